Source: an optimization exercise on an open RTL-to-GDS flow (aim: small area, a short achievable clock period and few clock cycles per item). Production flows keep margins and buffers that such runs may drop.
Where RTL was checked, it was by simulation tests only, not by an equivalence proof against the original.
Order is by start time. A run may have started before the one above it ended, and the first run may already hold edits.
Not every run is shown, and edits may drop behaviour that the tests do not exercise.
Function not checked in runs 3, 6 and 8: the RTL went through the layout flow alone.
Power figures rest on the tool's default switching activity, not on a simulated workload.

==> flow/design.v <==
package rau_pkg;
  localparam int unsigned DefValueWidth = 32;
  localparam int unsigned FieldWidth    = 32;
  localparam int unsigned DenOutWidth   = 31;
  typedef enum logic [1:0] {
    CMD_ADD = 2'd0,
    CMD_SUB = 2'd1,
    CMD_MUL = 2'd2,
    CMD_DIV = 2'd3
  } cmd_t;
  typedef enum logic [1:0] {
    ST_OK       = 2'd0,
    ST_ZERO_DEN = 2'd1,
    ST_DIV_ZERO = 2'd2,
    ST_OVERFLOW = 2'd3
  } status_t;
  typedef enum logic [3:0] {
    S_IDLE,
    S_MUL0,
    S_MUL1,
    S_MUL2,
    S_COMB,
    S_GCD_START,
    S_GCD_WAIT,
    S_QN_START,
    S_QN_WAIT,
    S_QD_START,
    S_QD_WAIT,
    S_CHECK,
    S_OUT
  } state_t;
  typedef enum logic [1:0] {
    D_IDLE,
    D_RUN,
    D_DONE
  } div_state_t;
  typedef struct packed {
    logic start;
    logic take;
  } div_ctrl_t;
  typedef struct packed {
    logic busy;
    logic done;
  } div_stat_t;
endpackage
module rau_divider #(
  parameter int unsigned W = 64
) (
  input  logic                 clk,
  input  logic                 rst_n,
  input  rau_pkg::div_ctrl_t   ctrl,
  input  logic [W-1:0]         dividend,
  input  logic [W-1:0]         divisor,
  output rau_pkg::div_stat_t   stat,
  output logic [W-1:0]         quotient,
  output logic [W-1:0]         remainder
);
  localparam int unsigned CW = $clog2(W + 1);
  rau_pkg::div_state_t   state_r, state_nxt;
  logic [W-1:0] q_r, q_nxt;
  logic [W-1:0] rem_r, rem_nxt;
  logic [W-1:0] dvs_r, dvs_nxt;
  logic [CW-1:0] cnt_r, cnt_nxt;
  logic [W:0]   trial;
  logic [W:0]   shifted;
  always_ff @(posedge clk) begin
    if (!rst_n) begin
      state_r <= rau_pkg::D_IDLE;
      cnt_r   <= '0;
    end else begin
      state_r <= state_nxt;
      cnt_r   <= cnt_nxt;
    end
  end
  always_ff @(posedge clk) begin
    q_r   <= q_nxt;
    rem_r <= rem_nxt;
    dvs_r <= dvs_nxt;
  end
  always_comb begin
    state_nxt = state_r;
    cnt_nxt   = cnt_r;
    q_nxt     = q_r;
    rem_nxt   = rem_r;
    dvs_nxt   = dvs_r;
    shifted   = {rem_r, q_r[W-1]};
    trial     = shifted - {1'b0, dvs_r};
    unique case (state_r)
      rau_pkg::D_IDLE: begin
        if (ctrl.start) begin
          q_nxt     = dividend;
          rem_nxt   = '0;
          dvs_nxt   = divisor;
          cnt_nxt   = CW'(W);
          state_nxt = rau_pkg::D_RUN;
        end
      end
      rau_pkg::D_RUN: begin
        if (!trial[W]) begin
          rem_nxt = trial[W-1:0];
          q_nxt   = {q_r[W-2:0], 1'b1};
        end else begin
          rem_nxt = shifted[W-1:0];
          q_nxt   = {q_r[W-2:0], 1'b0};
        end
        cnt_nxt = cnt_r - 1'b1;
        if (cnt_r == CW'(1)) begin
          state_nxt = rau_pkg::D_DONE;
        end
      end
      rau_pkg::D_DONE: begin
        if (ctrl.take) begin
          state_nxt = rau_pkg::D_IDLE;
        end
      end
      default: state_nxt = rau_pkg::D_IDLE;
    endcase
  end
  assign stat.busy  = (state_r != rau_pkg::D_IDLE);
  assign stat.done  = (state_r == rau_pkg::D_DONE);
  assign quotient   = q_r;
  assign remainder  = rem_r;
endmodule
module rational_arithmetic_unit_core #(
  parameter int unsigned VALUE_WIDTH = rau_pkg::DefValueWidth
) (
  input  logic                                clk,
  input  logic                                rst_n,
  input  logic                                in_valid,
  output logic                                in_ready,
  input  logic [1:0]                          in_command,
  input  logic signed [rau_pkg::FieldWidth-1:0] in_left_num,
  input  logic signed [rau_pkg::FieldWidth-1:0] in_left_den,
  input  logic signed [rau_pkg::FieldWidth-1:0] in_right_num,
  input  logic signed [rau_pkg::FieldWidth-1:0] in_right_den,
  output logic                                out_valid,
  input  logic                                out_ready,
  output logic signed [rau_pkg::FieldWidth-1:0] out_result_num,
  output logic [rau_pkg::DenOutWidth-1:0]     out_result_den,
  output logic [1:0]                          out_status
);
  localparam int unsigned VW = VALUE_WIDTH;
  localparam int unsigned WW = 2 * VW;
  localparam int unsigned FW = rau_pkg::FieldWidth;
  rau_pkg::state_t state_r, state_nxt;
  logic [1:0]    cmd_r, cmd_nxt;
  logic [VW-1:0] ma_r, da_r, mc_r, dc_r;
  logic [VW-1:0] ma_nxt, da_nxt, mc_nxt, dc_nxt;
  logic          sa_r, sc_r, sa_nxt, sc_nxt;
  logic [WW-1:0] x_r, y_r, den_r, mag_r;
  logic [WW-1:0] x_nxt, y_nxt, den_nxt, mag_nxt;
  logic          neg_r, neg_nxt;
  logic [WW-1:0] ga_r, gb_r, ga_nxt, gb_nxt;
  logic [WW-1:0] g_r, g_nxt;
  logic signed [FW-1:0]  res_num_r, res_num_nxt;
  logic [rau_pkg::DenOutWidth-1:0] res_den_r, res_den_nxt;
  rau_pkg::status_t       res_st_r, res_st_nxt;
  logic signed [FW-1:0]  onum_r, onum_nxt;
  logic [rau_pkg::DenOutWidth-1:0] oden_r, oden_nxt;
  rau_pkg::status_t       ost_r, ost_nxt;
  logic          ovalid_r, ovalid_nxt;
  logic [VW-1:0] mul_a, mul_b;
  logic [WW-1:0] mul_p;
  rau_pkg::div_ctrl_t     dctrl;
  rau_pkg::div_stat_t     dstat;
  logic [WW-1:0] div_n, div_d, div_q, div_r;
  function automatic logic [VW:0] split_fn(input logic [FW-1:0] raw);
    logic [VW-1:0] v;
    logic [VW-1:0] m;
    v = raw[VW-1:0];
    m = v[VW-1] ? (~v + 1'b1) : v;
    split_fn = {v[VW-1], m};
  endfunction
  logic [VW:0] sp_ln, sp_ld, sp_rn, sp_rd;
  assign sp_ln = split_fn(in_left_num);
  assign sp_ld = split_fn(in_left_den);
  assign sp_rn = split_fn(in_right_num);
  assign sp_rd = split_fn(in_right_den);
  assign mul_p = WW'(mul_a) * WW'(mul_b);
  rau_divider #(.W(WW)) u_div (
    .clk       (clk),
    .rst_n     (rst_n),
    .ctrl      (dctrl),
    .dividend  (div_n),
    .divisor   (div_d),
    .stat      (dstat),
    .quotient  (div_q),
    .remainder (div_r)
  );
  always_ff @(posedge clk) begin
    if (!rst_n) begin
      state_r  <= rau_pkg::S_IDLE;
      ovalid_r <= 1'b0;
    end else begin
      state_r  <= state_nxt;
      ovalid_r <= ovalid_nxt;
    end
  end
  always_ff @(posedge clk) begin
    cmd_r     <= cmd_nxt;
    ma_r      <= ma_nxt;
    da_r      <= da_nxt;
    mc_r      <= mc_nxt;
    dc_r      <= dc_nxt;
    sa_r      <= sa_nxt;
    sc_r      <= sc_nxt;
    x_r       <= x_nxt;
    y_r       <= y_nxt;
    den_r     <= den_nxt;
    mag_r     <= mag_nxt;
    neg_r     <= neg_nxt;
    ga_r      <= ga_nxt;
    gb_r      <= gb_nxt;
    g_r       <= g_nxt;
    res_num_r <= res_num_nxt;
    res_den_r <= res_den_nxt;
    res_st_r  <= res_st_nxt;
    onum_r    <= onum_nxt;
    oden_r    <= oden_nxt;
    ost_r     <= ost_nxt;
  end
  localparam logic [WW-1:0] Half = WW'(1) << (VW - 1);
  logic sy_w;
  logic [WW-1:0] signed_mag;
  always_comb begin
    state_nxt   = state_r;
    cmd_nxt     = cmd_r;
    ma_nxt      = ma_r;
    da_nxt      = da_r;
    mc_nxt      = mc_r;
    dc_nxt      = dc_r;
    sa_nxt      = sa_r;
    sc_nxt      = sc_r;
    x_nxt       = x_r;
    y_nxt       = y_r;
    den_nxt     = den_r;
    mag_nxt     = mag_r;
    neg_nxt     = neg_r;
    ga_nxt      = ga_r;
    gb_nxt      = gb_r;
    g_nxt       = g_r;
    res_num_nxt = res_num_r;
    res_den_nxt = res_den_r;
    res_st_nxt  = res_st_r;
    onum_nxt    = onum_r;
    oden_nxt    = oden_r;
    ost_nxt     = ost_r;
    ovalid_nxt  = ovalid_r;
    mul_a       = ma_r;
    mul_b       = dc_r;
    dctrl       = '0;
    div_n       = ga_r;
    div_d       = gb_r;
    sy_w        = 1'b0;
    signed_mag  = '0;
    in_ready = 1'b0;
    if (ovalid_r && out_ready) begin
      ovalid_nxt = 1'b0;
    end
    unique case (state_r)
      rau_pkg::S_IDLE: begin
        in_ready = 1'b1;
        if (in_valid) begin
          cmd_nxt = in_command;
          ma_nxt  = sp_ln[VW-1:0];
          da_nxt  = sp_ld[VW-1:0];
          mc_nxt  = sp_rn[VW-1:0];
          dc_nxt  = sp_rd[VW-1:0];
          sa_nxt  = (sp_ln[VW] != sp_ld[VW]) && (sp_ln[VW-1:0] != '0);
          sc_nxt  = (sp_rn[VW] != sp_rd[VW]) && (sp_rn[VW-1:0] != '0);
          res_num_nxt = '0;
          res_den_nxt = '0;
          if (sp_ld[VW-1:0] == '0 || sp_rd[VW-1:0] == '0) begin
            res_st_nxt = rau_pkg::ST_ZERO_DEN;
            state_nxt  = rau_pkg::S_OUT;
          end else if (rau_pkg::cmd_t'(in_command) == rau_pkg::CMD_DIV && sp_rn[VW-1:0] == '0) begin
            res_st_nxt = rau_pkg::ST_DIV_ZERO;
            state_nxt  = rau_pkg::S_OUT;
          end else begin
            state_nxt = rau_pkg::S_MUL0;
          end
        end
      end
      rau_pkg::S_MUL0: begin
        mul_a = ma_r;
        mul_b = (rau_pkg::cmd_t'(cmd_r) == rau_pkg::CMD_MUL) ? mc_r : dc_r;
        x_nxt = mul_p;
        state_nxt = rau_pkg::S_MUL1;
      end
      rau_pkg::S_MUL1: begin
        mul_a = mc_r;
        mul_b = da_r;
        y_nxt = mul_p;
        state_nxt = rau_pkg::S_MUL2;
      end
      rau_pkg::S_MUL2: begin
        mul_a = da_r;
        mul_b = (rau_pkg::cmd_t'(cmd_r) == rau_pkg::CMD_DIV) ? mc_r : dc_r;
        den_nxt = mul_p;
        state_nxt = rau_pkg::S_COMB;
      end
      rau_pkg::S_COMB: begin
        if (rau_pkg::cmd_t'(cmd_r) == rau_pkg::CMD_ADD || rau_pkg::cmd_t'(cmd_r) == rau_pkg::CMD_SUB) begin
          sy_w = (rau_pkg::cmd_t'(cmd_r) == rau_pkg::CMD_SUB) ? !sc_r : sc_r;
          if (y_r == '0) sy_w = 1'b0;
          if (sa_r == sy_w) begin
            mag_nxt = x_r + y_r;
            neg_nxt = sa_r;
          end else if (x_r >= y_r) begin
            mag_nxt = x_r - y_r;
            neg_nxt = sa_r;
          end else begin
            mag_nxt = y_r - x_r;
            neg_nxt = sy_w;
          end
        end else begin
          mag_nxt = x_r;
          neg_nxt = sa_r != sc_r;
        end
        state_nxt = rau_pkg::S_GCD_START;
      end
      rau_pkg::S_GCD_START: begin
        if (mag_r == '0) begin
          res_num_nxt = '0;
          res_den_nxt = rau_pkg::DenOutWidth'(1);
          res_st_nxt  = rau_pkg::ST_OK;
          state_nxt   = rau_pkg::S_OUT;
        end else begin
          ga_nxt    = mag_r;
          gb_nxt    = den_r;
          state_nxt = rau_pkg::S_GCD_WAIT;
        end
      end
      rau_pkg::S_GCD_WAIT: begin
        if (gb_r == '0) begin
          g_nxt     = ga_r;
          state_nxt = rau_pkg::S_QN_START;
        end else if (!dstat.busy) begin
          dctrl.start = 1'b1;
        end else if (dstat.done) begin
          dctrl.take = 1'b1;
          ga_nxt = gb_r;
          gb_nxt = div_r;
        end
      end
      rau_pkg::S_QN_START: begin
        div_n = mag_r;
        div_d = g_r;
        dctrl.start = 1'b1;
        state_nxt = rau_pkg::S_QN_WAIT;
      end
      rau_pkg::S_QN_WAIT: begin
        if (dstat.done) begin
          dctrl.take = 1'b1;
          mag_nxt = div_q;
          state_nxt = rau_pkg::S_QD_START;
        end
      end
      rau_pkg::S_QD_START: begin
        div_n = den_r;
        div_d = g_r;
        dctrl.start = 1'b1;
        state_nxt = rau_pkg::S_QD_WAIT;
      end
      rau_pkg::S_QD_WAIT: begin
        if (dstat.done) begin
          dctrl.take = 1'b1;
          den_nxt = div_q;
          state_nxt = rau_pkg::S_CHECK;
        end
      end
      rau_pkg::S_CHECK: begin
        signed_mag = neg_r ? (~mag_r + 1'b1) : mag_r;
        if (den_r > Half - 1'b1 || (neg_r ? (mag_r > Half) : (mag_r > Half - 1'b1))) begin
          res_num_nxt = '0;
          res_den_nxt = '0;
          res_st_nxt  = rau_pkg::ST_OVERFLOW;
        end else begin
          res_num_nxt = FW'(signed'(signed_mag[VW-1:0]));
          res_den_nxt = rau_pkg::DenOutWidth'(den_r);
          res_st_nxt  = rau_pkg::ST_OK;
        end
        state_nxt = rau_pkg::S_OUT;
      end
      rau_pkg::S_OUT: begin
        if (!ovalid_r || out_ready) begin
          onum_nxt   = res_num_r;
          oden_nxt   = res_den_r;
          ost_nxt    = res_st_r;
          ovalid_nxt = 1'b1;
          state_nxt  = rau_pkg::S_IDLE;
        end
      end
      default: state_nxt = rau_pkg::S_IDLE;
    endcase
  end
  assign out_valid      = ovalid_r;
  assign out_result_num = onum_r;
  assign out_result_den = oden_r;
  assign out_status     = ost_r;
endmodule
==> flow/run.sh <==
#!/bin/bash
# synth_recipe.tcl (not shown) runs the flow's synth.tcl, then flattens the netlist and writes it again
# the make line also repeats each setting of config.mk as NAME=value (left out here)
make -C /OpenROAD-flow-scripts/flow DESIGN_CONFIG=/design/flow/config.mk WORK_HOME=/design/flow/orfs CLKGATE_MAP_FILE= SYNTH_SCRIPT=/design/flow/synth_recipe.tcl finish
==> flow/config.mk <==
export PLATFORM = sky130hd
export DESIGN_NAME = rational_arithmetic_unit_core
export DESIGN_NICKNAME = rational_arithmetic_unit_core
export VERILOG_FILES = /design/flow/design.v
export SDC_FILE = /design/flow/constraint.sdc
export NUM_CORES = 4
export LEC_CHECK = 0
export CAP_MARGIN = 20
export CORE_MARGIN = 2
export CORE_UTILIZATION = 30
export SLEW_MARGIN = 20
==> flow/constraint.sdc <==
create_clock -name core_clock -period 12.0 [get_ports {clk}]
set_input_delay 2.4000 -clock core_clock [delete_from_list [all_inputs] [get_ports {clk}]]
set_output_delay 2.4000 -clock core_clock [all_outputs]
set_load 0.01 [all_outputs]
==> flow_summary.yaml, run 1 <==
outcome:
  status: "timing/DRC/antenna clean"
setup_path:
  path_delay_family: "adder cells"
  slowest_stage: "dfxtp_1"
  worstSetupStartpointType: "flop"
  worstPathBufferInverterCount: 6
  cp_num_cells: 29
  worstPathArrival_ns: 11.57
  crit_type: "reg2reg"
  r2r_slack_ns: 0.94
  critPathRequiredTime_ns: 12.51
  endpoint_kind: "flop"
  r2r_cells: 29
  max_stage_delay_ns: 0.80
  crit_fanout: 31
  crit_top_cell: "fa_1"
finish:
  layout_common_cells: "inv_1, nor2_1, nand2_1"
  layout-drive-gt1-share_pct: 6.90
  syn_to_final_growth_pct: 11.3
  fillers: 29800
  fin_nets: 10800
  layout_commonest_cell: "inv_1"
  multi_input_area_sq_um: 54400
  seqCellArea_sq_um: 27400
logic_synthesis:
  synth_edf_count: 903
  postSynthAreaPerCell_sq_um: 9.51
  synth_seq_area_share_pct: 31.2
  syn_inst: 9236
  yosys_warnings: 2
  yosys.cell_types.count: 82
  async_reset_ff_share_pct: 0
  synth_top_flop_cell: "edfxtp_1"
  syn-num-nets: 10800
  synth_area_sq_um: 87800
  synth-seq-cells: 917
sta:
  fin_crit_ns: 11.06
  hold_viol: 0
  report.final.slew_viol_count: 0
  worst_pin_slew_ns: 1.24
  fin_tns_setup_ns: 0
  rsz0062_at_grt: "no"
  slew_headroom_pct: 17.0
  final.period_utilization_pct: 92.2
  final-setup-viol-count: 0
  fmax_mhz: 90.4
  fin_skew_ns: 0.0663
clocking:
  cts-resized-gates: 0
  tritoncts: "done"
  clk_latency_ns: 0.78
  cts.sinks: 917
  path_clk_slew_ns: 0.07
  cts_hold_buf: 0
  h-tree-depth: 3
  post_cts_buffers: 0
  cts_buffers: 99
  cts_buffer_depth: 3
  cts_root_buf: "clkbuf_16"
die:
  die_x_um: 545
  core_area_sq_um: 291000
  rows: 198
  start_util_pct: 30.2
  dieArea_sq_um: 297000
  die_height_um: 545
  pin_count: 201
drt:
  routedWlPerCell_um: 23.1
  wl_mm: 304
  drt_iter0_drc: 7623
  ant_nets: 0
  drt_pass1_iterations: 9
  via_count: 69800
  drc: 0
  vias_per_cell: 5.29
place:
  place_congestion: 0.990
  hpwl_mm: 239
  port_buffers: 200
min_path:
  min_path_cells: 0
  min_path_type: "reg2reg"
global_route:
  grt.total_usage_pct: 20.2
  grt_max_degree: 82
  grt_pass1_wl_mm: 451
  grt_antenna_before_repair: 10
  grt.overflow.total: 0
  grt_pass1_vias: 69200
job:
  cap_violations: 0
registers in the layout, indices dropped and copies added (netlist names), 64 cells and up:
name         flops
u_div.dvs_r     64
y_r             64
den_r           64
ga_r            64
g_r             64
mag_r           64
x_r             64
u_div.q_r       64
u_div.rem_r     64
gb_r            64
cell usage after synthesis (43+ instances only):
cell type	instances	area (sq um)
a211oi_1	51	383
a21o_1	166	1250
a21oi_1	566	2830
a22oi_1	95	713
a31oi_1	112	701
and2_1	50	313
and3_1	68	425
clkbuf_1	451	1690
edfxtp_1	903	27100
fa_1	900	18000
ha_1	524	6560
inv_1	1162	4360
mux2_2	222	2500
mux2i_1	61	611
nand2_1	1053	3950
nand2b_1	53	332
nand3_1	96	480
nand4_1	80	500
nor2_1	1068	4010
nor3_1	103	515
nor4_1	105	657
o21ai_0	335	1680
o21bai_1	75	563
o31ai_1	67	503
or3_1	43	269
xnor2_1	241	2110
xor2_1	89	780
routing by layer:
metal	share of wire [%]	track usage, %
met1	43	28.1
met2	43	30.7
met4	4.5	8.29
met5	0.038	0.211
met3	9.1	3.61
kinds of logic after synthesis:
logic type	count (synthesis)	synth area share, %
buf+inv	1659	7.10
compound gates	1747	12.6
xor+xnor	330	3.29
simple gates	2876	14.3
flops	917	31.2
fa+ha+maj	1424	28.0
mux	283	3.54
final timing paths:
| check | endpoint | startpoint |
|---|---|---|
| setup / recovery | den_r[60] | state_r[1] |
| setup reg to reg | den_r[60] | state_r[1] |
| hold reg to reg | onum_r[3] | res_num_r[3] |
| hold / removal | onum_r[3] | res_num_r[3] |
through the flow:
step	setup slack (ns)	area, sq um	hold WS [ns]	util [%]	std cells
finish	0.937	97800	0.414	33.6	13200
global route	0.338	97800	0.420	33.6	13200
CTS	0.990	97800	0.416	33.6	13200
detailed placement	0.979	94400	0.405	32.4	13000
global placement	1.17	94300	0.403	32.4	13000
floorplan	0.901	87800	0.400	-	9236
cell type report:
class                           count  share of cell area [%]
Clock inverter                     72                   0.909
Tap cell                         3900                    4.99
Antenna cell                        2                 0.00512
Inverter                         1167                    4.48
Multi-Input combinational cell   6660                    55.6
Timing Repair Buffer              370                    3.36
Clock buffer                      112                    2.58
Sequential cell                   917                    28.0
Testbench counts, summed over its fixed seeds: cycles 2,618,474, items 2,400.
Power of run 1 is not shown: default switching activity piles up to over one toggle a cycle in this logic, so the estimate is an artifact.
==> inputs of run 2 (changes only) <==
==> flow/design.v (replaced) <==
package rau_pkg;
  localparam int unsigned FieldWidth  = 32;
  localparam int unsigned DenOutWidth = 31;
  localparam logic [1:0] CMD_ADD = 2'd0;
  localparam logic [1:0] CMD_SUB = 2'd1;
  localparam logic [1:0] CMD_MUL = 2'd2;
  localparam logic [1:0] CMD_DIV = 2'd3;
  localparam logic [1:0] ST_OK       = 2'd0;
  localparam logic [1:0] ST_ZERO_DEN = 2'd1;
  localparam logic [1:0] ST_DIV_ZERO = 2'd2;
  localparam logic [1:0] ST_OVERFLOW = 2'd3;
endpackage
module rau_booth (
  input  logic [2:0] bits,
  input  logic       flip,
  output logic       one,
  output logic       two,
  output logic       neg
);
  assign one = bits[1] ^ bits[0];
  assign two = (bits[2] & ~bits[1] & ~bits[0]) | (~bits[2] & bits[1] & bits[0]);
  assign neg = (bits[2] & ~(bits[1] & bits[0])) ^ flip;
endmodule
module rational_arithmetic_unit_core #(
  parameter int unsigned VALUE_WIDTH = 32
) (
  input  logic                                clk,
  input  logic                                rst_n,
  input  logic                                in_valid,
  output logic                                in_ready,
  input  logic [1:0]                          in_command,
  input  logic signed [rau_pkg::FieldWidth-1:0] in_left_num,
  input  logic signed [rau_pkg::FieldWidth-1:0] in_left_den,
  input  logic signed [rau_pkg::FieldWidth-1:0] in_right_num,
  input  logic signed [rau_pkg::FieldWidth-1:0] in_right_den,
  output logic                                out_valid,
  input  logic                                out_ready,
  output logic signed [rau_pkg::FieldWidth-1:0] out_result_num,
  output logic [rau_pkg::DenOutWidth-1:0]     out_result_den,
  output logic [1:0]                          out_status
);
  localparam logic [1:0] P_IDLE = 2'd0;
  localparam logic [1:0] P_MUL  = 2'd1;
  localparam logic [1:0] P_ABS  = 2'd2;
  localparam logic [1:0] P_GCD  = 2'd3;
  logic [1:0]  ph_r, ph_nxt;
  logic [3:0]  cnt_r, cnt_nxt;
  logic        pend_r, pend_nxt;      
  logic        ovalid_r, ovalid_nxt;
  logic [1:0]  ost_r, ost_nxt;
  logic [1:0]  cmd_r, cmd_nxt;
  logic        rds_r, rds_nxt;        
  logic        rns_r, rns_nxt;        
  logic        zden_r, zden_nxt;      
  logic        dz_r, dz_nxt;          
  logic        pu_r, pu_nxt;          
  logic        pv_r, pv_nxt;
  logic        ovx_r, ovx_nxt;       
  logic signed [35:0] uh_r, uh_nxt;
  logic [31:0]        ul_r, ul_nxt;
  logic signed [34:0] vh_r, vh_nxt;
  logic [31:0]        vl_r, vl_nxt;
  logic signed [34:0] m11_r, m11_nxt, m12_r, m12_nxt;
  logic [33:0]        m21_r, m21_nxt, m22_r, m22_nxt;
  always_ff @(posedge clk) begin
    if (!rst_n) begin
      ph_r     <= P_IDLE;
      pend_r   <= 1'b0;
      ovalid_r <= 1'b0;
    end else begin
      ph_r     <= ph_nxt;
      pend_r   <= pend_nxt;
      ovalid_r <= ovalid_nxt;
    end
  end
  always_ff @(posedge clk) begin
    cnt_r  <= cnt_nxt;
    ost_r  <= ost_nxt;
    cmd_r  <= cmd_nxt;
    rds_r  <= rds_nxt;
    rns_r  <= rns_nxt;
    zden_r <= zden_nxt;
    dz_r   <= dz_nxt;
    pu_r   <= pu_nxt;
    pv_r   <= pv_nxt;
    ovx_r  <= ovx_nxt;
    uh_r   <= uh_nxt;
    ul_r   <= ul_nxt;
    vh_r   <= vh_nxt;
    vl_r   <= vl_nxt;
    m11_r  <= m11_nxt;
    m12_r  <= m12_nxt;
    m21_r  <= m21_nxt;
    m22_r  <= m22_nxt;
  end
  logic        lns, lds;
  assign lns = m12_r[31];
  assign lds = m22_r[31];
  logic is_add, is_sub, is_mul, is_div;
  assign is_add = (cmd_r == rau_pkg::CMD_ADD);
  assign is_sub = (cmd_r == rau_pkg::CMD_SUB);
  assign is_mul = (cmd_r == rau_pkg::CMD_MUL);
  assign is_div = (cmd_r == rau_pkg::CMD_DIV);
  logic [2:0] bits_rd, bits_rn;
  assign bits_rd = {ul_r[1:0], pu_r};
  assign bits_rn = {vl_r[1:0], pv_r};
  logic       sgn_d;      
  logic       flip_a, flip_b, flip_c;
  logic [2:0] bits_a, bits_b, bits_c;
  always_comb begin
    sgn_d  = is_div ? (lds ^ rns_r) : (lds ^ rds_r);
    bits_a = is_mul ? bits_rn : bits_rd;
    flip_a = is_mul ? (lns ^ rns_r) : is_div ? (lns ^ rds_r) : sgn_d;
    bits_b = (is_add || is_sub) ? bits_rn : 3'b000;
    flip_b = sgn_d ^ is_sub;
    bits_c = is_div ? bits_rn : bits_rd;
    flip_c = sgn_d;
  end
  logic one_a, two_a, neg_a, one_b, two_b, neg_b, one_c, two_c, neg_c;
  rau_booth u_ba (.bits(bits_a), .flip(flip_a), .one(one_a), .two(two_a), .neg(neg_a));
  rau_booth u_bb (.bits(bits_b), .flip(flip_b & (is_add | is_sub)), .one(one_b), .two(two_b), .neg(neg_b));
  rau_booth u_bc (.bits(bits_c), .flip(flip_c), .one(one_c), .two(two_c), .neg(neg_c));
  logic signed [33:0] xln, xld;
  assign xln = 34'(signed'(m12_r[31:0]));
  assign xld = 34'(signed'(m22_r[31:0]));
  logic signed [33:0] pp_a, pp_b, pp_c;
  assign pp_a = ((one_a ? xln : 34'sd0) | (two_a ? (xln <<< 1) : 34'sd0)) ^ {34{neg_a}};
  assign pp_b = ((one_b ? xld : 34'sd0) | (two_b ? (xld <<< 1) : 34'sd0)) ^ {34{neg_b}};
  assign pp_c = ((one_c ? xld : 34'sd0) | (two_c ? (xld <<< 1) : 34'sd0)) ^ {34{neg_c}};
  logic signed [37:0] su;
  logic signed [36:0] sv;
  assign su = 38'(uh_r) + 38'(pp_a) + 38'(pp_b) + 38'(neg_a) + 38'(neg_b);
  assign sv = 37'(vh_r) + 37'(pp_c) + 37'(neg_c);
  logic [63:0] gu, gv;
  assign gu = {uh_r[31:0], ul_r};
  assign gv = {vh_r[31:0], vl_r};
  logic [64:0] d1, d2;       
  assign d1 = {1'b0, gv} - {1'b0, gu};
  assign d2 = {1'b0, gu} - {1'b0, gv};
  logic ge;                  
  assign ge = ~d1[64];
  logic uz, vz, ueq;
  assign uz  = (gu == 64'd0);
  assign vz  = (gv == 64'd0);
  assign ueq = (gu == gv);
  logic [64:0] uneg;
  assign uneg = -{uh_r[32:0], ul_r};
  logic signed [34:0] s1;    
  logic [33:0]        s2;    
  assign s1 = m11_r + m12_r;
  assign s2 = m21_r + m22_r;
  logic ovf_e;
  assign ovf_e = (m11_r[34:32] != 3'b000 && m11_r[34:32] != 3'b111)
              || (m12_r[34:32] != 3'b000 && m12_r[34:32] != 3'b111)
              || (m21_r[33:31] != 3'b000) || (m22_r[33:31] != 3'b000);
  logic ovf_f;
  assign ovf_f = (m11_r[34:31] != 4'b0000 && m11_r[34:31] != 4'b1111)
              || (m21_r[33:31] != 3'b000);
  logic mul_neg;    
  assign mul_neg = is_mul ? (lns ^ rns_r ^ lds ^ rds_r) : (lns ^ rds_r ^ lds ^ rns_r);
  always_comb begin
    ph_nxt     = ph_r;
    cnt_nxt    = cnt_r;
    pend_nxt   = pend_r;
    ovalid_nxt = ovalid_r & ~out_ready;
    ost_nxt    = ost_r;
    cmd_nxt    = cmd_r;
    rds_nxt    = rds_r;
    rns_nxt    = rns_r;
    zden_nxt   = zden_r;
    dz_nxt     = dz_r;
    pu_nxt     = pu_r;
    pv_nxt     = pv_r;
    ovx_nxt    = ovx_r;
    uh_nxt     = uh_r;
    ul_nxt     = ul_r;
    vh_nxt     = vh_r;
    vl_nxt     = vl_r;
    m11_nxt    = m11_r;
    m12_nxt    = m12_r;
    m21_nxt    = m21_r;
    m22_nxt    = m22_r;
    in_ready   = 1'b0;
    unique case (ph_r)
      P_IDLE: begin
        in_ready = 1'b1;
        if (pend_r) begin
          pend_nxt   = 1'b0;
          ovalid_nxt = 1'b1;
          if (zden_r || dz_r) begin
            ost_nxt = zden_r ? rau_pkg::ST_ZERO_DEN : rau_pkg::ST_DIV_ZERO;
            m11_nxt = '0;
            m21_nxt = '0;
          end else if (uz) begin
            ost_nxt = rau_pkg::ST_OK;
            m11_nxt = '0;
            m21_nxt = 34'd1;
          end else if (ovf_f || ovx_r) begin
            ost_nxt = rau_pkg::ST_OVERFLOW;
            m11_nxt = '0;
            m21_nxt = '0;
          end else begin
            ost_nxt = rau_pkg::ST_OK;
          end
        end
        cmd_nxt = in_command;
        rds_nxt = in_right_den[31];
        rns_nxt = in_right_num[31];
        uh_nxt  = '0;
        ul_nxt  = in_right_den;
        vh_nxt  = '0;
        vl_nxt  = in_right_num;
        m12_nxt = 35'(signed'(in_left_num));
        m22_nxt = 34'(signed'(in_left_den));
        pu_nxt  = 1'b0;
        pv_nxt  = 1'b0;
        ovx_nxt = 1'b0;
        cnt_nxt = '0;
        if (in_valid) begin
          ph_nxt = P_MUL;
        end
      end
      P_MUL: begin
        if (cnt_r == 4'd0) begin
          zden_nxt = (m22_r[31:0] == 32'd0) || (ul_r == 32'd0);
          dz_nxt   = is_div && (vl_r == 32'd0);
        end
        if (!(cnt_r == 4'd15 && ovalid_r)) begin
          uh_nxt  = 36'(su >>> 2);
          ul_nxt  = {su[1:0], ul_r[31:2]};
          vh_nxt  = 35'(sv >>> 2);
          vl_nxt  = {sv[1:0], vl_r[31:2]};
          pu_nxt  = ul_r[1];
          pv_nxt  = vl_r[1];
          cnt_nxt = cnt_r + 4'd1;
          if (cnt_r == 4'd15) begin
            m11_nxt = ((is_mul || is_div) && mul_neg) ? -35'sd1 : 35'sd1;
            m12_nxt = '0;
            m21_nxt = '0;
            m22_nxt = 34'd1;
            ph_nxt  = ((is_add || is_sub) && su[37]) ? P_ABS : P_GCD;
          end
        end
      end
      P_ABS: begin
        uh_nxt  = 36'(uneg[64:32]);
        ul_nxt  = uneg[31:0];
        m11_nxt = -35'sd1;
        ph_nxt  = P_GCD;
      end
      P_GCD: begin
        if (uz || vz || ovf_e) begin
          ph_nxt   = P_IDLE;
          pend_nxt = 1'b1;
          ovx_nxt  = ovf_e;
        end else begin
          if (!gu[0] && !gv[0]) begin
            if (!gu[1] && !gv[1]) begin
              uh_nxt = 36'(gu[63:34]); ul_nxt = gu[33:2];
              vh_nxt = 35'(gv[63:34]); vl_nxt = gv[33:2];
            end else begin
              uh_nxt = 36'(gu[63:33]); ul_nxt = gu[32:1];
              vh_nxt = 35'(gv[63:33]); vl_nxt = gv[32:1];
            end
          end else if (!gu[0]) begin
            if (!gu[1]) begin
              uh_nxt = 36'(gu[63:34]); ul_nxt = gu[33:2];
              m11_nxt = m11_r <<< 2; m21_nxt = m21_r << 2;
            end else begin
              uh_nxt = 36'(gu[63:33]); ul_nxt = gu[32:1];
              m11_nxt = m11_r <<< 1; m21_nxt = m21_r << 1;
            end
          end else if (!gv[0]) begin
            if (!gv[1]) begin
              vh_nxt = 35'(gv[63:34]); vl_nxt = gv[33:2];
              m12_nxt = m12_r <<< 2; m22_nxt = m22_r << 2;
            end else begin
              vh_nxt = 35'(gv[63:33]); vl_nxt = gv[32:1];
              m12_nxt = m12_r <<< 1; m22_nxt = m22_r << 1;
            end
          end else if (ge) begin
            m11_nxt = s1;
            m21_nxt = s2;
            if (!d1[1]) begin
              vh_nxt = 35'(d1[63:34]); vl_nxt = d1[33:2];
              m12_nxt = m12_r <<< 2; m22_nxt = m22_r << 2;
            end else begin
              vh_nxt = 35'(d1[63:33]); vl_nxt = d1[32:1];
              m12_nxt = m12_r <<< 1; m22_nxt = m22_r << 1;
            end
            if (ueq) begin
              ph_nxt   = P_IDLE;
              pend_nxt = 1'b1;
            end
          end else begin
            m12_nxt = s1;
            m22_nxt = s2;
            if (!d2[1]) begin
              uh_nxt = 36'(d2[63:34]); ul_nxt = d2[33:2];
              m11_nxt = m11_r <<< 2; m21_nxt = m21_r << 2;
            end else begin
              uh_nxt = 36'(d2[63:33]); ul_nxt = d2[32:1];
              m11_nxt = m11_r <<< 1; m21_nxt = m21_r << 1;
            end
          end
        end
      end
      default: ph_nxt = P_IDLE;
    endcase
  end
  assign out_valid      = ovalid_r;
  assign out_result_num = m11_r[31:0];
  assign out_result_den = m21_r[30:0];
  assign out_status     = ost_r;
endmodule
==> run 2 against run 1 <==
- still clean on timing, DRC and antenna
- flip-flop and latch count fell by 625
- cell count decreased by 49%
- clock-buffer cell count is 57 lower
- clock skew decreased by 0.031 ns
- first-iteration DRC count shrank 19%
- register-to-register slack improved by 4.4 ns
- utilization decreased by 0.22 points
- highest routed layer unchanged
==> flow_summary.yaml, run 2 <==
outcome:
  status: "timing/DRC/antenna clean"
global_route:
  grt.total_usage_pct: 24.9
  grt_antenna_before_repair: 2
  grt_pass1_vias: 39000
  grt_max_degree: 142
  grt.overflow.total: 0
  grt_pass1_wl_mm: 262
drt:
  drt-met1-wl_mm: 74.7
  drt_pass1_iterations: 9
  drt_iter0_drc: 6153
  wl_met3_mm: 20.8
  top_layer_used: "met5"
  via_count: 41700
  routed-wl-met2_mm: 76.4
  routedWlPerCell_um: 26.5
  vias_per_cell: 6.16
  wl_mm: 179
  drc: 0
  ant_nets: 0
setup_path:
  rr_endpoint: "uh_r[34]"
  worstPathBufferInverterCount: 3
  r2r_cells: 21
  max_stage_delay_ns: 0.81
  endpoint_kind: "flop"
  crit_chain: "clkinv_1, buf_4, o21ai_0, or3_1, nand2_1, a22oi_1, xnor2_1, fa_1, inv_1, ha_1, nor2b_1, o31ai_1, a21oi_1, o31a_1, o2111ai_1, or2_2, a32oi_1, a21o_1, a221oi_1, xor2_1, nor2_1"
  r2r_slack_ns: 5.35
  crit_fanout: 32
  crit_type: "reg2reg"
  path_delay_family: "compound AO/OA/AOI/OAI gates"
  slowest_stage: "nand2_1"
  critPathRequiredTime_ns: 12.37
  crit-reg2reg-launch: "vl_r[0]"
  worstSetupStartpointType: "flop"
  worstPathArrival_ns: 7.02
die:
  start_util_pct: 30.1
  die_x_um: 372
  pin_count: 201
  dieArea_sq_um: 138000
  core_area_sq_um: 135000
  rows: 135
  die_height_um: 372
clocking:
  cts-resized-gates: 0
  tritoncts: "done"
  h-tree-depth: 2
  post_cts_buffers: 0
  clk_latency_ns: 0.63
  cts_buffer_depth: 3
  path_clk_slew_ns: 0.07
  cts_root_buf: "clkbuf_16"
  cts_hold_buf: 0
  cts_buffers: 43
  cts.sinks: 292
finish:
  layout-drive-gt1-share_pct: 5.90
  fillers: 14100
  largest_register: "uh_r"
  antennaDiodeCount: 0
  fin_nets: 5411
  layout_common_cells: "a21oi_1, o21ai_0, nand2_1"
  seqCellArea_sq_um: 8730
  largest_reg_flops: 36
  post-route-util_pct: 33.4
  syn_to_final_growth_pct: 10.8
  layout_commonest_cell: "a21oi_1"
  multi_input_area_sq_um: 29200
logic_synthesis:
  synth_seq_area_share_pct: 21.5
  synth_most_common_cell: "a21oi_1"
  yosys_warnings: 1
  synth_area_leaders: "edfxtp_1, ha_1, a21oi_1, xnor2_1, mux2i_1"
  synth_top_area_share_pct: 21.3
  synth_top_flop_cell: "edfxtp_1"
  synth_top_cell_by_area: "edfxtp_1"
  syn_inst: 5093
  netlist_top_cells_count: "a21oi_1, o21ai_0, nand2_1"
  async_reset_ff_share_pct: 0
  synth_area_sq_um: 40700
  postSynthAreaPerCell_sq_um: 7.98
  syn-num-nets: 5547
  synth_edf_count: 288
  yosys.cell_types.count: 87
  synth-seq-cells: 292
job:
  cap_violations: 0
min_path:
  min_path_cells: 2
  min_path_type: "reg2reg"
  min_to: "ovalid_r"
  min_from: "pend_r"
sta:
  fin_crit_ns: 6.65
  rsz0062_at_grt: "no"
  holdWs_ns: 0.481
  report.final.slew_viol_count: 0
  slew_headroom_pct: 22.7
  final.period_utilization_pct: 55.4
  fmax_mhz: 150
  hold_viol: 0
  final-setup-viol-count: 0
  worst_pin_slew_ns: 1.16
  fin_skew_ns: 0.0349
  fin_tns_setup_ns: 0
place:
  hpwl_mm: 135
  place_congestion: 1.04
  port_buffers: 200
## run 2: through the flow
| stage | setup slack [ns] | std cells | area, sq um |
|---|---|---|---|
| floorplan | 4.90 | 5093 | 40700 |
| global placement | 5.52 | 6691 | 43600 |
| detailed placement | 5.45 | 6693 | 43600 |
| CTS | 5.45 | 6768 | 45000 |
| global route | 5.00 | 6768 | 45000 |
| finish | 5.35 | 6768 | 45000 |
## run 2: worst reg2reg max path: stages, from the launching register on
cell,delay [ns]
edfxtp_1,0.41
clkinv_1,0.06
buf_4,0.47
o21ai_0,0.30
or3_1,0.41
nand2_1,0.81
a22oi_1,0.19
xnor2_1,0.22
fa_1,0.53
inv_1,0.05
ha_1,0.37
nor2b_1,0.18
o31ai_1,0.39
a21oi_1,0.16
o31a_1,0.32
o2111ai_1,0.40
or2_2,0.21
a32oi_1,0.13
a21o_1,0.24
a221oi_1,0.32
xor2_1,0.18
nor2_1,0.06
## run 2: worst max-delay path by stage
stage                 start  slack, ns  cells after the start       end
floorplan           vl_r[0]       4.90                     17   vh_r[0]
global placement    vl_r[0]       5.52                     21  uh_r[34]
detailed placement  vl_r[0]       5.45                     21  uh_r[34]
CTS                 vl_r[0]       5.45                     20  uh_r[33]
global route        vl_r[0]       5.00                     20  uh_r[33]
finish              vl_r[0]       5.35                     21  uh_r[34]
## run 2: area by class of cell
class	count	area share, %
inverter	266	2.22
clock inverter	20	0.492
multi-input combinational	4092	64.8
clock buffer	55	2.56
sequential	292	19.4
tap	1781	4.95
timing repair buffer	262	5.61
## run 2: per-layer routing
layer  vias to the layer above  GRT usage (%)
met3                       373           5.49
met2                      2575           37.3
met1                     20100           34.4
li1                      18700              -
met4                         4           9.55
met5                         -              0
## run 2: cell families (layout without fill, tap and decap cells)
group	count (synthesis)	after routing	share of synthesized area (%)
AND/OR/NAND/NOR	1153	1153	13.3
buffers and inverters	709	603	7.19
AO/OA/AOI/OAI	1869	1869	29.9
flip-flops	292	292	21.5
adder cells (fa/ha/maj)	320	320	10.6
XOR/XNOR	412	412	8.91
multiplexers	338	338	8.63
Testbench counts for the RTL of run 2, summed over its fixed seeds: cycles 101,322, items 2,400.
Power of run 2 is left out for the same reason.
==> inputs of run 3 (changes only) <==
==> flow/design.v (replaced) <==
package rau_pkg;
  localparam int unsigned FieldWidth  = 32;
  localparam int unsigned DenOutWidth = 31;
  localparam logic [1:0] CMD_ADD = 2'd0;
  localparam logic [1:0] CMD_SUB = 2'd1;
  localparam logic [1:0] CMD_MUL = 2'd2;
  localparam logic [1:0] CMD_DIV = 2'd3;
  localparam logic [1:0] ST_OK       = 2'd0;
  localparam logic [1:0] ST_ZERO_DEN = 2'd1;
  localparam logic [1:0] ST_DIV_ZERO = 2'd2;
  localparam logic [1:0] ST_OVERFLOW = 2'd3;
endpackage
module rau_booth (
  input  logic [2:0] bits,
  input  logic       flip,
  output logic       one,
  output logic       two,
  output logic       neg
);
  assign one = bits[1] ^ bits[0];
  assign two = (bits[2] & ~bits[1] & ~bits[0]) | (~bits[2] & bits[1] & bits[0]);
  assign neg = (bits[2] & ~(bits[1] & bits[0])) ^ flip;
endmodule
module rau_bk #(
  parameter int W = 64
) (
  input  logic [W-1:0] g,
  input  logic [W-1:0] p,
  output logic [W-1:0] go,
  output logic [W-1:0] po
);
  localparam int L = $clog2(W);
  logic [W-1:0] G [0:2*L];
  logic [W-1:0] P [0:2*L];
  assign G[0] = g;
  assign P[0] = p;
  genvar l, i;
  generate
    for (l = 0; l < L; l++) begin : up
      for (i = 0; i < W; i++) begin : bt
        if ((i % (2 << l)) == (2 << l) - 1) begin : nd
          assign G[l+1][i] = G[l][i] | (P[l][i] & G[l][i-(1<<l)]);
          assign P[l+1][i] = P[l][i] & P[l][i-(1<<l)];
        end else begin : th
          assign G[l+1][i] = G[l][i];
          assign P[l+1][i] = P[l][i];
        end
      end
    end
    for (l = L - 1; l > 0; l--) begin : dn
      for (i = 0; i < W; i++) begin : bt
        if ((i % (1 << l)) == (1 << (l - 1)) - 1 && i >= (1 << l)) begin : nd
          assign G[2*L-l][i] = G[2*L-l-1][i] | (P[2*L-l-1][i] & G[2*L-l-1][i-(1<<(l-1))]);
          assign P[2*L-l][i] = P[2*L-l-1][i] & P[2*L-l-1][i-(1<<(l-1))];
        end else begin : th
          assign G[2*L-l][i] = G[2*L-l-1][i];
          assign P[2*L-l][i] = P[2*L-l-1][i];
        end
      end
    end
  endgenerate
  assign go = G[2*L-1];
  assign po = P[2*L-1];
endmodule
module rau_add #(
  parameter int W = 36
) (
  input  logic [W-1:0] a,
  input  logic [W-1:0] b,
  input  logic         cin,
  output logic [W-1:0] s
);
  logic [W-1:0] g, p, go, po;
  assign g = a & b;
  assign p = a ^ b;
  rau_bk #(.W(W)) u_bk (.g(g), .p(p), .go(go), .po(po));
  logic [W-1:0] c;
  assign c = {go[W-2:0] | (po[W-2:0] & {(W-1){cin}}), cin};
  assign s = p ^ c;
endmodule
module rau_sub2 #(
  parameter int W = 64
) (
  input  logic [W-1:0] a,
  input  logic [W-1:0] b,
  output logic [W-1:0] d,
  output logic [W-1:0] dn,
  output logic         ge,
  output logic         eq
);
  logic [W-1:0] g, p, go, po;
  assign g = a & ~b;
  assign p = ~(a ^ b);
  rau_bk #(.W(W)) u_bk (.g(g), .p(p), .go(go), .po(po));
  logic [W-1:0] c1, c0;
  assign c1 = {go[W-2:0] | po[W-2:0], 1'b1};
  assign c0 = {go[W-2:0], 1'b0};
  assign d  = p ^ c1;
  assign dn = ~(p ^ c0);
  assign ge = go[W-1] | po[W-1];
  assign eq = po[W-1];
endmodule
module rational_arithmetic_unit_core #(
  parameter int unsigned VALUE_WIDTH = 32
) (
  input  logic                                clk,
  input  logic                                rst_n,
  input  logic                                in_valid,
  output logic                                in_ready,
  input  logic [1:0]                          in_command,
  input  logic signed [rau_pkg::FieldWidth-1:0] in_left_num,
  input  logic signed [rau_pkg::FieldWidth-1:0] in_left_den,
  input  logic signed [rau_pkg::FieldWidth-1:0] in_right_num,
  input  logic signed [rau_pkg::FieldWidth-1:0] in_right_den,
  output logic                                out_valid,
  input  logic                                out_ready,
  output logic signed [rau_pkg::FieldWidth-1:0] out_result_num,
  output logic [rau_pkg::DenOutWidth-1:0]     out_result_den,
  output logic [1:0]                          out_status
);
  localparam logic [1:0] A_IDLE = 2'd0;
  localparam logic [1:0] A_MUL  = 2'd1;
  localparam logic [1:0] A_DONE = 2'd2;
  localparam logic [1:0] B_IDLE = 2'd0;
  localparam logic [1:0] B_GCD  = 2'd1;
  localparam logic [1:0] B_FIN  = 2'd2;
  logic [1:0]  a_st_r, a_st_nxt;
  logic [1:0]  b_st_r, b_st_nxt;
  logic        rdy_r, rdy_nxt;
  logic        ovalid_r, ovalid_nxt;
  always_ff @(posedge clk) begin
    if (!rst_n) begin
      a_st_r   <= A_IDLE;
      b_st_r   <= B_IDLE;
      rdy_r    <= 1'b1;
      ovalid_r <= 1'b0;
    end else begin
      a_st_r   <= a_st_nxt;
      b_st_r   <= b_st_nxt;
      rdy_r    <= rdy_nxt;
      ovalid_r <= ovalid_nxt;
    end
  end
  logic [3:0]         cnt_r, cnt_nxt;
  logic [1:0]         cmd_r, cmd_nxt;
  logic               rds_r, rds_nxt;       
  logic               rns_r, rns_nxt;       
  logic               pu_r, pu_nxt;         
  logic               pv_r, pv_nxt;
  logic               zd_r, zd_nxt;         
  logic               dz_r, dz_nxt;         
  logic [31:0]        ln_r, ln_nxt;
  logic [31:0]        ld_r, ld_nxt;
  logic signed [35:0] uah_r, uah_nxt;
  logic [31:0]        ual_r, ual_nxt;
  logic signed [34:0] vah_r, vah_nxt;
  logic [31:0]        val_r, val_nxt;
  logic [63:0]        u_r, u_nxt;
  logic [62:0]        v_r, v_nxt;
  logic signed [35:0] m11_r, m11_nxt, m12_r, m12_nxt;    
  logic [34:0]        m21_r, m21_nxt, m22_r, m22_nxt;    
  logic               bzd_r, bzd_nxt;
  logic               bdz_r, bdz_nxt;
  logic               ovx_r, ovx_nxt;       
  logic [31:0]        onum_r, onum_nxt;
  logic [30:0]        oden_r, oden_nxt;
  logic [1:0]         ost_r, ost_nxt;
  always_ff @(posedge clk) begin
    cnt_r  <= cnt_nxt;
    cmd_r  <= cmd_nxt;
    rds_r  <= rds_nxt;
    rns_r  <= rns_nxt;
    pu_r   <= pu_nxt;
    pv_r   <= pv_nxt;
    zd_r   <= zd_nxt;
    dz_r   <= dz_nxt;
    ln_r   <= ln_nxt;
    ld_r   <= ld_nxt;
    uah_r  <= uah_nxt;
    ual_r  <= ual_nxt;
    vah_r  <= vah_nxt;
    val_r  <= val_nxt;
    u_r    <= u_nxt;
    v_r    <= v_nxt;
    m11_r  <= m11_nxt;
    m12_r  <= m12_nxt;
    m21_r  <= m21_nxt;
    m22_r  <= m22_nxt;
    bzd_r  <= bzd_nxt;
    bdz_r  <= bdz_nxt;
    ovx_r  <= ovx_nxt;
    onum_r <= onum_nxt;
    oden_r <= oden_nxt;
    ost_r  <= ost_nxt;
  end
  logic lns, lds;
  assign lns = ln_r[31];
  assign lds = ld_r[31];
  logic is_as, is_sub, is_mul, is_div;
  assign is_as  = ~cmd_r[1];
  assign is_sub = (cmd_r == rau_pkg::CMD_SUB);
  assign is_mul = (cmd_r == rau_pkg::CMD_MUL);
  assign is_div = (cmd_r == rau_pkg::CMD_DIV);
  logic [2:0] bits_rd, bits_rn;
  assign bits_rd = {ual_r[1:0], pu_r};
  assign bits_rn = {val_r[1:0], pv_r};
  logic       sgn_d;
  logic       flip_a, flip_b, flip_c;
  logic [2:0] bits_a, bits_b, bits_c;
  always_comb begin
    sgn_d  = is_div ? (lds ^ rns_r) : (lds ^ rds_r);
    bits_a = is_mul ? bits_rn : bits_rd;
    flip_a = is_mul ? (lns ^ rns_r) : is_div ? (lns ^ rds_r) : sgn_d;
    bits_b = is_as ? bits_rn : 3'b000;
    flip_b = is_as & (sgn_d ^ is_sub);
    bits_c = is_div ? bits_rn : bits_rd;
    flip_c = sgn_d;
  end
  logic one_a, two_a, neg_a, one_b, two_b, neg_b, one_c, two_c, neg_c;
  rau_booth u_ba (.bits(bits_a), .flip(flip_a), .one(one_a), .two(two_a), .neg(neg_a));
  rau_booth u_bb (.bits(bits_b), .flip(flip_b), .one(one_b), .two(two_b), .neg(neg_b));
  rau_booth u_bc (.bits(bits_c), .flip(flip_c), .one(one_c), .two(two_c), .neg(neg_c));
  logic signed [33:0] xln, xld;
  assign xln = 34'(signed'(ln_r));
  assign xld = 34'(signed'(ld_r));
  logic signed [33:0] pp_a, pp_b, pp_c;
  assign pp_a = ((one_a ? xln : 34'sd0) | (two_a ? (xln <<< 1) : 34'sd0)) ^ {34{neg_a}};
  assign pp_b = ((one_b ? xld : 34'sd0) | (two_b ? (xld <<< 1) : 34'sd0)) ^ {34{neg_b}};
  assign pp_c = ((one_c ? xld : 34'sd0) | (two_c ? (xld <<< 1) : 34'sd0)) ^ {34{neg_c}};
  logic [37:0] csa_x, csa_y, csa_s, csa_c;
  logic [37:0] su;
  logic [36:0] sv;
  assign csa_x = 38'(signed'(pp_a));
  assign csa_y = 38'(signed'(pp_b));
  assign csa_s = 38'(uah_r) ^ csa_x ^ csa_y;
  assign csa_c = (38'(uah_r) & csa_x) | (38'(uah_r) & csa_y) | (csa_x & csa_y);
  rau_add #(.W(38)) u_addu (.a(csa_s), .b({csa_c[36:0], neg_a}), .cin(neg_b), .s(su));
  rau_add #(.W(37)) u_addv (.a(37'(vah_r)), .b(37'(signed'(pp_c))), .cin(neg_c), .s(sv));
  logic mul_neg;    
  assign mul_neg = lns ^ lds ^ rds_r ^ rns_r;
  logic        ua_neg;
  logic [63:0] ua_abs;
  assign ua_neg = uah_r[35];
  logic [63:0] ua_inv;
  assign ua_inv = {uah_r[31:0], ual_r} ^ {64{ua_neg}};
  rau_add #(.W(64)) u_abs (.a(ua_inv), .b(64'd0), .cin(ua_neg), .s(ua_abs));
  logic [63:0] d1, d2;       
  logic ge;                  
  logic ueq;
  rau_sub2 #(.W(64)) u_sub (.a({1'b0, v_r}), .b(u_r), .d(d1), .dn(d2), .ge(ge), .eq(ueq));
  logic uz, vz;
  assign uz  = (u_r == 64'd0);
  assign vz  = (v_r == 63'd0);
  function automatic logic [1:0] tz3(input logic [3:1] b);
    tz3 = b[1] ? 2'd1 : b[2] ? 2'd2 : 2'd3;
  endfunction
  logic [1:0] s_uv, s_u, s_v, s_d;
  assign s_uv = tz3(u_r[3:1] | v_r[3:1]);
  assign s_u  = tz3(u_r[3:1]);
  assign s_v  = tz3(v_r[3:1]);
  assign s_d  = tz3(d1[3:1]);
  logic signed [35:0] s1;    
  logic [34:0]        s2;    
  rau_add #(.W(36)) u_s1 (.a(m11_r), .b(m12_r), .cin(1'b0), .s(s1));
  rau_add #(.W(35)) u_s2 (.a(m21_r), .b(m22_r), .cin(1'b0), .s(s2));
  function automatic logic [63:0] shr(input logic [63:0] x, input logic [1:0] s);
    shr = (s == 2'd1) ? (x >> 1) : (s == 2'd2) ? (x >> 2) : (x >> 3);
  endfunction
  function automatic logic [35:0] shl1(input logic [35:0] x, input logic [1:0] s);
    shl1 = (s == 2'd1) ? (x << 1) : (s == 2'd2) ? (x << 2) : (x << 3);
  endfunction
  function automatic logic [34:0] shl2(input logic [34:0] x, input logic [1:0] s);
    shl2 = (s == 2'd1) ? (x << 1) : (s == 2'd2) ? (x << 2) : (x << 3);
  endfunction
  logic ovf_e;
  assign ovf_e = (m11_r[35:32] != 4'b0000 && m11_r[35:32] != 4'b1111)
              || (m12_r[35:32] != 4'b0000 && m12_r[35:32] != 4'b1111)
              || (m21_r[34:31] != 4'b0000) || (m22_r[34:31] != 4'b0000);
  logic ovf_f;
  assign ovf_f = (m11_r[35:31] != 5'b00000 && m11_r[35:31] != 5'b11111)
              || (m21_r[34:31] != 4'b0000);
  logic be, ue, ve, oo;
  assign be = ~u_r[0] & ~v_r[0];
  assign ue = ~u_r[0] &  v_r[0];
  assign ve =  u_r[0] & ~v_r[0];
  assign oo =  u_r[0] &  v_r[0];
  logic g_stop;
  assign g_stop = uz | vz | ovf_e;
  logic u_upd, v_upd, c1_upd, c2_upd;
  assign u_upd  = be | ue | (oo & ~ge);
  assign v_upd  = be | ve | (oo & ge);
  assign c1_upd = ue | oo;
  assign c2_upd = ve | oo;
  logic [1:0] u_sh, v_sh, c1_sh, c2_sh;
  assign u_sh  = be ? s_uv : ue ? s_u : s_d;
  assign v_sh  = be ? s_uv : ve ? s_v : s_d;
  assign c1_sh = ue ? s_u : s_d;
  assign c2_sh = ve ? s_v : s_d;
  logic [63:0] u_new, v_new64;
  logic [62:0] v_new;
  assign u_new   = shr(oo ? d2 : u_r, u_sh);
  assign v_new64 = shr(oo ? d1 : {1'b0, v_r}, v_sh);
  assign v_new   = v_new64[62:0];
  logic signed [35:0] m11_new, m12_new;
  logic [34:0]        m21_new, m22_new;
  assign m11_new = (oo & ge)  ? s1 : shl1(m11_r, c1_sh);
  assign m21_new = (oo & ge)  ? s2 : shl2(m21_r, c1_sh);
  assign m12_new = (oo & ~ge) ? s1 : shl1(m12_r, c2_sh);
  assign m22_new = (oo & ~ge) ? s2 : shl2(m22_r, c2_sh);
  logic xfer;      
  logic fin;       
  assign xfer = (a_st_r == A_DONE) && rdy_r;
  assign fin  = (b_st_r == B_FIN) && !ovalid_r;
  always_comb begin
    a_st_nxt   = a_st_r;
    b_st_nxt   = b_st_r;
    ovalid_nxt = (ovalid_r & ~out_ready) | fin;
    cnt_nxt    = cnt_r;
    cmd_nxt    = cmd_r;
    rds_nxt    = rds_r;
    rns_nxt    = rns_r;
    pu_nxt     = pu_r;
    pv_nxt     = pv_r;
    zd_nxt     = zd_r;
    dz_nxt     = dz_r;
    ln_nxt     = ln_r;
    ld_nxt     = ld_r;
    uah_nxt    = uah_r;
    ual_nxt    = ual_r;
    vah_nxt    = vah_r;
    val_nxt    = val_r;
    u_nxt      = u_r;
    v_nxt      = v_r;
    m11_nxt    = m11_r;
    m12_nxt    = m12_r;
    m21_nxt    = m21_r;
    m22_nxt    = m22_r;
    bzd_nxt    = bzd_r;
    bdz_nxt    = bdz_r;
    ovx_nxt    = ovx_r;
    onum_nxt   = onum_r;
    oden_nxt   = oden_r;
    ost_nxt    = ost_r;
    if (rdy_r) begin
      cmd_nxt = in_command;
      rds_nxt = in_right_den[31];
      rns_nxt = in_right_num[31];
      uah_nxt = '0;
      ual_nxt = in_right_den;
      vah_nxt = '0;
      val_nxt = in_right_num;
      ln_nxt  = in_left_num;
      ld_nxt  = in_left_den;
      pu_nxt  = 1'b0;
      pv_nxt  = 1'b0;
      cnt_nxt = '0;
      a_st_nxt = in_valid ? A_MUL : A_IDLE;
    end else if (a_st_r == A_MUL) begin
      if (cnt_r == 4'd0) begin
        zd_nxt = (ld_r == 32'd0) || (ual_r == 32'd0);
        dz_nxt = is_div && (val_r == 32'd0);
      end
      uah_nxt = su[37:2];
      ual_nxt = {su[1:0], ual_r[31:2]};
      vah_nxt = sv[36:2];
      val_nxt = {sv[1:0], val_r[31:2]};
      pu_nxt  = ual_r[1];
      pv_nxt  = val_r[1];
      cnt_nxt = cnt_r + 4'd1;
      if (cnt_r == 4'd15) a_st_nxt = A_DONE;
    end
    if (fin) begin
      if (bzd_r || bdz_r) begin
        ost_nxt  = bzd_r ? rau_pkg::ST_ZERO_DEN : rau_pkg::ST_DIV_ZERO;
        onum_nxt = '0;
        oden_nxt = '0;
      end else if (uz) begin
        ost_nxt  = rau_pkg::ST_OK;
        onum_nxt = '0;
        oden_nxt = 31'd1;
      end else if (ovf_f || ovx_r) begin
        ost_nxt  = rau_pkg::ST_OVERFLOW;
        onum_nxt = '0;
        oden_nxt = '0;
      end else begin
        ost_nxt  = rau_pkg::ST_OK;
        onum_nxt = m11_r[31:0];
        oden_nxt = m21_r[30:0];
      end
      b_st_nxt = B_IDLE;
    end
    if (xfer) begin
      u_nxt   = ua_abs;
      v_nxt   = {vah_r[30:0], val_r};
      m11_nxt = (is_as ? ua_neg : mul_neg) ? -36'sd1 : 36'sd1;
      m12_nxt = '0;
      m21_nxt = '0;
      m22_nxt = 35'd1;
      bzd_nxt = zd_r;
      bdz_nxt = dz_r;
      ovx_nxt = 1'b0;
      b_st_nxt = B_GCD;
    end else if (b_st_r == B_GCD) begin
      if (g_stop) begin
        b_st_nxt = B_FIN;
        ovx_nxt  = ovf_e;
      end else begin
        if (u_upd) u_nxt = u_new;
        if (v_upd) v_nxt = v_new;
        if (c1_upd) begin
          m11_nxt = m11_new;
          m21_nxt = m21_new;
        end
        if (c2_upd) begin
          m12_nxt = m12_new;
          m22_nxt = m22_new;
        end
        if (oo && ueq) b_st_nxt = B_FIN;
      end
    end
  end
  always_comb begin
    rdy_nxt = (a_st_nxt == A_IDLE)
           || (a_st_nxt == A_DONE && (b_st_nxt == B_IDLE || (b_st_nxt == B_FIN && !ovalid_nxt)));
  end
  assign in_ready       = rdy_r;
  assign out_valid      = ovalid_r;
  assign out_result_num = onum_r;
  assign out_result_den = oden_r;
  assign out_status     = ost_r;
endmodule
--- a/flow/config.mk
+++ b/flow/config.mk
@@ -7,5 +7,6 @@
 export LEC_CHECK = 0
 export CAP_MARGIN = 20
 export CORE_MARGIN = 2
-export CORE_UTILIZATION = 30
+export CORE_UTILIZATION = 50
+export PLACE_DENSITY = 0.65
 export SLEW_MARGIN = 20
==> run 3 against run 2 <==
- flip-flop and latch count up 262
- area after synthesis up 5.7%
- first-iteration DRC count down 36%
- die area down 36%
- cell count down 12%
- sequential share of layout area up 11 points
- synthesized cell count down 6.1%
- highest routed layer is now met4
==> flow_summary.yaml, run 3 <==
logic_synthesis:
  async_reset_ff_share_pct: 0
  syn-num-nets: 5229
  yosys.cell_types.count: 95
  synth-seq-cells: 554
  synth_area_sq_um: 43000
  synth_most_common_cell: "nand2_1"
  synth_edf_count: 364
  syn_inst: 4782
  synth_top_area_share_pct: 25.4
  postSynthAreaPerCell_sq_um: 8.99
  netlist_top_cells_count: "nand2_1, nor2_1, edfxtp_1"
  synth_area_leaders: "edfxtp_1, dfxtp_1, ha_1, fa_1, a21oi_1"
  synth_top_cell_by_area: "edfxtp_1"
  synth_seq_area_share_pct: 34.3
  synth_top_flop_cell: "edfxtp_1"
  yosys_warnings: 16
clocking:
  cts_buffer_depth: 3
  cts.sinks: 554
  path_clk_slew_ns: 0.06
  cts_root_buf: "clkbuf_16"
  h-tree-depth: 3
  tritoncts: "done"
  cts_hold_buf: 0
  clk_latency_ns: 0.65
  cts_buffers: 69
  cts-resized-gates: 0
  post_cts_buffers: 0
sta:
  fmax_mhz: 152
  rsz0062_at_grt: "no"
  hold_viol: 0
  report.final.slew_viol_count: 0
  slew_headroom_pct: 30.8
  setup_slack_ns: 5.40
  final.period_utilization_pct: 55.0
  fin_crit_ns: 6.60
  final-setup-viol-count: 0
  fin_skew_ns: 0.0313
  fin_tns_setup_ns: 0
  worst_pin_slew_ns: 1.03
finish:
  largest_register: "u_r"
  largest_reg_flops: 64
  fillers: 7765
  syn_to_final_growth_pct: 11.7
  fin_nets: 5225
  largest_registers: "u_r (64), v_r (63)"
  layout-drive-gt1-share_pct: 6.54
  seqCellArea_sq_um: 14700
  layout_commonest_cell: "nand2_1"
  multi_input_area_sq_um: 26400
  layout_common_cells: "nand2_1, nor2_1, edfxtp_1"
setup_path:
  worstSetupStartpointType: "flop"
  crit_fanout: 36
  endpoint: "uah_r[35]"
  crit_type: "reg2reg"
  critPathRequiredTime_ns: 12.54
  worstPathArrival_ns: 7.13
  r2r_slack_ns: 5.40
  crit_start: "cmd_r[1]"
  endpoint_kind: "flop"
  crit-reg2reg-launch: "cmd_r[1]"
  r2r_cells: 21
  rr_endpoint: "uah_r[35]"
power_and_ir_drop:
  leakage_nw: 19.3
  irDropWorstVdd_mv: 0.129
  finalPower_mw: 6.20
  power_density_nw_per_um2: 129
job:
  cap_violations: 0
drt:
  via_count: 37900
  vias_per_cell: 6.34
  drc: 0
  drt_iter0_drc: 3915
  routedWlPerCell_um: 22.6
  wl_mm: 135
  drt_pass1_iterations: 6
  ant_nets: 0
global_route:
  grt_pass1_wl_mm: 211
  grt_pass1_vias: 35800
  grt_antenna_before_repair: 1
  grt.overflow.total: 0
  grt_max_degree: 167
  grt.total_usage_pct: 29.9
die:
  die_height_um: 297
  start_util_pct: 50.5
  pin_count: 201
  core_area_sq_um: 85100
  dieArea_sq_um: 88300
  rows: 107
  die_x_um: 297
place:
  place_congestion: 0.951
  dp_slack_ns: 5.26
  port_buffers: 200
  hpwl_mm: 95.0
min_path:
  min_path_cells: 0
  min_path_type: "reg2reg"
outcome:
  status: "timing/DRC/antenna clean"
run 3: cell count changes after synthesis, sizes merged, moves of 76 or more:
cell	change
o21ai	-249
dfxtp	+186
a21oi	-134
xnor2	-108
and3	+103
mux2i	-101
nor3	+88
inv	-84
edfxtp	+76
nor2	+76
run 3: worst max-delay path, cell delays in order, from the launching register on:
cell and delay (ns):
edfxtp_1 0.58, nand2b_1 0.24, mux2_2 0.38, ha_1 0.22, nor2_1 0.28, xnor2_2 0.15, buf_4 0.48, xnor2_1 0.18
fa_1 0.53, inv_1 0.04, ha_1 0.34, a21o_1 0.20, a21o_1 0.20, a2111oi_2 0.46, o21bai_1 0.14, a221o_1 0.42
and3_1 0.20, a21oi_2 0.30, o211a_1 0.29, a2111oi_2 0.11, or4b_1 0.48, a311oi_1 0.24
run 3: final cells by class:
| cell class | count | area share, % |
|---|---|---|
| Sequential cell | 554 | 30.7 |
| Clock buffer | 90 | 4.04 |
| Timing Repair Buffer | 255 | 5.13 |
| Antenna cell | 1 | 0.00521 |
| Tap cell | 1144 | 2.98 |
| Inverter | 180 | 1.42 |
| Clock inverter | 38 | 0.738 |
| Multi-Input combinational cell | 3718 | 55.0 |
run 3: metal layers:
metal	vias up	global-route usage, %	routed length (um)
li1	17800	-	-
met1	18400	41.8	59400
met2	1480	47.8	62000
met3	242	4.00	9190
met4	0	10.1	4670
met5	-	0	0
run 3: worst min path at each step:
stage | startpoint | to | slack (ns)
6_report | zd_r | bzd_r | 0.43
5_1_grt | dz_r | bdz_r | 0.45
2_1_floorplan | dz_r | bdz_r | 0.40
4_1_cts | zd_r | bzd_r | 0.42
3_3_place_gp | zd_r | bzd_r | 0.40
3_5_place_dp | dz_r | bdz_r | 0.41
run 3: logic make-up (layout without fill, tap and decap cells):
kind of cell,after synthesis,after routing,share of synthesized area [%]
adder cells (fa/ha/maj),313,313,10.9
flip-flops,554,554,34.3
buffers and inverters,510,563,4.69
XOR/XNOR,361,361,7.39
AND/OR/NAND/NOR,1493,1493,16.7
AO/OA/AOI/OAI,1337,1337,20.8
multiplexers,214,214,5.21
other,0,1,0
run 3: through the flow:
step / hold WS (ns) / utilization, % / area, sq um / instances
global placement: 0.403 / 53.6 / 45700 / 5850
CTS: 0.425 / 56.3 / 48000 / 5978
finish: 0.425 / 56.4 / 48000 / 5980
detailed placement: 0.410 / 53.6 / 45700 / 5850
global route: 0.454 / 56.4 / 48000 / 5980
floorplan: 0.400 / - / 43000 / 4782
run 3: where the power goes:
group          switching (mW)  internal, mW  total [mW]
logic                    1.03         0.797        1.83
registers               0.123          2.10        2.23
clock network           0.888          1.26        2.14
total                    2.04          4.16        6.20
==> inputs of run 4 (changes only) <==
--- a/flow/design.v
+++ b/flow/design.v
@@ -123,7 +123,6 @@
   localparam logic [1:0] A_DONE = 2'd2;
   localparam logic [1:0] B_IDLE = 2'd0;
   localparam logic [1:0] B_GCD  = 2'd1;
-  localparam logic [1:0] B_FIN  = 2'd2;
   logic [1:0]  a_st_r, a_st_nxt;
   logic [1:0]  b_st_r, b_st_nxt;
   logic        rdy_r, rdy_nxt;
@@ -145,8 +144,6 @@
   logic [1:0]         cmd_r, cmd_nxt;
   logic               rds_r, rds_nxt;       
   logic               rns_r, rns_nxt;       
-  logic               pu_r, pu_nxt;         
-  logic               pv_r, pv_nxt;
   logic               zd_r, zd_nxt;         
   logic               dz_r, dz_nxt;         
   logic [31:0]        ln_r, ln_nxt;
@@ -161,7 +158,6 @@
   logic [34:0]        m21_r, m21_nxt, m22_r, m22_nxt;    
   logic               bzd_r, bzd_nxt;
   logic               bdz_r, bdz_nxt;
-  logic               ovx_r, ovx_nxt;       
   logic [31:0]        onum_r, onum_nxt;
   logic [30:0]        oden_r, oden_nxt;
   logic [1:0]         ost_r, ost_nxt;
@@ -170,8 +166,7 @@
     cmd_r  <= cmd_nxt;
     rds_r  <= rds_nxt;
     rns_r  <= rns_nxt;
-    pu_r   <= pu_nxt;
-    pv_r   <= pv_nxt;
+    dec_r  <= dec_nxt;
     zd_r   <= zd_nxt;
     dz_r   <= dz_nxt;
     ln_r   <= ln_nxt;
@@ -188,7 +183,6 @@
     m22_r  <= m22_nxt;
     bzd_r  <= bzd_nxt;
     bdz_r  <= bdz_nxt;
-    ovx_r  <= ovx_nxt;
     onum_r <= onum_nxt;
     oden_r <= oden_nxt;
     ost_r  <= ost_nxt;
@@ -201,25 +195,31 @@
   assign is_sub = (cmd_r == rau_pkg::CMD_SUB);
   assign is_mul = (cmd_r == rau_pkg::CMD_MUL);
   assign is_div = (cmd_r == rau_pkg::CMD_DIV);
-  logic [2:0] bits_rd, bits_rn;
-  assign bits_rd = {ual_r[1:0], pu_r};
-  assign bits_rn = {val_r[1:0], pv_r};
-  logic       sgn_d;
-  logic       flip_a, flip_b, flip_c;
-  logic [2:0] bits_a, bits_b, bits_c;
-  always_comb begin
-    sgn_d  = is_div ? (lds ^ rns_r) : (lds ^ rds_r);
-    bits_a = is_mul ? bits_rn : bits_rd;
-    flip_a = is_mul ? (lns ^ rns_r) : is_div ? (lns ^ rds_r) : sgn_d;
-    bits_b = is_as ? bits_rn : 3'b000;
-    flip_b = is_as & (sgn_d ^ is_sub);
-    bits_c = is_div ? bits_rn : bits_rd;
-    flip_c = sgn_d;
-  end
+  function automatic logic [8:0] booth_dec(input logic [1:0] cmd,
+                                           input logic ln_s, input logic ld_s,
+                                           input logic rd_s, input logic rn_s,
+                                           input logic [2:0] brd, input logic [2:0] brn);
+    logic       as, sub, mul, dv, sgn;
+    logic [2:0] ba, bb, bc;
+    logic       fa, fb, fc;
+    as  = ~cmd[1];
+    sub = (cmd == rau_pkg::CMD_SUB);
+    mul = (cmd == rau_pkg::CMD_MUL);
+    dv  = (cmd == rau_pkg::CMD_DIV);
+    sgn = dv ? (ld_s ^ rn_s) : (ld_s ^ rd_s);
+    ba  = mul ? brn : brd;
+    fa  = mul ? (ln_s ^ rn_s) : dv ? (ln_s ^ rd_s) : sgn;
+    bb  = as ? brn : 3'b000;
+    fb  = as & (sgn ^ sub);
+    bc  = dv ? brn : brd;
+    fc  = sgn;
+    booth_dec = {ba[1] ^ ba[0], (ba[2] & ~ba[1] & ~ba[0]) | (~ba[2] & ba[1] & ba[0]), (ba[2] & ~(ba[1] & ba[0])) ^ fa,
+                 bb[1] ^ bb[0], (bb[2] & ~bb[1] & ~bb[0]) | (~bb[2] & bb[1] & bb[0]), (bb[2] & ~(bb[1] & bb[0])) ^ fb,
+                 bc[1] ^ bc[0], (bc[2] & ~bc[1] & ~bc[0]) | (~bc[2] & bc[1] & bc[0]), (bc[2] & ~(bc[1] & bc[0])) ^ fc};
+  endfunction
+  logic [8:0] dec_r, dec_nxt;
   logic one_a, two_a, neg_a, one_b, two_b, neg_b, one_c, two_c, neg_c;
-  rau_booth u_ba (.bits(bits_a), .flip(flip_a), .one(one_a), .two(two_a), .neg(neg_a));
-  rau_booth u_bb (.bits(bits_b), .flip(flip_b), .one(one_b), .two(two_b), .neg(neg_b));
-  rau_booth u_bc (.bits(bits_c), .flip(flip_c), .one(one_c), .two(two_c), .neg(neg_c));
+  assign {one_a, two_a, neg_a, one_b, two_b, neg_b, one_c, two_c, neg_c} = dec_r;
   logic signed [33:0] xln, xld;
   assign xln = 34'(signed'(ln_r));
   assign xld = 34'(signed'(ld_r));
@@ -272,20 +272,15 @@
   function automatic logic [34:0] shl2(input logic [34:0] x, input logic [1:0] s);
     shl2 = (s == 2'd1) ? (x << 1) : (s == 2'd2) ? (x << 2) : (x << 3);
   endfunction
-  logic ovf_e;
-  assign ovf_e = (m11_r[35:32] != 4'b0000 && m11_r[35:32] != 4'b1111)
-              || (m12_r[35:32] != 4'b0000 && m12_r[35:32] != 4'b1111)
-              || (m21_r[34:31] != 4'b0000) || (m22_r[34:31] != 4'b0000);
-  logic ovf_f;
-  assign ovf_f = (m11_r[35:31] != 5'b00000 && m11_r[35:31] != 5'b11111)
-              || (m21_r[34:31] != 4'b0000);
+  logic ovf_now;
+  assign ovf_now = (s1[35:31] != 5'b00000 && s1[35:31] != 5'b11111) || (s2[34:31] != 4'b0000);
   logic be, ue, ve, oo;
   assign be = ~u_r[0] & ~v_r[0];
   assign ue = ~u_r[0] &  v_r[0];
   assign ve =  u_r[0] & ~v_r[0];
   assign oo =  u_r[0] &  v_r[0];
   logic g_stop;
-  assign g_stop = uz | vz | ovf_e;
+  assign g_stop = uz | vz | ovf_now | (oo & ueq);
   logic u_upd, v_upd, c1_upd, c2_upd;
   assign u_upd  = be | ue | (oo & ~ge);
   assign v_upd  = be | ve | (oo & ge);
@@ -307,10 +302,10 @@
   assign m21_new = (oo & ge)  ? s2 : shl2(m21_r, c1_sh);
   assign m12_new = (oo & ~ge) ? s1 : shl1(m12_r, c2_sh);
   assign m22_new = (oo & ~ge) ? s2 : shl2(m22_r, c2_sh);
-  logic xfer;      
   logic fin;       
-  assign xfer = (a_st_r == A_DONE) && rdy_r;
-  assign fin  = (b_st_r == B_FIN) && !ovalid_r;
+  logic xfer;      
+  assign fin  = (b_st_r == B_GCD) && g_stop && !ovalid_r;
+  assign xfer = (a_st_r == A_DONE) && (b_st_r == B_IDLE || fin);
   always_comb begin
     a_st_nxt   = a_st_r;
     b_st_nxt   = b_st_r;
@@ -319,8 +314,7 @@
     cmd_nxt    = cmd_r;
     rds_nxt    = rds_r;
     rns_nxt    = rns_r;
-    pu_nxt     = pu_r;
-    pv_nxt     = pv_r;
+    dec_nxt    = dec_r;
     zd_nxt     = zd_r;
     dz_nxt     = dz_r;
     ln_nxt     = ln_r;
@@ -337,7 +331,6 @@
     m22_nxt    = m22_r;
     bzd_nxt    = bzd_r;
     bdz_nxt    = bdz_r;
-    ovx_nxt    = ovx_r;
     onum_nxt   = onum_r;
     oden_nxt   = oden_r;
     ost_nxt    = ost_r;
@@ -351,8 +344,9 @@
       val_nxt = in_right_num;
       ln_nxt  = in_left_num;
       ld_nxt  = in_left_den;
-      pu_nxt  = 1'b0;
-      pv_nxt  = 1'b0;
+      dec_nxt = booth_dec(in_command, in_left_num[31], in_left_den[31],
+                          in_right_den[31], in_right_num[31],
+                          {in_right_den[1:0], 1'b0}, {in_right_num[1:0], 1'b0});
       cnt_nxt = '0;
       a_st_nxt = in_valid ? A_MUL : A_IDLE;
     end else if (a_st_r == A_MUL) begin
@@ -364,8 +358,7 @@
       ual_nxt = {su[1:0], ual_r[31:2]};
       vah_nxt = sv[36:2];
       val_nxt = {sv[1:0], val_r[31:2]};
-      pu_nxt  = ual_r[1];
-      pv_nxt  = val_r[1];
+      dec_nxt = booth_dec(cmd_r, lns, lds, rds_r, rns_r, ual_r[3:1], val_r[3:1]);
       cnt_nxt = cnt_r + 4'd1;
       if (cnt_r == 4'd15) a_st_nxt = A_DONE;
     end
@@ -378,14 +371,14 @@
         ost_nxt  = rau_pkg::ST_OK;
         onum_nxt = '0;
         oden_nxt = 31'd1;
-      end else if (ovf_f || ovx_r) begin
+      end else if (ovf_now) begin
         ost_nxt  = rau_pkg::ST_OVERFLOW;
         onum_nxt = '0;
         oden_nxt = '0;
       end else begin
         ost_nxt  = rau_pkg::ST_OK;
-        onum_nxt = m11_r[31:0];
-        oden_nxt = m21_r[30:0];
+        onum_nxt = s1[31:0];
+        oden_nxt = s2[30:0];
       end
       b_st_nxt = B_IDLE;
     end
@@ -398,30 +391,23 @@
       m22_nxt = 35'd1;
       bzd_nxt = zd_r;
       bdz_nxt = dz_r;
-      ovx_nxt = 1'b0;
       b_st_nxt = B_GCD;
-    end else if (b_st_r == B_GCD) begin
-      if (g_stop) begin
-        b_st_nxt = B_FIN;
-        ovx_nxt  = ovf_e;
-      end else begin
-        if (u_upd) u_nxt = u_new;
-        if (v_upd) v_nxt = v_new;
-        if (c1_upd) begin
-          m11_nxt = m11_new;
-          m21_nxt = m21_new;
-        end
-        if (c2_upd) begin
-          m12_nxt = m12_new;
-          m22_nxt = m22_new;
-        end
-        if (oo && ueq) b_st_nxt = B_FIN;
+      a_st_nxt = A_IDLE;
+    end else if (b_st_r == B_GCD && !g_stop) begin
+      if (u_upd) u_nxt = u_new;
+      if (v_upd) v_nxt = v_new;
+      if (c1_upd) begin
+        m11_nxt = m11_new;
+        m21_nxt = m21_new;
+      end
+      if (c2_upd) begin
+        m12_nxt = m12_new;
+        m22_nxt = m22_new;
       end
     end
   end
   always_comb begin
-    rdy_nxt = (a_st_nxt == A_IDLE)
-           || (a_st_nxt == A_DONE && (b_st_nxt == B_IDLE || (b_st_nxt == B_FIN && !ovalid_nxt)));
+    rdy_nxt = (a_st_nxt == A_IDLE);
   end
   assign in_ready       = rdy_r;
   assign out_valid      = ovalid_r;
==> flow/flow/run.sh (new file) <==
#!/bin/bash
# standard layout, with repair_timing asked for more setup slack than the
# clock needs so that the critical paths are sized and buffered
cp standard.sh standard_sh.txt
export SETUP_SLACK_MARGIN=8.0
bash standard.sh > standard.log 2>&1
==> flow/standard.sh (new file) <==
#!/bin/bash
# synth_recipe.tcl (not shown) runs the flow's synth.tcl, then flattens the netlist and writes it again
# the make line also repeats each setting of config.mk as NAME=value (left out here)
make -C /OpenROAD-flow-scripts/flow DESIGN_CONFIG=/design/flow/config.mk WORK_HOME=/design/flow/orfs CLKGATE_MAP_FILE= SYNTH_SCRIPT=/design/flow/synth_recipe.tcl "${@:-finish}"
removed: flow/run.sh
==> run 4 against run 3 <==
- hold slack worse by 0.0059 ns
- register-to-register slack better by 0.93 ns
- global-route usage up 4.0 points
- cell count up 2.7%
- die area down 0.73%
- critical path depth up 2
- first-iteration DRC count up 16%
- critical path type unchanged
- largest cell class unchanged
- largest power group unchanged
- highest routed layer unchanged
==> flow_summary.yaml, run 4 <==
logic_synthesis:
  netlist_top_cells_count: "nand2_1, nor2_1, edfxtp_1"
  synth-seq-cells: 559
  synth_most_common_cell: "nand2_1"
  synth_area_sq_um: 42700
  synth_top_cell_by_area: "edfxtp_1"
  synth_top_flop_cell: "edfxtp_1"
  yosys.cell_types.count: 93
  async_reset_ff_share_pct: 0
  synth_area_leaders: "edfxtp_1, dfxtp_1, ha_1, fa_1, xnor2_1"
  synth_top_area_share_pct: 26.3
  syn-num-nets: 5126
  synth_seq_area_share_pct: 35.0
  postSynthAreaPerCell_sq_um: 9.12
  yosys_warnings: 16
  syn_inst: 4677
  synth_edf_count: 373
setup_path:
  worstPathBufferInverterCount: 5
  path_delay_family: "compound AO/OA/AOI/OAI gates"
  worstSetupStartpointType: "flop"
  crit-reg2reg-launch: "m21_r[0]"
  crit_type: "reg2reg"
  worstPathArrival_ns: 6.06
  crit_top_cell: "a21o_1"
  crit_chain: "ha_2, fa_2, a211oi_2, o21ai_1, a31o_2, a2111oi_4, o31ai_4, a21o_1, a21o_1, a21o_1, fa_2, xor2_1, or3_4, nor3_4, nand4_1, nor3_4, or2_4, buf_6, buf_6, o21ai_4, buf_12, buf_12, buf_16"
  critPathRequiredTime_ns: 12.40
  slowest_stage: "a2111oi_4"
  crit_fanout: 8
  endpoint_kind: "flop"
  max_stage_delay_ns: 0.46
  crit_start: "m21_r[0]"
global_route:
  grt.overflow.total: 0
  grt_antenna_before_repair: 1
  grt_max_degree: 83
  grt.total_usage_pct: 33.9
  grt_pass1_vias: 37500
  grt_pass1_wl_mm: 229
die:
  rows: 107
  dieArea_sq_um: 87700
  die_x_um: 296
  pin_count: 201
  start_util_pct: 50.3
  die_height_um: 296
  core_area_sq_um: 84900
power_and_ir_drop:
  finalPower_mw: 6.51
  internal-power_mw: 4.39
  power_frac_clock_pct: 34.0
  leakage_nw: 21.0
  irDropWorstVdd_mv: 0.143
  power_switching_mw: 2.13
  power_density_nw_per_um2: 120
  power_frac_comb_pct: 30.8
  pwr-share-seq_pct: 35.3
  swShare_pct: 32.7
drt:
  routedWlPerCell_um: 25.6
  ant_nets: 0
  drt_pass1_iterations: 6
  via_count: 40100
  drc: 0
  wl_mm: 157
  vias_per_cell: 6.54
  drt_iter0_drc: 4558
finish:
  syn_to_final_growth_pct: 26.8
  largest_registers: "u_r (64), v_r (63)"
  largest_register: "u_r"
  layout_commonest_cell: "nand2_1"
  fin_nets: 5387
  layout-drive-gt1-share_pct: 17.1
  largest_reg_flops: 64
  layout_common_cells: "nand2_1, edfxtp_1, nor2_1"
sta:
  slew_headroom_pct: 18.9
  fin_tns_setup_ns: 0
  fin_crit_ns: 5.66
  fin_skew_ns: 0.0253
  hold_viol: 0
  worst_pin_slew_ns: 1.21
  rsz0062_at_grt: "yes"
  final.period_utilization_pct: 47.2
  report.final.slew_viol_count: 0
  fmax_mhz: 177
  final-setup-viol-count: 0
clocking:
  cts_root_buf: "clkbuf_16"
  path_clk_slew_ns: 0.06
  cts_buffer_depth: 3
  clk_latency_ns: 0.65
  tritoncts: "done"
  h-tree-depth: 3
  cts_buffers: 68
  cts_hold_buf: 0
  cts.sinks: 559
place:
  port_buffers: 200
  hpwl_mm: 96.7
  place_congestion: 0.981
min_path:
  min_from: "dz_r"
  min_path_type: "reg2reg"
outcome:
  status: "timing/DRC/antenna clean"
job:
  cap_violations: 0
==> run 4: path summary, 6_finish.rpt <==
path,to,slack (ns),cells after the start
worst max-delay path,v_r[24],6.34,23
worst min-delay path,bdz_r,0.42,0
worst max register to register,v_r[24],6.34,23
worst min register to register,bdz_r,0.42,0
==> run 4: per-layer routing <==
layer / global-route usage (%) / share of wire [%]
met1: 44.7 / 39
met2: 53.3 / 44
met3: 6.06 / 9.8
met4: 17.7 / 6.8
met5: 0 / 0
==> run 4: power groups by stage <==
| stage | registers (mW) | clock network (mW) | logic (mW) |
|---|---|---|---|
| 4_1_cts | 2.29 | 2.23 | 1.85 |
| 2_1_floorplan | 2.27 | 0 | 1.40 |
| 3_5_place_dp | 2.35 | 0 | 1.72 |
| 6_report | 2.30 | 2.21 | 2.00 |
| 3_3_place_gp | 2.35 | 0 | 1.70 |
| 5_1_grt | 2.31 | 2.31 | 2.22 |
==> run 4: layout make-up <==
cell class,instances,area (sq um)
fillers,6876,30800
multi-input cells,3653,28000
flip-flops and latches,559,14900
repair buffers,491,6620
clock buffers,84,1840
well taps,1144,1430
inverters,158,614
clock inverters,41,522
repair inverters,7,111
diodes,2,5.00
==> run 4: worst register-to-register path, delay by kind of cell, from the launching register on <==
kind            cells  cell delay [ns]
simple gates        5             1.21
compound gates      9             1.96
xor+xnor            1             0.20
buf+inv             5             0.71
flops               1             0.34
fa+ha+maj           3             1.00
==> run 4: cells by family (layout without fill, tap and decap cells) <==
group	count (synthesis)	count (layout)	synth area share (%)
adders and majority gates	315	315	11.1
DFF	559	559	35.0
muxes	228	231	5.56
AOI/OAI and AO/OA	1421	1421	21.9
buffers and inverters	471	781	4.44
xor gates and xnor gates	358	358	7.38
and+or+nand+nor	1325	1328	14.7
other	0	2	0
==> run 4: stage by stage <==
stage / utilization [%] / hold WS (ns) / instances / area [sq um] / setup WS [ns]
2_1_floorplan: - / 0.400 / 4677 / 43500 / 5.94
3_3_place_gp: 54.0 / 0.403 / 5765 / 45800 / 4.85
3_5_place_dp: 54.0 / 0.407 / 5765 / 45800 / 4.80
4_1_cts: 61.4 / 0.422 / 6079 / 52100 / 6.46
5_1_grt: 63.7 / 0.439 / 6137 / 54100 / 6.21
6_report: 63.7 / 0.419 / 6139 / 54100 / 6.34
==> run 4: what timing repair did <==
| item | in CTS | in global routing |
|---|---|---|
| gates resized for setup | 287 | 241 |
| setup buffers | 124 | 36 |
| pin swaps | 43 | 54 |
| setup endpoints to repair | 620 | 594 |
| gates cloned | 65 | 21 |
Testbench counts for the RTL of run 4, summed over its fixed seeds: cycles 53,264, items 2,400.
==> inputs of run 5 (changes only) <==
==> flow/run.sh (new file) <==
#!/bin/bash
# synth_recipe.tcl (not shown) runs the flow's synth.tcl, then flattens the netlist and writes it again
# the make line also repeats each setting of config.mk as NAME=value (left out here)
make -C /OpenROAD-flow-scripts/flow DESIGN_CONFIG=/design/flow/config.mk WORK_HOME=/design/flow/orfs CLKGATE_MAP_FILE= SYNTH_SCRIPT=/design/flow/synth_recipe.tcl finish
removed: flow/flow/run.sh
removed: flow/standard.sh
==> run 5 against run 4 <==
- total power fell by 4.1%
- clock-buffer cell count rose by 9
- die area did not move
- clock skew fell by 0.0030 ns
- utilization fell by 7.4 points
- area after synthesis did not move
- setup slack got worse by 2.1 ns
- via count fell by 7.4%
- clock power barely moved
- first-iteration DRC count fell by 17%
==> flow_summary.yaml, run 5 <==
die:
  pin_count: 201
  die_height_um: 296
  start_util_pct: 50.3
  core_area_sq_um: 84900
  die_x_um: 296
  rows: 107
  dieArea_sq_um: 87700
clocking:
  post_cts_buffers: 0
  cts-resized-gates: 0
  cts_buffer_depth: 3
  cts_root_buf: "clkbuf_16"
  cts.sinks: 559
  clk_latency_ns: 0.64
  path_clk_slew_ns: 0.06
  cts_buffers: 72
  h-tree-depth: 3
  tritoncts: "done"
  cts_hold_buf: 0
global_route:
  grt.overflow.total: 0
  grt_pass1_wl_mm: 210
  grt_antenna_before_repair: 2
  grt.total_usage_pct: 30.7
  grt_max_degree: 133
  grt_pass1_vias: 35100
power_and_ir_drop:
  power_density_nw_per_um2: 131
  finalPower_mw: 6.25
  leakage_nw: 18.6
  irDropWorstVdd_mv: 0.135
sta:
  fin_crit_ns: 7.74
  worst_pin_slew_ns: 1.15
  report.final.slew_viol_count: 0
  fin_skew_ns: 0.0223
  hold_viol: 0
  final.period_utilization_pct: 64.5
  fmax_mhz: 129
  holdWs_ns: 0.431
  setup_slack_ns: 4.26
  fin_tns_setup_ns: 0
  final-setup-viol-count: 0
  slew_headroom_pct: 22.6
  rsz0062_at_grt: "no"
drt:
  drc: 0
  drt_pass1_iterations: 6
  wl_mm: 136
  ant_nets: 0
  drt_iter0_drc: 3802
  vias_per_cell: 6.30
  via_count: 37200
  routedWlPerCell_um: 23.1
finish:
  layout-drive-gt1-share_pct: 6.42
  layout_common_cells: "nand2_1, nor2_1, edfxtp_1"
  fillers: 7759
  fin_nets: 5147
  seqCellArea_sq_um: 14900
  multi_input_area_sq_um: 26000
  largest_registers: "u_r (64), v_r (63)"
  syn_to_final_growth_pct: 12.1
  layout_commonest_cell: "nand2_1"
  largest_register: "u_r"
  largest_reg_flops: 64
  antennaDiodeCount: 0
logic_synthesis:
  synth_area_leaders: "edfxtp_1, dfxtp_1, ha_1, fa_1, xnor2_1"
  synth_top_cell_by_area: "edfxtp_1"
  synth_top_flop_cell: "edfxtp_1"
  syn_inst: 4677
  synth_area_sq_um: 42700
  postSynthAreaPerCell_sq_um: 9.12
  synth_edf_count: 373
  yosys.cell_types.count: 93
  syn-num-nets: 5126
  yosys_warnings: 16
  async_reset_ff_share_pct: 0
  synth_seq_area_share_pct: 35.0
  synth_top_area_share_pct: 26.3
  synth_most_common_cell: "nand2_1"
  netlist_top_cells_count: "nand2_1, nor2_1, edfxtp_1"
  synth-seq-cells: 559
outcome:
  status: "timing/DRC/antenna clean"
setup_path:
  r2r_cells: 22
  endpoint_kind: "flop"
  crit_type: "reg2reg"
  worstSetupStartpointType: "flop"
  worstPathArrival_ns: 8.27
  crit_fanout: 35
  critPathRequiredTime_ns: 12.53
place:
  port_buffers: 200
  hpwl_mm: 97.9
  place_congestion: 1.01
  dp_slack_ns: 4.40
min_path:
  min_path_cells: 0
  min_path_type: "reg2reg"
job:
  cap_violations: 0
-- run 5: per-stage QoR --
stage                     utilization [%]  instances  instance area, sq um
after floorplan                         -       4677                 42700
after global placement               53.5       5768                 45400
after detailed placement             53.5       5768                 45400
after CTS                            56.3       5898                 47800
after global routing                 56.3       5898                 47800
final                                56.3       5898                 47800
-- run 5: cell families after synthesis --
family / synth area share [%]
simple gates: 14.7
buf+inv: 4.44
compound gates: 21.9
flops: 35.0
fa+ha+maj: 11.1
xor+xnor: 7.38
mux: 5.56
-- run 5: per-layer routing --
layer / vias to the layer above / share of wire [%] / wire, um / global-route usage [%]
met3: 265 / 7.9 / 10800 / 4.82
met4: 0 / 4.3 / 5880 / 12.8
li1: 17400 / - / - / -
met1: 17800 / 44 / 59600 / 43.2
met5: - / 0 / 0 / 0
met2: 1615 / 44 / 60100 / 47.1
-- run 5: critical path, stage by stage (launching register included) --
cell and delay, ns:
edfxtp_1 0.42, ha_1 0.24, fa_1 0.41, a211oi_1 0.33
o21ai_0 0.21, nand4_1 0.18, a21oi_1 0.12, o2111ai_1 0.25
a31oi_1 0.19, a221o_1 0.33, a21o_1 0.20, a31o_2 0.25
fa_1 0.39, xnor3_1 0.40, nor4_1 0.29, a41oi_1 0.14
nor3_1 0.33, nor3b_4 0.63, buf_4 0.46, nand4b_1 0.97
buf_4 0.62, a21oi_1 0.19, nand2_1 0.06
-- run 5: path summary, 6_finish.rpt --
check             end  slack (ns)      from
max reg2reg  m22_r[0]        4.26  m11_r[0]
min reg2reg     bzd_r        0.43      zd_r
max          m22_r[0]        4.26  m11_r[0]
min             bzd_r        0.43      zd_r
-- run 5: final cells by class --
cell class / count / share of cell area, %
multi-input cells: 3647 / 54.4
flip-flops and latches: 559 / 31.2
repair buffers: 260 / 5.16
clock buffers: 93 / 4.20
well taps: 1144 / 2.99
inverters: 158 / 1.25
clock inverters: 37 / 0.764
-- run 5: report_power, final --
part           internal [mW]  leakage, nW  switching [mW]
clock network           1.31         1.14           0.882
registers               2.15         4.79           0.161
logic                  0.800         12.7           0.946
total                   4.26         18.6            1.99
==> inputs of run 6 (changes only) <==
--- a/flow/design.v
+++ b/flow/design.v
@@ -274,13 +274,17 @@
   endfunction
   logic ovf_now;
   assign ovf_now = (s1[35:31] != 5'b00000 && s1[35:31] != 5'b11111) || (s2[34:31] != 4'b0000);
+  logic ovf_bits;
+  assign ovf_bits = (m11_r[35:31] != 5'b00000 && m11_r[35:31] != 5'b11111)
+                 || (m12_r[35:31] != 5'b00000 && m12_r[35:31] != 5'b11111)
+                 || (m21_r[34:31] != 4'b0000) || (m22_r[34:31] != 4'b0000);
   logic be, ue, ve, oo;
   assign be = ~u_r[0] & ~v_r[0];
   assign ue = ~u_r[0] &  v_r[0];
   assign ve =  u_r[0] & ~v_r[0];
   assign oo =  u_r[0] &  v_r[0];
   logic g_stop;
-  assign g_stop = uz | vz | ovf_now | (oo & ueq);
+  assign g_stop = uz | vz | ovf_bits | (oo & ueq);
   logic u_upd, v_upd, c1_upd, c2_upd;
   assign u_upd  = be | ue | (oo & ~ge);
   assign v_upd  = be | ve | (oo & ge);
@@ -371,7 +375,7 @@
         ost_nxt  = rau_pkg::ST_OK;
         onum_nxt = '0;
         oden_nxt = 31'd1;
-      end else if (ovf_now) begin
+      end else if (ovf_bits || ovf_now) begin
         ost_nxt  = rau_pkg::ST_OVERFLOW;
         onum_nxt = '0;
         oden_nxt = '0;
@@ -393,7 +397,7 @@
       bdz_nxt = dz_r;
       b_st_nxt = B_GCD;
       a_st_nxt = A_IDLE;
-    end else if (b_st_r == B_GCD && !g_stop) begin
+    end else if (b_st_r == B_GCD && !(g_stop && ovalid_r)) begin
       if (u_upd) u_nxt = u_new;
       if (v_upd) v_nxt = v_new;
       if (c1_upd) begin
==> flow/flow/run.sh (new file) <==
#!/bin/bash
# standard layout, with repair_timing asked for more setup slack than the
# clock needs so that the critical paths are sized and buffered
cp standard.sh standard_sh.txt
export SETUP_SLACK_MARGIN=8.0
bash standard.sh > standard.log 2>&1
==> flow/standard.sh (new file) <==
#!/bin/bash
# synth_recipe.tcl (not shown) runs the flow's synth.tcl, then flattens the netlist and writes it again
# the make line also repeats each setting of config.mk as NAME=value (left out here)
make -C /OpenROAD-flow-scripts/flow DESIGN_CONFIG=/design/flow/config.mk WORK_HOME=/design/flow/orfs CLKGATE_MAP_FILE= SYNTH_SCRIPT=/design/flow/synth_recipe.tcl "${@:-finish}"
removed: flow/run.sh
==> run 6 against run 5 <==
- still clean on timing, DRC and antenna
- die area fell by 0.63%
- flip-flop and latch count unchanged
- clock-buffer cell count grew 1
- largest cell class unchanged
- largest power group unchanged
==> flow_summary.yaml, run 6 <==
clocking:
  cts_buffers: 70
  cts_hold_buf: 0
  clk_latency_ns: 0.64
  path_clk_slew_ns: 0.05
  h-tree-depth: 3
  cts_root_buf: "clkbuf_16"
  cts.sinks: 559
  tritoncts: "done"
  cts_buffer_depth: 3
sta:
  fmax_mhz: 209
  rsz0062_at_grt: "yes"
  final.period_utilization_pct: 39.9
  worst_pin_slew_ns: 1.26
  fin_crit_ns: 4.79
  fin_skew_ns: 0.0260
  fin_tns_setup_ns: 0
  setup_slack_ns: 7.21
  report.final.slew_viol_count: 0
  slew_headroom_pct: 16.1
  hold_viol: 0
  final-setup-viol-count: 0
logic_synthesis:
  syn-num-nets: 5151
  postSynthAreaPerCell_sq_um: 9.01
  yosys.cell_types.count: 89
  synth-seq-cells: 559
  synth_top_flop_cell: "edfxtp_1"
  synth_area_leaders: "edfxtp_1, dfxtp_1, ha_1, fa_1, xnor2_1"
  netlist_top_cells_count: "nand2_1, nor2_1, edfxtp_1"
  syn_inst: 4702
  synth_top_area_share_pct: 26.4
  synth_most_common_cell: "nand2_1"
  synth_top_cell_by_area: "edfxtp_1"
  synth_area_sq_um: 42400
  yosys_warnings: 16
  synth_seq_area_share_pct: 35.2
  async_reset_ff_share_pct: 0
  synth_edf_count: 373
finish:
  largest_reg_flops: 64
  largest_registers: "u_r (64), v_r (63)"
  largest_register: "u_r"
  layout-drive-gt1-share_pct: 18.7
  fin_nets: 5404
  syn_to_final_growth_pct: 24.2
  layout_commonest_cell: "nand2_1"
  layout_common_cells: "nand2_1, nor2_1, edfxtp_1"
place:
  dp_slack_ns: 6.19
  place_congestion: 0.973
  hpwl_mm: 95.3
  port_buffers: 200
power_and_ir_drop:
  power_frac_comb_pct: 31.8
  irDropWorstVdd_mv: 0.139
  power_density_nw_per_um2: 125
  swShare_pct: 33.4
  power_frac_clock_pct: 32.8
  power_switching_mw: 2.19
  pwr-share-seq_pct: 35.4
  internal-power_mw: 4.38
  leakage_nw: 19.8
die:
  rows: 106
  die_height_um: 295
  start_util_pct: 50.6
  pin_count: 201
  core_area_sq_um: 83800
  die_x_um: 295
  dieArea_sq_um: 87100
drt:
  ant_nets: 0
  drt_pass1_iterations: 5
  drc: 0
  routedWlPerCell_um: 24.3
  via_count: 39800
  vias_per_cell: 6.47
  wl_mm: 149
  drt_iter0_drc: 4374
global_route:
  grt_pass1_wl_mm: 222
  grt_pass1_vias: 37200
  grt_antenna_before_repair: 3
  grt.total_usage_pct: 32.7
  grt.overflow.total: 0
  grt_max_degree: 89
setup_path:
  critPathRequiredTime_ns: 12.50
  crit_fanout: 8
  worstPathArrival_ns: 5.29
  endpoint_kind: "flop"
  crit_type: "reg2reg"
  worstSetupStartpointType: "flop"
min_path:
  min_path_type: "reg2reg"
outcome:
  status: "timing/DRC/antenna clean"
job:
  cap_violations: 0
## run 6: cell count changes in the layout (fill, tap and decap cells not counted), moves of 40 or more
| cell | delta |
|---|---|
| and3_1 | -45 |
| o31ai_1 | +40 |
| a21oi_1 | -93 |
| o21ai_0 | -83 |
| buf_4 | +139 |
| mux2i_1 | -111 |
| a21oi_2 | +57 |
| ha_1 | -49 |
| a22oi_1 | -40 |
## run 6: worst max-delay path: stages (launching register included)
cell,delay [ns]
edfxtp_1,0.44
ha_4,0.30
and4_1,0.21
or4b_4,0.46
a211oi_2,0.16
o21ba_4,0.20
a211oi_4,0.27
o31ai_4,0.09
o2111ai_2,0.21
a21o_1,0.16
a21oi_2,0.06
fa_2,0.55
inv_2,0.06
nor4_4,0.16
mux2i_2,0.17
nor3_4,0.23
inv_2,0.08
nor3b_4,0.23
buf_4,0.16
buf_12,0.13
buf_16,0.15
and2_4,0.14
## run 6: power groups by stage
stage	Combinational [mW]	Clock, mW	Sequential [mW]
final	2.09	2.16	2.32
after CTS	1.99	2.18	2.32
after floorplan	1.52	0	2.29
after global placement	1.88	0	2.38
after global routing	2.31	2.25	2.34
after detailed placement	1.90	0	2.38
## run 6: metrics by stage
step	instance area (sq um)	instances	hold WS [ns]	utilization [%]	total power, mW
6_report	52700	6147	0.418	62.8	6.57
2_1_floorplan	42600	4702	0.400	-	3.81
3_3_place_gp	45300	5779	0.405	54.1	4.26
5_1_grt	52700	6146	0.442	62.8	6.89
3_5_place_dp	45300	5779	0.405	54.1	4.28
4_1_cts	50700	6068	0.417	60.5	6.49
## run 6: final cells by class
class	instances	area (sq um)
inverters	185	707
well taps	1134	1420
fillers	6959	31200
flip-flops and latches	559	14900
repair buffers	479	5010
multi-input cells	3660	28300
clock inverters	35	317
clock buffers	94	1980
diodes	1	2.50
## run 6: final timing paths
kind | from | endpoint | slack [ns] | cells past startpoint
min reg2reg | dz_r | bdz_r | 0.42 | 0
min | dz_r | bdz_r | 0.42 | 0
max reg2reg | m11_r[13] | oden_r[11] | 7.21 | 21
max | m11_r[13] | oden_r[11] | 7.21 | 21
## run 6: logic make-up after synthesis
group	Yosys count	synth area share, %
flip-flops	559	35.2
XOR/XNOR	357	7.38
multiplexers	138	3.50
buffers and inverters	495	4.67
AO/OA/AOI/OAI	1420	22.3
adder cells (fa/ha/maj)	315	11.1
AND/OR/NAND/NOR	1418	15.8
## run 6: repair_timing
| action | in CTS | in global routing |
|---|---|---|
| gates cloned | 21 | 9 |
| setup endpoints to repair | 542 | 452 |
| setup buffers | 139 | 69 |
| resized for setup | 355 | 267 |
| pin swaps | 129 | 131 |
## run 6: per-layer routing
| metal | wire length (um) | track usage (%) |
|---|---|---|
| met5 | 13 | 0 |
| met4 | 8360 | 15.7 |
| met3 | 13900 | 5.84 |
| met2 | 68000 | 52.1 |
| met1 | 58900 | 43.1 |
==> inputs of run 7 (changes only) <==
--- a/flow/design.v
+++ b/flow/design.v
@@ -161,6 +161,7 @@
   logic [31:0]        onum_r, onum_nxt;
   logic [30:0]        oden_r, oden_nxt;
   logic [1:0]         ost_r, ost_nxt;
+  logic               ook_r, ook_nxt;       
   always_ff @(posedge clk) begin
     cnt_r  <= cnt_nxt;
     cmd_r  <= cmd_nxt;
@@ -186,6 +187,7 @@
     onum_r <= onum_nxt;
     oden_r <= oden_nxt;
     ost_r  <= ost_nxt;
+    ook_r  <= ook_nxt;
   end
   logic lns, lds;
   assign lns = ln_r[31];
@@ -338,6 +340,7 @@
     onum_nxt   = onum_r;
     oden_nxt   = oden_r;
     ost_nxt    = ost_r;
+    ook_nxt    = ook_r;
     if (rdy_r) begin
       cmd_nxt = in_command;
       rds_nxt = in_right_den[31];
@@ -367,22 +370,20 @@
       if (cnt_r == 4'd15) a_st_nxt = A_DONE;
     end
     if (fin) begin
+      onum_nxt = uz ? 32'd0 : s1[31:0];
+      oden_nxt = uz ? 31'd1 : s2[30:0];
       if (bzd_r || bdz_r) begin
-        ost_nxt  = bzd_r ? rau_pkg::ST_ZERO_DEN : rau_pkg::ST_DIV_ZERO;
-        onum_nxt = '0;
-        oden_nxt = '0;
+        ost_nxt = bzd_r ? rau_pkg::ST_ZERO_DEN : rau_pkg::ST_DIV_ZERO;
+        ook_nxt = 1'b0;
       end else if (uz) begin
-        ost_nxt  = rau_pkg::ST_OK;
-        onum_nxt = '0;
-        oden_nxt = 31'd1;
+        ost_nxt = rau_pkg::ST_OK;
+        ook_nxt = 1'b1;
       end else if (ovf_bits || ovf_now) begin
-        ost_nxt  = rau_pkg::ST_OVERFLOW;
-        onum_nxt = '0;
-        oden_nxt = '0;
+        ost_nxt = rau_pkg::ST_OVERFLOW;
+        ook_nxt = 1'b0;
       end else begin
-        ost_nxt  = rau_pkg::ST_OK;
-        onum_nxt = s1[31:0];
-        oden_nxt = s2[30:0];
+        ost_nxt = rau_pkg::ST_OK;
+        ook_nxt = 1'b1;
       end
       b_st_nxt = B_IDLE;
     end
@@ -415,7 +416,7 @@
   end
   assign in_ready       = rdy_r;
   assign out_valid      = ovalid_r;
-  assign out_result_num = onum_r;
-  assign out_result_den = oden_r;
+  assign out_result_num = onum_r & {32{ook_r}};
+  assign out_result_den = oden_r & {31{ook_r}};
   assign out_status     = ost_r;
 endmodule
==> flow/flow/run.sh (replaced) <==
#!/bin/bash
# standard layout, with repair_timing asked for more setup slack than the
# clock needs so that the critical paths are sized and buffered, and the
# port buffers made with the smallest buffer cell
cp standard.sh standard_sh.txt
export SETUP_SLACK_MARGIN=8.5
export BUFFER_PORTS_ARGS="-buffer_cell sky130_fd_sc_hd__buf_1"
bash standard.sh > standard.log 2>&1
--- a/flow/config.mk
+++ b/flow/config.mk
@@ -10,3 +10,4 @@
 export CORE_UTILIZATION = 50
 export PLACE_DENSITY = 0.65
 export SLEW_MARGIN = 20
+export TNS_END_PERCENT = 0
==> run 7 against run 6 <==
- cell count fell by 4.0%
- wire length fell by 11%
- global-route usage fell by 2.7 points
- area after synthesis rose by 0.30%
- first-iteration DRC count fell by 19%
- final area fell by 11%
- critical path type unchanged
- critical endpoint is now u_r[28]
- highest routed layer is now met4
==> flow_summary.yaml, run 7 <==
setup_path:
  crit_type: "reg2reg"
  r2r_cells: 18
  crit-reg2reg-launch: "v_r[0]"
  critPathRequiredTime_ns: 12.31
  endpoint_kind: "flop"
  slowest_stage: "edfxtp_1"
  crit_chain: "ha_4, fa_2, nor2b_1, o21ai_1, a21boi_2, o211ai_2, buf_4, a21oi_1, or2_2, a21o_1, a21o_1, fa_1, xor2_1, nor2_1, a21oi_1, o211ai_1, o211ai_1, o21ai_0"
  crit_start: "v_r[0]"
  worstSetupStartpointType: "flop"
  cp_num_cells: 18
  worstPathBufferInverterCount: 1
  max_stage_delay_ns: 0.45
  path_delay_family: "compound AO/OA/AOI/OAI gates"
  rr_endpoint: "u_r[28]"
  worstPathArrival_ns: 4.97
  endpoint: "u_r[28]"
  crit_fanout: 6
  r2r_slack_ns: 7.34
global_route:
  grt_pass1_vias: 34900
  grt.total_usage_pct: 30.0
  grt_pass1_wl_mm: 206
  grt_max_degree: 88
  grt_antenna_before_repair: 1
  grt.overflow.total: 0
logic_synthesis:
  postSynthAreaPerCell_sq_um: 9.10
  yosys_warnings: 16
  synth_most_common_cell: "nor2_1"
  synth_top_area_share_pct: 26.4
  synth_edf_count: 374
  synth_top_flop_cell: "edfxtp_1"
  synth_top_cell_by_area: "edfxtp_1"
  synth_seq_area_share_pct: 35.2
  synth_area_sq_um: 42500
  yosys.cell_types.count: 94
  async_reset_ff_share_pct: 0
  netlist_top_cells_count: "nor2_1, nand2_1, a21oi_1"
  syn-num-nets: 5120
  synth-seq-cells: 560
  syn_inst: 4671
  synth_area_leaders: "edfxtp_1, dfxtp_1, ha_1, fa_1, xnor2_1"
clocking:
  cts_root_buf: "clkbuf_16"
  cts_hold_buf: 0
  clk_latency_ns: 0.63
  cts_buffers: 69
  cts_buffer_depth: 3
  h-tree-depth: 3
  path_clk_slew_ns: 0.06
  tritoncts: "done"
  cts.sinks: 560
sta:
  report.final.slew_viol_count: 0
  final-setup-viol-count: 0
  slew_headroom_pct: 19.0
  fin_tns_setup_ns: 0
  worst_pin_slew_ns: 1.21
  rsz0062_at_grt: "yes"
  fmax_mhz: 215
  fin_crit_ns: 4.66
  fin_skew_ns: 0.0328
  setup_slack_ns: 7.34
  final.period_utilization_pct: 38.8
  hold_viol: 0
drt:
  vias_per_cell: 6.28
  wl_mm: 133
  via_count: 37000
  drt_pass1_iterations: 5
  ant_nets: 0
  drt_iter0_drc: 3547
  drc: 0
  routedWlPerCell_um: 22.5
power_and_ir_drop:
  irDropWorstVdd_mv: 0.147
  leakage_nw: 17.9
  power_frac_comb_pct: 25.9
  power_density_nw_per_um2: 128
  finalPower_mw: 5.99
  pwr-share-seq_pct: 37.7
  swShare_pct: 31.3
  power_frac_clock_pct: 36.4
  power_switching_mw: 1.88
  internal-power_mw: 4.12
place:
  hpwl_mm: 92.9
  place_congestion: 0.942
  port_buffers: 200
  dp_slack_ns: 6.10
finish:
  layout-drive-gt1-share_pct: 8.06
  largest_register: "u_r"
  largest_reg_flops: 64
  antennaDiodeCount: 0
  fin_nets: 5158
  fillers: 7667
  syn_to_final_growth_pct: 10.0
  layout_commonest_cell: "nor2_1"
  largest_registers: "u_r (64), v_r (63)"
  layout_common_cells: "nor2_1, nand2_1, edfxtp_1"
die:
  pin_count: 201
  rows: 106
  dieArea_sq_um: 87400
  die_height_um: 296
  die_x_um: 296
  start_util_pct: 50.6
  core_area_sq_um: 84000
outcome:
  status: "timing/DRC/antenna clean"
min_path:
  min_path_type: "reg2reg"
job:
  cap_violations: 0
==> run 7: how the worst min path moves through the flow <==
stage / to / cells after the start / slack, ns / startpoint
4_1_cts: bdz_r / 0 / 0.42 / dz_r
3_5_place_dp: bdz_r / 0 / 0.41 / dz_r
3_3_place_gp: bdz_r / 0 / 0.40 / dz_r
5_1_grt: bdz_r / 0 / 0.43 / dz_r
6_report: bdz_r / 0 / 0.43 / dz_r
2_1_floorplan: bdz_r / 0 / 0.40 / dz_r
==> run 7: timing repair <==
| action | 4_1_cts | 5_1_grt |
|---|---|---|
| endpoints found under the setup margin | 710 | 718 |
| gates resized for setup | 33 | 22 |
| pin swaps | 20 | 19 |
| cloned | 5 | 0 |
| setup buffers | 15 | 10 |
==> run 7: through the flow <==
stage / instance area, sq um / hold WS [ns] / cells / utilization (%)
detailed placement: 43900 / 0.406 / 5741 / 52.3
global route: 46800 / 0.433 / 5899 / 55.7
finish: 46800 / 0.425 / 5899 / 55.7
global placement: 43900 / 0.403 / 5741 / 52.3
floorplan: 42500 / 0.400 / 4671 / -
CTS: 46500 / 0.423 / 5888 / 55.4
==> run 7: final cells by class <==
class                      instances  area [sq um]  area share (%)
sequential                       560         15000            32.0
clock inverter                    43           479            1.02
clock buffer                      84          1830            3.92
tap                             1134          1420            3.03
inverter                         168           648            1.39
multi-input combinational       3636         26000            55.6
timing repair buffer             274          1410            3.01
==> run 7: worst register-to-register path, stage by stage (launching register included) <==
cell	delay [ns]
edfxtp_1	0.45
ha_4	0.23
fa_2	0.41
nor2b_1	0.17
o21ai_1	0.18
a21boi_2	0.11
o211ai_2	0.24
buf_4	0.18
a21oi_1	0.10
or2_2	0.34
a21o_1	0.19
a21o_1	0.18
fa_1	0.43
xor2_1	0.35
nor2_1	0.07
a21oi_1	0.31
o211ai_1	0.12
o211ai_1	0.12
o21ai_0	0.18
==> run 7: per-layer routing <==
| layer | up-vias | track usage, % | share of wire [%] |
|---|---|---|---|
| met5 | - | 0 | 0 |
| met4 | 0 | 11.7 | 4.2 |
| met3 | 265 | 4.10 | 7.2 |
| met2 | 1529 | 48.1 | 46 |
| met1 | 17900 | 41.2 | 43 |
| li1 | 17400 | - | - |
==> run 7: cell families (layout without fill, tap and decap cells) <==
group	Yosys count	in the layout	share of synthesized area (%)
compound gates	1400	1400	21.8
simple gates	1366	1371	15.1
flops	560	560	35.2
buf+inv	480	569	4.61
xor+xnor	373	373	7.69
fa+ha+maj	315	315	11.1
mux	177	177	4.45
==> run 7: power groups by stage <==
stage | sequential [mW] | combinational [mW] | clock, mW
after floorplan | 2.23 | 1.24 | 0
after global placement | 2.31 | 1.49 | 0
after detailed placement | 2.31 | 1.51 | 0
after CTS | 2.26 | 1.53 | 2.21
after global routing | 2.27 | 1.74 | 2.28
final | 2.26 | 1.55 | 2.18
Testbench counts for the RTL of run 7, summed over its fixed seeds: cycles 53,907, items 2,400.
==> inputs of run 8 (changes only) <==
--- a/flow/design.v
+++ b/flow/design.v
@@ -91,7 +91,7 @@
   logic [W-1:0] g, p, go, po;
   assign g = a & ~b;
   assign p = ~(a ^ b);
-  rau_bk #(.W(W)) u_bk (.g(g), .p(p), .go(go), .po(po));
+  rau_ks #(.W(W)) u_ks (.g(g), .p(p), .go(go), .po(po));
   logic [W-1:0] c1, c0;
   assign c1 = {go[W-2:0] | po[W-2:0], 1'b1};
   assign c0 = {go[W-2:0], 1'b0};
@@ -100,6 +100,36 @@
   assign ge = go[W-1] | po[W-1];
   assign eq = po[W-1];
 endmodule
+module rau_ks #(
+  parameter int W = 64
+) (
+  input  logic [W-1:0] g,
+  input  logic [W-1:0] p,
+  output logic [W-1:0] go,
+  output logic [W-1:0] po
+);
+  localparam int L = $clog2(W);
+  logic [W-1:0] G [0:L];
+  logic [W-1:0] P [0:L];
+  assign G[0] = g;
+  assign P[0] = p;
+  genvar l, i;
+  generate
+    for (l = 0; l < L; l++) begin : lv
+      for (i = 0; i < W; i++) begin : bt
+        if (i >= (1 << l)) begin : nd
+          assign G[l+1][i] = G[l][i] | (P[l][i] & G[l][i-(1<<l)]);
+          assign P[l+1][i] = P[l][i] & P[l][i-(1<<l)];
+        end else begin : th
+          assign G[l+1][i] = G[l][i];
+          assign P[l+1][i] = P[l][i];
+        end
+      end
+    end
+  endgenerate
+  assign go = G[L];
+  assign po = P[L];
+endmodule
 module rational_arithmetic_unit_core #(
   parameter int unsigned VALUE_WIDTH = 32
 ) (
@@ -297,11 +327,17 @@
   assign v_sh  = be ? s_uv : ve ? s_v : s_d;
   assign c1_sh = ue ? s_u : s_d;
   assign c2_sh = ve ? s_v : s_d;
-  logic [63:0] u_new, v_new64;
+  logic [63:0] u_new;
   logic [62:0] v_new;
-  assign u_new   = shr(oo ? d2 : u_r, u_sh);
-  assign v_new64 = shr(oo ? d1 : {1'b0, v_r}, v_sh);
-  assign v_new   = v_new64[62:0];
+  logic [2:0]  u_selr, u_seld, v_selr, v_seld;
+  assign u_selr = {3{~oo}} & {u_sh == 2'd3, u_sh == 2'd2, u_sh == 2'd1};
+  assign u_seld = {3{oo}}  & {s_d == 2'd3, s_d == 2'd2, s_d == 2'd1};
+  assign v_selr = {3{~oo}} & {v_sh == 2'd3, v_sh == 2'd2, v_sh == 2'd1};
+  assign v_seld = {3{oo}}  & {s_d == 2'd3, s_d == 2'd2, s_d == 2'd1};
+  assign u_new = ({64{u_selr[0]}} & (u_r >> 1)) | ({64{u_selr[1]}} & (u_r >> 2)) | ({64{u_selr[2]}} & (u_r >> 3))
+               | ({64{u_seld[0]}} & (d2 >> 1))  | ({64{u_seld[1]}} & (d2 >> 2))  | ({64{u_seld[2]}} & (d2 >> 3));
+  assign v_new = ({63{v_selr[0]}} & (v_r >> 1)) | ({63{v_selr[1]}} & (v_r >> 2)) | ({63{v_selr[2]}} & (v_r >> 3))
+               | ({63{v_seld[0]}} & d1[63:1]) | ({63{v_seld[1]}} & {1'b0, d1[63:2]}) | ({63{v_seld[2]}} & {2'b0, d1[63:3]});
   logic signed [35:0] m11_new, m12_new;
   logic [34:0]        m21_new, m22_new;
   assign m11_new = (oo & ge)  ? s1 : shl1(m11_r, c1_sh);
==> run 8 against run 7 <==
- highest routed layer is now met5
- setup slack improved by 0.11 ns
- still clean
- utilization rose by 0.18 points
- die area rose by 6.2%
- critical endpoint is now u_r[45]
==> flow_summary.yaml, run 8 <==
setup_path:
  cp_num_cells: 12
  worstPathBufferInverterCount: 1
  crit_chain: "inv_1, ha_1, fa_2, nand2b_1, a211oi_4, o211ai_1, nand3_2, a221o_1, a21oi_1, xor2_1, a221oi_1, a22oi_1"
  max_stage_delay_ns: 0.71
  critPathRequiredTime_ns: 12.36
  r2r_cells: 12
  crit-reg2reg-launch: "u_r[0]"
  r2r_slack_ns: 7.46
  crit_type: "reg2reg"
  path_delay_family: "compound AO/OA/AOI/OAI gates"
  crit_start: "u_r[0]"
  rr_endpoint: "u_r[45]"
  worstSetupStartpointType: "flop"
  worstPathArrival_ns: 4.91
  endpoint_kind: "flop"
  slowest_stage: "a221oi_1"
  crit_fanout: 9
finish:
  layout_commonest_cell: "a21oi_1"
  layout_common_cells: "a21oi_1, nand2_1, edfxtp_1"
  syn_to_final_growth_pct: 11.0
  fin_nets: 5654
  fillers: 8223
  largest_registers: "u_r (64), v_r (63)"
  largest_reg_flops: 64
  layout-drive-gt1-share_pct: 8.35
  largest_register: "u_r"
min_path:
  min_from: "dz_r"
  min_to: "bdz_r"
  min_path_cells: 0
  min_path_type: "reg2reg"
clocking:
  tritoncts: "done"
  path_clk_slew_ns: 0.07
  cts.sinks: 560
  cts_buffer_depth: 3
  cts_buffers: 70
  clk_latency_ns: 0.66
  cts_root_buf: "clkbuf_16"
  h-tree-depth: 3
die:
  die_height_um: 305
  start_util_pct: 50.3
  die_x_um: 305
  rows: 110
  dieArea_sq_um: 92800
  pin_count: 201
  core_area_sq_um: 89700
sta:
  rsz0062_at_grt: "yes"
  fin_skew_ns: 0.0247
  slew_headroom_pct: 26.2
  fin_crit_ns: 4.54
  worst_pin_slew_ns: 1.10
  hold_viol: 0
  final.period_utilization_pct: 37.9
  final-setup-viol-count: 0
  report.final.slew_viol_count: 0
  setup_slack_ns: 7.46
  fmax_mhz: 220
  fin_tns_setup_ns: 0
global_route:
  grt_antenna_before_repair: 2
  grt.overflow.total: 0
  grt.total_usage_pct: 35.3
  grt_pass1_vias: 41200
  grt_pass1_wl_mm: 255
  grt_max_degree: 123
power_and_ir_drop:
  pwr-share-seq_pct: 35.6
  leakage_nw: 18.6
  irDropWorstVdd_mv: 0.152
  power_switching_mw: 2.24
  swShare_pct: 33.2
  power_frac_clock_pct: 34.4
  finalPower_mw: 6.74
  power_density_nw_per_um2: 134
  power_frac_comb_pct: 30.1
  internal-power_mw: 4.50
drt:
  drt_iter0_drc: 6129
  via_count: 43700
  wl_mm: 170
  ant_nets: 0
  routedWlPerCell_um: 26.2
  drc: 0
  drt_pass1_iterations: 10
  vias_per_cell: 6.76
logic_synthesis:
  synth_top_area_share_pct: 24.9
  netlist_top_cells_count: "a21oi_1, nand2_1, o21ai_0"
  syn-num-nets: 5650
  synth_top_cell_by_area: "edfxtp_1"
  synth_most_common_cell: "a21oi_1"
  synth_area_sq_um: 45200
  yosys.cell_types.count: 98
  synth_top_flop_cell: "edfxtp_1"
  synth_seq_area_share_pct: 33.1
  postSynthAreaPerCell_sq_um: 8.63
  synth-seq-cells: 560
  async_reset_ff_share_pct: 0
  synth_area_leaders: "edfxtp_1, dfxtp_1, ha_1, a21oi_1, xnor2_1"
  syn_inst: 5231
  synth_edf_count: 374
  yosys_warnings: 19
place:
  place_congestion: 1.09
  hpwl_mm: 121
  dp_slack_ns: 6.63
  port_buffers: 200
outcome:
  status: "timing/DRC/antenna clean"
job:
  cap_violations: 0
[run 8: power groups by stage]
stage	clock network, mW	registers [mW]	logic, mW
2_1_floorplan	0	2.35	1.56
3_3_place_gp	0	2.44	1.91
3_5_place_dp	0	2.44	1.95
4_1_cts	2.35	2.39	2.01
5_1_grt	2.41	2.41	2.26
6_report	2.31	2.40	2.03
[run 8: layer usage]
| layer | vias to the layer above | routed length [um] | global-route usage (%) |
|---|---|---|---|
| met3 | 491 | 16900 | 6.51 |
| met4 | 2 | 10600 | 20.0 |
| li1 | 19800 | - | - |
| met2 | 2448 | 74400 | 54.0 |
| met1 | 21000 | 67800 | 46.9 |
| met5 | - | 13 | 0 |
[run 8: metrics by stage]
step                instance area (sq um)  instances  hold slack, ns  utilization [%]
global route                        50100       6468           0.441             55.9
floorplan                           45200       5231           0.400                -
CTS                                 50000       6463           0.432             55.8
finish                              50100       6469           0.437             55.9
global placement                    46700       6299           0.403             52.0
detailed placement                  46700       6299           0.414             52.0
[run 8: how the worst max path moves through the flow]
stage	slack, ns	endpoint
floorplan	7.90	oden_r[0]
global placement	6.66	m11_r[34]
detailed placement	6.63	m11_r[34]
CTS	7.69	ook_r
global route	7.50	ook_r
finish	7.46	u_r[45]
[run 8: cell type report]
cell class	count	area (sq um)	share of cell area, %
inverters	229	868	1.73
repair buffers	301	1800	3.60
clock inverters	40	478	0.953
well taps	1176	1470	2.93
multi-input cells	4073	28500	56.9
flip-flops and latches	560	15000	29.8
diodes	1	2.50	0.00499
clock buffers	89	2010	4.01
[run 8: logic make-up after synthesis]
| kind of cell | share of synthesized area [%] |
|---|---|
| fa+ha+maj | 9.11 |
| simple gates | 16.1 |
| compound gates | 25.9 |
| buf+inv | 5.14 |
| flops | 33.1 |
| xor+xnor | 7.76 |
| mux | 2.88 |
[run 8: timing repair]
action,CTS,global route
resized for setup,98,17
setup buffers,29,4
pin swaps,17,4
cloned,6,1
setup endpoints to repair,631,632
hold buffers,0,0
==> inputs of run 9 (changes only) <==
==> flow/design.v: back to that of run 7 <==
==> flow/flow/run.sh (replaced) <==
#!/bin/bash
# standard layout, with repair_timing asked for more setup slack than the
# clock needs so that the critical paths are sized and buffered, and the
# port buffers made with the smallest buffer cell
cp standard.sh standard_sh.txt
export SETUP_SLACK_MARGIN=9.5
export BUFFER_PORTS_ARGS="-buffer_cell sky130_fd_sc_hd__buf_1"
bash standard.sh > standard.log 2>&1
==> run 9 against run 8 <==
- still clean on timing, DRC and antenna
- area after synthesis down 5.9%
- fmax shrank 2.4%
- flip-flop and latch count unchanged
- wire length fell by 22%
- clock-buffer cell count decreased by 5
==> flow_summary.yaml, run 9 <==
sta:
  report.final.slew_viol_count: 0
  final-setup-viol-count: 0
  slew_headroom_pct: 19.0
  fin_skew_ns: 0.0328
  fin_crit_ns: 4.66
  fmax_mhz: 215
  fin_tns_setup_ns: 0
  final.period_utilization_pct: 38.8
  worst_pin_slew_ns: 1.21
  hold_viol: 0
  rsz0062_at_grt: "yes"
  setup_slack_ns: 7.34
power_and_ir_drop:
  power_switching_mw: 1.88
  irDropWorstVdd_mv: 0.147
  power_density_nw_per_um2: 128
  leakage_nw: 17.9
  power_frac_comb_pct: 25.9
  finalPower_mw: 5.99
  internal-power_mw: 4.12
  power_frac_clock_pct: 36.4
  swShare_pct: 31.3
  pwr-share-seq_pct: 37.7
clocking:
  tritoncts: "done"
  clk_latency_ns: 0.63
  cts_hold_buf: 0
  cts_buffer_depth: 3
  path_clk_slew_ns: 0.06
  cts_root_buf: "clkbuf_16"
  h-tree-depth: 3
  cts_buffers: 69
  cts.sinks: 560
place:
  placed_cells: 5741
  place_congestion: 0.942
  port_buffers: 200
  hpwl_mm: 92.9
  dp_slack_ns: 6.10
logic_synthesis:
  synth_most_common_cell: "nor2_1"
  yosys_warnings: 16
  synth-seq-cells: 560
  synth_area_sq_um: 42500
  netlist_top_cells_count: "nor2_1, nand2_1, a21oi_1"
  synth_edf_count: 374
  async_reset_ff_share_pct: 0
  postSynthAreaPerCell_sq_um: 9.10
  synth_seq_area_share_pct: 35.2
  synth_top_area_share_pct: 26.4
  synth_area_leaders: "edfxtp_1, dfxtp_1, ha_1, fa_1, xnor2_1"
  synth_top_cell_by_area: "edfxtp_1"
  yosys.cell_types.count: 94
  synth_top_flop_cell: "edfxtp_1"
  syn_inst: 4671
  syn-num-nets: 5120
drt:
  vias_per_cell: 6.28
  routed-wl-met2_mm: 60.8
  drt-met1-wl_mm: 56.6
  routedWlPerCell_um: 22.5
  wl_mm: 133
  wl_met3_mm: 9.58
  ant_nets: 0
  drc: 0
  via_count: 37000
  top_layer_used: "met4"
  drt_pass1_iterations: 5
  drt_iter0_drc: 3547
min_path:
  min_path_cells: 0
  min_path_type: "reg2reg"
setup_path:
  crit_fanout: 6
  worstSetupStartpointType: "flop"
  worstPathArrival_ns: 4.97
  crit_type: "reg2reg"
  r2r_cells: 18
  critPathRequiredTime_ns: 12.31
  endpoint_kind: "flop"
global_route:
  grt.total_usage_pct: 30.0
  grt_pass1_wl_mm: 206
  grt.overflow.total: 0
  grt_pass1_vias: 34900
  grt_max_degree: 88
  grt_antenna_before_repair: 1
finish:
  fillers: 7667
  fin_cells: 5899
  antennaDiodeCount: 0
  layout_commonest_cell: "nor2_1"
  post-route-util_pct: 55.7
  fin_nets: 5158
  layout-drive-gt1-share_pct: 8.06
  largest_register: "u_r"
  layout_common_cells: "nor2_1, nand2_1, edfxtp_1"
  largest_reg_flops: 64
  largest_registers: "u_r (64), v_r (63)"
  syn_to_final_growth_pct: 10.0
die:
  core_area_sq_um: 84000
  start_util_pct: 50.6
  die_height_um: 296
  rows: 106
  die_x_um: 296
  dieArea_sq_um: 87400
  pin_count: 201
job:
  cap_violations: 0
outcome:
  status: "timing/DRC/antenna clean"
[run 9: area by class of cell]
cell class	instances	area [sq um]	share of cell area [%]
Multi-Input combinational cell	3636	26000	55.6
Sequential cell	560	15000	32.0
Clock buffer	84	1830	3.92
Tap cell	1134	1420	3.03
Timing Repair Buffer	274	1410	3.01
Inverter	168	648	1.39
Clock inverter	43	479	1.02
[run 9: routing by layer]
metal  track usage (%)  vias to the layer above
met5                 0                        -
li1                  -                    17400
met3              4.10                      265
met2              48.1                     1529
met4              11.7                        0
met1              41.2                    17900
[run 9: final timing paths]
check             startpoint      end  slack [ns]
hold reg to reg         dz_r    bdz_r        0.43
setup reg to reg      v_r[0]  u_r[28]        7.34
hold / removal          dz_r    bdz_r        0.43
setup / recovery      v_r[0]  u_r[28]        7.34
[run 9: kinds of logic after synthesis]
| group | share of synthesized area [%] |
|---|---|
| buf+inv | 4.61 |
| compound gates | 21.8 |
| simple gates | 15.1 |
| mux | 4.45 |
| fa+ha+maj | 11.1 |
| xor+xnor | 7.69 |
| flops | 35.2 |
[run 9: timing repair]
item                       in CTS  in global routing
cloned                          5                  0
setup buffers                  15                 10
pin swaps                      20                 19
gates resized for setup        33                 22
setup endpoints to repair     793                842
[run 9: critical path, cell delays in order (launching register included)]
cell	delay, ns
edfxtp_1	0.45
ha_4	0.23
fa_2	0.41
nor2b_1	0.17
o21ai_1	0.18
a21boi_2	0.11
o211ai_2	0.24
buf_4	0.18
a21oi_1	0.10
or2_2	0.34
a21o_1	0.19
a21o_1	0.18
fa_1	0.43
xor2_1	0.35
nor2_1	0.07
a21oi_1	0.31
o211ai_1	0.12
o211ai_1	0.12
o21ai_0	0.18
[run 9: power by group through the flow]
stage / Clock (mW) / Combinational, mW / Sequential, mW
3_3_place_gp: 0 / 1.49 / 2.31
3_5_place_dp: 0 / 1.51 / 2.31
6_report: 2.18 / 1.55 / 2.26
2_1_floorplan: 0 / 1.24 / 2.23
4_1_cts: 2.21 / 1.53 / 2.26
5_1_grt: 2.28 / 1.74 / 2.27
[run 9: per-stage QoR]
stage	area (sq um)	hold slack, ns
finish	46800	0.425
global route	46800	0.433
CTS	46500	0.423
detailed placement	43900	0.406
global placement	43900	0.403
floorplan	42500	0.400
Testbench counts for the RTL of run 9, summed over its fixed seeds: cycles 53,907, items 2,400.
==> inputs of run 10 (changes only) <==
--- a/flow/design.v
+++ b/flow/design.v
@@ -148,14 +148,15 @@
   logic               dz_r, dz_nxt;         
   logic [31:0]        ln_r, ln_nxt;
   logic [31:0]        ld_r, ld_nxt;
-  logic signed [35:0] uah_r, uah_nxt;
+  logic signed [32:0] uah_r, uah_nxt;
   logic [31:0]        ual_r, ual_nxt;
-  logic signed [34:0] vah_r, vah_nxt;
+  logic signed [31:0] vah_r, vah_nxt;
   logic [31:0]        val_r, val_nxt;
   logic [63:0]        u_r, u_nxt;
   logic [62:0]        v_r, v_nxt;
-  logic signed [35:0] m11_r, m11_nxt, m12_r, m12_nxt;    
-  logic [34:0]        m21_r, m21_nxt, m22_r, m22_nxt;    
+  logic signed [31:0] m11_r, m11_nxt, m12_r, m12_nxt;    
+  logic [30:0]        m21_r, m21_nxt, m22_r, m22_nxt;    
+  logic               mov_r, mov_nxt;       
   logic               bzd_r, bzd_nxt;
   logic               bdz_r, bdz_nxt;
   logic [31:0]        onum_r, onum_nxt;
@@ -182,6 +183,7 @@
     m12_r  <= m12_nxt;
     m21_r  <= m21_nxt;
     m22_r  <= m22_nxt;
+    mov_r  <= mov_nxt;
     bzd_r  <= bzd_nxt;
     bdz_r  <= bdz_nxt;
     onum_r <= onum_nxt;
@@ -229,20 +231,20 @@
   assign pp_a = ((one_a ? xln : 34'sd0) | (two_a ? (xln <<< 1) : 34'sd0)) ^ {34{neg_a}};
   assign pp_b = ((one_b ? xld : 34'sd0) | (two_b ? (xld <<< 1) : 34'sd0)) ^ {34{neg_b}};
   assign pp_c = ((one_c ? xld : 34'sd0) | (two_c ? (xld <<< 1) : 34'sd0)) ^ {34{neg_c}};
-  logic [37:0] csa_x, csa_y, csa_s, csa_c;
-  logic [37:0] su;
-  logic [36:0] sv;
-  assign csa_x = 38'(signed'(pp_a));
-  assign csa_y = 38'(signed'(pp_b));
-  assign csa_s = 38'(uah_r) ^ csa_x ^ csa_y;
-  assign csa_c = (38'(uah_r) & csa_x) | (38'(uah_r) & csa_y) | (csa_x & csa_y);
-  rau_add #(.W(38)) u_addu (.a(csa_s), .b({csa_c[36:0], neg_a}), .cin(neg_b), .s(su));
-  rau_add #(.W(37)) u_addv (.a(37'(vah_r)), .b(37'(signed'(pp_c))), .cin(neg_c), .s(sv));
+  logic [34:0] csa_x, csa_y, csa_s, csa_c;
+  logic [34:0] su;
+  logic [33:0] sv;
+  assign csa_x = 35'(signed'(pp_a));
+  assign csa_y = 35'(signed'(pp_b));
+  assign csa_s = 35'(uah_r) ^ csa_x ^ csa_y;
+  assign csa_c = (35'(uah_r) & csa_x) | (35'(uah_r) & csa_y) | (csa_x & csa_y);
+  rau_add #(.W(35)) u_addu (.a(csa_s), .b({csa_c[33:0], neg_a}), .cin(neg_b), .s(su));
+  rau_add #(.W(34)) u_addv (.a(34'(vah_r)), .b(34'(signed'(pp_c))), .cin(neg_c), .s(sv));
   logic mul_neg;    
   assign mul_neg = lns ^ lds ^ rds_r ^ rns_r;
   logic        ua_neg;
   logic [63:0] ua_abs;
-  assign ua_neg = uah_r[35];
+  assign ua_neg = uah_r[32];
   logic [63:0] ua_inv;
   assign ua_inv = {uah_r[31:0], ual_r} ^ {64{ua_neg}};
   rau_add #(.W(64)) u_abs (.a(ua_inv), .b(64'd0), .cin(ua_neg), .s(ua_abs));
@@ -261,25 +263,26 @@
   assign s_u  = tz3(u_r[3:1]);
   assign s_v  = tz3(v_r[3:1]);
   assign s_d  = tz3(d1[3:1]);
-  logic signed [35:0] s1;    
-  logic [34:0]        s2;    
-  rau_add #(.W(36)) u_s1 (.a(m11_r), .b(m12_r), .cin(1'b0), .s(s1));
-  rau_add #(.W(35)) u_s2 (.a(m21_r), .b(m22_r), .cin(1'b0), .s(s2));
+  logic signed [31:0] s1;    
+  logic [31:0]        s2;    
+  rau_add #(.W(32)) u_s1 (.a(m11_r), .b(m12_r), .cin(1'b0), .s(s1));
+  rau_add #(.W(32)) u_s2 (.a({1'b0, m21_r}), .b({1'b0, m22_r}), .cin(1'b0), .s(s2));
+  logic s1_ov, s2_ov;
+  assign s1_ov = (m11_r[31] == m12_r[31]) && (s1[31] != m11_r[31]);
+  assign s2_ov = s2[31];
   function automatic logic [63:0] shr(input logic [63:0] x, input logic [1:0] s);
     shr = (s == 2'd1) ? (x >> 1) : (s == 2'd2) ? (x >> 2) : (x >> 3);
   endfunction
-  function automatic logic [35:0] shl1(input logic [35:0] x, input logic [1:0] s);
+  function automatic logic [31:0] shl1(input logic [31:0] x, input logic [1:0] s);
     shl1 = (s == 2'd1) ? (x << 1) : (s == 2'd2) ? (x << 2) : (x << 3);
   endfunction
-  function automatic logic [34:0] shl2(input logic [34:0] x, input logic [1:0] s);
+  function automatic logic [30:0] shl2(input logic [30:0] x, input logic [1:0] s);
     shl2 = (s == 2'd1) ? (x << 1) : (s == 2'd2) ? (x << 2) : (x << 3);
   endfunction
   logic ovf_now;
-  assign ovf_now = (s1[35:31] != 5'b00000 && s1[35:31] != 5'b11111) || (s2[34:31] != 4'b0000);
+  assign ovf_now = s1_ov | s2_ov;
   logic ovf_bits;
-  assign ovf_bits = (m11_r[35:31] != 5'b00000 && m11_r[35:31] != 5'b11111)
-                 || (m12_r[35:31] != 5'b00000 && m12_r[35:31] != 5'b11111)
-                 || (m21_r[34:31] != 4'b0000) || (m22_r[34:31] != 4'b0000);
+  assign ovf_bits = mov_r;
   logic be, ue, ve, oo;
   assign be = ~u_r[0] & ~v_r[0];
   assign ue = ~u_r[0] &  v_r[0];
@@ -302,12 +305,23 @@
   assign u_new   = shr(oo ? d2 : u_r, u_sh);
   assign v_new64 = shr(oo ? d1 : {1'b0, v_r}, v_sh);
   assign v_new   = v_new64[62:0];
-  logic signed [35:0] m11_new, m12_new;
-  logic [34:0]        m21_new, m22_new;
+  logic signed [31:0] m11_new, m12_new;
+  logic [30:0]        m21_new, m22_new;
+  function automatic logic sh_ov1(input logic [31:0] x, input logic [1:0] s);
+    sh_ov1 = (s == 2'd1) ? (x[31:30] != 2'b00 && x[31:30] != 2'b11)
+           : (s == 2'd2) ? (x[31:29] != 3'b000 && x[31:29] != 3'b111)
+           :               (x[31:28] != 4'b0000 && x[31:28] != 4'b1111);
+  endfunction
+  function automatic logic sh_ov2(input logic [30:0] x, input logic [1:0] s);
+    sh_ov2 = (s == 2'd1) ? x[30] : (s == 2'd2) ? (x[30:29] != 2'b00) : (x[30:28] != 3'b000);
+  endfunction
+  logic c1_ov, c2_ov;
+  assign c1_ov = (oo & ge)  ? (s1_ov | s2_ov) : (sh_ov1(m11_r, c1_sh) | sh_ov2(m21_r, c1_sh));
+  assign c2_ov = (oo & ~ge) ? (s1_ov | s2_ov) : (sh_ov1(m12_r, c2_sh) | sh_ov2(m22_r, c2_sh));
   assign m11_new = (oo & ge)  ? s1 : shl1(m11_r, c1_sh);
-  assign m21_new = (oo & ge)  ? s2 : shl2(m21_r, c1_sh);
+  assign m21_new = (oo & ge)  ? s2[30:0] : shl2(m21_r, c1_sh);
   assign m12_new = (oo & ~ge) ? s1 : shl1(m12_r, c2_sh);
-  assign m22_new = (oo & ~ge) ? s2 : shl2(m22_r, c2_sh);
+  assign m22_new = (oo & ~ge) ? s2[30:0] : shl2(m22_r, c2_sh);
   logic fin;       
   logic xfer;      
   assign fin  = (b_st_r == B_GCD) && g_stop && !ovalid_r;
@@ -335,6 +349,7 @@
     m12_nxt    = m12_r;
     m21_nxt    = m21_r;
     m22_nxt    = m22_r;
+    mov_nxt    = mov_r;
     bzd_nxt    = bzd_r;
     bdz_nxt    = bdz_r;
     onum_nxt   = onum_r;
@@ -361,9 +376,9 @@
         zd_nxt = (ld_r == 32'd0) || (ual_r == 32'd0);
         dz_nxt = is_div && (val_r == 32'd0);
       end
-      uah_nxt = su[37:2];
+      uah_nxt = su[34:2];
       ual_nxt = {su[1:0], ual_r[31:2]};
-      vah_nxt = sv[36:2];
+      vah_nxt = sv[33:2];
       val_nxt = {sv[1:0], val_r[31:2]};
       dec_nxt = booth_dec(cmd_r, lns, lds, rds_r, rns_r, ual_r[3:1], val_r[3:1]);
       cnt_nxt = cnt_r + 4'd1;
@@ -390,10 +405,11 @@
     if (xfer) begin
       u_nxt   = ua_abs;
       v_nxt   = {vah_r[30:0], val_r};
-      m11_nxt = (is_as ? ua_neg : mul_neg) ? -36'sd1 : 36'sd1;
+      m11_nxt = (is_as ? ua_neg : mul_neg) ? -32'sd1 : 32'sd1;
       m12_nxt = '0;
       m21_nxt = '0;
-      m22_nxt = 35'd1;
+      m22_nxt = 31'd1;
+      mov_nxt = 1'b0;
       bzd_nxt = zd_r;
       bdz_nxt = dz_r;
       b_st_nxt = B_GCD;
@@ -401,6 +417,7 @@
     end else if (b_st_r == B_GCD && !(g_stop && ovalid_r)) begin
       if (u_upd) u_nxt = u_new;
       if (v_upd) v_nxt = v_new;
+      mov_nxt = (c1_upd & c1_ov) | (c2_upd & c2_ov);
       if (c1_upd) begin
         m11_nxt = m11_new;
         m21_nxt = m21_new;
==> flow/flow/run.sh (replaced) <==
#!/bin/bash
# standard layout, with repair_timing asked for more setup slack than the
# clock needs so that the critical paths are sized and buffered, and the
# port buffers made with the smallest buffer cell
cp standard.sh standard_sh.txt
export SETUP_SLACK_MARGIN=8.5
export BUFFER_PORTS_ARGS="-buffer_cell sky130_fd_sc_hd__buf_1"
bash standard.sh > standard.log 2>&1
==> run 10 against run 9 <==
- synthesized cell count down 1.4%
- clock-buffer cell count down 3
- clock power down 6%
- critical path type unchanged
- setup slack worse by 0.023 ns
- utilization up 0.42 points
- highest routed layer is now met5
- cell count down 2.0%
- non-clock buffer count up 26
==> flow_summary.yaml, run 10 <==
setup_path:
  endpoint_kind: "flop"
  crit_fanout: 4
  worstSetupStartpointType: "flop"
  slowest_stage: "or4b_4"
  worstPathArrival_ns: 5.02
  crit_type: "reg2reg"
  crit_chain: "inv_2, ha_4, fa_2, nor2b_4, o21ai_2, or4b_4, nand3_4, nand2_4, a21boi_4, inv_2, a21oi_4, buf_4, o21bai_2, nand2_1, nand2_1, fa_1, a31oi_2, xnor2_1, mux2i_1, o21ai_0, a221oi_2, a21oi_1"
  max_stage_delay_ns: 0.51
  critPathRequiredTime_ns: 12.34
global_route:
  grt_antenna_before_repair: 3
  grt.overflow.total: 0
  grt.total_usage_pct: 29.6
  grt_pass1_wl_mm: 200
  grt_max_degree: 88
  grt_pass1_vias: 34300
power_and_ir_drop:
  irDropWorstVdd_mv: 0.166
  power_frac_clock_pct: 34.1
  power_density_nw_per_um2: 133
  swShare_pct: 32.7
  pwr-share-seq_pct: 36.8
  internal-power_mw: 4.07
  power_frac_comb_pct: 29.1
  power_switching_mw: 1.97
  leakage_nw: 17.3
logic_synthesis:
  synth_top_cell_by_area: "edfxtp_1"
  synth_top_area_share_pct: 27.1
  async_reset_ff_share_pct: 0
  syn-num-nets: 5038
  synth_most_common_cell: "nor2_1"
  synth_area_leaders: "edfxtp_1, dfxtp_1, ha_1, fa_1, xnor2_1"
  postSynthAreaPerCell_sq_um: 8.90
  synth_edf_count: 370
  syn_inst: 4604
  yosys.cell_types.count: 97
  synth-seq-cells: 539
  synth_area_sq_um: 41000
  yosys_warnings: 13
  netlist_top_cells_count: "nor2_1, nand2_1, edfxtp_1"
  synth_seq_area_share_pct: 35.4
  synth_top_flop_cell: "edfxtp_1"
die:
  dieArea_sq_um: 84200
  die_x_um: 290
  rows: 104
  core_area_sq_um: 80800
  pin_count: 201
  die_height_um: 290
  start_util_pct: 50.7
clocking:
  cts_buffer_depth: 3
  h-tree-depth: 3
  path_clk_slew_ns: 0.07
  cts_root_buf: "clkbuf_16"
  cts_buffers: 66
  tritoncts: "done"
  cts_hold_buf: 0
  cts.sinks: 539
  clk_latency_ns: 0.62
sta:
  report.final.slew_viol_count: 0
  final.period_utilization_pct: 39.0
  slew_headroom_pct: 25.7
  fin_skew_ns: 0.0366
  holdWs_ns: 0.437
  hold_viol: 0
  rsz0062_at_grt: "yes"
  fmax_mhz: 214
  worst_pin_slew_ns: 1.10
  final-setup-viol-count: 0
  fin_tns_setup_ns: 0
  fin_crit_ns: 4.68
drt:
  drt_pass1_iterations: 6
  routedWlPerCell_um: 22.2
  via_count: 36200
  wl_mm: 128
  drc: 0
  drt_iter0_drc: 3193
  ant_nets: 0
  vias_per_cell: 6.27
finish:
  largest_register: "u_r"
  layout_common_cells: "nor2_1, nand2_1, edfxtp_1"
  largest_reg_flops: 64
  fillers: 7453
  largest_registers: "u_r (64), v_r (63), uah_r (33)"
  fin_nets: 5103
  layout_commonest_cell: "nor2_1"
  layout-drive-gt1-share_pct: 8.81
  syn_to_final_growth_pct: 10.7
min_path:
  min_path_type: "reg2reg"
place:
  hpwl_mm: 89.8
  port_buffers: 200
  place_congestion: 0.944
job:
  cap_violations: 0
outcome:
  status: "timing/DRC/antenna clean"
==> run 10: cells by family after synthesis <==
group,Yosys count,synth area share [%]
AND/OR/NAND/NOR,1408,16.3
AO/OA/AOI/OAI,1401,21.7
flip-flops,539,35.4
buffers and inverters,470,4.55
XOR/XNOR,355,7.59
adder cells (fa/ha/maj),300,11.0
multiplexers,131,3.43
==> run 10: power by group through the flow <==
stage	clock network, mW	logic (mW)	registers, mW
finish	2.06	1.76	2.22
global route	2.16	1.96	2.23
CTS	2.09	1.71	2.23
detailed placement	0	1.68	2.27
global placement	0	1.67	2.27
floorplan	0	1.37	2.19
==> run 10: timing repair <==
item                                    in CTS  in global routing
gates resized for setup                     33                 48
gates cloned                                 0                  1
endpoints found under the setup margin     635                643
pin swaps                                   17                 21
setup buffers                               28                 20
==> run 10: worst paths after layout <==
kind / slack (ns) / start / cells after the start / endpoint
worst max-delay path: 7.32 / u_r[0] / 22 / v_r[59]
worst min-delay path: 0.44 / dz_r / 0 / bdz_r
worst min register to register: 0.44 / dz_r / 0 / bdz_r
worst max register to register: 7.32 / u_r[0] / 22 / v_r[59]
==> run 10: area by class of cell <==
type / count / area (sq um) / area share [%]
tap: 1060 / 1330 / 2.92
multi-input combinational: 3596 / 25100 / 55.3
antenna: 1 / 2.50 / 0.00552
timing repair buffer: 300 / 1610 / 3.54
sequential: 539 / 14500 / 32.0
clock inverter: 38 / 372 / 0.819
inverter: 166 / 637 / 1.40
clock buffer: 81 / 1810 / 3.99
==> run 10: worst max-delay path, delay by kind of cell, from the launching register on <==
family	cells	cell delay, ns
mux	1	0.19
xor+xnor	1	0.11
simple gates	6	1.10
flops	1	0.41
buf+inv	3	0.31
compound gates	8	1.25
fa+ha+maj	3	1.03
==> run 10: layer usage <==
| metal | up-vias | GRT usage (%) | part of all wire (%) |
|---|---|---|---|
| li1 | 17000 | - | - |
| met1 | 17400 | 40.3 | 43 |
| met2 | 1502 | 46.8 | 45 |
| met3 | 273 | 5.45 | 7.8 |
| met4 | 2 | 11.3 | 4.1 |
| met5 | - | 0 | 0.014 |
==> run 10: per-stage QoR <==
stage	std cells	setup slack (ns)	area, sq um	utilization, %	power, mW
6_report	5781	7.32	45400	56.1	6.04
5_1_grt	5780	7.13	45400	56.1	6.35
4_1_cts	5759	7.25	45000	55.6	6.03
3_5_place_dp	5612	6.39	42400	52.5	3.95
3_3_place_gp	5612	6.24	42400	52.4	3.94
2_1_floorplan	4604	7.54	41000	-	3.56
Testbench counts for the RTL of run 10, summed over its fixed seeds: cycles 53,907, items 2,400.
==> inputs of run 11 (changes only) <==
--- a/flow/design.v
+++ b/flow/design.v
@@ -162,7 +162,6 @@
   logic [31:0]        onum_r, onum_nxt;
   logic [30:0]        oden_r, oden_nxt;
   logic [1:0]         ost_r, ost_nxt;
-  logic               ook_r, ook_nxt;       
   always_ff @(posedge clk) begin
     cnt_r  <= cnt_nxt;
     cmd_r  <= cmd_nxt;
@@ -189,7 +188,6 @@
     onum_r <= onum_nxt;
     oden_r <= oden_nxt;
     ost_r  <= ost_nxt;
-    ook_r  <= ook_nxt;
   end
   logic lns, lds;
   assign lns = ln_r[31];
@@ -322,6 +320,9 @@
   assign m21_new = (oo & ge)  ? s2[30:0] : shl2(m21_r, c1_sh);
   assign m12_new = (oo & ~ge) ? s1 : shl1(m12_r, c2_sh);
   assign m22_new = (oo & ~ge) ? s2[30:0] : shl2(m22_r, c2_sh);
+  logic res_zero, res_ok;
+  assign res_zero = uz & ~bzd_r & ~bdz_r;
+  assign res_ok   = ~uz & ~bzd_r & ~bdz_r & ~ovf_bits & ~s1_ov & ~s2_ov;
   logic fin;       
   logic xfer;      
   assign fin  = (b_st_r == B_GCD) && g_stop && !ovalid_r;
@@ -355,7 +356,6 @@
     onum_nxt   = onum_r;
     oden_nxt   = oden_r;
     ost_nxt    = ost_r;
-    ook_nxt    = ook_r;
     if (rdy_r) begin
       cmd_nxt = in_command;
       rds_nxt = in_right_den[31];
@@ -385,20 +385,16 @@
       if (cnt_r == 4'd15) a_st_nxt = A_DONE;
     end
     if (fin) begin
-      onum_nxt = uz ? 32'd0 : s1[31:0];
-      oden_nxt = uz ? 31'd1 : s2[30:0];
+      onum_nxt = s1[31:0] & {32{res_ok}};
+      oden_nxt = (s2[30:0] & {31{res_ok}}) | {30'd0, res_zero};
       if (bzd_r || bdz_r) begin
         ost_nxt = bzd_r ? rau_pkg::ST_ZERO_DEN : rau_pkg::ST_DIV_ZERO;
-        ook_nxt = 1'b0;
       end else if (uz) begin
         ost_nxt = rau_pkg::ST_OK;
-        ook_nxt = 1'b1;
       end else if (ovf_bits || ovf_now) begin
         ost_nxt = rau_pkg::ST_OVERFLOW;
-        ook_nxt = 1'b0;
       end else begin
         ost_nxt = rau_pkg::ST_OK;
-        ook_nxt = 1'b1;
       end
       b_st_nxt = B_IDLE;
     end
@@ -433,7 +429,7 @@
   end
   assign in_ready       = rdy_r;
   assign out_valid      = ovalid_r;
-  assign out_result_num = onum_r & {32{ook_r}};
-  assign out_result_den = oden_r & {31{ook_r}};
+  assign out_result_num = onum_r;
+  assign out_result_den = oden_r;
   assign out_status     = ost_r;
 endmodule
==> run 11 against run 10 <==
- clock power is essentially flat
- total power shrank 1.4%
- final area grew 1.1%
- first-iteration DRC count grew 42%
- sequential share of layout area shrank 0.40 points
- hold slack lost 0.021 ns
- synthesized cell count grew 0.26%
- flip-flop and latch count shrank 1
- die area grew 1.4%
- wire length grew 6.3%
- register-to-register slack lost 0.04 ns
- critical path type unchanged
==> flow_summary.yaml, run 11 <==
setup_path:
  critPathRequiredTime_ns: 12.31
  worstPathArrival_ns: 5.03
  endpoint_kind: "flop"
  worstSetupStartpointType: "flop"
  slowest_stage: "nor3_1"
  crit_fanout: 40
  r2r_cells: 11
  crit_chain: "ha_1, nand4_1, nor3_1, and2_1, nor2_1, o2bb2ai_1, a21oi_4, a21oi_2, nor2_4, buf_6, a311oi_1"
  max_stage_delay_ns: 0.72
  crit_type: "reg2reg"
die:
  rows: 105
  die_height_um: 292
  die_x_um: 292
  dieArea_sq_um: 85400
  pin_count: 201
  start_util_pct: 50.6
  core_area_sq_um: 82100
drt:
  vias_per_cell: 6.51
  drc: 0
  routedWlPerCell_um: 23.6
  drt_iter0_drc: 4538
  wl_mm: 136
  ant_nets: 0
  via_count: 37600
  drt_pass1_iterations: 6
place:
  placed_area_sq_um: 42900
  dp_slack_ns: 5.72
  placed_cells: 5610
  port_buffers: 200
  place_congestion: 0.984
  hpwl_mm: 95.0
logic_synthesis:
  synth_top_cell_by_area: "edfxtp_1"
  synth_compound_area_share_pct: 23.6
  synth_simple_gate_area_share_pct: 15.2
  yosys.cell_types.count: 95
  yosys_warnings: 13
  postSynthAreaPerCell_sq_um: 9.00
  synth_seq_area_share_pct: 34.8
  synth_top_area_share_pct: 26.7
  netlist_top_cells_count: "nor2_1, nand2_1, edfxtp_1"
  async_reset_ff_share_pct: 0
  synth_top_flop_cell: "edfxtp_1"
  synth-seq-cells: 538
  synth-xor-area-share_pct: 7.13
  synth_edf_count: 369
  synth_comb_area_leader: "compound AO/OA/AOI/OAI gates"
  synth_most_common_cell: "nor2_1"
  syn-num-nets: 5050
  synth_fa_ha_area_share_pct: 10.8
  syn_inst: 4616
  synth_area_leaders: "edfxtp_1, dfxtp_1, ha_1, fa_1, xnor2_1"
  synth.area.mux_share_pct: 3.15
  synth_area_sq_um: 41500
clocking:
  path_clk_slew_ns: 0.06
  cts_hold_buf: 0
  cts_buffer_depth: 3
  h-tree-depth: 3
  cts.sinks: 538
  clk_latency_ns: 0.63
  tritoncts: "done"
  cts_root_buf: "clkbuf_16"
  cts_buffers: 67
global_route:
  grt_pass1_vias: 34600
  grt_antenna_before_repair: 2
  grt_max_degree: 181
  grt_pass1_wl_mm: 209
  grt.busiest_layer: "met2"
  use_met2_pct: 45.6
  grt.total_usage_pct: 31.1
  grt.overflow.total: 0
  grtUsageMet3_pct: 6.17
  grt.met1_usage_pct: 45.1
outcome:
  status: "timing/DRC/antenna clean"
finish:
  layout_common_cells: "nor2_1, nand2_1, edfxtp_1"
  seqCellArea_sq_um: 14500
  fillers: 7382
  multi_input_area_sq_um: 25400
  layout_commonest_cell: "nor2_1"
  largest_register: "u_r"
  fin_nets: 5081
  post-route-util_pct: 55.8
  fin_cells: 5772
  layout-drive-gt1-share_pct: 8.74
  largest_registers: "u_r (64), v_r (63), uah_r (33)"
  finalInstanceArea_sq_um: 45800
  largest_reg_flops: 64
  syn_to_final_growth_pct: 10.4
sta:
  worst_pin_slew_ns: 1.11
  fmax_mhz: 212
  fin_skew_ns: 0.0322
  fin_crit_ns: 4.72
  setup_slack_ns: 7.28
  slew_headroom_pct: 25.6
  final.period_utilization_pct: 39.3
  fin_tns_setup_ns: 0
  rsz0062_at_grt: "yes"
  hold_viol: 0
  report.final.slew_viol_count: 0
  final-setup-viol-count: 0
power_and_ir_drop:
  power_density_nw_per_um2: 130
  irDropWorstVdd_mv: 0.157
  leakage_nw: 16.9
min_path:
  min_path_type: "reg2reg"
  min_path_cells: 0
job:
  cap_violations: 0
-- run 11: changes by cell type after synthesis, moves of 26 or more --
cell       delta
o21ai_0     -122
and2_1       -65
nor2b_1      -55
a32o_1       +51
nor3_1       -50
o22ai_1      -45
inv_1        +31
nand4_1      +29
o2111ai_1    +29
o221ai_1     +26
-- run 11: final cells by class --
cell class	instances	area share [%]
Antenna cell	1	0.00546
Clock buffer	90	4.05
Clock inverter	33	0.816
Inverter	199	1.67
Multi-Input combinational cell	3551	55.5
Sequential cell	538	31.6
Tap cell	1070	2.92
Timing Repair Buffer	290	3.50
-- run 11: what timing repair did --
item,in CTS,in global routing
gates resized for setup,61,36
setup buffers,25,11
pin swaps,17,18
cloned,1,1
endpoints found under the setup margin,674,676
-- run 11: path summary, 6_finish.rpt --
| check | from | end | slack (ns) |
|---|---|---|---|
| worst max-delay path | v_r[32] | m11_r[23] | 7.28 |
| worst min-delay path | dz_r | bdz_r | 0.42 |
| worst max register to register | v_r[32] | m11_r[23] | 7.28 |
| worst min register to register | dz_r | bdz_r | 0.42 |
-- run 11: critical path, delay by kind of cell (launching register included) --
kind            cells  cell delay [ns]
compound gates      4             1.13
fa+ha+maj           1             0.56
buf+inv             1             0.38
flops               1             0.53
simple gates        5             1.78
-- run 11: cell families (layout without fill, tap and decap cells) --
kind of cell	count (synthesis)	in the layout
mux	122	122
other cells	0	1
xor+xnor	338	338
flops	538	538
simple gates	1348	1350
compound gates	1441	1441
buf+inv	529	612
fa+ha+maj	300	300
-- run 11: through the flow --
| step | hold slack [ns] | power [mW] |
|---|---|---|
| after detailed placement | 0.405 | 3.84 |
| after CTS | 0.418 | 5.95 |
| after global routing | 0.425 | 6.25 |
| final | 0.417 | 5.95 |
| after floorplan | 0.400 | 3.46 |
| after global placement | 0.407 | 3.82 |
-- run 11: where the power goes --
| group | switching (mW) | internal, mW |
|---|---|---|
| Sequential | 0.156 | 2.08 |
| Combinational | 0.912 | 0.713 |
| Clock | 0.862 | 1.23 |
| Total | 1.93 | 4.02 |
-- run 11: metal layers --
| layer | share of wire (%) | vias up | wire length [um] |
|---|---|---|---|
| met4 | 3.8 | 4 | 5210 |
| met5 | 0.019 | - | 26 |
| met3 | 9.9 | 277 | 13500 |
| met2 | 43 | 1855 | 58300 |
| met1 | 44 | 18000 | 59500 |
| li1 | - | 17400 | - |
Testbench counts for the RTL of run 11, summed over its fixed seeds: cycles 53,907, items 2,400.
==> inputs of run 12 (changes only) <==
--- a/flow/config.mk
+++ b/flow/config.mk
@@ -7,7 +7,7 @@
 export LEC_CHECK = 0
 export CAP_MARGIN = 20
 export CORE_MARGIN = 2
-export CORE_UTILIZATION = 50
-export PLACE_DENSITY = 0.65
+export CORE_UTILIZATION = 65
+export PLACE_DENSITY = 0.75
 export SLEW_MARGIN = 20
 export TNS_END_PERCENT = 0
==> run 12 against run 11 <==
- hold slack improved by 0.017 ns
- register-to-register slack gained 0.02 ns
- setup slack better by 0.020 ns
- cell count down 4.0%
- total power down 1.3%
- clock-buffer cell count is 19 lower
- clock skew fell by 0.012 ns
- synthesized cell count unchanged
- via count is 2.7% higher
- utilization is 16 points higher
- largest cell class unchanged
==> flow_summary.yaml, run 12 <==
place:
  place_congestion: 0.997
  hpwl_mm: 94.6
  dp_slack_ns: 6.09
  placed_cells: 5393
  port_buffers: 200
clocking:
  cts.sinks: 538
  cts_hold_buf: 0
  h-tree-depth: 2
  clk_latency_ns: 0.65
  cts_buffers: 60
  cts_root_buf: "clkbuf_16"
  tritoncts: "done"
  path_clk_slew_ns: 0.06
  cts_buffer_depth: 3
die:
  pin_count: 201
  rows: 92
  die_x_um: 257
  core_area_sq_um: 63100
  dieArea_sq_um: 65900
  start_util_pct: 65.8
  die_height_um: 257
logic_synthesis:
  syn_inst: 4616
  synth_area_sq_um: 41500
  yosys.cell_types.count: 95
  netlist_top_cells_count: "nor2_1, nand2_1, edfxtp_1"
  synth-seq-cells: 538
  synth_most_common_cell: "nor2_1"
  synth.area.mux_share_pct: 3.15
  postSynthAreaPerCell_sq_um: 9.00
  synth_top_area_share_pct: 26.7
  synth_compound_area_share_pct: 23.6
  synth_edf_count: 369
  synth_seq_area_share_pct: 34.8
  async_reset_ff_share_pct: 0
  synth_comb_area_leader: "compound AO/OA/AOI/OAI gates"
  synth_top_flop_cell: "edfxtp_1"
  synth-xor-area-share_pct: 7.13
  synth_simple_gate_area_share_pct: 15.2
  syn-num-nets: 5050
  synth_fa_ha_area_share_pct: 10.8
  synth_area_leaders: "edfxtp_1, dfxtp_1, ha_1, fa_1, xnor2_1"
  yosys_warnings: 13
  synth_top_cell_by_area: "edfxtp_1"
global_route:
  grt_antenna_before_repair: 10
  grt_pass1_wl_mm: 211
  grt.overflow.total: 0
  grt_pass1_vias: 35400
  grt_max_degree: 109
  grt.total_usage_pct: 40.7
finish:
  largest_registers: "u_r (64), v_r (63), uah_r (33)"
  post-route-util_pct: 71.9
  layout_common_cells: "nor2_1, nand2_1, edfxtp_1"
  fin_nets: 5079
  largest_register: "u_r"
  syn_to_final_growth_pct: 9.29
  layout-drive-gt1-share_pct: 8.58
  multi_input_area_sq_um: 25400
  fin_cells: 5542
  layout_commonest_cell: "nor2_1"
  largest_reg_flops: 64
  seqCellArea_sq_um: 14500
  fillers: 5006
setup_path:
  crit_fanout: 66
  endpoint_kind: "flop"
  crit_type: "reg2reg"
  rr_endpoint: "v_r[39]"
  worstPathArrival_ns: 5.17
  critPathRequiredTime_ns: 12.47
  r2r_slack_ns: 7.30
  worstSetupStartpointType: "flop"
  crit-reg2reg-launch: "v_r[0]"
  crit_start: "v_r[0]"
  r2r_cells: 12
sta:
  fin_tns_setup_ns: 0
  hold_viol: 0
  final-setup-viol-count: 0
  rsz0062_at_grt: "yes"
  report.final.slew_viol_count: 0
  fin_crit_ns: 4.70
  worst_pin_slew_ns: 1.25
  fin_skew_ns: 0.0207
  slew_headroom_pct: 15.8
  fmax_mhz: 213
  final.period_utilization_pct: 39.1
  setup_slack_ns: 7.30
power_and_ir_drop:
  leakage_nw: 16.9
  irDropWorstVdd_mv: 0.148
  power_density_nw_per_um2: 129
drt:
  routedWlPerCell_um: 24.9
  drt_iter0_drc: 5661
  vias_per_cell: 6.96
  drt_pass1_iterations: 10
  drc: 0
  via_count: 38600
  ant_nets: 0
  wl_mm: 138
min_path:
  min_to: "bdz_r"
  min_path_type: "reg2reg"
  min_from: "dz_r"
  min_path_cells: 0
job:
  cap_violations: 0
outcome:
  status: "timing/DRC/antenna clean"
-- run 12: cell types whose count changed in the layout (fill, tap and decap cells not counted), sizes merged, moves of 3 or more --
| cell | delta |
|---|---|
| clkbuf | -19 |
| clkinv | +6 |
| bufinv | +4 |
| buf | +3 |
| inv | -3 |
-- run 12: per-stage QoR --
stage	area, sq um	total power [mW]	hold WS (ns)
4_1_cts	45200	5.84	0.435
3_5_place_dp	42600	3.87	0.421
3_3_place_gp	42600	3.84	0.410
6_report	45400	5.88	0.434
2_1_floorplan	41600	3.46	0.400
5_1_grt	45400	6.13	0.435
-- run 12: power breakdown --
group	internal (mW)	switching [mW]
Combinational	0.708	0.959
Sequential	2.08	0.166
Clock	1.15	0.807
-- run 12: worst max path at each step --
stage,endpoint,depth (start not counted)
CTS,v_r[40],19
global route,v_r[58],23
global placement,m11_r[17],13
detailed placement,m11_r[25],13
finish,v_r[39],12
floorplan,u_r[0],15
-- run 12: routing by layer --
layer / GRT usage (%) / share of wire (%) / vias to the layer above
met2: 58.4 / 42 / 2475
met4: 14.5 / 4.0 / 4
met5: 0 / 0.020 / -
li1: - / - / 17400
met1: 57.3 / 40 / 18300
met3: 13.5 / 15 / 360
-- run 12: area by class of cell --
| class | instances | area share [%] |
|---|---|---|
| tap | 846 | 2.33 |
| clock buffer | 71 | 3.49 |
| timing repair buffer | 295 | 3.66 |
| multi-input combinational | 3551 | 55.9 |
| clock inverter | 41 | 1.04 |
| sequential | 538 | 31.9 |
| inverter | 199 | 1.68 |
| antenna | 1 | 0.00551 |
-- run 12: timing repair --
item                                    in CTS  in global routing
pin swaps                                   27                 14
setup buffers                               26                  5
gates cloned                                 4                  0
endpoints found under the setup margin     670                676
resized for setup                           80                 19
-- run 12: worst max-delay path, stage by stage (launching register included) --
cell and delay (ns):
edfxtp_1 0.44, buf_4 0.18, inv_1 0.08, ha_1 0.52
mux2_2 0.40, buf_4 0.37, o21a_1 0.48, buf_4 0.38
nor3_4 0.96, o21ai_0 0.21, o221ai_1 0.13, a21oi_1 0.11
a31oi_1 0.21
-- run 12: kinds of logic (layout without fill, tap and decap cells) --
| logic type | Yosys count | after routing |
|---|---|---|
| muxes | 122 | 122 |
| adders and majority gates | 300 | 300 |
| AOI/OAI and AO/OA | 1441 | 1443 |
| other | 0 | 1 |
| buffers and inverters | 529 | 606 |
| DFF | 538 | 538 |
| and+or+nand+nor | 1348 | 1348 |
| xor gates and xnor gates | 338 | 338 |
==> inputs of run 13 (changes only) <==
--- a/flow/config.mk
+++ b/flow/config.mk
@@ -7,7 +7,7 @@
 export LEC_CHECK = 0
 export CAP_MARGIN = 20
 export CORE_MARGIN = 2
-export CORE_UTILIZATION = 65
-export PLACE_DENSITY = 0.75
+export CORE_UTILIZATION = 50
+export PLACE_DENSITY = 0.65
 export SLEW_MARGIN = 20
-export TNS_END_PERCENT = 0
+export TNS_END_PERCENT = 10
==> run 13 against run 12 <==
- flip-flop and latch count unchanged
- critical path depth increased by 3
- cell count increased by 6.5%
- sequential share of layout area decreased by 1.9 points
- global-route usage decreased by 7.8 points
- first-iteration DRC count decreased by 17%
- clock skew increased by 0.0067 ns
- setup slack improved by 0.036 ns
- non-clock buffer count increased by 114
- utilization decreased by 13 points
- register-to-register slack improved by 0.04 ns
- fmax increased by 0.78%
==> flow_summary.yaml, run 13 <==
finish:
  fillers: 7183
  largest_register: "u_r"
  largest_reg_flops: 64
  fin_nets: 5209
  largest_registers: "u_r (64), v_r (63), uah_r (33)"
  post-route-util_pct: 58.7
  layout_commonest_cell: "nand2_1"
  syn_to_final_growth_pct: 16.1
  finalInstanceArea_sq_um: 48200
  seqCellArea_sq_um: 14500
  layout-drive-gt1-share_pct: 14.4
  fin_cells: 5900
  layout_common_cells: "nand2_1, nor2_1, edfxtp_1"
  multi_input_area_sq_um: 26400
setup_path:
  r2r_cells: 15
  crit_start: "v_r[0]"
  max_stage_delay_ns: 0.73
  endpoint: "m11_r[31]"
  slowest_stage: "a21oi_2"
  worstPathArrival_ns: 5.08
  crit_fanout: 32
  crit_top_cell: "buf_4"
  r2r_slack_ns: 7.34
  rr_endpoint: "m11_r[31]"
  critPathRequiredTime_ns: 12.42
  crit-reg2reg-launch: "v_r[0]"
  crit_type: "reg2reg"
  crit_chain: "ha_4, fa_2, nand3b_1, a21oi_2, or3_4, a211o_4, a31oi_4, buf_4, buf_6, buf_4, a21oi_4, a21oi_2, nor2_4, buf_4, a311oi_1"
  endpoint_kind: "flop"
  worstSetupStartpointType: "flop"
drt:
  vias_per_cell: 6.54
  wl_met3_mm: 16.0
  routedWlPerCell_um: 24.7
  drt-met1-wl_mm: 60.7
  via_count: 38600
  drc: 0
  ant_nets: 0
  wl_mm: 146
  drt_pass1_iterations: 9
  top_layer_used: "met4"
  drt_iter0_drc: 4674
  routed-wl-met2_mm: 63.0
die:
  pin_count: 201
  dieArea_sq_um: 85400
  die_height_um: 292
  core_area_sq_um: 82100
  rows: 105
  die_x_um: 292
  start_util_pct: 50.6
outcome:
  status: "timing/DRC/antenna clean"
global_route:
  grt.total_usage_pct: 32.9
  grt_max_degree: 99
  grt_antenna_before_repair: 0
  grt_pass1_wl_mm: 219
  grt_pass1_vias: 36000
  grt.overflow.total: 0
place:
  placed_area_sq_um: 42800
  port_buffers: 200
  hpwl_mm: 95.2
  place_congestion: 0.947
  placed_cells: 5613
clocking:
  cts.sinks: 538
  cts_buffers: 67
  clk_latency_ns: 0.63
  tritoncts: "done"
  cts_buffer_depth: 3
  path_clk_slew_ns: 0.06
  cts_root_buf: "clkbuf_16"
  h-tree-depth: 3
logic_synthesis:
  synth_top_cell_by_area: "edfxtp_1"
  synth_most_common_cell: "nor2_1"
  synth_top_area_share_pct: 26.7
  synth_area_sq_um: 41500
  postSynthAreaPerCell_sq_um: 9.00
  syn_inst: 4616
  synth_edf_count: 369
  syn-num-nets: 5050
  synth_top_flop_cell: "edfxtp_1"
  netlist_top_cells_count: "nor2_1, nand2_1, edfxtp_1"
  synth_seq_area_share_pct: 34.8
  yosys.cell_types.count: 95
  yosys_warnings: 13
  synth_area_leaders: "edfxtp_1, dfxtp_1, ha_1, fa_1, xnor2_1"
  synth-seq-cells: 538
  async_reset_ff_share_pct: 0
power_and_ir_drop:
  finalPower_mw: 6.20
  swShare_pct: 33.2
  power_frac_clock_pct: 34.2
  power_density_nw_per_um2: 129
  irDropWorstVdd_mv: 0.139
  leakage_nw: 17.9
  internal-power_mw: 4.14
  power_frac_comb_pct: 29.8
  pwr-share-seq_pct: 36.0
  power_switching_mw: 2.06
sta:
  fin_tns_setup_ns: 0
  slew_headroom_pct: 23.6
  rsz0062_at_grt: "yes"
  final.period_utilization_pct: 38.8
  final-setup-viol-count: 0
  fin_crit_ns: 4.66
  hold_viol: 0
  worst_pin_slew_ns: 1.15
  fin_skew_ns: 0.0275
  fmax_mhz: 215
  report.final.slew_viol_count: 0
min_path:
  min_path_type: "reg2reg"
job:
  cap_violations: 0
-- run 13: what timing repair did --
action	4_1_cts	5_1_grt
setup buffers	93	46
hold buffers	0	0
endpoints found under the hold margin	0	0
gates cloned	21	3
endpoints found under the setup margin	670	674
pin swaps	72	78
gates resized for setup	166	204
-- run 13: per-layer routing --
layer  vias up  track usage [%]
met5         -                0
met4         0             13.0
met3       310             8.05
met2      1996             48.6
met1     18700             46.2
li1      17600                -
-- run 13: worst min path at each step --
stage / from / endpoint / cells past startpoint
floorplan: dz_r / bdz_r / 0
global placement: zd_r / bzd_r / 0
detailed placement: zd_r / bzd_r / 0
CTS: zd_r / bzd_r / 0
global route: zd_r / bzd_r / 0
finish: zd_r / bzd_r / 0
-- run 13: power by group through the flow --
stage	registers (mW)	clock network [mW]	logic (mW)
6_report	2.23	2.12	1.85
5_1_grt	2.24	2.21	2.04
4_1_cts	2.23	2.14	1.66
3_5_place_dp	2.27	0	1.57
3_3_place_gp	2.27	0	1.56
2_1_floorplan	2.20	0	1.26
-- run 13: logic make-up (layout without fill, tap and decap cells) --
family          count (synthesis)  count (layout)  share of synthesized area (%)
compound gates               1441            1442                           23.6
simple gates                 1348            1355                           15.2
flops                         538             538                           34.8
buf+inv                       529             734                           5.30
xor+xnor                      338             338                           7.13
fa+ha+maj                     300             300                           10.8
mux                           122             122                           3.15
other cells                     0               1                              0
-- run 13: layout make-up --
class | count | share of cell area, %
inverter | 199 | 1.65
tap | 1070 | 2.78
sequential | 538 | 30.0
timing repair inverter | 3 | 0.0545
clock buffer | 87 | 3.89
multi-input combinational | 3557 | 54.7
clock inverter | 36 | 0.781
timing repair buffer | 409 | 6.07
antenna | 1 | 0.00519
-- run 13: through the flow --
step / worst slack (ns) / hold slack [ns]
after global routing: 7.21 / 0.429
after global placement: 6.05 / 0.405
after floorplan: 7.23 / 0.400
after CTS: 7.38 / 0.418
after detailed placement: 5.81 / 0.405
final: 7.34 / 0.419
-- run 13: critical path, delay by kind of cell (launching register included) --
family	cells	cell delay, ns
AOI/OAI and AO/OA	6	1.86
and+or+nand+nor	3	0.81
buffers and inverters	4	0.77
adders and majority gates	2	0.57
DFF	1	0.44
==> inputs of run 14 (changes only) <==
--- a/flow/design.v
+++ b/flow/design.v
@@ -290,19 +290,19 @@
   assign g_stop = uz | vz | ovf_bits | (oo & ueq);
   logic u_upd, v_upd, c1_upd, c2_upd;
   assign u_upd  = be | ue | (oo & ~ge);
-  assign v_upd  = be | ve | (oo & ge);
+  assign v_upd  = be | ve | oo;
   assign c1_upd = ue | oo;
   assign c2_upd = ve | oo;
-  logic [1:0] u_sh, v_sh, c1_sh, c2_sh;
-  assign u_sh  = be ? s_uv : ue ? s_u : s_d;
-  assign v_sh  = be ? s_uv : ve ? s_v : s_d;
-  assign c1_sh = ue ? s_u : s_d;
-  assign c2_sh = ve ? s_v : s_d;
-  logic [63:0] u_new, v_new64;
+  logic [1:0] u_sh, v_sh, c2_sh;
+  assign u_sh  = be ? s_uv : s_u;
+  assign v_sh  = be ? s_uv : s_v;
+  assign c2_sh = oo ? s_d : s_v;
+  logic [63:0] u_new, v_src, v_new64;
   logic [62:0] v_new;
-  assign u_new   = shr(oo ? d2 : u_r, u_sh);
-  assign v_new64 = shr(oo ? d1 : {1'b0, v_r}, v_sh);
+  assign v_src   = oo ? (ge ? d1 : d2) : {1'b0, v_r};
+  assign v_new64 = shr(v_src, oo ? s_d : v_sh);
   assign v_new   = v_new64[62:0];
+  assign u_new   = oo ? {1'b0, v_r} : shr(u_r, u_sh);
   logic signed [31:0] m11_new, m12_new;
   logic [30:0]        m21_new, m22_new;
   function automatic logic sh_ov1(input logic [31:0] x, input logic [1:0] s);
@@ -313,13 +313,17 @@
   function automatic logic sh_ov2(input logic [30:0] x, input logic [1:0] s);
     sh_ov2 = (s == 2'd1) ? x[30] : (s == 2'd2) ? (x[30:29] != 2'b00) : (x[30:28] != 3'b000);
   endfunction
+  logic signed [31:0] c2s1;
+  logic [30:0]        c2s2;
+  assign c2s1 = (oo & ~ge) ? m11_r : m12_r;
+  assign c2s2 = (oo & ~ge) ? m21_r : m22_r;
   logic c1_ov, c2_ov;
-  assign c1_ov = (oo & ge)  ? (s1_ov | s2_ov) : (sh_ov1(m11_r, c1_sh) | sh_ov2(m21_r, c1_sh));
-  assign c2_ov = (oo & ~ge) ? (s1_ov | s2_ov) : (sh_ov1(m12_r, c2_sh) | sh_ov2(m22_r, c2_sh));
-  assign m11_new = (oo & ge)  ? s1 : shl1(m11_r, c1_sh);
-  assign m21_new = (oo & ge)  ? s2[30:0] : shl2(m21_r, c1_sh);
-  assign m12_new = (oo & ~ge) ? s1 : shl1(m12_r, c2_sh);
-  assign m22_new = (oo & ~ge) ? s2[30:0] : shl2(m22_r, c2_sh);
+  assign c1_ov   = oo ? (s1_ov | s2_ov) : (sh_ov1(m11_r, s_u) | sh_ov2(m21_r, s_u));
+  assign c2_ov   = sh_ov1(c2s1, c2_sh) | sh_ov2(c2s2, c2_sh);
+  assign m11_new = oo ? s1 : shl1(m11_r, s_u);
+  assign m21_new = oo ? s2[30:0] : shl2(m21_r, s_u);
+  assign m12_new = shl1(c2s1, c2_sh);
+  assign m22_new = shl2(c2s2, c2_sh);
   logic res_zero, res_ok;
   assign res_zero = uz & ~bzd_r & ~bdz_r;
   assign res_ok   = ~uz & ~bzd_r & ~bdz_r & ~ovf_bits & ~s1_ov & ~s2_ov;
--- a/flow/config.mk
+++ b/flow/config.mk
@@ -10,4 +10,4 @@
 export CORE_UTILIZATION = 50
 export PLACE_DENSITY = 0.65
 export SLEW_MARGIN = 20
-export TNS_END_PERCENT = 10
+export TNS_END_PERCENT = 0
==> run 14 against run 13 <==
- still clean
- hold slack better by 0.057 ns
- synthesized cell count is 2.8% lower
- final area is 3.8% lower
- via count is 4.6% lower
- clock skew is 0.0019 ns higher
- clock power is 4% lower
- non-clock buffer count is 60 lower
- sequential power is 2% lower
- clock-buffer cell count is 6 higher
- flip-flop and latch count is 1 lower
- critical endpoint is now v_r[52]
- largest power group unchanged
==> flow_summary.yaml, run 14 <==
finish:
  largest_registers: "u_r (64), v_r (63), uah_r (33)"
  fin_cells: 5733
  fin_nets: 5041
  syn_to_final_growth_pct: 12.2
  layout-drive-gt1-share_pct: 11.2
  largest_register: "u_r"
  fillers: 7466
  largest_reg_flops: 64
  layout_commonest_cell: "nor2_1"
  layout_common_cells: "nor2_1, a21oi_1, edfxtp_1"
logic_synthesis:
  synth_most_common_cell: "nor2_1"
  syn-num-nets: 4920
  synth_seq_area_share_pct: 34.9
  syn_inst: 4487
  synth_top_cell_by_area: "edfxtp_1"
  synth_edf_count: 369
  synth-seq-cells: 537
  synth_top_flop_cell: "edfxtp_1"
  async_reset_ff_share_pct: 0
  postSynthAreaPerCell_sq_um: 9.22
  synth_top_area_share_pct: 26.8
  yosys.cell_types.count: 106
  synth_area_sq_um: 41400
  synth_area_leaders: "edfxtp_1, dfxtp_1, ha_1, a21oi_1, xnor2_1"
  netlist_top_cells_count: "nor2_1, a21oi_1, edfxtp_1"
  yosys_warnings: 13
setup_path:
  worstSetupStartpointType: "flop"
  crit_type: "reg2reg"
  max_stage_delay_ns: 0.44
  path_delay_family: "compound AO/OA/AOI/OAI gates"
  endpoint: "v_r[52]"
  crit_top_cell: "buf_4"
  crit_fanout: 5
  endpoint_kind: "flop"
  crit_start: "v_r[0]"
  slowest_stage: "edfxtp_1"
  cp_num_cells: 21
  crit-reg2reg-launch: "v_r[0]"
  r2r_slack_ns: 7.43
  worstPathBufferInverterCount: 5
  crit_chain: "ha_4, fa_2, nor2b_4, o31ai_4, a21o_1, nand2b_4, a222oi_1, buf_4, buf_4, buf_4, buf_4, buf_4, a21oi_1, a21o_1, fa_2, a31oi_1, mux2i_1, xor2_1, mux2i_1, a2bb2oi_1, a31oi_1"
  critPathRequiredTime_ns: 12.33
  worstPathArrival_ns: 4.90
  rr_endpoint: "v_r[52]"
  r2r_cells: 21
drt:
  vias_per_cell: 6.43
  wl_mm: 139
  drc: 0
  via_count: 36800
  routedWlPerCell_um: 24.3
  drt_iter0_drc: 3841
  drt_pass1_iterations: 7
  ant_nets: 0
job:
  cap_violations: 0
die:
  die_x_um: 292
  die_height_um: 292
  core_area_sq_um: 82000
  rows: 105
  dieArea_sq_um: 85100
  pin_count: 201
  start_util_pct: 50.5
power_and_ir_drop:
  swShare_pct: 32.0
  internal-power_mw: 3.90
  leakage_nw: 16.8
  power_frac_comb_pct: 26.3
  power_frac_clock_pct: 35.6
  power_switching_mw: 1.84
  irDropWorstVdd_mv: 0.146
  pwr-share-seq_pct: 38.0
  power_density_nw_per_um2: 124
clocking:
  h-tree-depth: 3
  clk_latency_ns: 0.63
  cts_hold_buf: 0
  tritoncts: "done"
  path_clk_slew_ns: 0.07
  cts.sinks: 537
  cts_root_buf: "clkbuf_16"
  cts_buffer_depth: 3
  cts_buffers: 67
place:
  port_buffers: 200
  hpwl_mm: 95.0
  placed_cells: 5513
  place_congestion: 0.957
global_route:
  grt.overflow.total: 0
  grt.total_usage_pct: 31.6
  grt_pass1_wl_mm: 209
  grt_max_degree: 166
  grt_antenna_before_repair: 6
  grt_pass1_vias: 34400
sta:
  hold_viol: 0
  fmax_mhz: 219
  worst_pin_slew_ns: 1.16
  fin_crit_ns: 4.57
  report.final.slew_viol_count: 0
  final-setup-viol-count: 0
  fin_tns_setup_ns: 0
  slew_headroom_pct: 22.2
  final.period_utilization_pct: 38.1
  rsz0062_at_grt: "yes"
  fin_skew_ns: 0.0294
outcome:
  status: "timing/DRC/antenna clean"
min_path:
  min_path_type: "reg2reg"
run 14: cell count changes after synthesis, sizes merged, moves of 36 or more:
| cell | change |
|---|---|
| o211ai | -36 |
| a211oi | +71 |
| nor2 | +64 |
| a22oi | -36 |
| a21oi | +64 |
| inv | -47 |
| nand3 | -100 |
| mux2i | +107 |
| nand2 | -122 |
| o221a | +45 |
| a32o | -54 |
| o21ai | +51 |
| xor2 | -36 |
run 14: how the worst min path moves through the flow:
stage / startpoint / end / cells past startpoint
after floorplan: dz_r / bdz_r / 0
after global placement: m22_r[0] / m22_r[0] / 2
after detailed placement: m22_r[0] / m22_r[0] / 2
after CTS: vah_r[16] / vah_r[16] / 2
after global routing: vah_r[16] / vah_r[16] / 2
final: vah_r[16] / vah_r[16] / 2
run 14: stage by stage:
step                cell area (sq um)  power [mW]  setup slack [ns]  hold slack [ns]  util, %
floorplan                       41500        3.32              7.58            0.400        -
global placement                42800        3.68              5.88            0.449     52.2
detailed placement              42800        3.69              5.68            0.452     52.2
CTS                             46100        5.75              7.51            0.478     56.3
global route                    46400        6.01              7.31            0.500     56.6
finish                          46400        5.74              7.43            0.476     56.6
run 14: per-layer routing:
layer | share of wire [%] | track usage (%)
met1 | 41 | 41.0
met2 | 46 | 50.8
met3 | 7.9 | 5.31
met4 | 5.7 | 16.6
met5 | 0.047 | 0
run 14: worst min-delay path, cell delays in order (launching register included):
cell	delay, ns
dfxtp_1	0.32
nand2_1	0.06
a21oi_1	0.05
run 14: cell families (layout without fill, tap and decap cells):
family                     count (synthesis)  in the layout  synth area share [%]
muxes                                    223            223                  5.59
DFF                                      537            537                  34.9
AOI/OAI and AO/OA                       1480           1480                  23.9
buffers and inverters                    453            625                  4.62
xor gates and xnor gates                 333            333                  7.05
adders and majority gates                299            299                  10.8
other                                      0              2                     0
and+or+nand+nor                         1162           1164                  13.1
run 14: what timing repair did:
item / CTS / global route
setup buffers: 70 / 15
pin swaps: 34 / 15
gates cloned: 9 / 2
gates resized for setup: 119 / 31
endpoints found under the setup margin: 670 / 675
run 14: power by group through the flow:
stage                     combinational [mW]  sequential (mW)  clock [mW]
final                                   1.51             2.18        2.04
after global routing                    1.68             2.19        2.14
after CTS                               1.50             2.18        2.08
after detailed placement                1.47             2.22           0
after global placement                  1.46             2.22           0
after floorplan                         1.17             2.15           0
run 14: area by class of cell:
class / count / area, sq um / share of cell area (%)
antenna: 2 / 5.00 / 0.0108
clock buffer: 93 / 1860 / 4.00
clock inverter: 29 / 302 / 0.650
inverter: 153 / 609 / 1.31
multi-input combinational: 3499 / 25700 / 55.3
sequential: 537 / 14500 / 31.2
tap: 1070 / 1340 / 2.89
timing repair buffer: 349 / 2160 / 4.66
timing repair inverter: 1 / 8.76 / 0.0189
Testbench counts for the RTL of run 14, summed over its fixed seeds: cycles 53,907, items 2,400.
==> inputs of run 15 (changes only) <==
--- a/flow/config.mk
+++ b/flow/config.mk
@@ -7,7 +7,7 @@
 export LEC_CHECK = 0
 export CAP_MARGIN = 20
 export CORE_MARGIN = 2
-export CORE_UTILIZATION = 50
-export PLACE_DENSITY = 0.65
+export CORE_UTILIZATION = 65
+export PLACE_DENSITY = 0.75
 export SLEW_MARGIN = 20
 export TNS_END_PERCENT = 0
==> run 15 against run 14 <==
- clock power is 2% lower
- setup slack better by 0.12 ns
- critical path depth is 8 lower
- via count is 1.7% higher
- largest power group unchanged
- fmax is 2.8% higher
- flip-flop and latch count stayed put
- clock skew is 0.011 ns lower
- total power is 1.1% lower
- hold slack worse by 0.043 ns
- area after synthesis stayed put
- register-to-register slack better by 0.12 ns
==> flow_summary.yaml, run 15 <==
logic_synthesis:
  syn-num-nets: 4920
  synth_area_leaders: "edfxtp_1, dfxtp_1, ha_1, a21oi_1, xnor2_1"
  yosys.cell_types.count: 106
  synth_most_common_cell: "nor2_1"
  postSynthAreaPerCell_sq_um: 9.22
  synth_edf_count: 369
  netlist_top_cells_count: "nor2_1, a21oi_1, edfxtp_1"
  syn_inst: 4487
  synth_top_flop_cell: "edfxtp_1"
  yosys_warnings: 13
  async_reset_ff_share_pct: 0
  synth-seq-cells: 537
  synth_top_area_share_pct: 26.8
  synth_seq_area_share_pct: 34.9
  synth_area_sq_um: 41400
  synth_top_cell_by_area: "edfxtp_1"
sta:
  final-setup-viol-count: 0
  fmax_mhz: 225
  worst_pin_slew_ns: 1.11
  slew_headroom_pct: 25.7
  report.final.slew_viol_count: 0
  rsz0062_at_grt: "yes"
  fin_skew_ns: 0.0182
  fin_crit_ns: 4.45
  final.period_utilization_pct: 37.1
  fin_tns_setup_ns: 0
  holdWs_ns: 0.433
  hold_viol: 0
  setup_slack_ns: 7.55
global_route:
  use_met2_pct: 61.6
  grtUsageMet3_pct: 8.21
  grt.overflow.total: 0
  grt_antenna_before_repair: 3
  grt.busiest_layer: "met2"
  grt_pass1_vias: 35600
  grt.met1_usage_pct: 50.8
  grt_pass1_wl_mm: 203
  grt_max_degree: 140
  grt.total_usage_pct: 38.9
finish:
  largest_register: "u_r"
  antennaDiodeCount: 0
  largest_registers: "u_r (64), v_r (63), uah_r (33)"
  multi_input_area_sq_um: 25700
  fin_nets: 5068
  layout_commonest_cell: "nor2_1"
  fillers: 4727
  syn_to_final_growth_pct: 12.4
  seqCellArea_sq_um: 14500
  layout_common_cells: "nor2_1, a21oi_1, edfxtp_1"
  largest_reg_flops: 64
  layout-drive-gt1-share_pct: 11.8
drt:
  via_count: 37500
  routedWlPerCell_um: 23.8
  ant_nets: 0
  drc: 0
  drt_iter0_drc: 4801
  drt_pass1_iterations: 6
  wl_mm: 132
  vias_per_cell: 6.77
job:
  cap_violations: 0
setup_path:
  worstPathArrival_ns: 4.73
  endpoint_kind: "flop"
  critPathRequiredTime_ns: 12.28
  crit_type: "reg2reg"
  crit_fanout: 64
  worstSetupStartpointType: "flop"
  r2r_cells: 13
clocking:
  cts.sinks: 537
  cts_buffers: 59
  clk_latency_ns: 0.64
  tritoncts: "done"
  path_clk_slew_ns: 0.06
  h-tree-depth: 2
  cts_buffer_depth: 3
  cts_root_buf: "clkbuf_16"
power_and_ir_drop:
  leakage_nw: 17.1
  irDropWorstVdd_mv: 0.177
  power_frac_clock_pct: 35.3
  swShare_pct: 30.5
  power_switching_mw: 1.73
  pwr-share-seq_pct: 38.3
  power_density_nw_per_um2: 122
  power_frac_comb_pct: 26.4
  internal-power_mw: 3.94
die:
  dieArea_sq_um: 65700
  die_x_um: 256
  core_area_sq_um: 63000
  start_util_pct: 65.7
  pin_count: 201
  rows: 92
  die_height_um: 256
min_path:
  min_path_cells: 0
  min_path_type: "reg2reg"
place:
  port_buffers: 200
  dp_slack_ns: 5.73
  hpwl_mm: 86.4
  place_congestion: 0.997
outcome:
  status: "timing/DRC/antenna clean"
[run 15: cell counts after synthesis]
Identical to the previous run, type by type.
[run 15: cell families (layout without fill, tap and decap cells)]
group | count (synthesis) | after routing | share of synthesized area [%]
buffers and inverters | 453 | 650 | 4.62
and+or+nand+nor | 1162 | 1162 | 13.1
muxes | 223 | 223 | 5.59
xor gates and xnor gates | 333 | 333 | 7.05
DFF | 537 | 537 | 34.9
adders and majority gates | 299 | 299 | 10.8
AOI/OAI and AO/OA | 1480 | 1481 | 23.9
[run 15: layout make-up]
type	count	area share [%]
clock buffer	81	3.69
clock inverter	30	0.886
inverter	153	1.29
multi-input combinational	3498	55.2
sequential	537	31.1
tap	846	2.28
timing repair buffer	385	5.52
timing repair inverter	1	0.0188
[run 15: repair_timing]
item / CTS / global route
endpoints found under the setup margin: 672 / 670
pin swaps: 40 / 22
endpoints found under the hold margin: 0 / 0
gates cloned: 11 / 1
hold buffers: 0 / 0
setup buffers: 114 / 11
gates resized for setup: 116 / 29
[run 15: layer usage]
metal  part of all wire (%)  up-vias
li1                       -    17000
met3                     11      434
met5                  0.031        -
met4                    5.3        6
met1                     38    17800
met2                     45     2170
[run 15: stage by stage]
| step | cell area, sq um | utilization [%] | std cells | power (mW) |
|---|---|---|---|---|
| 6_report | 46500 | 73.8 | 5531 | 5.68 |
| 4_1_cts | 46200 | 73.4 | 5518 | 5.66 |
| 3_5_place_dp | 42500 | 67.4 | 5282 | 3.65 |
| 2_1_floorplan | 41500 | - | 4487 | 3.32 |
| 5_1_grt | 46500 | 73.8 | 5531 | 5.93 |
| 3_3_place_gp | 42500 | 67.4 | 5282 | 3.62 |
[run 15: power by group through the flow]
stage                     sequential (mW)  clock (mW)  combinational [mW]
after floorplan                      2.15           0                1.17
after global placement               2.21           0                1.41
after detailed placement             2.21           0                1.44
after CTS                            2.17        2.01                1.48
after global routing                 2.18        2.08                1.66
final                                2.18        2.00                1.50
[run 15: path summary, 6_finish.rpt]
| kind | start | endpoint | slack [ns] |
|---|---|---|---|
| max | v_r[49] | u_r[12] | 7.55 |
| max reg2reg | v_r[49] | u_r[12] | 7.55 |
| min | dz_r | bdz_r | 0.43 |
| min reg2reg | dz_r | bdz_r | 0.43 |
[run 15: critical path, stage by stage, from the launching register on]
cell and delay [ns]:
edfxtp_1 0.47, ha_1 0.43, a211oi_2 0.28, o21bai_2 0.14, a221o_1 0.44, a31oi_2 0.28
nand2_1 0.22, o31a_4 0.44, buf_4 0.15, nor2_4 0.11, buf_12 0.35, nor3_1 0.13
o21ai_4 0.17, buf_12 0.33
==> inputs of run 16 (changes only) <==
==> flow/design.v: back to that of run 10 <==
==> run 16 against run 15 <==
- still clean
- clock skew is 0.010 ns higher
- wire length is 5.5% lower
- cell count is 0.47% higher
- die area is 0.99% lower
- clock-buffer cell count is 2 higher
- register-to-register slack worse by 0.29 ns
- critical path type unchanged
- critical endpoint is now v_r[58]
- highest routed layer unchanged
==> flow_summary.yaml, run 16 <==
finish:
  fillers: 4941
  fin_cells: 5557
  layout_common_cells: "nor2_1, nand2_1, edfxtp_1"
  largest_registers: "u_r (64), v_r (63), uah_r (33)"
  layout_commonest_cell: "nor2_1"
  largest_reg_flops: 64
  syn_to_final_growth_pct: 9.68
  fin_nets: 5092
  layout-drive-gt1-share_pct: 8.28
  largest_register: "u_r"
sta:
  holdWs_ns: 0.433
  rsz0062_at_grt: "yes"
  fin_skew_ns: 0.0284
  fin_crit_ns: 4.73
  fin_tns_setup_ns: 0
  fmax_mhz: 211
  final.period_utilization_pct: 39.5
  worst_pin_slew_ns: 1.15
  report.final.slew_viol_count: 0
  slew_headroom_pct: 22.5
  final-setup-viol-count: 0
  hold_viol: 0
logic_synthesis:
  yosys_warnings: 13
  synth_area_sq_um: 41000
  synth_area_leaders: "edfxtp_1, dfxtp_1, ha_1, fa_1, xnor2_1"
  synth_comb_area_leader: "compound AO/OA/AOI/OAI gates"
  async_reset_ff_share_pct: 0
  synth-xor-area-share_pct: 7.59
  synth_top_flop_cell: "edfxtp_1"
  synth_top_cell_by_area: "edfxtp_1"
  synth_compound_area_share_pct: 21.7
  syn-num-nets: 5038
  synth_seq_area_share_pct: 35.4
  synth_top_area_share_pct: 27.1
  synth.area.mux_share_pct: 3.43
  synth_edf_count: 370
  synth_fa_ha_area_share_pct: 11.0
  synth-seq-cells: 539
  synth_most_common_cell: "nor2_1"
  yosys.cell_types.count: 97
  syn_inst: 4604
  postSynthAreaPerCell_sq_um: 8.90
  synth_simple_gate_area_share_pct: 16.3
  netlist_top_cells_count: "nor2_1, nand2_1, edfxtp_1"
die:
  die_x_um: 255
  dieArea_sq_um: 65000
  rows: 92
  die_height_um: 255
  start_util_pct: 65.3
  core_area_sq_um: 62700
  pin_count: 201
drt:
  drt_pass1_iterations: 6
  drc: 0
  drt_iter0_drc: 4277
  routedWlPerCell_um: 22.4
  wl_mm: 124
  vias_per_cell: 6.64
  via_count: 36900
  ant_nets: 0
setup_path:
  slowest_stage: "or4b_4"
  critPathRequiredTime_ns: 12.50
  crit_type: "reg2reg"
  endpoint_kind: "flop"
  crit_chain: "ha_4, fa_2, nor2b_4, o21ai_2, or4b_4, nand3_4, nand2_4, a21boi_4, inv_2, a21oi_4, buf_4, o21bai_2, nand2_1, nand2_1, fa_2, a31oi_2, xnor2_1, mux2i_1, buf_4, o22ai_1, a21oi_1, a21oi_1"
  crit_fanout: 4
  worstSetupStartpointType: "flop"
  worstPathArrival_ns: 5.23
  max_stage_delay_ns: 0.51
  r2r_cells: 22
min_path:
  min_path_cells: 0
  min_path_type: "reg2reg"
power_and_ir_drop:
  power_frac_clock_pct: 33.1
  power_frac_comb_pct: 29.7
  internal-power_mw: 4.02
  pwr-share-seq_pct: 37.2
  leakage_nw: 17.2
  irDropWorstVdd_mv: 0.174
  power_density_nw_per_um2: 132
  swShare_pct: 32.4
  finalPower_mw: 5.95
  power_switching_mw: 1.93
clocking:
  clk_latency_ns: 0.65
  cts_buffer_depth: 3
  cts.sinks: 539
  h-tree-depth: 2
  path_clk_slew_ns: 0.06
  cts_root_buf: "clkbuf_16"
  cts_hold_buf: 0
  tritoncts: "done"
  cts_buffers: 61
place:
  port_buffers: 200
  hpwl_mm: 87.4
  place_congestion: 0.996
  placed_cells: 5400
global_route:
  grt_pass1_vias: 34100
  grt_antenna_before_repair: 1
  grt_pass1_wl_mm: 193
  grt.total_usage_pct: 37.6
  grt.overflow.total: 0
  grt_max_degree: 122
job:
  cap_violations: 0
outcome:
  status: "timing/DRC/antenna clean"
run 16: cell count changes in the layout (fill, tap and decap cells not counted), sizes merged, moves of 51 or more:
| cell | delta |
|---|---|
| nand2 | +107 |
| mux2i | -101 |
| a211oi | -91 |
| buf | -84 |
| nand3 | +83 |
| o21ai | +82 |
| a21oi | -79 |
| nor2 | -70 |
| nor3 | +58 |
| a22oi | +52 |
| and2 | +51 |
run 16: worst max-delay path, delay by kind of cell, from the launching register on:
family | cells | cell delay, ns
flops | 1 | 0.48
fa+ha+maj | 3 | 1.04
mux | 1 | 0.14
compound gates | 8 | 1.25
buf+inv | 3 | 0.42
xor+xnor | 1 | 0.19
simple gates | 6 | 1.09
run 16: area by class of cell:
type / instances / area, sq um / share of cell area (%)
Sequential cell: 539 / 14500 / 32.3
Antenna cell: 1 / 2.50 / 0.00557
Clock inverter: 32 / 408 / 0.908
Multi-Input combinational cell: 3596 / 25100 / 55.8
Tap cell: 846 / 1060 / 2.36
Clock buffer: 83 / 1680 / 3.74
Inverter: 166 / 652 / 1.45
Timing Repair Buffer: 294 / 1550 / 3.45
run 16: cell families (layout without fill, tap and decap cells):
group / count (synthesis) / after routing
other: 0 / 1
adder cells (fa/ha/maj): 300 / 300
AND/OR/NAND/NOR: 1408 / 1409
AO/OA/AOI/OAI: 1401 / 1401
multiplexers: 131 / 131
flip-flops: 539 / 539
XOR/XNOR: 355 / 355
buffers and inverters: 470 / 575
run 16: metal layers:
layer	routed length, um	GRT usage (%)	vias up
met3	13200	7.25	336
met1	49600	51.3	17500
li1	-	-	17000
met5	9	0	-
met4	5180	14.5	2
met2	56400	59.4	2065
run 16: metrics by stage:
stage	utilization [%]	instance area (sq um)	setup WS [ns]
floorplan	-	41000	7.54
CTS	71.2	44700	7.26
finish	71.6	44900	7.27
global placement	67.1	42100	6.29
global route	71.6	44900	7.18
detailed placement	67.2	42100	6.19
run 16: power groups by stage:
stage	Clock, mW	Sequential [mW]	Combinational (mW)
2_1_floorplan	0	2.19	1.37
3_3_place_gp	0	2.25	1.65
3_5_place_dp	0	2.25	1.69
4_1_cts	1.98	2.21	1.73
5_1_grt	2.05	2.22	1.94
6_report	1.97	2.21	1.77
run 16: worst paths after layout:
| kind | from | endpoint | slack [ns] |
|---|---|---|---|
| worst min-delay path | dz_r | bdz_r | 0.43 |
| worst min register to register | dz_r | bdz_r | 0.43 |
| worst max register to register | v_r[0] | v_r[58] | 7.27 |
| worst max-delay path | v_r[0] | v_r[58] | 7.27 |
run 16: what timing repair did:
item | in CTS | in global routing
endpoints found under the setup margin | 625 | 636
gates resized for setup | 48 | 43
pin swaps | 21 | 15
gates cloned | 0 | 1
setup buffers | 30 | 10
Testbench counts for the RTL of run 16, summed over its fixed seeds: cycles 53,907, items 2,400.
==> inputs of run 17 (changes only) <==
==> flow/design.v: back to that of run 14 <==
--- a/flow/config.mk
+++ b/flow/config.mk
@@ -8,6 +8,7 @@
 export CAP_MARGIN = 20
 export CORE_MARGIN = 2
 export CORE_UTILIZATION = 65
+export CTS_BUF_LIST = sky130_fd_sc_hd__clkbuf_8
 export PLACE_DENSITY = 0.75
 export SLEW_MARGIN = 20
 export TNS_END_PERCENT = 0
==> run 17 against run 16 <==
- final area rose by 2.9%
- combinational power fell by 16%
- fmax grew 6.5%
- first-iteration DRC count up 7.2%
- total power decreased by 8.7%
- utilization grew 1.8 points
- cell count is 0.43% higher
- critical path type unchanged
- clock-buffer cell count rose by 22
- clock skew up 0.016 ns
- area after synthesis increased by 1.0%
- highest routed layer unchanged
- wire length is 6.0% higher
- critical endpoint is now v_r[20]
==> flow_summary.yaml, run 17 <==
setup_path:
  crit_fanout: 18
  r2r_cells: 20
  endpoint_kind: "flop"
  worstSetupStartpointType: "flop"
  worstPathArrival_ns: 4.89
  critPathRequiredTime_ns: 12.44
  crit_type: "reg2reg"
power_and_ir_drop:
  power_switching_mw: 1.76
  irDropWorstVdd_mv: 0.150
  power_frac_comb_pct: 27.5
  pwr-share-seq_pct: 40.1
  leakage_nw: 17.0
  power_density_nw_per_um2: 117
  finalPower_mw: 5.43
  swShare_pct: 32.4
  internal-power_mw: 3.67
  power_frac_clock_pct: 32.4
clocking:
  cts_buffer_depth: 3
  cts_root_buf: "clkbuf_8"
  cts.sinks: 537
  h-tree-depth: 3
  path_clk_slew_ns: 0.07
  clk_latency_ns: 0.73
  cts_buffers: 96
  tritoncts: "done"
sta:
  fin_crit_ns: 4.45
  hold_viol: 0
  report.final.slew_viol_count: 0
  final.period_utilization_pct: 37.1
  fin_skew_ns: 0.0445
  fin_tns_setup_ns: 0
  rsz0062_at_grt: "yes"
  worst_pin_slew_ns: 1.21
  final-setup-viol-count: 0
  fmax_mhz: 225
  slew_headroom_pct: 18.7
logic_synthesis:
  yosys_warnings: 13
  synth_seq_area_share_pct: 34.9
  synth_comb_area_leader: "compound AO/OA/AOI/OAI gates"
  syn_inst: 4487
  synth_top_area_share_pct: 26.8
  netlist_top_cells_count: "nor2_1, a21oi_1, edfxtp_1"
  async_reset_ff_share_pct: 0
  postSynthAreaPerCell_sq_um: 9.22
  synth-seq-cells: 537
  synth_most_common_cell: "nor2_1"
  synth_area_sq_um: 41400
  synth_top_cell_by_area: "edfxtp_1"
  synth.area.mux_share_pct: 5.59
  syn-num-nets: 4920
  synth_top_flop_cell: "edfxtp_1"
  synth-xor-area-share_pct: 7.05
  synth_compound_area_share_pct: 23.9
  yosys.cell_types.count: 106
  synth_edf_count: 369
  synth_fa_ha_area_share_pct: 10.8
  synth_area_leaders: "edfxtp_1, dfxtp_1, ha_1, a21oi_1, xnor2_1"
  synth_simple_gate_area_share_pct: 13.1
place:
  port_buffers: 200
  hpwl_mm: 86.4
  place_congestion: 0.997
  placed_cells: 5282
drt:
  wl_mm: 132
  drt_iter0_drc: 4583
  vias_per_cell: 6.72
  via_count: 37500
  drt_pass1_iterations: 7
  drc: 0
  routedWlPerCell_um: 23.6
  ant_nets: 0
global_route:
  grt.total_usage_pct: 39.0
  grt_pass1_vias: 35700
  grt_antenna_before_repair: 4
  grt_pass1_wl_mm: 203
  grt.overflow.total: 0
  grt_max_degree: 140
finish:
  multi_input_area_sq_um: 25700
  fin_nets: 5086
  fillers: 4844
  seqCellArea_sq_um: 14500
  post-route-util_pct: 73.4
  layout-drive-gt1-share_pct: 12.2
  layout_common_cells: "nor2_1, a21oi_1, edfxtp_1"
  largest_reg_flops: 64
  syn_to_final_growth_pct: 11.7
  fin_cells: 5581
  layout_commonest_cell: "nor2_1"
  largest_registers: "u_r (64), v_r (63), uah_r (33)"
  largest_register: "u_r"
die:
  die_x_um: 256
  start_util_pct: 65.7
  core_area_sq_um: 63000
  dieArea_sq_um: 65700
  pin_count: 201
  die_height_um: 256
  rows: 92
outcome:
  status: "timing/DRC/antenna clean"
min_path:
  min_path_type: "reg2reg"
  min_path_cells: 0
job:
  cap_violations: 0
==> run 17: cell count changes after synthesis, sizes merged, moves of 42 or more <==
cell	previous run	this run
nand2	388	281
mux2i	57	158
a211oi	65	156
nand3	116	33
o21ai	346	264
a21oi	340	419
nor2	410	480
nor3	110	52
a22oi	166	114
and2	72	21
o221a	1	47
xor2	146	100
nor2b	77	35
==> run 17: what timing repair did <==
| item | in CTS | in global routing |
|---|---|---|
| gates cloned | 12 | 2 |
| gates resized for setup | 131 | 26 |
| endpoints found under the setup margin | 670 | 670 |
| setup buffers | 94 | 10 |
| pin swaps | 40 | 21 |
| hold buffers | 0 | 0 |
==> run 17: area by class of cell <==
type,count,area share [%]
diodes,4,0.0217
clock buffers,105,3.13
clock inverters,71,1.01
inverters,153,1.29
multi-input cells,3498,55.6
flip-flops and latches,537,31.3
well taps,846,2.29
repair buffers,366,5.34
repair inverters,1,0.0190
==> run 17: worst max-delay path, stage by stage (launching register included) <==
cell      delay, ns
edfxtp_1       0.40
buf_12         0.13
inv_6          0.08
fa_2           0.38
nor2b_4        0.15
o31ai_4        0.22
a21o_1         0.21
nand2b_4       0.10
nand2_1        0.10
nand2_2        0.09
a21o_1         0.19
a21o_1         0.19
a21o_1         0.18
a21o_1         0.18
fa_1           0.41
a31oi_1        0.18
mux2i_1        0.13
xnor2_1        0.25
a21oi_2        0.12
a222oi_1       0.37
a21oi_1        0.11
==> run 17: worst paths after layout <==
path,start,end,slack (ns)
worst min-delay path,dz_r,bdz_r,0.41
worst max-delay path,u_r[1],v_r[20],7.55
worst max register to register,u_r[1],v_r[20],7.55
worst min register to register,dz_r,bdz_r,0.41
==> run 17: per-layer routing <==
metal | vias up | routed length (um) | global-route usage [%]
met3 | 442 | 13400 | 8.94
li1 | 17100 | - | -
met1 | 17900 | 51400 | 50.7
met5 | - | 27 | 0
met2 | 2074 | 59400 | 60.8
met4 | 4 | 7640 | 20.4
==> run 17: power by group through the flow <==
stage          clock (mW)  sequential (mW)  combinational [mW]
6_report             1.76             2.18                1.49
5_1_grt              1.85             2.18                1.65
4_1_cts              1.77             2.17                1.47
3_5_place_dp            0             2.21                1.44
3_3_place_gp            0             2.21                1.41
2_1_floorplan           0             2.15                1.17
==> run 17: through the flow <==
stage | setup slack (ns) | cell area (sq um) | hold slack [ns]
final | 7.55 | 46200 | 0.411
after global routing | 7.42 | 46200 | 0.411
after CTS | 7.64 | 45900 | 0.410
after detailed placement | 5.73 | 42500 | 0.413
after global placement | 5.95 | 42500 | 0.410
after floorplan | 7.58 | 41500 | 0.400
==> run 17: cells by family (layout without fill, tap and decap cells) <==
family                     after synthesis  count (layout)
AOI/OAI and AO/OA                     1480            1481
and+or+nand+nor                       1162            1162
DFF                                    537             537
buffers and inverters                  453             696
xor gates and xnor gates               333             333
adders and majority gates              299             299
muxes                                  223             223
other                                    0               4
Testbench counts for the RTL of run 17, summed over its fixed seeds: cycles 53,907, items 2,400.
==> inputs of run 18 (changes only) <==
--- a/flow/config.mk
+++ b/flow/config.mk
@@ -7,8 +7,7 @@
 export LEC_CHECK = 0
 export CAP_MARGIN = 20
 export CORE_MARGIN = 2
-export CORE_UTILIZATION = 65
-export CTS_BUF_LIST = sky130_fd_sc_hd__clkbuf_8
-export PLACE_DENSITY = 0.75
+export CORE_UTILIZATION = 75
+export PLACE_DENSITY = 0.85
 export SLEW_MARGIN = 20
 export TNS_END_PERCENT = 0
==> run 18 against run 17 <==
- sequential share of layout area up 0.22 points
- area after synthesis stayed put
- combinational power grew 3%
- hold slack lost 0.0080 ns
- clock-buffer cell count is 32 lower
- sequential power about the same
- first-iteration DRC count increased by 19%
- clock power rose by 9%
- setup slack got worse by 0.24 ns
- global-route usage rose by 7.0 points
==> flow_summary.yaml, run 18 <==
logic_synthesis:
  yosys_warnings: 13
  synth-seq-cells: 537
  synth_top_flop_cell: "edfxtp_1"
  synth_edf_count: 369
  syn_inst: 4487
  synth_top_area_share_pct: 26.8
  synth_most_common_cell: "nor2_1"
  postSynthAreaPerCell_sq_um: 9.22
  synth_top_cell_by_area: "edfxtp_1"
  netlist_top_cells_count: "nor2_1, a21oi_1, edfxtp_1"
  syn-num-nets: 4920
  async_reset_ff_share_pct: 0
  synth_area_leaders: "edfxtp_1, dfxtp_1, ha_1, a21oi_1, xnor2_1"
  synth_area_sq_um: 41400
  yosys.cell_types.count: 106
  synth_seq_area_share_pct: 34.9
clocking:
  cts.sinks: 537
  cts_buffers: 59
  path_clk_slew_ns: 0.07
  clk_latency_ns: 0.66
  cts_buffer_depth: 3
  h-tree-depth: 2
  tritoncts: "done"
  cts_hold_buf: 0
  cts_root_buf: "clkbuf_16"
power_and_ir_drop:
  pwr-share-seq_pct: 38.7
  irDropWorstVdd_mv: 0.193
  internal-power_mw: 3.83
  power_switching_mw: 1.80
  power_density_nw_per_um2: 123
  power_frac_comb_pct: 27.3
  swShare_pct: 32.0
  leakage_nw: 16.9
  power_frac_clock_pct: 34.0
sta:
  final.period_utilization_pct: 39.0
  fin_crit_ns: 4.68
  report.final.slew_viol_count: 0
  hold_viol: 0
  setup_slack_ns: 7.32
  holdWs_ns: 0.403
  rsz0062_at_grt: "yes"
  worst_pin_slew_ns: 1.14
  fin_skew_ns: 0.0201
  fmax_mhz: 214
  fin_tns_setup_ns: 0
  slew_headroom_pct: 23.6
  final-setup-viol-count: 0
finish:
  layout_common_cells: "nor2_1, a21oi_1, edfxtp_1"
  layout-drive-gt1-share_pct: 11.4
  fin_cells: 5376
  largest_registers: "u_r (64), v_r (63), uah_r (33)"
  fin_nets: 5053
  syn_to_final_growth_pct: 10.9
  largest_reg_flops: 64
  fillers: 3318
  layout_commonest_cell: "nor2_1"
  largest_register: "u_r"
die:
  die_x_um: 239
  start_util_pct: 75.5
  dieArea_sq_um: 57100
  rows: 86
  pin_count: 201
  core_area_sq_um: 54800
  die_height_um: 239
setup_path:
  slowest_stage: "buf_4"
  path_delay_family: "buffers and inverters"
  crit_type: "reg2reg"
  worstPathBufferInverterCount: 5
  endpoint_kind: "flop"
  max_stage_delay_ns: 0.68
  crit_fanout: 62
  worstSetupStartpointType: "flop"
  crit_chain: "buf_4, buf_4, ha_4, buf_4, o211ai_1, inv_1, nor2_2, buf_4, nand2_4, nor2_1, a221oi_1, a21oi_1"
  worstPathArrival_ns: 5.08
  crit_top_cell: "buf_4"
  r2r_slack_ns: 7.32
  rr_endpoint: "v_r[9]"
  crit-reg2reg-launch: "v_r[0]"
  critPathRequiredTime_ns: 12.39
  r2r_cells: 12
global_route:
  grtUsageMet3_pct: 13.2
  grt.total_usage_pct: 46.0
  grt_pass1_wl_mm: 205
  use_met2_pct: 70.3
  grt.met1_usage_pct: 57.7
  grt_antenna_before_repair: 3
  grt_pass1_vias: 36800
  grt.overflow.total: 0
  grt.busiest_layer: "met2"
  grt_max_degree: 124
place:
  port_buffers: 200
  place_congestion: 1.00
  dp_slack_ns: 5.92
  placed_cells: 5141
  hpwl_mm: 85.4
min_path:
  min_path_type: "reg2reg"
  min_from: "dz_r"
  min_to: "bdz_r"
  min_path_cells: 0
drt:
  ant_nets: 0
  drt_iter0_drc: 5474
  via_count: 38700
  wl_mm: 134
  drt_pass1_iterations: 12
  routedWlPerCell_um: 24.9
  drc: 0
  vias_per_cell: 7.20
outcome:
  status: "timing/DRC/antenna clean"
job:
  cap_violations: 0
-- run 18: how the worst max path moves through the flow --
stage / start / slack, ns / endpoint / cells past startpoint
final: v_r[0] / 7.32 / v_r[9] / 12
after global routing: v_r[12] / 7.29 / u_r[11] / 14
after CTS: v_r[0] / 7.61 / v_r[59] / 19
after detailed placement: u_r[1] / 5.92 / u_r[19] / 11
after global placement: u_r[1] / 6.09 / v_r[35] / 12
after floorplan: u_r[1] / 7.58 / v_r[59] / 21
-- run 18: layer usage --
metal | up-vias | wire [um] | part of all wire (%)
met4 | 2 | 9530 | 7.1
met2 | 2850 | 58900 | 44
met1 | 18200 | 47700 | 36
li1 | 17000 | - | -
met3 | 694 | 17900 | 13
met5 | - | 11 | 0.0082
-- run 18: worst reg2reg max path, cell delays in order (launching register included) --
cell and delay [ns]:
edfxtp_1 0.44, buf_4 0.15, buf_4 0.16, ha_4 0.43
buf_4 0.68, o211ai_1 0.48, inv_1 0.27, nor2_2 0.07
buf_4 0.34, nand2_4 0.60, nor2_1 0.17, a221oi_1 0.48
a21oi_1 0.15
-- run 18: logic make-up after synthesis --
group	Yosys count	synth area share [%]
AOI/OAI and AO/OA	1480	23.9
xor gates and xnor gates	333	7.05
adders and majority gates	299	10.8
buffers and inverters	453	4.62
DFF	537	34.9
muxes	223	5.59
and+or+nand+nor	1162	13.1
-- run 18: power groups by stage --
stage | logic, mW | registers [mW] | clock network (mW)
after CTS | 1.50 | 2.17 | 1.91
final | 1.54 | 2.18 | 1.92
after floorplan | 1.17 | 2.15 | 0
after detailed placement | 1.44 | 2.22 | 0
after global routing | 1.67 | 2.18 | 1.97
after global placement | 1.39 | 2.22 | 0
-- run 18: final cells by class --
class                   count  area [sq um]  share of cell area [%]
multi-input cells        3501         25600                    55.9
inverters                 153           598                    1.30
repair inverters            2          17.5                  0.0382
diodes                      2          5.00                  0.0109
flip-flops and latches    537         14500                    31.5
well taps                 704           881                    1.92
repair buffers            366          2290                    5.00
clock buffers              73          1600                    3.49
clock inverters            38           404                   0.881
-- run 18: what timing repair did --
action	CTS	global route
resized for setup	111	12
hold endpoints to repair	0	0
pin swaps	31	9
setup endpoints to repair	671	670
gates cloned	12	0
setup buffers	89	20
-- run 18: metrics by stage --
stage               utilization [%]  total power, mW  instance area [sq um]
floorplan                         -             3.32                  41500
global placement               77.2             3.61                  42300
detailed placement             77.2             3.66                  42300
CTS                            83.4             5.58                  45700
global route                   83.8             5.83                  45900
finish                         83.8             5.64                  45900
==> inputs of run 19 (changes only) <==
--- a/flow/config.mk
+++ b/flow/config.mk
@@ -7,7 +7,9 @@
 export LEC_CHECK = 0
 export CAP_MARGIN = 20
 export CORE_MARGIN = 2
-export CORE_UTILIZATION = 75
-export PLACE_DENSITY = 0.85
+export CORE_UTILIZATION = 65
+export CTS_BUF_LIST = sky130_fd_sc_hd__clkbuf_8
+export CTS_CLUSTER_SIZE = 20
+export PLACE_DENSITY = 0.75
 export SLEW_MARGIN = 20
 export TNS_END_PERCENT = 0
==> run 19 against run 18 <==
- clock-buffer cell count rose by 32
- setup slack improved by 0.22 ns
- via count fell by 3.0%
- utilization fell by 10 points
- first-iteration DRC count fell by 16%
- flip-flop and latch count did not move
- critical path type unchanged
- largest power group unchanged
- highest routed layer unchanged
==> flow_summary.yaml, run 19 <==
drt:
  ant_nets: 0
  via_count: 37600
  drt_pass1_iterations: 6
  drt_iter0_drc: 4595
  wl_mm: 132
  drc: 0
  routedWlPerCell_um: 23.7
  vias_per_cell: 6.73
global_route:
  grt_antenna_before_repair: 4
  grt_pass1_vias: 35700
  grtUsageMet3_pct: 8.94
  grt_max_degree: 140
  grt.overflow.total: 0
  grt_pass1_wl_mm: 203
  grt.busiest_layer: "met2"
  grt.total_usage_pct: 39.0
  grt.met1_usage_pct: 50.7
  use_met2_pct: 60.8
logic_synthesis:
  synth_comb_area_leader: "compound AO/OA/AOI/OAI gates"
  synth_top_cell_by_area: "edfxtp_1"
  synth_top_area_share_pct: 26.8
  synth_seq_area_share_pct: 34.9
  synth-xor-area-share_pct: 7.05
  yosys_warnings: 13
  synth_fa_ha_area_share_pct: 10.8
  synth-seq-cells: 537
  synth_area_leaders: "edfxtp_1, dfxtp_1, ha_1, a21oi_1, xnor2_1"
  netlist_top_cells_count: "nor2_1, a21oi_1, edfxtp_1"
  syn_inst: 4487
  synth_compound_area_share_pct: 23.9
  synth_edf_count: 369
  synth_area_sq_um: 41400
  postSynthAreaPerCell_sq_um: 9.22
  synth_most_common_cell: "nor2_1"
  syn-num-nets: 4920
  synth.area.mux_share_pct: 5.59
  async_reset_ff_share_pct: 0
  synth_top_flop_cell: "edfxtp_1"
  synth_simple_gate_area_share_pct: 13.1
  yosys.cell_types.count: 106
setup_path:
  endpoint_kind: "flop"
  worstPathArrival_ns: 4.91
  worstSetupStartpointType: "flop"
  crit_fanout: 18
  crit_type: "reg2reg"
  critPathRequiredTime_ns: 12.44
sta:
  fmax_mhz: 224
  fin_crit_ns: 4.47
  fin_tns_setup_ns: 0
  final-setup-viol-count: 0
  fin_skew_ns: 0.0438
  worst_pin_slew_ns: 1.18
  report.final.slew_viol_count: 0
  final.period_utilization_pct: 37.2
  rsz0062_at_grt: "yes"
  hold_viol: 0
  slew_headroom_pct: 19.6
die:
  dieArea_sq_um: 65700
  die_height_um: 256
  rows: 92
  pin_count: 201
  core_area_sq_um: 63000
  die_x_um: 256
  start_util_pct: 65.7
finish:
  syn_to_final_growth_pct: 11.7
  largest_register: "u_r"
  fin_nets: 5088
  layout_common_cells: "nor2_1, a21oi_1, edfxtp_1"
  fillers: 4846
  layout_commonest_cell: "nor2_1"
  layout-drive-gt1-share_pct: 12.2
  largest_registers: "u_r (64), v_r (63), uah_r (33)"
  largest_reg_flops: 64
  finalInstanceArea_sq_um: 46200
outcome:
  status: "timing/DRC/antenna clean"
place:
  port_buffers: 200
  place_congestion: 0.997
  hpwl_mm: 86.4
  placed_area_sq_um: 42500
clocking:
  cts_hold_buf: 0
  clk_latency_ns: 0.73
  cts_buffers: 96
  tritoncts: "done"
  cts_root_buf: "clkbuf_8"
  h-tree-depth: 3
  path_clk_slew_ns: 0.07
  cts.sinks: 537
  cts_buffer_depth: 3
power_and_ir_drop:
  power_density_nw_per_um2: 117
  leakage_nw: 17.1
  irDropWorstVdd_mv: 0.150
job:
  cap_violations: 0
min_path:
  min_path_type: "reg2reg"
[run 19: cell counts after synthesis]
No cell type changed its count.
[run 19: area by class of cell]
| type | count | area, sq um | share of cell area, % |
|---|---|---|---|
| sequential | 537 | 14500 | 31.3 |
| clock inverter | 70 | 464 | 1.00 |
| timing repair buffer | 368 | 2480 | 5.37 |
| inverter | 153 | 598 | 1.29 |
| timing repair inverter | 1 | 8.76 | 0.0189 |
| antenna | 4 | 10.0 | 0.0217 |
| clock buffer | 105 | 1450 | 3.13 |
| tap | 846 | 1060 | 2.29 |
| multi-input combinational | 3498 | 25700 | 55.6 |
[run 19: critical path, stage by stage (launching register included)]
cell and delay (ns):
edfxtp_1 0.40, buf_12 0.13, inv_6 0.08, fa_2 0.38, nor2b_4 0.15, o31ai_4 0.22, a21o_1 0.21, nand2b_4 0.10
nand2_1 0.10, nand2_2 0.10, a21o_1 0.19, a21o_1 0.20, a21o_1 0.18, a21o_1 0.18, fa_1 0.41, a31oi_1 0.18
mux2i_1 0.13, xnor2_1 0.26, a21oi_2 0.12, a222oi_1 0.37, a21oi_1 0.11
[run 19: where the power goes]
part | switching [mW] | internal, mW
logic | 0.806 | 0.686
registers | 0.130 | 2.05
clock network | 0.824 | 0.934
[run 19: path summary, 6_finish.rpt]
check                           startpoint  endpoint  slack [ns]  cells past startpoint
worst max-delay path                u_r[1]   v_r[20]        7.53                     20
worst min-delay path                  dz_r     bdz_r        0.41                      0
worst max register to register      u_r[1]   v_r[20]        7.53                     20
worst min register to register        dz_r     bdz_r        0.41                      0
[run 19: timing repair]
item                                   in CTS  in global routing
setup endpoints to repair                 670                670
endpoints found under the hold margin       0                  0
pin swaps                                  40                 21
setup buffers                              94                 12
gates cloned                               12                  2
gates resized for setup                   131                 26
[run 19: cells by family (layout without fill, tap and decap cells)]
logic type | count (synthesis) | count (layout)
multiplexers | 223 | 223
AO/OA/AOI/OAI | 1480 | 1481
XOR/XNOR | 333 | 333
adder cells (fa/ha/maj) | 299 | 299
flip-flops | 537 | 537
other | 0 | 4
buffers and inverters | 453 | 697
AND/OR/NAND/NOR | 1162 | 1162
[run 19: layer usage]
layer  routed length, um  part of all wire [%]  vias up
met3               13600                    10      445
met1               51300                    39    17900
met2               59500                    45     2089
met4                7660                   5.8        4
met5                  27                 0.020        -
li1                    -                     -    17100
[run 19: stage by stage]
| step | setup WS [ns] | power, mW | hold WS, ns | utilization, % | instances |
|---|---|---|---|---|---|
| after floorplan | 7.58 | 3.32 | 0.400 | - | 4487 |
| after global placement | 5.95 | 3.62 | 0.410 | 67.4 | 5282 |
| after detailed placement | 5.73 | 3.65 | 0.413 | 67.4 | 5282 |
| after CTS | 7.64 | 5.41 | 0.410 | 73.0 | 5563 |
| after global routing | 7.42 | 5.69 | 0.411 | 73.4 | 5580 |
| final | 7.53 | 5.43 | 0.412 | 73.4 | 5582 |

-- separate check: timing with driven ports --
No port has a modelled driver above. Below, the same layouts with a new extraction and two added sets of constraints.
Step 1 (the two cells are an assumption about what drives the block):
set clk [get_ports {clk}]
set_driving_cell -lib_cell sky130_fd_sc_hd__clkbuf_16 $clk
set_driving_cell -lib_cell sky130_fd_sc_hd__buf_2 [delete_from_list [all_inputs] $clk]
Step 2 adds t to the input delays and takes it off the output delays; t is the mean of the earliest and latest rising clock arrival at the registers after step 1. Input paths then give back, and output paths get back, about the clock's delay inside the block.
Three values: ideal ports, drivers, drivers and shift; two values: the first two.
run	shift t [ns]	slack for setup (ns)	worst setup path after step 2	pins driven straight from the clock port
run 1	0.841	0.937 / 0.937 / 0.937	register to register	1
run 2	0.697	5.351 / 5.351 / 5.351	register to register	1
run 3	0.704	5.402 / 5.402 / 5.402	register to register	1
run 4	0.708	6.335 / 6.335 / 6.335	register to register	1
run 5	0.692	4.257 / 4.257 / 4.257	register to register	1
run 6	0.700	7.211 / 7.211 / 7.211	register to register	1
run 7	0.679	7.345 / 7.345 / 7.345	register to register	1
run 8	0.724	7.456 / 7.456 / 7.456	register to register	1
run 9	0.679	7.345 / 7.345 / 7.345	register to register	1
run 10	0.669	7.321 / 7.321 / 7.321	register to register	1
run 11	0.683	7.283 / 7.283 / 7.283	register to register	1
run 12	0.708	7.303 / 7.303 / 7.303	register to register	1
run 13	0.685	7.339 / 7.339 / 7.339	register to register	1
run 14	0.689	7.428 / 7.428 / 7.428	register to register	1
run 15	0.703	7.551 / 7.551 / 7.551	register to register	1
run 16	0.702	7.266 / 7.266 / 7.266	register to register	1
run 17	0.773	7.553 / 7.553 / 7.553	register to register	1
run 18	0.721	7.318 / 7.318 / 7.318	register to register	1
run 19	0.771	7.533 / 7.533 / 7.533	register to register	1
After both steps setup and hold are still met in every run listed.
